Source: an optimization exercise on an open RTL-to-GDS flow (aim: small area, a short achievable clock period and few clock cycles per item). Production flows keep margins and buffers that such runs may drop.
At most, simulation tests tie the RTL to the original design; equivalence was not proved.
Order is by start time. A run may have started before the one above it ended, and the first run may already hold edits.
The series may have gaps, and a smaller design here may also do less where the tests do not look.
Only the layout flow was run in run 2; the RTL was not checked for function there.

File: run.sh
#!/bin/bash
# synth_recipe.tcl (not shown) runs the flow's synth.tcl, then flattens the netlist and writes it again
# the make line also repeats each setting of config.mk as NAME=value (left out here)
make -C /OpenROAD-flow-scripts/flow DESIGN_CONFIG=/design/flow/config.mk WORK_HOME=/design/flow/orfs CLKGATE_MAP_FILE= SYNTH_SCRIPT=/design/flow/synth_recipe.tcl finish
File: design.v
module rpsc_iter_unit (
    input  logic        aclk,
    input  logic        aresetn,
    input  logic        cmd_start,
    input  logic        cmd_sqrt_mode,
    input  logic [33:0] cmd_rem_init,
    input  logic [30:0] cmd_low_bits,
    input  logic [33:0] cmd_divisor,
    input  logic [4:0]  cmd_steps,
    input  logic [59:0] cmd_radicand,
    output logic        sts_done,
    output logic [30:0] sts_result
);
    logic        busy_reg, busy_next;
    logic        done_reg, done_next;
    logic        mode_reg, mode_next;
    logic [4:0]  cnt_reg, cnt_next;
    logic [33:0] rem_reg, rem_next;
    logic [30:0] low_reg, low_next;
    logic [30:0] q_reg, q_next;
    logic [33:0] div_reg, div_next;
    logic [61:0] v_reg, v_next;
    logic [61:0] res_reg, res_next;
    logic [61:0] bit_reg, bit_next;
    logic [34:0] r2;
    logic [34:0] diff;
    logic [61:0] trial;
    always_comb begin
        busy_next = busy_reg;
        done_next = 1'b0;
        mode_next = mode_reg;
        cnt_next  = cnt_reg;
        rem_next  = rem_reg;
        low_next  = low_reg;
        q_next    = q_reg;
        div_next  = div_reg;
        v_next    = v_reg;
        res_next  = res_reg;
        bit_next  = bit_reg;
        r2        = {rem_reg, low_reg[30]};
        diff      = r2 - {1'b0, div_reg};
        trial     = res_reg + bit_reg;
        if (busy_reg) begin
            if (mode_reg) begin
                if (v_reg >= trial) begin
                    v_next   = v_reg - trial;
                    res_next = (res_reg >> 1) + bit_reg;
                end else begin
                    res_next = res_reg >> 1;
                end
                bit_next = bit_reg >> 2;
            end else begin
                if (r2 >= {1'b0, div_reg}) begin
                    rem_next = diff[33:0];
                    q_next   = {q_reg[29:0], 1'b1};
                end else begin
                    rem_next = r2[33:0];
                    q_next   = {q_reg[29:0], 1'b0};
                end
                low_next = {low_reg[29:0], 1'b0};
            end
            cnt_next = cnt_reg - 5'd1;
            if (cnt_reg == 5'd0) begin
                busy_next = 1'b0;
                done_next = 1'b1;
            end
        end else if (cmd_start) begin
            busy_next = 1'b1;
            mode_next = cmd_sqrt_mode;
            cnt_next  = cmd_steps - 5'd1;
            rem_next  = cmd_rem_init;
            low_next  = cmd_low_bits;
            div_next  = cmd_divisor;
            q_next    = '0;
            v_next    = {2'b00, cmd_radicand};
            res_next  = '0;
            bit_next  = 62'h1000_0000_0000_0000;
        end
    end
    always_ff @(posedge aclk) begin
        if (!aresetn) begin
            busy_reg <= 1'b0;
            done_reg <= 1'b0;
        end else begin
            busy_reg <= busy_next;
            done_reg <= done_next;
        end
    end
    always_ff @(posedge aclk) begin
        mode_reg <= mode_next;
        cnt_reg  <= cnt_next;
        rem_reg  <= rem_next;
        low_reg  <= low_next;
        q_reg    <= q_next;
        div_reg  <= div_next;
        v_reg    <= v_next;
        res_reg  <= res_next;
        bit_reg  <= bit_next;
    end
    assign sts_done   = done_reg;
    assign sts_result = mode_reg ? res_reg[30:0] : q_reg;
endmodule
module ray_plane_set_clipper (
    input  logic          aclk,
    input  logic          aresetn,
    input  logic          s_valid,
    output logic          s_ready,
    input  logic [227:0]  s_item,
    output logic          m_valid,
    input  logic          m_ready,
    output logic [162:0]  m_item,
    input  logic          cfg_we,
    input  logic [1:0]    cfg_index,
    input  logic [31:0]   cfg_wdata
);
    localparam logic signed [31:0] DIST_MAX = 32'sh7FFF_FFFF;
    localparam logic [2:0] S_IDLE = 3'd0;
    localparam logic [2:0] S_CLIP = 3'd1;
    localparam logic [2:0] S_FIN  = 3'd2;
    localparam logic [2:0] S_RES  = 3'd3;
    localparam logic [2:0] S_LOAD = 3'd4;
    localparam logic [2:0] L_M2   = 3'd0;
    localparam logic [2:0] L_M2B  = 3'd1;
    localparam logic [2:0] L_SQRT = 3'd2;
    localparam logic [2:0] L_TRI  = 3'd3;
    localparam logic [2:0] L_NDIV = 3'd4;
    localparam logic [1:0] M_CLIP = 2'd0;
    localparam logic [1:0] M_SQRT = 2'd1;
    localparam logic [1:0] M_NDIV = 2'd2;
    function automatic logic [2:0] benc(input logic [2:0] b, input logic flip);
        logic m1, m2, ng;
        m1 = b[1] ^ b[0];
        m2 = (b[2] & ~b[1] & ~b[0]) | (~b[2] & b[1] & b[0]);
        ng = flip ? (~b[2] & (b[1] | b[0])) : (b[2] & ~(b[1] & b[0]));
        benc = {ng, m2, m1};
    endfunction
    function automatic logic [50:0] bpp51(input logic [2:0] e, input logic [50:0] x);
        bpp51 = (({51{e[0]}} & x) | ({51{e[1]}} & {x[49:0], 1'b0})) ^ {51{e[2]}};
    endfunction
    function automatic logic [35:0] bpp36(input logic [2:0] e, input logic [35:0] x);
        bpp36 = (({36{e[0]}} & x) | ({36{e[1]}} & {x[34:0], 1'b0})) ^ {36{e[2]}};
    endfunction
    function automatic logic [101:0] csa51(input logic [50:0] a, input logic [50:0] b,
                                           input logic [50:0] c);
        logic [50:0] s, m;
        s = a ^ b ^ c;
        m = (a & b) | (a & c) | (b & c);
        csa51 = {m[49:0], 1'b0, s};
    endfunction
    function automatic logic [71:0] csa36(input logic [35:0] a, input logic [35:0] b,
                                          input logic [35:0] c);
        logic [35:0] s, m;
        s = a ^ b ^ c;
        m = (a & b) | (a & c) | (b & c);
        csa36 = {m[34:0], 1'b0, s};
    endfunction
    logic               in_operation;
    logic [2:0]         in_plane_slot;
    assign in_operation  = s_item[227];
    assign in_plane_slot = s_item[226:224];
    logic [2:0]         state_r;
    logic [2:0]         ph_r;
    logic [3:0]         pc_r;
    logic signed [31:0] near_r, far_r;
    logic [47:0]        tn [8];
    logic [31:0]        tc [8];
    logic [44:0]        tu [8];
    logic [31:0]        o0_r, o1_r, o2_r;
    logic [15:0]        d0_r, d1_r, d2_r;
    logic [3:0]         lim_r;
    logic [2:0]         slot_r;
    logic [1:0]         comp_r;
    logic               mu_act, mu_rdy;
    logic [1:0]         mu_cnt;
    logic [2:0]         mu_idx;
    logic [50:0]        ns_r, nc_r;
    logic [35:0]        ds_r, dc_r;
    logic               dv_act;
    logic [1:0]         dv_mode;
    logic [4:0]         dv_cnt;
    logic [32:0]        dv_r;
    logic [35:0]        dv_d, dv_d3;
    logic               dv_c1, dv_c3;
    logic [31:0]        dv_l;
    logic [31:0]        dv_q;
    logic [2:0]         dv_idx;
    logic               dv_dneg, dv_neg;
    logic signed [31:0] sd_r, ed_r;
    logic               ex_r, es_r, xs_r, rex_r, mv_r;
    logic [15:0]        en0_r, en1_r, en2_r, xn0_r, xn1_r, xn2_r;
    assign s_ready = (state_r == S_IDLE);
    assign m_valid = mv_r;
    assign m_item  = {rex_r, sd_r, ed_r,
                      es_r, en0_r & {16{es_r}}, en1_r & {16{es_r}}, en2_r & {16{es_r}},
                      xs_r, xn0_r & {16{xs_r}}, xn1_r & {16{xs_r}}, xn2_r & {16{xs_r}}};
    logic [47:0] rn;
    logic [31:0] rc;
    logic [15:0] n0, n1, n2;
    logic [4:0]  b0, b1, b2;
    logic [2:0]  eh0, el0, eh1, el1, eh2, el2;    
    logic [2:0]  fh0, fl0, fh1, fl1, fh2, fl2;    
    logic [50:0] nx0, nx1, nx2;
    logic [35:0] dx0, dx1, dx2;
    logic [50:0] nfs, nfc, ncorr;
    logic [35:0] dfs, dfc, dcorr;
    logic [50:0] ns_n, nc_n;
    logic [35:0] ds_n, dc_n;
    assign rn = tn[mu_idx];
    assign rc = tc[mu_idx];
    assign n0 = rn[47:32];
    assign n1 = rn[31:16];
    assign n2 = rn[15:0];
    always_comb begin
        case (mu_cnt)
            2'd0: begin b0 = n0[15:11]; b1 = n1[15:11]; b2 = n2[15:11]; end
            2'd1: begin b0 = n0[11:7];  b1 = n1[11:7];  b2 = n2[11:7];  end
            2'd2: begin b0 = n0[7:3];   b1 = n1[7:3];   b2 = n2[7:3];   end
            default: begin
                b0 = {n0[3:0], 1'b0}; b1 = {n1[3:0], 1'b0}; b2 = {n2[3:0], 1'b0};
            end
        endcase
        eh0 = benc(b0[4:2], 1'b0); el0 = benc(b0[2:0], 1'b0);
        eh1 = benc(b1[4:2], 1'b0); el1 = benc(b1[2:0], 1'b0);
        eh2 = benc(b2[4:2], 1'b0); el2 = benc(b2[2:0], 1'b0);
        fh0 = benc(b0[4:2], 1'b1); fl0 = benc(b0[2:0], 1'b1);
        fh1 = benc(b1[4:2], 1'b1); fl1 = benc(b1[2:0], 1'b1);
        fh2 = benc(b2[4:2], 1'b1); fl2 = benc(b2[2:0], 1'b1);
        nx0 = {{19{o0_r[31]}}, o0_r};
        nx1 = {{19{o1_r[31]}}, o1_r};
        nx2 = {{19{o2_r[31]}}, o2_r};
        dx0 = {{20{d0_r[15]}}, d0_r};
        dx1 = {{20{d1_r[15]}}, d1_r};
        dx2 = {{20{d2_r[15]}}, d2_r};
        if (mu_cnt == 2'd0) begin
            nfs = {{17{rc[31]}}, rc[31:2], 4'b0};
            nfc = '0;
            dfs = '0;
            dfc = '0;
        end else begin
            nfs = {ns_r[46:0], 4'b0};
            nfc = {nc_r[46:0], 4'b0};
            dfs = {ds_r[31:0], 4'b0};
            dfc = {dc_r[31:0], 4'b0};
        end
        ncorr = {47'd0, {1'b0, fh0[2]} + {1'b0, fh1[2]} + {1'b0, fh2[2]}, 2'b00}
              + {49'd0, {1'b0, fl0[2]} + {1'b0, fl1[2]} + {1'b0, fl2[2]}};
        if (mu_cnt == 2'd3) begin
            ncorr[15:14] = rc[1:0];
        end
        dcorr = {32'd0, {1'b0, eh0[2]} + {1'b0, eh1[2]} + {1'b0, eh2[2]}, 2'b00}
              + {34'd0, {1'b0, el0[2]} + {1'b0, el1[2]} + {1'b0, el2[2]}};
    end
    logic [50:0]  ph0, pl0, ph1, pl1, ph2, pl2;
    logic [35:0]  qh0, ql0, qh1, ql1, qh2, ql2;
    logic [101:0] t1, t2, t3, t4, t5, t6, t7;
    logic [71:0]  u1, u2, u3, u4, u5, u6, u7;
    always_comb begin
        ph0 = bpp51(fh0, nx0); pl0 = bpp51(fl0, nx0);
        ph1 = bpp51(fh1, nx1); pl1 = bpp51(fl1, nx1);
        ph2 = bpp51(fh2, nx2); pl2 = bpp51(fl2, nx2);
        qh0 = bpp36(eh0, dx0); ql0 = bpp36(el0, dx0);
        qh1 = bpp36(eh1, dx1); ql1 = bpp36(el1, dx1);
        qh2 = bpp36(eh2, dx2); ql2 = bpp36(el2, dx2);
        t1 = csa51(nfs, nfc, {ph0[48:0], 2'b0});
        t2 = csa51(pl0, {ph1[48:0], 2'b0}, pl1);
        t3 = csa51({ph2[48:0], 2'b0}, pl2, ncorr);
        t4 = csa51(t1[50:0], t1[101:51], t2[50:0]);
        t5 = csa51(t2[101:51], t3[50:0], t3[101:51]);
        t6 = csa51(t4[50:0], t4[101:51], t5[50:0]);
        t7 = csa51(t6[50:0], t6[101:51], t5[101:51]);
        ns_n = t7[50:0];
        nc_n = t7[101:51];
        u1 = csa36(dfs, dfc, {qh0[33:0], 2'b0});
        u2 = csa36(ql0, {qh1[33:0], 2'b0}, ql1);
        u3 = csa36({qh2[33:0], 2'b0}, ql2, dcorr);
        u4 = csa36(u1[35:0], u1[71:36], u2[35:0]);
        u5 = csa36(u2[71:36], u3[35:0], u3[71:36]);
        u6 = csa36(u4[35:0], u4[71:36], u5[35:0]);
        u7 = csa36(u6[35:0], u6[71:36], u5[71:36]);
        ds_n = u7[35:0];
        dc_n = u7[71:36];
    end
    logic [35:0] p_den, p_den3;
    logic [50:0] p_num, p_mnum, p_un;
    logic        p_dneg, p_dzero, p_nneg, p_npos;
    logic [35:0] p_dd, p_dd3;
    logic [71:0] w1, w2;
    always_comb begin
        p_den  = ds_r + dc_r;
        w1     = csa36(ds_r, dc_r, {ds_r[34:0], 1'b0});
        w2     = csa36(w1[35:0], w1[71:36], {dc_r[34:0], 1'b0});
        p_den3 = w2[35:0] + w2[71:36];
        p_num  = ns_r + nc_r;
        p_mnum = ~ns_r + ~nc_r + 51'd2;
        p_nneg = p_num[50];
        p_un   = p_nneg ? p_mnum : p_num;
        p_npos = !p_nneg && (p_num != '0);
        p_dneg = p_den[35];
        p_dzero = (p_den == '0);
        p_dd   = p_dneg ? p_den  : ~p_den;
        p_dd3  = p_dneg ? p_den3 : ~p_den3;
    end
    logic [35:0] x, a1, a2h, a2, a3, rsel;
    logic        ge1, ge2, ge3;
    logic [1:0]  dig;
    logic [31:0] q_step, qmask;
    always_comb begin
        x   = {1'b0, dv_r, dv_l[31:30]};
        a1  = x + dv_d + {35'd0, dv_c1};
        a2h = {1'b0, x[35:1]} + dv_d + {35'd0, dv_c1};
        a2  = {a2h[34:0], x[0]};
        a3  = x + dv_d3 + {35'd0, dv_c3};
        ge3 = !a3[35];
        ge2 = !a2h[35] && (dv_mode != M_SQRT);
        ge1 = !a1[35] && (dv_mode != M_SQRT);
        if (ge3) begin
            dig = 2'd3; rsel = a3;
        end else if (ge2) begin
            dig = 2'd2; rsel = a2;
        end else if (ge1) begin
            dig = 2'd1; rsel = a1;
        end else begin
            dig = 2'd0; rsel = x;
        end
        q_step = dv_q;
        for (int i = 0; i < 16; i++) begin
            if (5'd15 - i[4:0] == dv_cnt) begin
                q_step[2*i +: 2] = dig;
            end
            qmask[2*i +: 2] = (i[4:0] + dv_cnt <= 5'd15) ? 2'b11 : 2'b00;
        end
    end
    logic        cl_entry, cA, cB, cC, cD;
    logic [33:0] dsum;
    logic        nt, dv_cmpl, dv_fin, tight;
    logic [31:0] t_val;
    logic [47:0] un_sgn;
    logic [15:0] nv0, nv1, nv2;
    logic [33:0] qa, bb;
    always_comb begin
        cl_entry = !dv_dneg;
        cA = cl_entry && !dv_neg;
        cB = cl_entry && dv_neg;
        cC = !cl_entry && !dv_neg;
        cD = !cl_entry && dv_neg;
        qa = (cA || cD) ? {2'b00, dv_q | qmask} : {2'b00, dv_q};
        if (cA)      bb = ~{{2{sd_r[31]}}, sd_r};
        else if (cB) bb = {{2{sd_r[31]}}, sd_r};
        else if (cC) bb = ~{{2{ed_r[31]}}, ed_r};
        else         bb = {{2{ed_r[31]}}, ed_r};
        dsum = qa + bb + {33'd0, cC};
        if (cA)            nt = dsum[33];
        else if (cB || cC) nt = !dsum[33];
        else               nt = dsum[33] || (dsum == '0);
        dv_cmpl = (dv_cnt == 5'd16);
        dv_fin  = dv_act && (dv_mode == M_CLIP) && (nt || dv_cmpl);
        tight   = dv_act && (dv_mode == M_CLIP) && !nt && dv_cmpl;
        t_val   = dv_neg ? -dv_q : dv_q;
        un_sgn  = tn[dv_idx];
        nv0 = (un_sgn[47] ^ cl_entry) ? -{1'b0, tu[dv_idx][44:30]} : {1'b0, tu[dv_idx][44:30]};
        nv1 = (un_sgn[31] ^ cl_entry) ? -{1'b0, tu[dv_idx][29:15]} : {1'b0, tu[dv_idx][29:15]};
        nv2 = (un_sgn[15] ^ cl_entry) ? -{1'b0, tu[dv_idx][14:0]}  : {1'b0, tu[dv_idx][14:0]};
    end
    logic        dv_free, xfer, accept;
    logic [15:0] nabs;
    logic        dv_done;
    assign accept  = s_valid && (state_r == S_IDLE);
    assign dv_done = (dv_mode == M_SQRT) ? (dv_cnt == 5'd30) : (dv_cnt == 5'd16);
    assign dv_free = !dv_act || dv_fin;
    assign xfer    = (state_r == S_CLIP) && mu_rdy && dv_free;
    logic [15:0] nk;
    logic [1:0]  ck;
    always_comb begin
        ck = (ph_r == L_NDIV) ? comp_r + 2'd1 : 2'd0;
        case (ck)
            2'd0:    nk = n0;
            2'd1:    nk = n1;
            default: nk = n2;
        endcase
        nabs = nk[15] ? -nk : nk;
    end
    always_ff @(posedge aclk) begin
        if (!aresetn) begin
            pc_r   <= 4'd0;
            near_r <= '0;
            far_r  <= DIST_MAX;
        end else if (cfg_we) begin
            case (cfg_index)
                2'd0: pc_r   <= cfg_wdata[3:0];
                2'd1: near_r <= $signed(cfg_wdata);
                2'd2: far_r  <= $signed(cfg_wdata);
                default: begin
                end
            endcase
        end
    end
    always_ff @(posedge aclk) begin
        if (accept && !in_operation) begin
            tn[in_plane_slot] <= s_item[223:176];
            tc[in_plane_slot] <= s_item[175:144];
        end
        if (state_r == S_LOAD && ph_r == L_SQRT && dv_cnt == 5'd30 && dv_q == '0) begin
            tu[slot_r] <= '0;
        end
        if (state_r == S_LOAD && ph_r == L_NDIV && dv_cnt == 5'd16) begin
            case (comp_r)
                2'd0:    tu[slot_r][44:30] <= dv_q[14:0];
                2'd1:    tu[slot_r][29:15] <= dv_q[14:0];
                default: tu[slot_r][14:0]  <= dv_q[14:0];
            endcase
        end
    end
    always_ff @(posedge aclk) begin
        if (!aresetn) begin
            state_r <= (state_r == S_LOAD) ? S_LOAD : S_IDLE;
            mv_r    <= 1'b0;
            mu_act  <= (state_r == S_LOAD);
            mu_rdy  <= 1'b0;
            dv_act  <= 1'b0;
        end else begin
            case (state_r)
                S_IDLE: begin
                    if (accept) begin
                        if (in_operation) begin
                            if (pc_r == 4'd0) begin
                                state_r <= S_FIN;
                            end else begin
                                state_r <= S_CLIP;
                                mu_act  <= 1'b1;
                            end
                        end else begin
                            state_r <= S_LOAD;
                            mu_act  <= 1'b1;
                        end
                    end
                end
                S_CLIP: begin
                    if (mu_act && mu_cnt == 2'd3) begin
                        mu_act <= 1'b0;
                        mu_rdy <= 1'b1;
                    end
                    if (dv_fin) begin
                        dv_act <= 1'b0;
                    end
                    if (xfer) begin
                        mu_rdy <= 1'b0;
                        if ({1'b0, mu_idx} + 4'd1 < lim_r && !(p_dzero && p_npos)) begin
                            mu_act <= 1'b1;
                        end
                        if (!p_dzero) begin
                            dv_act <= 1'b1;
                        end
                    end
                    if ((dv_fin && {1'b0, dv_idx} + 4'd1 == lim_r) ||
                        (xfer && p_dzero && (p_npos || {1'b0, mu_idx} + 4'd1 == lim_r))) begin
                        state_r <= S_FIN;
                        mu_act  <= 1'b0;
                        mu_rdy  <= 1'b0;
                        dv_act  <= 1'b0;
                    end
                end
                S_FIN: begin
                    mv_r    <= 1'b1;
                    state_r <= S_RES;
                end
                S_RES: begin
                    if (m_ready) begin
                        mv_r    <= 1'b0;
                        state_r <= S_IDLE;
                    end
                end
                default: begin  
                    case (ph_r)
                        L_M2: begin
                            if (mu_act && mu_cnt == 2'd3) begin
                                mu_act <= 1'b0;
                            end
                        end
                        L_M2B: begin
                            dv_act <= 1'b1;
                        end
                        L_SQRT: begin
                            if (dv_cnt == 5'd30) begin
                                dv_act <= 1'b0;
                                if (dv_q == '0) begin
                                    state_r <= S_IDLE;
                                end
                            end
                        end
                        L_TRI: begin
                            dv_act <= 1'b1;
                        end
                        default: begin
                            if (dv_cnt == 5'd16 && comp_r == 2'd2) begin
                                dv_act  <= 1'b0;
                                state_r <= S_IDLE;
                            end
                        end
                    endcase
                end
            endcase
        end
    end
    always_ff @(posedge aclk) begin
        if (accept) begin
            if (in_operation) begin
                o0_r <= s_item[143:112];
                o1_r <= s_item[111:80];
                o2_r <= s_item[79:48];
                d0_r <= s_item[47:32];
                d1_r <= s_item[31:16];
                d2_r <= s_item[15:0];
                sd_r <= near_r;
                ed_r <= far_r;
                ex_r <= 1'b1;
                es_r <= 1'b0;
                xs_r <= 1'b0;
                lim_r <= (pc_r > 4'd8) ? 4'd8 : pc_r;
                mu_idx <= 3'd0;
            end else begin
                d0_r <= s_item[223:208];
                d1_r <= s_item[207:192];
                d2_r <= s_item[191:176];
                mu_idx <= in_plane_slot;
                slot_r <= in_plane_slot;
                ph_r   <= L_M2;
            end
            mu_cnt <= 2'd0;
        end
        if (mu_act) begin
            mu_cnt <= mu_cnt + 2'd1;
            ns_r <= ns_n;
            nc_r <= nc_n;
            ds_r <= ds_n;
            dc_r <= dc_n;
        end
        if (xfer && {1'b0, mu_idx} + 4'd1 < lim_r) begin
            mu_idx <= mu_idx + 3'd1;
            mu_cnt <= 2'd0;
        end
        if (dv_act && !dv_done) begin
            dv_r   <= rsel[32:0];
            dv_l   <= {dv_l[29:0], 2'b00};
            dv_cnt <= dv_cnt + 5'd1;
            if (dv_mode == M_SQRT) begin
                dv_q  <= {dv_q[30:0], ge3};
                dv_d3 <= ~{3'b0, dv_q[29:0], ge3, 2'b01};
            end else begin
                dv_q <= q_step;
            end
            if (dv_mode == M_CLIP && dv_cnt == 5'd0 && !a2h[35]) begin
                dv_q   <= dv_neg ? 32'h8000_0000 : 32'h7FFF_FFFF;
                dv_cnt <= 5'd16;
            end
        end
        if (tight) begin
            if (cl_entry) begin
                sd_r  <= t_val;
                es_r  <= 1'b1;
                en0_r <= nv0;
                en1_r <= nv1;
                en2_r <= nv2;
            end else begin
                ed_r  <= t_val;
                xs_r  <= 1'b1;
                xn0_r <= nv0;
                xn1_r <= nv1;
                xn2_r <= nv2;
            end
        end
        if (xfer) begin
            if (p_dzero) begin
                if (p_npos) begin
                    ex_r <= 1'b0;
                end
            end else begin
                dv_mode <= M_CLIP;
                dv_cnt  <= 5'd0;
                dv_r    <= p_un[50:18];
                dv_l    <= {p_un[17:0], 14'b0};
                dv_d    <= p_dd;
                dv_c1   <= !p_dneg;
                dv_d3   <= p_dd3;
                dv_c3   <= !p_dneg;
                dv_q    <= '0;
                dv_idx  <= mu_idx;
                dv_dneg <= p_dneg;
                dv_neg  <= p_nneg ^ p_dneg;
            end
        end
        if (state_r == S_FIN) begin
            rex_r <= ex_r && !(ed_r < sd_r);
        end
        if (state_r == S_LOAD) begin
            case (ph_r)
                L_M2: begin
                    if (mu_act && mu_cnt == 2'd3) begin
                        ph_r <= L_M2B;
                    end
                end
                L_M2B: begin
                    ph_r    <= L_SQRT;
                    dv_mode <= M_SQRT;
                    dv_cnt  <= 5'd0;
                    dv_r    <= '0;
                    dv_q    <= '0;
                    dv_l    <= p_den[31:0];
                    dv_d3   <= ~36'd1;
                    dv_c3   <= 1'b1;
                end
                L_SQRT: begin
                    if (dv_cnt == 5'd30) begin
                        ph_r <= L_TRI;
                        ds_r <= {6'b0, dv_q[29:0]};
                        dc_r <= '0;
                    end
                    comp_r <= 2'd0;
                end
                L_TRI: begin
                    ph_r    <= L_NDIV;
                    dv_mode <= M_NDIV;
                    dv_cnt  <= 5'd8;
                    dv_r    <= {5'b0, nabs, 12'b0};
                    dv_l    <= '0;
                    dv_q    <= '0;
                    dv_d    <= p_dd;
                    dv_c1   <= 1'b1;
                    dv_d3   <= p_dd3;
                    dv_c3   <= 1'b1;
                end
                default: begin
                    if (dv_cnt == 5'd16) begin
                        comp_r <= comp_r + 2'd1;
                        dv_cnt <= 5'd8;
                        dv_r   <= {5'b0, nabs, 12'b0};
                        dv_q   <= '0;
                    end
                end
            endcase
        end
        if (!aresetn && state_r == S_LOAD) begin
            ph_r   <= L_M2;
            mu_cnt <= 2'd0;
            mu_idx <= slot_r;
        end
    end
endmodule
File: config.mk
export PLATFORM = sky130hd
export DESIGN_NAME = ray_plane_set_clipper
export DESIGN_NICKNAME = ray_plane_set_clipper
export VERILOG_FILES = /design/flow/design.v
export SDC_FILE = /design/flow/constraint.sdc
export NUM_CORES = 4
export LEC_CHECK = 0
export CAP_MARGIN = 20
export CORE_MARGIN = 2
export CORE_UTILIZATION = 40
export SLEW_MARGIN = 20
File: constraint.sdc
create_clock -name core_clock -period 12.0 [get_ports {aclk}]
set_input_delay 2.4000 -clock core_clock [delete_from_list [all_inputs] [get_ports {aclk}]]
set_output_delay 2.4000 -clock core_clock [all_outputs]
set_load 0.01 [all_outputs]
==> results of run 1 <==
[area by class of cell]
| type | instances | area, um^2 |
|---|---|---|
| sequential | 1761 | 48900 |
| fill | 24900 | 149000 |
| tap | 3589 | 4490 |
| multi-input combinational | 6667 | 56800 |
| inverter | 694 | 2620 |
| timing repair buffer | 552 | 5280 |
| clock inverter | 114 | 1040 |
| clock buffer | 244 | 5270 |
| antenna | 15 | 37.5 |
[placed cells by master (no fill, tap or decap), types with 52 or more instances in the layout]
master           netlist  layout
a21o_1               140     140
o21ai_0              342     336
clkbuf_16              0     202
o21a_1                53      53
mux2i_1              237     236
nand2_1              646     645
a211oi_1             148     148
inv_1                687     686
edfxtp_1            1362    1362
o22ai_1               55      55
ha_1                 500     491
nor2b_1              131     130
and2_1               176     176
a31oi_1               52      52
fa_1                 502     500
a22oi_1              318     318
nor2_1               639     600
mux4_2               256     256
nor3_1                89      83
mux2_2                69      69
buf_4                  6     115
xor2_1               288     288
and3_1                81      78
nand2b_1              64      64
dfxtp_1              399     394
xnor2_1              466     465
clkdlybuf4s50_1        0     429
o211ai_1              60      60
nand3_1              134     134
a21oi_1              598     598
[per-stage QoR]
stage	hold WS (ps)	cell area [um^2]
2_1_floorplan	440	110000
3_3_place_gp	452	118000
3_5_place_dp	458	118000
4_1_cts	473	124000
5_1_grt	494	124000
6_report	474	124000
[metal layers]
metal	track usage	up-vias
li1	-	35400
met1	0.318	39100
met2	0.385	2932
met3	0.0379	572
met4	0.0938	40
met5	0	-
[worst min-delay path: stages (launching register included)]
cell	delay [ps]
dfxtp_1	320
nand2_1	50
a21boi_0	60
[flip-flops by register name (all words and copies together) (netlist names), 33 cells and up, named ones only]
name / flops
tn: 384
tu: 360
tc: 256
ns_r: 51
nc_r: 49
dc_r: 36
ds_r: 36
dv_d3: 36
dv_d: 36
dv_r: 33
[worst min-delay path by stage]
stage | from | endpoint | slack (ps) | cells past startpoint
2_1_floorplan | far_r[0] | far_r[0] | 440 | 2
3_3_place_gp | near_r[30] | near_r[30] | 450 | 2
3_5_place_dp | far_r[10] | far_r[10] | 460 | 2
4_1_cts | near_r[22] | near_r[22] | 470 | 2
5_1_grt | far_r[3] | far_r[3] | 490 | 2
6_report | near_r[22] | near_r[22] | 470 | 2
[kinds of logic after synthesis]
logic type | synth area share
buffers and inverters | 0.0421
muxes | 0.0811
adders and majority gates | 0.148
DFF | 0.445
AOI/OAI and AO/OA | 0.129
and+or+nand+nor | 0.0941
xor gates and xnor gates | 0.0601
==> qor.yml, run 1 <==
sta:
  setup_violations: 0
  period_share: 0.770
  finalHoldViolations: 0
  slew_viol_final: 0
  worstMarginPinSlew_ps: 1230
  setup_tns_ps: 0
  max_freq_mhz: 108
  skew_ps: 74.6
  period_needed_ps: 9240
  finalWorstSetupSlack_ps: 2760
  maxSlewHeadroom: 0.183
  rsz0062_at_grt: "false"
job:
  cap_violations: 0
floorplanning:
  core-area_mm2: 0.273
  ios: 432
  fp.dieH_um: 528
  dieArea_mm2: 0.279
  placementRows: 192
  start_util: 0.402
  fp.dieW_um: 528
synth:
  synth_fp_nets: 10900
  ys.flop_type: "edfxtp_1"
  yosysMostFrequentCell: "edfxtp_1"
  synth_area_leaders: "edfxtp_1 37%, fa_1 9.1%, dfxtp_1 7.3%, ha_1 5.7%, mux4_2 5.2%"
  ys_seq_area_frac: 0.445
  ys_warn_count: 1
  async_reset_ff_frac: 0
  netlist_top_cells_count: "1362 x edfxtp_1, 687 x inv_1, 646 x nand2_1, 639 x nor2_1, 598 x a21oi_1"
  syn_inst: 9634
  synth_area_mm2: 0.110
  avgSynthCellArea_um2: 11.4
  yosys.area.top_type: "edfxtp_1"
  post-synth-top-area-fraction: 0.372
  synth_edf_count: 1362
  yosysUniqueCellTypes: 100
  postSynthRegisterBits: 1761
grt:
  grt_pass1_wl_mm: 502
  grt_start_max_net_pins: 143
  gr-total-overflow: 0
  antenna_found_initial: 40
  first_global_vias: 78100
  track_usage: 0.238
clock_network:
  htreeDepth: 4
  clk_path_buf_depth: 4
  path_clk_slew_ps: 70
  cts_sinks: 1761
  cts_tree: "built"
  cts_made_buffers: 200
  ctsResizeCount: 0
  worstSkewPairLatency_ps: 880
  post_cts_buffers: 0
  clockRootBuffer: "clkbuf_16"
  cts.hold.buffers_added: 0
worst_setup_path:
  cp.depth: 26
  reg2regPathDepth: 26
  crit_path_max_fanout: 39
  crit_path_end: "dv_d3[33]"
  worst-setup-path-type: "register to register"
  cp-end-kind: "register"
  worstPathRequired_ps: 12670
  r2r-end: "dv_d3[33]"
  slowest_delay_ps: 690
  worst-path-buf-inv: 3
  crit_start: "dc_r[0]"
  r2r_start: "dc_r[0]"
  critPathLaunchType: "register"
  critPathArrivalTime_ps: 9910
  cp_top_family: "compound AO/OA/AOI/OAI gates"
  slowest_stage: "nor4_4"
  rrSetupSlack_ps: 2760
place:
  dp_hpwl_mm: 251
  port_buffers: 431
  dp.cells: 13300
  dp_slack_ps: 2840
  gp_congestion: 0.943
detailed_routing:
  wl_met2_mm: 156
  wl_per_cell_um: 24.8
  met3_length_mm: 24.1
  drtIter0Drc: 7302
  drt-vias-per-instance: 5.72
  finalWirelength_mm: 338
  vias: 78100
  m1WireLength_mm: 143
  drc_errors: 0
  antenna_left: 0
  dr.pass1.iters: 7
  top_layer_used: "met5"
cells_and_area:
  finalNetCount: 11100
  final_util: 0.455
  stdcell_count: 13600
  syn2layout_area_growth_pct: 13.2
  drive_above_1_share: 0.0915
min_path:
  hold_path_class: "register to register"
outcome:
  outcome: "finished clean"
Testbench counts, summed over its fixed seeds: cycles 70,766, items 768.
Power of run 1 is left out: the tool's default activity adds up to more than one toggle a clock period on the data nets, which glitch-free logic cannot reach.
==> run 2, diff against run 1 <==
--- a/design.v
+++ b/design.v
@@ -114,6 +114,10 @@
     input  logic [31:0]   cfg_wdata
 );
     localparam logic signed [31:0] DIST_MAX = 32'sh7FFF_FFFF;
+    localparam int K = 2;
+    localparam logic [4:0] CL_END = 5'(16 / K);         
+    localparam logic [4:0] SQ_END = 5'(30 / K);         
+    localparam logic [4:0] ND_BEG = 5'(8 / K);          
     localparam logic [2:0] S_IDLE = 3'd0;
     localparam logic [2:0] S_CLIP = 3'd1;
     localparam logic [2:0] S_FIN  = 3'd2;
@@ -184,7 +188,7 @@
     logic [31:0]        dv_l;
     logic [31:0]        dv_q;
     logic [2:0]         dv_idx;
-    logic               dv_dneg, dv_neg;
+    logic               dv_dneg, dv_neg, dv_dz, dv_np;
     logic signed [31:0] sd_r, ed_r;
     logic               ex_r, es_r, xs_r, rex_r, mv_r;
     logic [15:0]        en0_r, en1_r, en2_r, xn0_r, xn1_r, xn2_r;
@@ -294,45 +298,67 @@
         p_mnum = ~ns_r + ~nc_r + 51'd2;
         p_nneg = p_num[50];
         p_un   = p_nneg ? p_mnum : p_num;
-        p_npos = !p_nneg && (p_num != '0);
+        p_npos = !p_nneg && ((ns_r ^ nc_r) != {nc_r[49:0] | ns_r[49:0], 1'b0});
         p_dneg = p_den[35];
-        p_dzero = (p_den == '0);
+        p_dzero = ((ds_r ^ dc_r) == {dc_r[34:0] | ds_r[34:0], 1'b0});
         p_dd   = p_dneg ? p_den  : ~p_den;
         p_dd3  = p_dneg ? p_den3 : ~p_den3;
     end
-    logic [35:0] x, a1, a2h, a2, a3, rsel;
-    logic        ge1, ge2, ge3;
-    logic [1:0]  dig;
-    logic [31:0] q_step, qmask;
+    function automatic logic [34:0] dstep(input logic [35:0] x, input logic [35:0] dd,
+                                          input logic c1, input logic [35:0] dd3,
+                                          input logic c3, input logic sq);
+        logic [35:0] a1, a2h, a3;
+        a1  = x + dd + {35'd0, c1};
+        a2h = {1'b0, x[35:1]} + dd + {35'd0, c1};
+        a3  = x + dd3 + {35'd0, c3};
+        if (!a3[35]) begin
+            dstep = {2'd3, a3[32:0]};
+        end else if (!a2h[35] && !sq) begin
+            dstep = {2'd2, a2h[31:0], x[0]};
+        end else if (!a1[35] && !sq) begin
+            dstep = {2'd1, a1[32:0]};
+        end else begin
+            dstep = {2'd0, x[32:0]};
+        end
+    endfunction
+    logic [35:0] x1, x2, sat_a;
+    logic [34:0] st1, st2;
+    logic [35:0] d3s2;
+    logic        sq_mode;
+    logic [32:0] r_step;
+    logic [2*K-1:0] digs;
+    logic [31:0] q_step, qmask, q_sq;
     always_comb begin
-        x   = {1'b0, dv_r, dv_l[31:30]};
-        a1  = x + dv_d + {35'd0, dv_c1};
-        a2h = {1'b0, x[35:1]} + dv_d + {35'd0, dv_c1};
-        a2  = {a2h[34:0], x[0]};
-        a3  = x + dv_d3 + {35'd0, dv_c3};
-        ge3 = !a3[35];
-        ge2 = !a2h[35] && (dv_mode != M_SQRT);
-        ge1 = !a1[35] && (dv_mode != M_SQRT);
-        if (ge3) begin
-            dig = 2'd3; rsel = a3;
-        end else if (ge2) begin
-            dig = 2'd2; rsel = a2;
-        end else if (ge1) begin
-            dig = 2'd1; rsel = a1;
+        sq_mode = (dv_mode == M_SQRT);
+        x1  = {1'b0, dv_r, dv_l[31:30]};
+        st1 = dstep(x1, dv_d, dv_c1, dv_d3, dv_c3, sq_mode);
+        sat_a = {1'b0, x1[35:1]} + dv_d + {35'd0, dv_c1};
+        if (K == 2) begin
+            x2   = {1'b0, st1[32:0], dv_l[29:28]};
+            d3s2 = sq_mode ? ~{3'b0, dv_q[29:0], st1[33], 2'b01} : dv_d3;
+            st2  = dstep(x2, dv_d, dv_c1, d3s2, dv_c3, sq_mode);
+            r_step = st2[32:0];
+            digs = {st1[34:33], st2[34:33]};
+            q_sq = {dv_q[29:0], st1[33], st2[33]};
         end else begin
-            dig = 2'd0; rsel = x;
+            x2   = '0;
+            d3s2 = '0;
+            st2  = '0;
+            r_step = st1[32:0];
+            digs = st1[34:33];
+            q_sq = {dv_q[30:0], st1[33]};
         end
         q_step = dv_q;
-        for (int i = 0; i < 16; i++) begin
-            if (5'd15 - i[4:0] == dv_cnt) begin
-                q_step[2*i +: 2] = dig;
+        for (int i = 0; i < 16 / K; i++) begin
+            if (CL_END - 5'd1 - i[4:0] == dv_cnt) begin
+                q_step[2*K*i +: 2*K] = digs;
             end
-            qmask[2*i +: 2] = (i[4:0] + dv_cnt <= 5'd15) ? 2'b11 : 2'b00;
+            qmask[2*K*i +: 2*K] = (i[4:0] + dv_cnt <= CL_END - 5'd1) ? {2*K{1'b1}} : {2*K{1'b0}};
         end
     end
     logic        cl_entry, cA, cB, cC, cD;
     logic [33:0] dsum;
-    logic        nt, dv_cmpl, dv_fin, tight;
+    logic        nt, dv_cmpl, dv_fin, tight, dv_stop;
     logic [31:0] t_val;
     logic [47:0] un_sgn;
     logic [15:0] nv0, nv1, nv2;
@@ -352,9 +378,10 @@
         if (cA)            nt = dsum[33];
         else if (cB || cC) nt = !dsum[33];
         else               nt = dsum[33] || (dsum == '0);
-        dv_cmpl = (dv_cnt == 5'd16);
-        dv_fin  = dv_act && (dv_mode == M_CLIP) && (nt || dv_cmpl);
-        tight   = dv_act && (dv_mode == M_CLIP) && !nt && dv_cmpl;
+        dv_cmpl = (dv_cnt == CL_END);
+        dv_fin  = dv_act && (dv_mode == M_CLIP) && (dv_dz || nt || dv_cmpl);
+        tight   = dv_act && (dv_mode == M_CLIP) && !dv_dz && !nt && dv_cmpl;
+        dv_stop = dv_act && (dv_mode == M_CLIP) && dv_dz && dv_np;
         t_val   = dv_neg ? -dv_q : dv_q;
         un_sgn  = tn[dv_idx];
         nv0 = (un_sgn[47] ^ cl_entry) ? -{1'b0, tu[dv_idx][44:30]} : {1'b0, tu[dv_idx][44:30]};
@@ -365,7 +392,7 @@
     logic [15:0] nabs;
     logic        dv_done;
     assign accept  = s_valid && (state_r == S_IDLE);
-    assign dv_done = (dv_mode == M_SQRT) ? (dv_cnt == 5'd30) : (dv_cnt == 5'd16);
+    assign dv_done = (dv_mode == M_SQRT) ? (dv_cnt == SQ_END) : (dv_cnt == CL_END);
     assign dv_free = !dv_act || dv_fin;
     assign xfer    = (state_r == S_CLIP) && mu_rdy && dv_free;
     logic [15:0] nk;
@@ -399,10 +426,10 @@
             tn[in_plane_slot] <= s_item[223:176];
             tc[in_plane_slot] <= s_item[175:144];
         end
-        if (state_r == S_LOAD && ph_r == L_SQRT && dv_cnt == 5'd30 && dv_q == '0) begin
+        if (state_r == S_LOAD && ph_r == L_SQRT && dv_cnt == SQ_END && dv_q == '0) begin
             tu[slot_r] <= '0;
         end
-        if (state_r == S_LOAD && ph_r == L_NDIV && dv_cnt == 5'd16) begin
+        if (state_r == S_LOAD && ph_r == L_NDIV && dv_cnt == CL_END) begin
             case (comp_r)
                 2'd0:    tu[slot_r][44:30] <= dv_q[14:0];
                 2'd1:    tu[slot_r][29:15] <= dv_q[14:0];
@@ -444,15 +471,12 @@
                     end
                     if (xfer) begin
                         mu_rdy <= 1'b0;
-                        if ({1'b0, mu_idx} + 4'd1 < lim_r && !(p_dzero && p_npos)) begin
+                        if ({1'b0, mu_idx} + 4'd1 < lim_r) begin
                             mu_act <= 1'b1;
                         end
-                        if (!p_dzero) begin
-                            dv_act <= 1'b1;
-                        end
+                        dv_act <= 1'b1;
                     end
-                    if ((dv_fin && {1'b0, dv_idx} + 4'd1 == lim_r) ||
-                        (xfer && p_dzero && (p_npos || {1'b0, mu_idx} + 4'd1 == lim_r))) begin
+                    if ((dv_fin && {1'b0, dv_idx} + 4'd1 == lim_r) || dv_stop) begin
                         state_r <= S_FIN;
                         mu_act  <= 1'b0;
                         mu_rdy  <= 1'b0;
@@ -480,7 +504,7 @@
                             dv_act <= 1'b1;
                         end
                         L_SQRT: begin
-                            if (dv_cnt == 5'd30) begin
+                            if (dv_cnt == SQ_END) begin
                                 dv_act <= 1'b0;
                                 if (dv_q == '0) begin
                                     state_r <= S_IDLE;
@@ -491,7 +515,7 @@
                             dv_act <= 1'b1;
                         end
                         default: begin
-                            if (dv_cnt == 5'd16 && comp_r == 2'd2) begin
+                            if (dv_cnt == CL_END && comp_r == 2'd2) begin
                                 dv_act  <= 1'b0;
                                 state_r <= S_IDLE;
                             end
@@ -539,18 +563,18 @@
             mu_cnt <= 2'd0;
         end
         if (dv_act && !dv_done) begin
-            dv_r   <= rsel[32:0];
-            dv_l   <= {dv_l[29:0], 2'b00};
+            dv_r   <= r_step;
+            dv_l   <= dv_l << (2 * K);
             dv_cnt <= dv_cnt + 5'd1;
-            if (dv_mode == M_SQRT) begin
-                dv_q  <= {dv_q[30:0], ge3};
-                dv_d3 <= ~{3'b0, dv_q[29:0], ge3, 2'b01};
+            if (sq_mode) begin
+                dv_q  <= q_sq;
+                dv_d3 <= ~{3'b0, q_sq[29:0], 2'b01};
             end else begin
                 dv_q <= q_step;
             end
-            if (dv_mode == M_CLIP && dv_cnt == 5'd0 && !a2h[35]) begin
+            if (dv_mode == M_CLIP && dv_cnt == 5'd0 && !sat_a[35]) begin
                 dv_q   <= dv_neg ? 32'h8000_0000 : 32'h7FFF_FFFF;
-                dv_cnt <= 5'd16;
+                dv_cnt <= CL_END;
             end
         end
         if (tight) begin
@@ -568,12 +592,13 @@
                 xn2_r <= nv2;
             end
         end
+        if (dv_stop) begin
+            ex_r <= 1'b0;
+        end
         if (xfer) begin
-            if (p_dzero) begin
-                if (p_npos) begin
-                    ex_r <= 1'b0;
-                end
-            end else begin
+            begin
+                dv_dz   <= p_dzero;
+                dv_np   <= p_npos;
                 dv_mode <= M_CLIP;
                 dv_cnt  <= 5'd0;
                 dv_r    <= p_un[50:18];
@@ -609,7 +634,7 @@
                     dv_c3   <= 1'b1;
                 end
                 L_SQRT: begin
-                    if (dv_cnt == 5'd30) begin
+                    if (dv_cnt == SQ_END) begin
                         ph_r <= L_TRI;
                         ds_r <= {6'b0, dv_q[29:0]};
                         dc_r <= '0;
@@ -619,7 +644,7 @@
                 L_TRI: begin
                     ph_r    <= L_NDIV;
                     dv_mode <= M_NDIV;
-                    dv_cnt  <= 5'd8;
+                    dv_cnt  <= ND_BEG;
                     dv_r    <= {5'b0, nabs, 12'b0};
                     dv_l    <= '0;
                     dv_q    <= '0;
@@ -629,9 +654,9 @@
                     dv_c3   <= 1'b1;
                 end
                 default: begin
-                    if (dv_cnt == 5'd16) begin
+                    if (dv_cnt == CL_END) begin
                         comp_r <= comp_r + 2'd1;
-                        dv_cnt <= 5'd8;
+                        dv_cnt <= ND_BEG;
                         dv_r   <= {5'b0, nabs, 12'b0};
                         dv_q   <= '0;
                     end
--- a/config.mk
+++ b/config.mk
@@ -5,7 +5,9 @@
 export SDC_FILE = /design/flow/constraint.sdc
 export NUM_CORES = 4
 export LEC_CHECK = 0
+export ABC_CLOCK_PERIOD_IN_PS = 5000
 export CAP_MARGIN = 20
 export CORE_MARGIN = 2
 export CORE_UTILIZATION = 40
+export SETUP_SLACK_MARGIN = 5
 export SLEW_MARGIN = 20
==> qor.yml, run 2 <==
outcome:
  outcome: "finished clean"  # unchanged
synth:
  postSynthRegisterBits: 1763  # was 1761
  synth_area_leaders: "edfxtp_1 35%, fa_1 8.7%, dfxtp_1 6.8%, ha_1 6.7%, mux4_2 4.9%"  # was edfxtp_1 37%, fa_1 9.1%, dfxtp_1 7.3%, ha_1 5.7%, mux4_2 5.2%
  synth_area_mm2: 0.117  # was 0.110 mm^2
  yosysMostFrequentCell: "edfxtp_1"  # unchanged
  async_reset_ff_frac: 0  # unchanged
  synth_edf_count: 1364  # was 1362
  ys_seq_area_frac: 0.418  # was 0.445
  avgSynthCellArea_um2: 11.1  # was 11.4 um^2
  netlist_top_cells_count: "1364 x edfxtp_1, 793 x inv_1, 778 x nand2_1, 631 x ha_1, 610 x nor2_1"  # was 1362 x edfxtp_1, 687 x inv_1, 646 x nand2_1, 639 x nor2_1, 598 x a21oi_1
  syn_inst: 10500  # was 9634
  yosysUniqueCellTypes: 106  # was 100
  yosys.area.top_type: "edfxtp_1"  # unchanged
  post-synth-top-area-fraction: 0.350  # was 0.372
  synth_fp_nets: 11900  # was 10.9k
  ys.flop_type: "edfxtp_1"  # unchanged
  ys_warn_count: 1  # unchanged
cells_and_area:
  drive_above_1_share: 0.111  # was 0.0915
  syn2layout_area_growth_pct: 14.5  # was 13.2%
  stdcell_area_mm2: 0.134  # was 0.124 mm^2
  reg.largest.list: "tn (384), tu (360), tc (256)"  # unchanged
  fillers: 26500  # was 24.9k
  final_common_cell: "edfxtp_1"  # unchanged
  finalNetCount: 12300  # was 11.1k
  top_register: "tn"  # unchanged
  largest_reg_flops: 384  # unchanged
  final_cell_mix: "1364 x edfxtp_1, 786 x inv_1, 767 x nand2_1"  # was 1362 x edfxtp_1, 686 x inv_1, 645 x nand2_1
detailed_routing:
  drtIter0Drc: 9083  # was 7302
  drc_errors: 0  # unchanged
  antenna_left: 0  # unchanged
  finalWirelength_mm: 404  # was 338 mm
  drt-vias-per-instance: 5.84  # was 5.72
  vias: 87300  # was 78.1k
  dr.pass1.iters: 6  # was 7
  wl_per_cell_um: 27.0  # was 24.8 um
grt:
  grt_start_max_net_pins: 93  # was 143
  antenna_found_initial: 39  # was 40
  grt_pass1_wl_mm: 584  # was 502 mm
  track_usage: 0.265  # was 0.238
  first_global_vias: 85900  # was 78.1k
  gr-total-overflow: 0  # unchanged
sta:
  setup_violations: 0  # unchanged
  rsz0062_at_grt: "true"  # was false
  setup_tns_ps: 0  # unchanged
  slew_viol_final: 0  # unchanged
  hold_ws_ps: 469  # was 474 ps
  skew_ps: 99.1  # was 74.6 ps
  period_share: 0.576  # was 0.770
  worstMarginPinSlew_ps: 1230  # about the same
  max_freq_mhz: 145  # was 108 MHz
  finalHoldViolations: 0  # unchanged
  maxSlewHeadroom: 0.175  # was 0.183
  period_needed_ps: 6920  # was 9240 ps
clock_network:
  htreeDepth: 4  # unchanged
  path_clk_slew_ps: 60  # was 70 ps
  worstSkewPairLatency_ps: 890  # was 880 ps
  cts_sinks: 1763  # was 1761
  clk_path_buf_depth: 4  # unchanged
  clockRootBuffer: "clkbuf_16"  # unchanged
  cts_tree: "built"  # unchanged
  cts_made_buffers: 200  # unchanged
worst_setup_path:
  r2r-end: "dv_r[19]"  # was dv_d3[33]
  critPathArrivalTime_ps: 7600  # was 9910 ps
  cp-end-kind: "register"  # unchanged
  slowest_delay_ps: 470  # was 690 ps
  reg2regPathDepth: 27  # was 26
  critPathLaunchType: "register"  # unchanged
  cp_top_family: "compound AO/OA/AOI/OAI gates"  # unchanged
  worst-path-buf-inv: 4  # was 3
  slowest_stage: "or3_1"  # was nor4_4
  crit_path_end: "dv_r[19]"  # was dv_d3[33]
  worstPathRequired_ps: 12690  # was 12670 ps
  crit_start: "dv_r[1]"  # was dc_r[0]
  r2r_start: "dv_r[1]"  # was dc_r[0]
  worst-setup-path-type: "register to register"  # unchanged
  crit_path_frequent_cell: "buf_4"
  cp.depth: 27  # was 26
  crit_path_max_fanout: 16  # was 39
  rrSetupSlack_ps: 5080  # was 2760 ps
place:
  port_buffers: 431  # unchanged
  gp_congestion: 1.02  # was 0.943
  dp_hpwl_mm: 299  # was 251 mm
  post_dp_cell_area_mm2: 0.126  # was 0.118 mm^2
min_path:
  hold_path_class: "register to register"  # unchanged
job:
  cap_violations: 0  # unchanged
floorplanning:
  fp.dieH_um: 545  # was 528 um
  core-area_mm2: 0.291  # was 0.273 mm^2
  placementRows: 198  # was 192
  start_util: 0.402  # about the same
  fp.dieW_um: 545  # was 528 um
  ios: 432  # unchanged
  dieArea_mm2: 0.297  # was 0.279 mm^2
==> run 2: cell types whose count changed after synthesis, moves of 37 or more <==
cell / before / now
nor2b_1: 131 / 59
inv_1: 687 / 793
nand2_1: 646 / 778
o21ai_0: 342 / 442
xor2_1: 288 / 374
clkbuf_1: 414 / 371
o21ai_1: 40 / 3
nand3_1: 134 / 186
a211oi_1: 148 / 95
buf_2: 33 / 94
mux2i_1: 237 / 352
a21o_1: 140 / 210
ha_1: 500 / 631
==> run 2: through the flow <==
stage	setup WS, ps	utilization	std cells
2_1_floorplan	3940	-	10500
5_1_grt	4940	0.461	15000
4_1_cts	5000	0.458	14900
3_5_place_dp	2820	0.432	14500
3_3_place_gp	2900	0.432	14500
6_report	5080	0.461	15000
==> run 2: timing repair <==
item / in CTS / in global routing
pin swaps: 15 / 18
gates resized for setup: 132 / 125
setup endpoints to repair: 526 / 314
endpoints found under the hold margin: 0 / 0
setup buffers: 43 / 31
cloned: 2 / 5
hold buffers: 0 / 0
==> run 2: routing by layer <==
layer	global-route usage	share of wire	vias to the layer above	wire (um)
met3	0.0415	0.080	715	32400
li1	-	-	39000	-
met4	0.120	0.052	44	21100
met2	0.411	0.44	3924	178000
met1	0.365	0.43	43700	172000
met5	0	0.00067	-	270
==> run 2: how the worst min path moves through the flow <==
stage                     from         end  cells past startpoint  slack, ps
floorplan                 ex_r        ex_r                      1        430
CTS                   far_r[0]    far_r[0]                      2        470
detailed placement    far_r[0]    far_r[0]                      2        460
finish               near_r[3]   near_r[3]                      2        470
global route        near_r[21]  near_r[21]                      2        490
global placement      far_r[4]    far_r[4]                      2        450
==> run 2: worst min-delay path, cell delays in order, from the launching register on <==
cell      delay (ps)
dfxtp_1          310
nand2_1           50
a21boi_0          70
==> run 2: cell type report <==
cell class | count | area, um^2 | share of cell area
inverters | 799 | 3040 | 0.0227
clock inverters | 108 | 1040 | 0.00775
clock buffers | 249 | 5340 | 0.0398
multi-input cells | 7448 | 64100 | 0.478
flip-flops and latches | 1763 | 49000 | 0.365
diodes | 7 | 17.5 | 0.000131
well taps | 3900 | 4880 | 0.0364
repair buffers | 684 | 6670 | 0.0497
==> run 2: cells by family (layout without fill, tap and decap cells) <==
family / Yosys count / after routing / synth area share
XOR/XNOR: 873 / 873 / 0.0653
multiplexers: 714 / 714 / 0.0896
AO/OA/AOI/OAI: 2367 / 2367 / 0.133
AND/OR/NAND/NOR: 2355 / 2355 / 0.0946
flip-flops: 1763 / 1763 / 0.418
other: 0 / 7 / 0
buffers and inverters: 1330 / 1840 / 0.0446
adder cells (fa/ha/maj): 1139 / 1139 / 0.154
Power of run 2 is left out for the same reason.
==> run 3, diff against run 2 <==
--- a/design.v
+++ b/design.v
@@ -192,7 +192,12 @@
     logic signed [31:0] sd_r, ed_r;
     logic               ex_r, es_r, xs_r, rex_r, mv_r;
     logic [15:0]        en0_r, en1_r, en2_r, xn0_r, xn1_r, xn2_r;
-    assign s_ready = (state_r == S_IDLE);
+    logic               pend_r, pend_cl;
+    logic signed [31:0] nr_s, fr_s;
+    logic [3:0]         lim_s;
+    assign s_ready = !pend_r && ((state_r == S_IDLE) ||
+                                 ((state_r == S_CLIP || state_r == S_FIN || state_r == S_RES) &&
+                                  !mu_act && !mu_rdy));
     assign m_valid = mv_r;
     assign m_item  = {rex_r, sd_r, ed_r,
                       es_r, en0_r & {16{es_r}}, en1_r & {16{es_r}}, en2_r & {16{es_r}},
@@ -200,89 +205,102 @@
     logic [47:0] rn;
     logic [31:0] rc;
     logic [15:0] n0, n1, n2;
-    logic [4:0]  b0, b1, b2;
-    logic [2:0]  eh0, el0, eh1, el1, eh2, el2;    
-    logic [2:0]  fh0, fl0, fh1, fl1, fh2, fl2;    
-    logic [50:0] nx0, nx1, nx2;
-    logic [35:0] dx0, dx1, dx2;
+    logic [8:0]  b0, b1, b2;
+    logic [2:0]  de [3][4];      
+    logic [2:0]  dn [3][4];      
+    logic [50:0] nx [3];
+    logic [35:0] dx [3];
     logic [50:0] nfs, nfc, ncorr;
     logic [35:0] dfs, dfc, dcorr;
     logic [50:0] ns_n, nc_n;
     logic [35:0] ds_n, dc_n;
+    logic [50:0] npp [3][4];
+    logic [35:0] dpp [3][4];
     assign rn = tn[mu_idx];
     assign rc = tc[mu_idx];
     assign n0 = rn[47:32];
     assign n1 = rn[31:16];
     assign n2 = rn[15:0];
     always_comb begin
-        case (mu_cnt)
-            2'd0: begin b0 = n0[15:11]; b1 = n1[15:11]; b2 = n2[15:11]; end
-            2'd1: begin b0 = n0[11:7];  b1 = n1[11:7];  b2 = n2[11:7];  end
-            2'd2: begin b0 = n0[7:3];   b1 = n1[7:3];   b2 = n2[7:3];   end
-            default: begin
-                b0 = {n0[3:0], 1'b0}; b1 = {n1[3:0], 1'b0}; b2 = {n2[3:0], 1'b0};
-            end
-        endcase
-        eh0 = benc(b0[4:2], 1'b0); el0 = benc(b0[2:0], 1'b0);
-        eh1 = benc(b1[4:2], 1'b0); el1 = benc(b1[2:0], 1'b0);
-        eh2 = benc(b2[4:2], 1'b0); el2 = benc(b2[2:0], 1'b0);
-        fh0 = benc(b0[4:2], 1'b1); fl0 = benc(b0[2:0], 1'b1);
-        fh1 = benc(b1[4:2], 1'b1); fl1 = benc(b1[2:0], 1'b1);
-        fh2 = benc(b2[4:2], 1'b1); fl2 = benc(b2[2:0], 1'b1);
-        nx0 = {{19{o0_r[31]}}, o0_r};
-        nx1 = {{19{o1_r[31]}}, o1_r};
-        nx2 = {{19{o2_r[31]}}, o2_r};
-        dx0 = {{20{d0_r[15]}}, d0_r};
-        dx1 = {{20{d1_r[15]}}, d1_r};
-        dx2 = {{20{d2_r[15]}}, d2_r};
-        if (mu_cnt == 2'd0) begin
-            nfs = {{17{rc[31]}}, rc[31:2], 4'b0};
+        if (mu_cnt[0] == 1'b0) begin
+            b0 = n0[15:7]; b1 = n1[15:7]; b2 = n2[15:7];
+        end else begin
+            b0 = {n0[7:0], 1'b0}; b1 = {n1[7:0], 1'b0}; b2 = {n2[7:0], 1'b0};
+        end
+        for (int j = 0; j < 4; j++) begin
+            de[0][j] = benc(b0[8-2*j -: 3], 1'b0);
+            de[1][j] = benc(b1[8-2*j -: 3], 1'b0);
+            de[2][j] = benc(b2[8-2*j -: 3], 1'b0);
+            dn[0][j] = benc(b0[8-2*j -: 3], 1'b1);
+            dn[1][j] = benc(b1[8-2*j -: 3], 1'b1);
+            dn[2][j] = benc(b2[8-2*j -: 3], 1'b1);
+        end
+        nx[0] = {{19{o0_r[31]}}, o0_r};
+        nx[1] = {{19{o1_r[31]}}, o1_r};
+        nx[2] = {{19{o2_r[31]}}, o2_r};
+        dx[0] = {{20{d0_r[15]}}, d0_r};
+        dx[1] = {{20{d1_r[15]}}, d1_r};
+        dx[2] = {{20{d2_r[15]}}, d2_r};
+        if (mu_cnt[0] == 1'b0) begin
+            nfs = {{13{rc[31]}}, rc[31:2], 8'b0};
             nfc = '0;
             dfs = '0;
             dfc = '0;
         end else begin
-            nfs = {ns_r[46:0], 4'b0};
-            nfc = {nc_r[46:0], 4'b0};
-            dfs = {ds_r[31:0], 4'b0};
-            dfc = {dc_r[31:0], 4'b0};
-        end
-        ncorr = {47'd0, {1'b0, fh0[2]} + {1'b0, fh1[2]} + {1'b0, fh2[2]}, 2'b00}
-              + {49'd0, {1'b0, fl0[2]} + {1'b0, fl1[2]} + {1'b0, fl2[2]}};
-        if (mu_cnt == 2'd3) begin
+            nfs = {ns_r[42:0], 8'b0};
+            nfc = {nc_r[42:0], 8'b0};
+            dfs = {ds_r[27:0], 8'b0};
+            dfc = {dc_r[27:0], 8'b0};
+        end
+        ncorr = '0;
+        dcorr = '0;
+        for (int j = 0; j < 4; j++) begin
+            ncorr = ncorr + ({49'd0, {1'b0, dn[0][j][2]} + {1'b0, dn[1][j][2]} + {1'b0, dn[2][j][2]}} << (6 - 2*j));
+            dcorr = dcorr + ({34'd0, {1'b0, de[0][j][2]} + {1'b0, de[1][j][2]} + {1'b0, de[2][j][2]}} << (6 - 2*j));
+        end
+        if (mu_cnt[0] == 1'b1) begin
             ncorr[15:14] = rc[1:0];
         end
-        dcorr = {32'd0, {1'b0, eh0[2]} + {1'b0, eh1[2]} + {1'b0, eh2[2]}, 2'b00}
-              + {34'd0, {1'b0, el0[2]} + {1'b0, el1[2]} + {1'b0, el2[2]}};
+        for (int k = 0; k < 3; k++) begin
+            for (int j = 0; j < 4; j++) begin
+                npp[k][j] = bpp51(dn[k][j], nx[k]) << (6 - 2*j);
+                dpp[k][j] = bpp36(de[k][j], dx[k]) << (6 - 2*j);
+            end
+        end
     end
-    logic [50:0]  ph0, pl0, ph1, pl1, ph2, pl2;
-    logic [35:0]  qh0, ql0, qh1, ql1, qh2, ql2;
-    logic [101:0] t1, t2, t3, t4, t5, t6, t7;
-    logic [71:0]  u1, u2, u3, u4, u5, u6, u7;
+    logic [101:0] t1, t2, t3, t4, t5, t6, t7, t8, t9, t10, t11, t12, t13;
+    logic [71:0]  u1, u2, u3, u4, u5, u6, u7, u8, u9, u10, u11, u12, u13;
     always_comb begin
-        ph0 = bpp51(fh0, nx0); pl0 = bpp51(fl0, nx0);
-        ph1 = bpp51(fh1, nx1); pl1 = bpp51(fl1, nx1);
-        ph2 = bpp51(fh2, nx2); pl2 = bpp51(fl2, nx2);
-        qh0 = bpp36(eh0, dx0); ql0 = bpp36(el0, dx0);
-        qh1 = bpp36(eh1, dx1); ql1 = bpp36(el1, dx1);
-        qh2 = bpp36(eh2, dx2); ql2 = bpp36(el2, dx2);
-        t1 = csa51(nfs, nfc, {ph0[48:0], 2'b0});
-        t2 = csa51(pl0, {ph1[48:0], 2'b0}, pl1);
-        t3 = csa51({ph2[48:0], 2'b0}, pl2, ncorr);
-        t4 = csa51(t1[50:0], t1[101:51], t2[50:0]);
-        t5 = csa51(t2[101:51], t3[50:0], t3[101:51]);
-        t6 = csa51(t4[50:0], t4[101:51], t5[50:0]);
-        t7 = csa51(t6[50:0], t6[101:51], t5[101:51]);
-        ns_n = t7[50:0];
-        nc_n = t7[101:51];
-        u1 = csa36(dfs, dfc, {qh0[33:0], 2'b0});
-        u2 = csa36(ql0, {qh1[33:0], 2'b0}, ql1);
-        u3 = csa36({qh2[33:0], 2'b0}, ql2, dcorr);
-        u4 = csa36(u1[35:0], u1[71:36], u2[35:0]);
-        u5 = csa36(u2[71:36], u3[35:0], u3[71:36]);
-        u6 = csa36(u4[35:0], u4[71:36], u5[35:0]);
-        u7 = csa36(u6[35:0], u6[71:36], u5[71:36]);
-        ds_n = u7[35:0];
-        dc_n = u7[71:36];
+        t1  = csa51(nfs, nfc, ncorr);
+        t2  = csa51(npp[0][0], npp[0][1], npp[0][2]);
+        t3  = csa51(npp[0][3], npp[1][0], npp[1][1]);
+        t4  = csa51(npp[1][2], npp[1][3], npp[2][0]);
+        t5  = csa51(npp[2][1], npp[2][2], npp[2][3]);
+        t6  = csa51(t1[50:0], t1[101:51], t2[50:0]);
+        t7  = csa51(t2[101:51], t3[50:0], t3[101:51]);
+        t8  = csa51(t4[50:0], t4[101:51], t5[50:0]);
+        t9  = csa51(t6[50:0], t6[101:51], t7[50:0]);
+        t10 = csa51(t7[101:51], t8[50:0], t8[101:51]);
+        t11 = csa51(t9[50:0], t9[101:51], t10[50:0]);
+        t12 = csa51(t11[50:0], t11[101:51], t10[101:51]);
+        t13 = csa51(t12[50:0], t12[101:51], t5[101:51]);
+        ns_n = t13[50:0];
+        nc_n = t13[101:51];
+        u1  = csa36(dfs, dfc, dcorr);
+        u2  = csa36(dpp[0][0], dpp[0][1], dpp[0][2]);
+        u3  = csa36(dpp[0][3], dpp[1][0], dpp[1][1]);
+        u4  = csa36(dpp[1][2], dpp[1][3], dpp[2][0]);
+        u5  = csa36(dpp[2][1], dpp[2][2], dpp[2][3]);
+        u6  = csa36(u1[35:0], u1[71:36], u2[35:0]);
+        u7  = csa36(u2[71:36], u3[35:0], u3[71:36]);
+        u8  = csa36(u4[35:0], u4[71:36], u5[35:0]);
+        u9  = csa36(u6[35:0], u6[71:36], u7[35:0]);
+        u10 = csa36(u7[71:36], u8[35:0], u8[71:36]);
+        u11 = csa36(u9[35:0], u9[71:36], u10[35:0]);
+        u12 = csa36(u11[35:0], u11[71:36], u10[71:36]);
+        u13 = csa36(u12[35:0], u12[71:36], u5[71:36]);
+        ds_n = u13[35:0];
+        dc_n = u13[71:36];
     end
     logic [35:0] p_den, p_den3;
     logic [50:0] p_num, p_mnum, p_un;
@@ -356,45 +374,57 @@
             qmask[2*K*i +: 2*K] = (i[4:0] + dv_cnt <= CL_END - 5'd1) ? {2*K{1'b1}} : {2*K{1'b0}};
         end
     end
-    logic        cl_entry, cA, cB, cC, cD;
-    logic [33:0] dsum;
-    logic        nt, dv_cmpl, dv_fin, tight, dv_stop;
-    logic [31:0] t_val;
+    function automatic logic notight(input logic [31:0] qlo, input logic [31:0] qhi,
+                                     input logic dneg, input logic neg,
+                                     input logic [31:0] sv, input logic [31:0] ev);
+        logic        cA, cB, cC;
+        logic [33:0] qa, bb, sm;
+        cA = !dneg && !neg;
+        cB = !dneg && neg;
+        cC = dneg && !neg;
+        qa = (cA || (dneg && neg)) ? {2'b00, qhi} : {2'b00, qlo};
+        if (cA)      bb = ~{{2{sv[31]}}, sv};
+        else if (cB) bb = {{2{sv[31]}}, sv};
+        else if (cC) bb = ~{{2{ev[31]}}, ev};
+        else         bb = {{2{ev[31]}}, ev};
+        sm = qa + bb + {33'd0, cC};
+        if (cA)            notight = sm[33];
+        else if (cB || cC) notight = !sm[33];
+        else               notight = sm[33] || (sm == '0);
+    endfunction
+    logic               up_v, up_neg, up_dneg;
+    logic [31:0]        up_q;
+    logic [2:0]         up_idx;
+    logic        cl_entry;
+    logic        nt, nt_u, dv_last, dv_fin, cap, tight, dv_stop;
+    logic [31:0] t_val, cap_q;
     logic [47:0] un_sgn;
     logic [15:0] nv0, nv1, nv2;
-    logic [33:0] qa, bb;
     always_comb begin
-        cl_entry = !dv_dneg;
-        cA = cl_entry && !dv_neg;
-        cB = cl_entry && dv_neg;
-        cC = !cl_entry && !dv_neg;
-        cD = !cl_entry && dv_neg;
-        qa = (cA || cD) ? {2'b00, dv_q | qmask} : {2'b00, dv_q};
-        if (cA)      bb = ~{{2{sd_r[31]}}, sd_r};
-        else if (cB) bb = {{2{sd_r[31]}}, sd_r};
-        else if (cC) bb = ~{{2{ed_r[31]}}, ed_r};
-        else         bb = {{2{ed_r[31]}}, ed_r};
-        dsum = qa + bb + {33'd0, cC};
-        if (cA)            nt = dsum[33];
-        else if (cB || cC) nt = !dsum[33];
-        else               nt = dsum[33] || (dsum == '0);
-        dv_cmpl = (dv_cnt == CL_END);
-        dv_fin  = dv_act && (dv_mode == M_CLIP) && (dv_dz || nt || dv_cmpl);
-        tight   = dv_act && (dv_mode == M_CLIP) && !dv_dz && !nt && dv_cmpl;
+        nt      = notight(dv_q, dv_q | qmask, dv_dneg, dv_neg, sd_r, ed_r);
+        dv_last = (dv_cnt >= CL_END - 5'd1);
+        dv_fin  = dv_act && (dv_mode == M_CLIP) && (dv_dz || nt || dv_last);
+        cap     = dv_act && (dv_mode == M_CLIP) && !dv_dz && !nt && dv_last;
+        cap_q   = (dv_cnt == CL_END) ? dv_q : q_step;
         dv_stop = dv_act && (dv_mode == M_CLIP) && dv_dz && dv_np;
-        t_val   = dv_neg ? -dv_q : dv_q;
-        un_sgn  = tn[dv_idx];
-        nv0 = (un_sgn[47] ^ cl_entry) ? -{1'b0, tu[dv_idx][44:30]} : {1'b0, tu[dv_idx][44:30]};
-        nv1 = (un_sgn[31] ^ cl_entry) ? -{1'b0, tu[dv_idx][29:15]} : {1'b0, tu[dv_idx][29:15]};
-        nv2 = (un_sgn[15] ^ cl_entry) ? -{1'b0, tu[dv_idx][14:0]}  : {1'b0, tu[dv_idx][14:0]};
+        nt_u    = notight(up_q, up_q, up_dneg, up_neg, sd_r, ed_r);
+        tight   = up_v && !nt_u;
+        cl_entry = !up_dneg;
+        t_val   = up_neg ? -up_q : up_q;
+        un_sgn  = tn[up_idx];
+        nv0 = (un_sgn[47] ^ cl_entry) ? -{1'b0, tu[up_idx][44:30]} : {1'b0, tu[up_idx][44:30]};
+        nv1 = (un_sgn[31] ^ cl_entry) ? -{1'b0, tu[up_idx][29:15]} : {1'b0, tu[up_idx][29:15]};
+        nv2 = (un_sgn[15] ^ cl_entry) ? -{1'b0, tu[up_idx][14:0]}  : {1'b0, tu[up_idx][14:0]};
     end
-    logic        dv_free, xfer, accept;
+    logic        dv_free, xfer, accept, start, ld_rst;
     logic [15:0] nabs;
     logic        dv_done;
-    assign accept  = s_valid && (state_r == S_IDLE);
+    assign accept  = aresetn && s_valid && s_ready;
+    assign start   = pend_r && ((state_r == S_IDLE) || (state_r == S_RES && m_ready));
+    assign ld_rst  = !aresetn && ((state_r == S_LOAD) || (pend_r && !pend_cl));
     assign dv_done = (dv_mode == M_SQRT) ? (dv_cnt == SQ_END) : (dv_cnt == CL_END);
     assign dv_free = !dv_act || dv_fin;
-    assign xfer    = (state_r == S_CLIP) && mu_rdy && dv_free;
+    assign xfer    = (state_r == S_CLIP) && !pend_r && mu_rdy && dv_free;
     logic [15:0] nk;
     logic [1:0]  ck;
     always_comb begin
@@ -422,9 +452,9 @@
         end
     end
     always_ff @(posedge aclk) begin
-        if (accept && !in_operation) begin
-            tn[in_plane_slot] <= s_item[223:176];
-            tc[in_plane_slot] <= s_item[175:144];
+        if ((start && !pend_cl) || (ld_rst && pend_r && !pend_cl)) begin
+            tn[slot_r] <= {d0_r, d1_r, d2_r};
+            tc[slot_r] <= o0_r;
         end
         if (state_r == S_LOAD && ph_r == L_SQRT && dv_cnt == SQ_END && dv_q == '0) begin
             tu[slot_r] <= '0;
@@ -439,33 +469,40 @@
     end
     always_ff @(posedge aclk) begin
         if (!aresetn) begin
-            state_r <= (state_r == S_LOAD) ? S_LOAD : S_IDLE;
+            state_r <= ld_rst ? S_LOAD : S_IDLE;
             mv_r    <= 1'b0;
-            mu_act  <= (state_r == S_LOAD);
+            mu_act  <= ld_rst;
             mu_rdy  <= 1'b0;
             dv_act  <= 1'b0;
+            pend_r  <= 1'b0;
+            up_v    <= 1'b0;
         end else begin
+            up_v <= cap && (state_r == S_CLIP) &&
+                    !(up_v && {1'b0, up_idx} + 4'd1 == lim_r) && !dv_stop;
+            if (mu_act && mu_cnt[0]) begin
+                mu_act <= 1'b0;
+                mu_rdy <= (state_r != S_LOAD);
+            end
+            if (accept) begin
+                pend_r  <= 1'b1;
+                pend_cl <= s_item[227];
+                if (s_item[227] && pc_r != 4'd0) begin
+                    mu_act <= 1'b1;
+                end
+            end
+            if (start) begin
+                pend_r <= 1'b0;
+                if (pend_cl) begin
+                    state_r <= (lim_s == 4'd0) ? S_FIN : S_CLIP;
+                end else begin
+                    state_r <= S_LOAD;
+                    mu_act  <= 1'b1;
+                end
+            end
             case (state_r)
                 S_IDLE: begin
-                    if (accept) begin
-                        if (in_operation) begin
-                            if (pc_r == 4'd0) begin
-                                state_r <= S_FIN;
-                            end else begin
-                                state_r <= S_CLIP;
-                                mu_act  <= 1'b1;
-                            end
-                        end else begin
-                            state_r <= S_LOAD;
-                            mu_act  <= 1'b1;
-                        end
-                    end
                 end
                 S_CLIP: begin
-                    if (mu_act && mu_cnt == 2'd3) begin
-                        mu_act <= 1'b0;
-                        mu_rdy <= 1'b1;
-                    end
                     if (dv_fin) begin
                         dv_act <= 1'b0;
                     end
@@ -476,11 +513,14 @@
                         end
                         dv_act <= 1'b1;
                     end
-                    if ((dv_fin && {1'b0, dv_idx} + 4'd1 == lim_r) || dv_stop) begin
+                    if ((dv_fin && !cap && {1'b0, dv_idx} + 4'd1 == lim_r) ||
+                        (up_v && {1'b0, up_idx} + 4'd1 == lim_r) || dv_stop) begin
                         state_r <= S_FIN;
-                        mu_act  <= 1'b0;
-                        mu_rdy  <= 1'b0;
                         dv_act  <= 1'b0;
+                        if (!pend_r && !accept) begin
+                            mu_act <= 1'b0;
+                            mu_rdy <= 1'b0;
+                        end
                     end
                 end
                 S_FIN: begin
@@ -489,17 +529,14 @@
                 end
                 S_RES: begin
                     if (m_ready) begin
-                        mv_r    <= 1'b0;
-                        state_r <= S_IDLE;
+                        mv_r <= 1'b0;
+                        if (!pend_r) begin
+                            state_r <= S_IDLE;
+                        end
                     end
                 end
                 default: begin  
                     case (ph_r)
-                        L_M2: begin
-                            if (mu_act && mu_cnt == 2'd3) begin
-                                mu_act <= 1'b0;
-                            end
-                        end
                         L_M2B: begin
                             dv_act <= 1'b1;
                         end
@@ -514,12 +551,14 @@
                         L_TRI: begin
                             dv_act <= 1'b1;
                         end
-                        default: begin
+                        L_NDIV: begin
                             if (dv_cnt == CL_END && comp_r == 2'd2) begin
                                 dv_act  <= 1'b0;
                                 state_r <= S_IDLE;
                             end
                         end
+                        default: begin
+                        end
                     endcase
                 end
             endcase
@@ -527,32 +566,42 @@
     end
     always_ff @(posedge aclk) begin
         if (accept) begin
-            if (in_operation) begin
-                o0_r <= s_item[143:112];
-                o1_r <= s_item[111:80];
-                o2_r <= s_item[79:48];
-                d0_r <= s_item[47:32];
-                d1_r <= s_item[31:16];
-                d2_r <= s_item[15:0];
-                sd_r <= near_r;
-                ed_r <= far_r;
-                ex_r <= 1'b1;
-                es_r <= 1'b0;
-                xs_r <= 1'b0;
-                lim_r <= (pc_r > 4'd8) ? 4'd8 : pc_r;
+            if (s_item[227]) begin
+                o0_r  <= s_item[143:112];
+                d0_r  <= s_item[47:32];
+                d1_r  <= s_item[31:16];
+                d2_r  <= s_item[15:0];
+                nr_s  <= near_r;
+                fr_s  <= far_r;
+                lim_s <= (pc_r > 4'd8) ? 4'd8 : pc_r;
                 mu_idx <= 3'd0;
+                mu_cnt <= 2'd0;
             end else begin
-                d0_r <= s_item[223:208];
-                d1_r <= s_item[207:192];
-                d2_r <= s_item[191:176];
-                mu_idx <= in_plane_slot;
+                o0_r   <= s_item[175:144];
+                d0_r   <= s_item[223:208];
+                d1_r   <= s_item[207:192];
+                d2_r   <= s_item[191:176];
                 slot_r <= in_plane_slot;
+            end
+            o1_r <= s_item[111:80];
+            o2_r <= s_item[79:48];
+        end
+        if (start) begin
+            if (pend_cl) begin
+                sd_r  <= nr_s;
+                ed_r  <= fr_s;
+                ex_r  <= 1'b1;
+                es_r  <= 1'b0;
+                xs_r  <= 1'b0;
+                lim_r <= lim_s;
+            end else begin
+                mu_idx <= slot_r;
+                mu_cnt <= 2'd0;
                 ph_r   <= L_M2;
             end
-            mu_cnt <= 2'd0;
         end
         if (mu_act) begin
-            mu_cnt <= mu_cnt + 2'd1;
+            mu_cnt <= {1'b0, !mu_cnt[0]};
             ns_r <= ns_n;
             nc_r <= nc_n;
             ds_r <= ds_n;
@@ -595,23 +644,27 @@
         if (dv_stop) begin
             ex_r <= 1'b0;
         end
+        if (cap) begin
+            up_q    <= cap_q;
+            up_neg  <= dv_neg;
+            up_dneg <= dv_dneg;
+            up_idx  <= dv_idx;
+        end
         if (xfer) begin
-            begin
-                dv_dz   <= p_dzero;
-                dv_np   <= p_npos;
-                dv_mode <= M_CLIP;
-                dv_cnt  <= 5'd0;
-                dv_r    <= p_un[50:18];
-                dv_l    <= {p_un[17:0], 14'b0};
-                dv_d    <= p_dd;
-                dv_c1   <= !p_dneg;
-                dv_d3   <= p_dd3;
-                dv_c3   <= !p_dneg;
-                dv_q    <= '0;
-                dv_idx  <= mu_idx;
-                dv_dneg <= p_dneg;
-                dv_neg  <= p_nneg ^ p_dneg;
-            end
+            dv_dz   <= p_dzero;
+            dv_np   <= p_npos;
+            dv_mode <= M_CLIP;
+            dv_cnt  <= 5'd0;
+            dv_r    <= p_un[50:18];
+            dv_l    <= {p_un[17:0], 14'b0};
+            dv_d    <= p_dd;
+            dv_c1   <= !p_dneg;
+            dv_d3   <= p_dd3;
+            dv_c3   <= !p_dneg;
+            dv_q    <= '0;
+            dv_idx  <= mu_idx;
+            dv_dneg <= p_dneg;
+            dv_neg  <= p_nneg ^ p_dneg;
         end
         if (state_r == S_FIN) begin
             rex_r <= ex_r && !(ed_r < sd_r);
@@ -619,7 +672,7 @@
         if (state_r == S_LOAD) begin
             case (ph_r)
                 L_M2: begin
-                    if (mu_act && mu_cnt == 2'd3) begin
+                    if (mu_act && mu_cnt[0]) begin
                         ph_r <= L_M2B;
                     end
                 end
@@ -663,7 +716,7 @@
                 end
             endcase
         end
-        if (!aresetn && state_r == S_LOAD) begin
+        if (ld_rst) begin
             ph_r   <= L_M2;
             mu_cnt <= 2'd0;
             mu_idx <= slot_r;
==> qor.yml, run 3 <==
sta:
  max_freq_mhz: 140  # was 145 MHz
  slew_viol_final: 0  # unchanged
  period_needed_ps: 7140  # was 6920 ps
  worstMarginPinSlew_ps: 1390  # was 1230 ps
  skew_ps: 68.6  # was 99.1 ps
  setup_tns_ps: 0  # unchanged
  finalHoldViolations: 0  # unchanged
  setup_violations: 0  # unchanged
  rsz0062_at_grt: "true"  # unchanged
  maxSlewHeadroom: 0.0678  # was 0.175
  hold_ws_ps: 423  # was 469 ps
  period_share: 0.595  # was 0.576
synth:
  synth_area_leaders: "edfxtp_1 32%, fa_1 12%, ha_1 6.6%, dfxtp_1 5.8%, xnor2_1 4.4%"  # was edfxtp_1 35%, fa_1 8.7%, dfxtp_1 6.8%, ha_1 6.7%, mux4_2 4.9%
  ys.flop_type: "edfxtp_1"  # unchanged
  yosysUniqueCellTypes: 121  # was 106
  syn_inst: 12700  # was 10.5k
  avgSynthCellArea_um2: 11.0  # was 11.1 um^2
  synth_area_mm2: 0.139  # was 0.117 mm^2
  postSynthRegisterBits: 1866  # was 1763
  synth_fp_nets: 14500  # was 11.9k
  ys_warn_count: 7  # was 1
  yosysMostFrequentCell: "edfxtp_1"  # unchanged
  yosys.area.top_type: "edfxtp_1"  # unchanged
  async_reset_ff_frac: 0  # unchanged
  post-synth-top-area-fraction: 0.316  # was 0.350
  ys_seq_area_frac: 0.374  # was 0.418
  netlist_top_cells_count: "1462 x edfxtp_1, 1135 x inv_1, 848 x fa_1, 736 x nand2_1, 735 x ha_1"  # was 1364 x edfxtp_1, 793 x inv_1, 778 x nand2_1, 631 x ha_1, 610 x nor2_1
  synth_edf_count: 1462  # was 1364
worst_setup_path:
  r2r-end: "dv_r[30]"  # was dv_r[19]
  cp.depth: 26  # was 27
  slowest_stage: "or4b_4"  # was or3_1
  crit_start: "dv_c1"  # was dv_r[1]
  crit_path_frequent_cell: "o21bai_1"  # was buf_4
  cp-end-kind: "register"  # unchanged
  crit_path_end: "dv_r[30]"  # was dv_r[19]
  worst-setup-path-type: "register to register"  # unchanged
  rrSetupSlack_ps: 4860  # was 5080 ps
  worstPathRequired_ps: 12710  # was 12690 ps
  critPathArrivalTime_ps: 7850  # was 7600 ps
  slowest_delay_ps: 630  # was 470 ps
  r2r_start: "dv_c1"  # was dv_r[1]
  cp_top_family: "compound AO/OA/AOI/OAI gates"  # unchanged
  worst-path-buf-inv: 2  # was 4
  crit_path_max_fanout: 7  # was 16
  reg2regPathDepth: 26  # was 27
  critPathLaunchType: "register"  # unchanged
clock_network:
  worstSkewPairLatency_ps: 880  # was 890 ps
  cts_tree: "built"  # unchanged
  path_clk_slew_ps: 70  # was 60 ps
  clk_path_buf_depth: 4  # unchanged
  htreeDepth: 4  # unchanged
  cts_sinks: 1866  # was 1763
  cts_made_buffers: 199  # was 200
  cts.hold.buffers_added: 0  # unchanged
  clockRootBuffer: "clkbuf_16"  # unchanged
detailed_routing:
  drtIter0Drc: 11000  # was 9083
  wl_per_cell_um: 26.3  # was 27.0 um
  antenna_left: 0  # unchanged
  vias: 103000  # was 87.3k
  drt-vias-per-instance: 5.79  # was 5.84
  dr.pass1.iters: 8  # was 6
  finalWirelength_mm: 467  # was 404 mm
  drc_errors: 0  # unchanged
floorplanning:
  fp.dieW_um: 594  # was 545 um
  dieArea_mm2: 0.352  # was 0.297 mm^2
  ios: 432  # unchanged
  start_util: 0.402  # about the same
  fp.dieH_um: 594  # was 545 um
  placementRows: 216  # was 198
  core-area_mm2: 0.346  # was 0.291 mm^2
cells_and_area:
  largest_reg_flops: 384  # unchanged
  fillers: 31800  # was 26.5k
  stdcell_count: 17800  # was 15.0k
  final_common_cell: "edfxtp_1"  # unchanged
  reg.largest.list: "tn (384), tu (360), tc (256)"  # unchanged
  drive_above_1_share: 0.129  # was 0.111
  syn2layout_area_growth_pct: 15.0  # was 14.5%
  finalNetCount: 14900  # was 12.3k
  final_cell_mix: "1462 x edfxtp_1, 1118 x inv_1, 836 x fa_1"  # was 1364 x edfxtp_1, 786 x inv_1, 767 x nand2_1
  top_register: "tn"  # unchanged
grt:
  grt_start_max_net_pins: 146  # was 93
  first_global_vias: 101000  # was 85.9k
  gr-total-overflow: 0  # unchanged
  track_usage: 0.256  # was 0.265
  grt_pass1_wl_mm: 680  # was 584 mm
  antenna_found_initial: 21  # was 39
min_path:
  hold_path_class: "register to register"  # unchanged
  worstHoldPathCells: 0  # was 2
place:
  dp_hpwl_mm: 345  # was 299 mm
  gp_congestion: 1.03  # was 1.02
  port_buffers: 431  # unchanged
  dp.cells: 17100  # was 14.5k
outcome:
  outcome: "finished clean"  # unchanged
job:
  cap_violations: 0  # unchanged
==> run 3: metrics by stage <==
| stage | instance area [um^2] | utilization | worst slack (ps) |
|---|---|---|---|
| 3_5_place_dp | 148000 | 0.428 | 2910 |
| 5_1_grt | 160000 | 0.462 | 4740 |
| 2_1_floorplan | 139000 | - | 5010 |
| 3_3_place_gp | 148000 | 0.428 | 2930 |
| 4_1_cts | 157000 | 0.454 | 4920 |
| 6_report | 160000 | 0.462 | 4860 |
==> run 3: repair_timing <==
item	CTS	global route
gates cloned	6	12
resized for setup	297	269
pin swaps	44	81
setup endpoints to repair	470	440
setup buffers	111	156
==> run 3: cell type report <==
type	instances	area (um^2)	share of cell area
Inverter	1149	4390	0.0275
Tap cell	4578	5730	0.0358
Sequential cell	1866	52000	0.325
Multi-Input combinational cell	8878	81800	0.512
Timing Repair Buffer	948	9290	0.0581
Antenna cell	13	32.5	0.000203
Clock inverter	104	1210	0.00757
Clock buffer	254	5370	0.0336
==> run 3: worst min path at each step <==
| stage | start | endpoint |
|---|---|---|
| global placement | far_r[17] | fr_s[17] |
| global route | lim_s[2] | lim_r[2] |
| floorplan | mu_idx[2] | dv_idx[2] |
| detailed placement | far_r[31] | fr_s[31] |
| finish | lim_s[2] | lim_r[2] |
| CTS | lim_s[2] | lim_r[2] |
==> run 3: per-layer routing <==
metal / wire length, um / global-route usage / share of wire / vias to the layer above
li1: - / - / - / 46000
met1: 191000 / 0.342 / 0.41 / 51200
met3: 41900 / 0.0506 / 0.090 / 939
met4: 25800 / 0.121 / 0.055 / 14
met2: 208000 / 0.401 / 0.45 / 4872
met5: 90 / 0 / 0.00019 / -
==> run 3: logic make-up after synthesis <==
kind of cell	count (synthesis)	synth area share
flops	1866	0.374
buf+inv	1946	0.0569
compound gates	2839	0.136
fa+ha+maj	1583	0.188
mux	816	0.0833
simple gates	2424	0.0845
xor+xnor	1213	0.0772
Testbench counts for the RTL of run 3, summed over its fixed seeds: cycles 36,616, items 768.
Power of run 3 is left out for the same reason.
==> run 4, diff against run 3 <==
--- a/config.mk
+++ b/config.mk
@@ -5,9 +5,9 @@
 export SDC_FILE = /design/flow/constraint.sdc
 export NUM_CORES = 4
 export LEC_CHECK = 0
-export ABC_CLOCK_PERIOD_IN_PS = 5000
+export ABC_CLOCK_PERIOD_IN_PS = 6000
 export CAP_MARGIN = 20
 export CORE_MARGIN = 2
-export CORE_UTILIZATION = 40
+export CORE_UTILIZATION = 55
 export SETUP_SLACK_MARGIN = 5
 export SLEW_MARGIN = 20
==> qor.yml, run 4 <==
outcome:
  outcome: "finished clean"  # unchanged
floorplanning:
  placementRows: 184  # was 216
  dieArea_mm2: 0.257  # was 0.352 mm^2
  fp.dieH_um: 507  # was 594 um
  fp.dieW_um: 507  # was 594 um
  start_util: 0.553  # was 0.402
  core-area_mm2: 0.251  # was 0.346 mm^2
  ios: 432  # unchanged
synth:
  synth_edf_count: 1462  # unchanged
  yosysMostFrequentCell: "edfxtp_1"  # unchanged
  post-synth-top-area-fraction: 0.316  # unchanged
  ys.flop_type: "edfxtp_1"  # unchanged
  ys_seq_area_frac: 0.374  # unchanged
  avgSynthCellArea_um2: 11.0  # unchanged
  async_reset_ff_frac: 0  # unchanged
  syn_inst: 12700  # unchanged
  synth_fp_nets: 14500  # unchanged
  netlist_top_cells_count: "1462 x edfxtp_1, 1135 x inv_1, 848 x fa_1, 736 x nand2_1, 735 x ha_1"  # unchanged
  yosysUniqueCellTypes: 121  # unchanged
  yosys.area.top_type: "edfxtp_1"  # unchanged
  postSynthRegisterBits: 1866  # unchanged
  ys_warn_count: 7  # unchanged
  synth_area_leaders: "edfxtp_1 32%, fa_1 12%, ha_1 6.6%, dfxtp_1 5.8%, xnor2_1 4.4%"  # unchanged
  synth_area_mm2: 0.139  # unchanged
worst_setup_path:
  crit_path_max_fanout: 6  # was 7
  cp-end-kind: "register"  # unchanged
  worst-setup-path-type: "register to register"  # unchanged
  critPathArrivalTime_ps: 7830  # was 7850 ps
  slowest_stage: "nor2_1"  # was or4b_4
  r2r-end: "dv_r[15]"  # was dv_r[30]
  worstPathRequired_ps: 12770  # was 12710 ps
  slowest_delay_ps: 590  # was 630 ps
  reg2regPathDepth: 27  # was 26
  r2r_start: "dv_d[0]"  # was dv_c1
  critPathLaunchType: "register"  # unchanged
  rrSetupSlack_ps: 4950  # was 4860 ps
sta:
  period_share: 0.588  # was 0.595
  setup_violations: 0  # unchanged
  maxSlewHeadroom: 0.179  # was 0.0678
  rsz0062_at_grt: "true"  # unchanged
  setup_tns_ps: 0  # unchanged
  finalHoldViolations: 0  # unchanged
  period_needed_ps: 7050  # was 7140 ps
  skew_ps: 130  # was 68.6 ps
  worstMarginPinSlew_ps: 1230  # was 1390 ps
  max_freq_mhz: 142  # was 140 MHz
  slew_viol_final: 0  # unchanged
detailed_routing:
  finalWirelength_mm: 486  # was 467 mm
  antenna_left: 0  # unchanged
  drc_errors: 0  # unchanged
  drt-vias-per-instance: 6.43  # was 5.79
  dr.pass1.iters: 7  # was 8
  wl_per_cell_um: 29.3  # was 26.3 um
  drtIter0Drc: 13200  # was 11.0k
  vias: 106000  # was 103k
grt:
  grt_pass1_wl_mm: 706  # was 680 mm
  first_global_vias: 105000  # was 101k
  grt_start_max_net_pins: 156  # was 146
  gr-total-overflow: 0  # unchanged
  antenna_found_initial: 22  # was 21
  track_usage: 0.371  # was 0.256
place:
  gp_congestion: 1.07  # was 1.03
  dp_hpwl_mm: 358  # was 345 mm
  port_buffers: 431  # unchanged
min_path:
  worstHoldPathCells: 0  # unchanged
  min-delay-start: "near_r[0]"  # was lim_s[2]
  whs_endpoint: "nr_s[0]"  # was lim_r[2]
  hold_path_class: "register to register"  # unchanged
cells_and_area:
  fillers: 19900  # was 31.8k
  top_register: "tn"  # unchanged
  final_common_cell: "edfxtp_1"  # unchanged
  finalNetCount: 14900  # about the same
  reg.largest.list: "tn (384), tu (360), tc (256)"  # unchanged
  final_cell_mix: "1462 x edfxtp_1, 1113 x inv_1, 835 x fa_1"  # was 1462 x edfxtp_1, 1118 x inv_1, 836 x fa_1
  largest_reg_flops: 384  # unchanged
  drive_above_1_share: 0.139  # was 0.129
  syn2layout_area_growth_pct: 14.6  # was 15.0%
clock_network:
  worstSkewPairLatency_ps: 910  # was 880 ps
  htreeDepth: 4  # unchanged
  path_clk_slew_ps: 70  # about the same
  cts_tree: "built"  # unchanged
  cts_sinks: 1866  # unchanged
  clockRootBuffer: "clkbuf_16"  # unchanged
  clk_path_buf_depth: 3  # was 4
  cts_made_buffers: 198  # was 199
job:
  cap_violations: 0  # unchanged
-- run 4: kinds of logic (layout without fill, tap and decap cells) --
family / after synthesis / in the layout / synth area share
AO/OA/AOI/OAI: 2839 / 2841 / 0.136
XOR/XNOR: 1213 / 1213 / 0.0772
adder cells (fa/ha/maj): 1583 / 1583 / 0.188
buffers and inverters: 1946 / 2450 / 0.0569
flip-flops: 1866 / 1866 / 0.374
multiplexers: 816 / 818 / 0.0833
other: 0 / 11 / 0
AND/OR/NAND/NOR: 2424 / 2425 / 0.0845
-- run 4: worst max-delay path: cells and delay by family, from the launching register on --
kind	cells	cell delay, ps
xor gates and xnor gates	1	210
DFF	1	370
AOI/OAI and AO/OA	13	2810
adders and majority gates	2	720
and+or+nand+nor	6	1820
buffers and inverters	4	630
muxes	1	380
-- run 4: area by class of cell --
| cell class | count | area (um^2) | share of cell area |
|---|---|---|---|
| multi-input combinational | 8880 | 82500 | 0.517 |
| antenna | 11 | 27.5 | 0.000173 |
| timing repair buffer | 928 | 9310 | 0.0584 |
| timing repair inverter | 1 | 5.00 | 0.0000314 |
| tap | 3348 | 4190 | 0.0263 |
| clock buffer | 242 | 5240 | 0.0329 |
| clock inverter | 130 | 1670 | 0.0105 |
| inverter | 1149 | 4390 | 0.0275 |
| sequential | 1866 | 52100 | 0.327 |
-- run 4: per-stage QoR --
step                      cell area, um^2  instances  setup WS (ps)  utilization  hold WS (ps)
after floorplan                    139000      12700           5010            -           406
after global placement             146000      15900           2660        0.582           410
after detailed placement           146000      15900           2660        0.582           415
after CTS                          157000      16400           4900        0.623           369
after global routing               159000      16500           4890        0.634           377
final                              159000      16600           4950        0.634           370
-- run 4: how the worst max path moves through the flow --
stage              start        to  slack (ps)  cells after the start
6_report         dv_d[0]  dv_r[15]        4950                     27
5_1_grt          dv_d[0]  dv_r[16]        4890                     30
4_1_cts          up_dneg  en0_r[7]        4900                     19
3_5_place_dp   mu_idx[1]  ns_r[50]        2660                     23
3_3_place_gp   mu_idx[1]  ns_r[50]        2660                     23
2_1_floorplan  mu_idx[0]  ns_r[50]        5010                     26
-- run 4: per-layer routing --
layer / wire [um] / GRT usage / vias to the layer above
met4: 28900 / 0.179 / 8
li1: - / - / 45900
met1: 189000 / 0.500 / 53400
met3: 49700 / 0.0774 / 1195
met2: 218000 / 0.575 / 5898
met5: 49 / 0 / -
-- run 4: timing repair --
action	in CTS	in global routing
gates resized for setup	376	327
pin swaps	69	141
endpoints found under the hold margin	0	0
cloned	18	6
hold buffers	0	0
setup buffers	121	140
setup endpoints to repair	485	434
Power of run 4 is left out for the same reason.
==> run 5, diff against run 4 <==
--- a/design.v
+++ b/design.v
@@ -116,7 +116,7 @@
     localparam logic signed [31:0] DIST_MAX = 32'sh7FFF_FFFF;
     localparam int K = 2;
     localparam logic [4:0] CL_END = 5'(16 / K);         
-    localparam logic [4:0] SQ_END = 5'(30 / K);         
+    localparam logic [4:0] SQ_END = 5'd8;               
     localparam logic [4:0] ND_BEG = 5'(8 / K);          
     localparam logic [2:0] S_IDLE = 3'd0;
     localparam logic [2:0] S_CLIP = 3'd1;
@@ -141,6 +141,16 @@
     function automatic logic [50:0] bpp51(input logic [2:0] e, input logic [50:0] x);
         bpp51 = (({51{e[0]}} & x) | ({51{e[1]}} & {x[49:0], 1'b0})) ^ {51{e[2]}};
     endfunction
+    function automatic logic [33:0] bpn(input logic [2:0] e, input logic [33:0] x);
+        logic [33:0] v;
+        v = (({34{e[0]}} & x) | ({34{e[1]}} & {x[32:0], 1'b0})) ^ {34{e[2]}};
+        bpn = {~v[33], v[32:0]};
+    endfunction
+    function automatic logic [17:0] bpd(input logic [2:0] e, input logic [17:0] x);
+        logic [17:0] v;
+        v = (({18{e[0]}} & x) | ({18{e[1]}} & {x[16:0], 1'b0})) ^ {18{e[2]}};
+        bpd = {~v[17], v[16:0]};
+    endfunction
     function automatic logic [35:0] bpp36(input logic [2:0] e, input logic [35:0] x);
         bpp36 = (({36{e[0]}} & x) | ({36{e[1]}} & {x[34:0], 1'b0})) ^ {36{e[2]}};
     endfunction
@@ -176,7 +186,10 @@
     logic [1:0]         comp_r;
     logic               mu_act, mu_rdy;
     logic [1:0]         mu_cnt;
-    logic [2:0]         mu_idx;
+    logic [2:0]         mu_idx;      
+    logic [2:0]         pl_idx;      
+    logic [3:0]         mu_lim;
+    logic               mu_more;
     logic [50:0]        ns_r, nc_r;
     logic [35:0]        ds_r, dc_r;
     logic               dv_act;
@@ -190,7 +203,9 @@
     logic [2:0]         dv_idx;
     logic               dv_dneg, dv_neg, dv_dz, dv_np;
     logic signed [31:0] sd_r, ed_r;
-    logic               ex_r, es_r, xs_r, rex_r, mv_r;
+    logic               ex_r, es_r, xs_r, mv_r;
+    logic               ldw;
+    logic [1:0]         ldc;
     logic [15:0]        en0_r, en1_r, en2_r, xn0_r, xn1_r, xn2_r;
     logic               pend_r, pend_cl;
     logic signed [31:0] nr_s, fr_s;
@@ -199,7 +214,7 @@
                                  ((state_r == S_CLIP || state_r == S_FIN || state_r == S_RES) &&
                                   !mu_act && !mu_rdy));
     assign m_valid = mv_r;
-    assign m_item  = {rex_r, sd_r, ed_r,
+    assign m_item  = {ex_r && !(ed_r < sd_r), sd_r, ed_r,
                       es_r, en0_r & {16{es_r}}, en1_r & {16{es_r}}, en2_r & {16{es_r}},
                       xs_r, xn0_r & {16{xs_r}}, xn1_r & {16{xs_r}}, xn2_r & {16{xs_r}}};
     logic [47:0] rn;
@@ -261,10 +276,12 @@
         if (mu_cnt[0] == 1'b1) begin
             ncorr[15:14] = rc[1:0];
         end
+        ncorr = ncorr + {18'h3FF01, 33'd0};
+        dcorr = dcorr + {19'h7FF01, 17'd0};
         for (int k = 0; k < 3; k++) begin
             for (int j = 0; j < 4; j++) begin
-                npp[k][j] = bpp51(dn[k][j], nx[k]) << (6 - 2*j);
-                dpp[k][j] = bpp36(de[k][j], dx[k]) << (6 - 2*j);
+                npp[k][j] = {17'd0, bpn(dn[k][j], nx[k][33:0])} << (6 - 2*j);
+                dpp[k][j] = {18'd0, bpd(de[k][j], dx[k][17:0])} << (6 - 2*j);
             end
         end
     end
@@ -306,6 +323,8 @@
     logic [50:0] p_num, p_mnum, p_un;
     logic        p_dneg, p_dzero, p_nneg, p_npos;
     logic [35:0] p_dd, p_dd3;
+    logic [41:0] p_jz2;
+    logic [45:0] p_jz3;
     logic [71:0] w1, w2;
     always_comb begin
         p_den  = ds_r + dc_r;
@@ -321,19 +340,21 @@
         p_dzero = ((ds_r ^ dc_r) == {dc_r[34:0] | ds_r[34:0], 1'b0});
         p_dd   = p_dneg ? p_den  : ~p_den;
         p_dd3  = p_dneg ? p_den3 : ~p_den3;
+        p_jz2  = {1'b0, p_un[50:10]} + {{6{p_dd[35]}}, p_dd} + {41'd0, !p_dneg};
+        p_jz3  = {1'b0, p_un[50:6]} + {{10{p_dd[35]}}, p_dd} + {45'd0, !p_dneg};
     end
     function automatic logic [34:0] dstep(input logic [35:0] x, input logic [35:0] dd,
-                                          input logic c1, input logic [35:0] dd3,
-                                          input logic c3, input logic sq);
+                                          input logic c1, input logic c2,
+                                          input logic [35:0] dd3, input logic c3);
         logic [35:0] a1, a2h, a3;
         a1  = x + dd + {35'd0, c1};
-        a2h = {1'b0, x[35:1]} + dd + {35'd0, c1};
+        a2h = {1'b0, x[35:1]} + dd + {35'd0, c2};
         a3  = x + dd3 + {35'd0, c3};
         if (!a3[35]) begin
             dstep = {2'd3, a3[32:0]};
-        end else if (!a2h[35] && !sq) begin
+        end else if (!a2h[35]) begin
             dstep = {2'd2, a2h[31:0], x[0]};
-        end else if (!a1[35] && !sq) begin
+        end else if (!a1[35]) begin
             dstep = {2'd1, a1[32:0]};
         end else begin
             dstep = {2'd0, x[32:0]};
@@ -341,37 +362,59 @@
     endfunction
     logic [35:0] x1, x2, sat_a;
     logic [34:0] st1, st2;
-    logic [35:0] d3s2;
-    logic        sq_mode;
+    logic [35:0] dd1, dd2, d3s2;
+    logic        sq_mode, c2s;
     logic [32:0] r_step;
-    logic [2*K-1:0] digs;
+    logic [3:0]  digs;
     logic [31:0] q_step, qmask, q_sq;
+    logic [31:0] rp, rpm, rpp, rp1, rp1m, rp1p, rp2;
+    logic [35:0] d3_sq;
     always_comb begin
         sq_mode = (dv_mode == M_SQRT);
-        x1  = {1'b0, dv_r, dv_l[31:30]};
-        st1 = dstep(x1, dv_d, dv_c1, dv_d3, dv_c3, sq_mode);
+        c2s = sq_mode ? 1'b0 : dv_c1;
+        rp  = ~dv_d3[34:3];
+        rpm = rp - 32'd1;
+        rpp = rp + 32'd1;
+        x1  = sq_mode ? {dv_r[31:0], dv_l[31:28]} : {1'b0, dv_r, dv_l[31:30]};
+        dd1 = sq_mode ? ~{3'b0, dv_q[29:0], 3'b001} : dv_d;
+        st1 = dstep(x1, dd1, dv_c1, c2s, dv_d3, dv_c3);
         sat_a = {1'b0, x1[35:1]} + dv_d + {35'd0, dv_c1};
-        if (K == 2) begin
-            x2   = {1'b0, st1[32:0], dv_l[29:28]};
-            d3s2 = sq_mode ? ~{3'b0, dv_q[29:0], st1[33], 2'b01} : dv_d3;
-            st2  = dstep(x2, dv_d, dv_c1, d3s2, dv_c3, sq_mode);
+        case (st1[34:33])
+            2'd0:    begin rp1 = {rpm[29:0], 2'b01}; rp1m = {rpm[29:0], 2'b00}; rp1p = {rpm[29:0], 2'b10}; end
+            2'd1:    begin rp1 = {rp[29:0],  2'b00}; rp1m = {rpm[29:0], 2'b11}; rp1p = {rp[29:0],  2'b01}; end
+            2'd2:    begin rp1 = {rp[29:0],  2'b11}; rp1m = {rp[29:0],  2'b10}; rp1p = {rpp[29:0], 2'b00}; end
+            default: begin rp1 = {rpp[29:0], 2'b10}; rp1m = {rpp[29:0], 2'b01}; rp1p = {rpp[29:0], 2'b11}; end
+        endcase
+        x2   = sq_mode ? {st1[31:0], dv_l[27:24]} : {1'b0, st1[32:0], dv_l[29:28]};
+        dd2  = sq_mode ? ~{1'b0, dv_q[29:0], st1[34:33], 3'b001} : dv_d;
+        d3s2 = sq_mode ? ~{1'b0, rp1, 3'b001} : dv_d3;
+        st2  = dstep(x2, dd2, dv_c1, c2s, d3s2, dv_c3);
+        case (st2[34:33])
+            2'd0:    rp2 = {rp1m[29:0], 2'b01};
+            2'd1:    rp2 = {rp1[29:0],  2'b00};
+            2'd2:    rp2 = {rp1[29:0],  2'b11};
+            default: rp2 = {rp1p[29:0], 2'b10};
+        endcase
+        digs = {st1[34:33], st2[34:33]};
+        if (sq_mode && dv_cnt == SQ_END - 5'd1) begin
+            r_step = st1[32:0];
+            q_sq   = {dv_q[29:0], st1[34:33]};
+            d3_sq  = ~{1'b0, rp1, 3'b001};
+        end else if (sq_mode) begin
             r_step = st2[32:0];
-            digs = {st1[34:33], st2[34:33]};
-            q_sq = {dv_q[29:0], st1[33], st2[33]};
+            q_sq   = {dv_q[27:0], st1[34:33], st2[34:33]};
+            d3_sq  = ~{1'b0, rp2, 3'b001};
         end else begin
-            x2   = '0;
-            d3s2 = '0;
-            st2  = '0;
-            r_step = st1[32:0];
-            digs = st1[34:33];
-            q_sq = {dv_q[30:0], st1[33]};
+            r_step = st2[32:0];
+            q_sq   = '0;
+            d3_sq  = '0;
         end
         q_step = dv_q;
-        for (int i = 0; i < 16 / K; i++) begin
+        for (int i = 0; i < 8; i++) begin
             if (CL_END - 5'd1 - i[4:0] == dv_cnt) begin
-                q_step[2*K*i +: 2*K] = digs;
+                q_step[4*i +: 4] = digs;
             end
-            qmask[2*K*i +: 2*K] = (i[4:0] + dv_cnt <= CL_END - 5'd1) ? {2*K{1'b1}} : {2*K{1'b0}};
+            qmask[4*i +: 4] = (i[4:0] + dv_cnt <= CL_END - 5'd1) ? 4'hF : 4'h0;
         end
     end
     function automatic logic notight(input logic [31:0] qlo, input logic [31:0] qhi,
@@ -416,7 +459,7 @@
         nv1 = (un_sgn[31] ^ cl_entry) ? -{1'b0, tu[up_idx][29:15]} : {1'b0, tu[up_idx][29:15]};
         nv2 = (un_sgn[15] ^ cl_entry) ? -{1'b0, tu[up_idx][14:0]}  : {1'b0, tu[up_idx][14:0]};
     end
-    logic        dv_free, xfer, accept, start, ld_rst;
+    logic        dv_free, xfer, accept, start, ld_rst, frj, take, hand_af, walk_end, hand_all;
     logic [15:0] nabs;
     logic        dv_done;
     assign accept  = aresetn && s_valid && s_ready;
@@ -424,7 +467,12 @@
     assign ld_rst  = !aresetn && ((state_r == S_LOAD) || (pend_r && !pend_cl));
     assign dv_done = (dv_mode == M_SQRT) ? (dv_cnt == SQ_END) : (dv_cnt == CL_END);
     assign dv_free = !dv_act || dv_fin;
-    assign xfer    = (state_r == S_CLIP) && !pend_r && mu_rdy && dv_free;
+    assign frj     = (state_r == S_CLIP) && !pend_r && mu_rdy && !p_dzero && p_nneg &&
+                     ((!p_dneg && !sd_r[31]) || (p_dneg && ed_r[31]));
+    assign xfer    = (state_r == S_CLIP) && !pend_r && mu_rdy && dv_free && !frj;
+    assign take    = xfer || frj;
+    assign hand_af = hand_all || (take && {1'b0, pl_idx} + 4'd1 == lim_r);
+    assign walk_end = dv_stop || (hand_af && !(dv_act && !dv_fin) && !xfer && !cap);
     logic [15:0] nk;
     logic [1:0]  ck;
     always_comb begin
@@ -459,11 +507,11 @@
         if (state_r == S_LOAD && ph_r == L_SQRT && dv_cnt == SQ_END && dv_q == '0) begin
             tu[slot_r] <= '0;
         end
-        if (state_r == S_LOAD && ph_r == L_NDIV && dv_cnt == CL_END) begin
-            case (comp_r)
-                2'd0:    tu[slot_r][44:30] <= dv_q[14:0];
-                2'd1:    tu[slot_r][29:15] <= dv_q[14:0];
-                default: tu[slot_r][14:0]  <= dv_q[14:0];
+        if (ldw) begin
+            case (ldc)
+                2'd0:    tu[slot_r][44:30] <= up_q[14:0];
+                2'd1:    tu[slot_r][29:15] <= up_q[14:0];
+                default: tu[slot_r][14:0]  <= up_q[14:0];
             endcase
         end
     end
@@ -476,12 +524,15 @@
             dv_act  <= 1'b0;
             pend_r  <= 1'b0;
             up_v    <= 1'b0;
+            ldw     <= 1'b0;
         end else begin
-            up_v <= cap && (state_r == S_CLIP) &&
-                    !(up_v && {1'b0, up_idx} + 4'd1 == lim_r) && !dv_stop;
+            ldw <= (state_r == S_LOAD) && (ph_r == L_NDIV) && dv_act && (dv_cnt == CL_END - 5'd1);
+            up_v <= cap && (state_r == S_CLIP);
+            hand_all <= hand_af && !start;
             if (mu_act && mu_cnt[0]) begin
-                mu_act <= 1'b0;
-                mu_rdy <= (state_r != S_LOAD);
+                mu_act  <= 1'b0;
+                mu_rdy  <= (state_r != S_LOAD);
+                mu_more <= ({1'b0, mu_idx} + 4'd1 < mu_lim) && (state_r != S_LOAD);
             end
             if (accept) begin
                 pend_r  <= 1'b1;
@@ -493,7 +544,7 @@
             if (start) begin
                 pend_r <= 1'b0;
                 if (pend_cl) begin
-                    state_r <= (lim_s == 4'd0) ? S_FIN : S_CLIP;
+                    state_r <= (lim_s == 4'd0) ? S_RES : S_CLIP;
                 end else begin
                     state_r <= S_LOAD;
                     mu_act  <= 1'b1;
@@ -506,16 +557,18 @@
                     if (dv_fin) begin
                         dv_act <= 1'b0;
                     end
-                    if (xfer) begin
+                    if (take) begin
                         mu_rdy <= 1'b0;
-                        if ({1'b0, mu_idx} + 4'd1 < lim_r) begin
+                        if (mu_more) begin
                             mu_act <= 1'b1;
                         end
+                    end
+                    if (xfer) begin
                         dv_act <= 1'b1;
                     end
-                    if ((dv_fin && !cap && {1'b0, dv_idx} + 4'd1 == lim_r) ||
-                        (up_v && {1'b0, up_idx} + 4'd1 == lim_r) || dv_stop) begin
-                        state_r <= S_FIN;
+                    if (walk_end) begin
+                        state_r <= S_RES;
+                        mv_r    <= 1'b1;
                         dv_act  <= 1'b0;
                         if (!pend_r && !accept) begin
                             mu_act <= 1'b0;
@@ -552,7 +605,7 @@
                             dv_act <= 1'b1;
                         end
                         L_NDIV: begin
-                            if (dv_cnt == CL_END && comp_r == 2'd2) begin
+                            if (ldw && ldc == 2'd2) begin
                                 dv_act  <= 1'b0;
                                 state_r <= S_IDLE;
                             end
@@ -562,6 +615,9 @@
                     endcase
                 end
             endcase
+            if (start && pend_cl && lim_s == 4'd0) begin
+                mv_r <= 1'b1;
+            end
         end
     end
     always_ff @(posedge aclk) begin
@@ -576,6 +632,7 @@
                 lim_s <= (pc_r > 4'd8) ? 4'd8 : pc_r;
                 mu_idx <= 3'd0;
                 mu_cnt <= 2'd0;
+                mu_lim <= (pc_r > 4'd8) ? 4'd8 : pc_r;
             end else begin
                 o0_r   <= s_item[175:144];
                 d0_r   <= s_item[223:208];
@@ -600,24 +657,26 @@
                 ph_r   <= L_M2;
             end
         end
-        if (mu_act) begin
+        if (mu_act || (take && mu_more)) begin
             mu_cnt <= {1'b0, !mu_cnt[0]};
             ns_r <= ns_n;
             nc_r <= nc_n;
             ds_r <= ds_n;
             dc_r <= dc_n;
         end
-        if (xfer && {1'b0, mu_idx} + 4'd1 < lim_r) begin
-            mu_idx <= mu_idx + 3'd1;
-            mu_cnt <= 2'd0;
+        if (mu_act && mu_cnt[0] && state_r != S_LOAD) begin
+            pl_idx <= mu_idx;
+            if ({1'b0, mu_idx} + 4'd1 < mu_lim) begin
+                mu_idx <= mu_idx + 3'd1;
+            end
         end
         if (dv_act && !dv_done) begin
             dv_r   <= r_step;
-            dv_l   <= dv_l << (2 * K);
+            dv_l   <= sq_mode ? (dv_l << 8) : (dv_l << 4);
             dv_cnt <= dv_cnt + 5'd1;
             if (sq_mode) begin
                 dv_q  <= q_sq;
-                dv_d3 <= ~{3'b0, q_sq[29:0], 2'b01};
+                dv_d3 <= d3_sq;
             end else begin
                 dv_q <= q_step;
             end
@@ -654,21 +713,28 @@
             dv_dz   <= p_dzero;
             dv_np   <= p_npos;
             dv_mode <= M_CLIP;
-            dv_cnt  <= 5'd0;
-            dv_r    <= p_un[50:18];
-            dv_l    <= {p_un[17:0], 14'b0};
+            if (p_jz3[45]) begin
+                dv_cnt <= 5'd3;
+                dv_r   <= p_un[38:6];
+                dv_l   <= {p_un[5:0], 26'b0};
+            end else if (p_jz2[41]) begin
+                dv_cnt <= 5'd2;
+                dv_r   <= p_un[42:10];
+                dv_l   <= {p_un[9:0], 22'b0};
+            end else begin
+                dv_cnt <= 5'd0;
+                dv_r   <= p_un[50:18];
+                dv_l   <= {p_un[17:0], 14'b0};
+            end
             dv_d    <= p_dd;
             dv_c1   <= !p_dneg;
             dv_d3   <= p_dd3;
             dv_c3   <= !p_dneg;
             dv_q    <= '0;
-            dv_idx  <= mu_idx;
+            dv_idx  <= pl_idx;
             dv_dneg <= p_dneg;
             dv_neg  <= p_nneg ^ p_dneg;
         end
-        if (state_r == S_FIN) begin
-            rex_r <= ex_r && !(ed_r < sd_r);
-        end
         if (state_r == S_LOAD) begin
             case (ph_r)
                 L_M2: begin
@@ -683,8 +749,9 @@
                     dv_r    <= '0;
                     dv_q    <= '0;
                     dv_l    <= p_den[31:0];
-                    dv_d3   <= ~36'd1;
+                    dv_d3   <= ~{1'b0, 32'd1, 3'b001};
                     dv_c3   <= 1'b1;
+                    dv_c1   <= 1'b1;
                 end
                 L_SQRT: begin
                     if (dv_cnt == SQ_END) begin
@@ -707,11 +774,15 @@
                     dv_c3   <= 1'b1;
                 end
                 default: begin
-                    if (dv_cnt == CL_END) begin
-                        comp_r <= comp_r + 2'd1;
-                        dv_cnt <= ND_BEG;
-                        dv_r   <= {5'b0, nabs, 12'b0};
-                        dv_q   <= '0;
+                    if (dv_act && dv_cnt == CL_END - 5'd1) begin
+                        up_q <= q_step;
+                        ldc  <= comp_r;
+                        if (comp_r != 2'd2) begin
+                            comp_r <= comp_r + 2'd1;
+                            dv_cnt <= ND_BEG;
+                            dv_r   <= {5'b0, nabs, 12'b0};
+                            dv_q   <= '0;
+                        end
                     end
                 end
             endcase
--- a/config.mk
+++ b/config.mk
@@ -5,9 +5,9 @@
 export SDC_FILE = /design/flow/constraint.sdc
 export NUM_CORES = 4
 export LEC_CHECK = 0
-export ABC_CLOCK_PERIOD_IN_PS = 6000
+export ABC_CLOCK_PERIOD_IN_PS = 5000
 export CAP_MARGIN = 20
 export CORE_MARGIN = 2
-export CORE_UTILIZATION = 55
+export CORE_UTILIZATION = 40
 export SETUP_SLACK_MARGIN = 5
 export SLEW_MARGIN = 20
==> qor.yml, run 5 <==
sta:
  skew_ps: 105  # was 130 ps
  slew_viol_final: 0  # unchanged
  period_needed_ps: 8750  # was 7050 ps
  setup_tns_ps: 0  # unchanged
  worstMarginPinSlew_ps: 1330  # was 1230 ps
  period_share: 0.730  # was 0.588
  rsz0062_at_grt: "true"  # unchanged
  maxSlewHeadroom: 0.101  # was 0.179
  hold_ws_ps: 406  # was 370 ps
  setup_violations: 0  # unchanged
  max_freq_mhz: 114  # was 142 MHz
  finalHoldViolations: 0  # unchanged
synth:
  ys_seq_area_frac: 0.356  # was 0.374
  synth_area_mm2: 0.146  # was 0.139 mm^2
  async_reset_ff_frac: 0  # unchanged
  avgSynthCellArea_um2: 10.3  # was 11.0 um^2
  yosys.area_share.simple: 0.0998  # was 0.0845
  synth_comb_area_leader: "adder cells"  # unchanged
  synth_compound_area_frac: 0.153  # was 0.136
  yosysMostFrequentCell: "edfxtp_1"  # unchanged
  synthAdderAreaFrac: 0.179  # was 0.188
  synth_fp_nets: 16100  # was 14.5k
  synth_area_leaders: "edfxtp_1 30%, fa_1 9.6%, ha_1 8.4%, dfxtp_1 6.0%, xnor2_1 4.9%"  # was edfxtp_1 32%, fa_1 12%, ha_1 6.6%, dfxtp_1 5.8%, xnor2_1 4.4%
  syn_inst: 14200  # was 12.7k
  postSynthRegisterBits: 1873  # was 1866
  netlist_top_cells_count: "1436 x edfxtp_1, 1100 x inv_1, 1094 x nand2_1, 972 x ha_1, 822 x xnor2_1"  # was 1462 x edfxtp_1, 1135 x inv_1, 848 x fa_1, 736 x nand2_1, 735 x ha_1
  post-synth-top-area-fraction: 0.296  # was 0.316
  ys_warn_count: 7  # unchanged
  synth_edf_count: 1436  # was 1462
  ys.flop_type: "edfxtp_1"  # unchanged
  synth_xor_area_frac: 0.0750  # was 0.0772
  yosys.area.top_type: "edfxtp_1"  # unchanged
  yosysUniqueCellTypes: 127  # was 121
  muxShareOfSynthArea: 0.0816  # was 0.0833
outcome:
  outcome: "finished clean"  # unchanged
floorplanning:
  placementRows: 221  # was 184
  fp.dieW_um: 607  # was 507 um
  start_util: 0.402  # was 0.553
  dieArea_mm2: 0.369  # was 0.257 mm^2
  fp.dieH_um: 607  # was 507 um
  core-area_mm2: 0.362  # was 0.251 mm^2
  ios: 432  # unchanged
place:
  post_dp_cell_area_mm2: 0.155  # was 0.146 mm^2
  dp_hpwl_mm: 411  # was 358 mm
  port_buffers: 431  # unchanged
  gp_congestion: 1.06  # was 1.07
detailed_routing:
  drt-vias-per-instance: 6.04  # was 6.43
  drc_errors: 0  # unchanged
  drtIter0Drc: 15000  # was 13.2k
  wl_per_cell_um: 29.0  # was 29.3 um
  dr.pass1.iters: 10  # was 7
  vias: 119000  # was 106k
  finalWirelength_mm: 570  # was 486 mm
  antenna_left: 0  # unchanged
clock_network:
  worstSkewPairLatency_ps: 940  # was 910 ps
  cts.hold.buffers_added: 0  # unchanged
  clk_path_buf_depth: 4  # was 3
  cts_tree: "built"  # unchanged
  htreeDepth: 4  # unchanged
  cts_made_buffers: 209  # was 198
  path_clk_slew_ps: 70  # about the same
  clockRootBuffer: "clkbuf_16"  # unchanged
  cts_sinks: 1873  # was 1866
worst_setup_path:
  critPathArrivalTime_ps: 9560  # was 7830 ps
  worst-setup-path-type: "register to register"  # unchanged
  worstPathRequired_ps: 12810  # was 12770 ps
  critPathLaunchType: "register"  # unchanged
  crit_path_max_fanout: 6  # unchanged
  slowest_delay_ps: 530  # was 590 ps
  crit_path_frequent_cell: "buf_12"
  slowest_stage: "o41ai_4"  # was nor2_1
  cp-end-kind: "register"  # unchanged
cells_and_area:
  syn2layout_area_growth_pct: 18.8  # was 14.6%
  reg.largest.list: "tn (384), tu (360), tc (256)"  # unchanged
  drive_above_1_share: 0.162  # was 0.139
  stdcell_area_mm2: 0.173  # was 0.159 mm^2
  final_cell_mix: "1436 x edfxtp_1, 1087 x inv_1, 1054 x nand2_1"  # was 1462 x edfxtp_1, 1113 x inv_1, 835 x fa_1
  largest_reg_flops: 384  # unchanged
  final_common_cell: "edfxtp_1"  # unchanged
  top_register: "tn"  # unchanged
  finalNetCount: 16600  # was 14.9k
job:
  cap_violations: 0  # unchanged
grt:
  grt_start_max_net_pins: 172  # was 156
  first_global_vias: 114000  # was 105k
  track_usage: 0.295  # was 0.371
  gr-total-overflow: 0  # unchanged
  grt_pass1_wl_mm: 806  # was 706 mm
  antenna_found_initial: 40  # was 22
min_path:
  hold_path_class: "register to register"  # unchanged
## run 5: critical path: cells and delay by family (launching register included)
kind / cells / cell delay [ps]
and+or+nand+nor: 9 / 1550
AOI/OAI and AO/OA: 16 / 4170
muxes: 2 / 470
buffers and inverters: 11 / 1300
xor gates and xnor gates: 1 / 190
DFF: 1 / 360
adders and majority gates: 3 / 560
## run 5: final cells by class
class,instances,area (um^2)
Timing Repair Buffer,1227,13000
Fill cell,33500,189000
Sequential cell,1873,52000
Clock inverter,125,1530
Antenna cell,25,62.6
Timing Repair inverter,1,8.76
Multi-Input combinational cell,10300,90400
Inverter,1118,4300
Clock buffer,259,5570
Tap cell,4794,6000
## run 5: timing repair
item,in CTS,in global routing
endpoints found under the setup margin,578,571
pin swaps,199,193
gates cloned,41,18
setup buffers,265,146
resized for setup,790,420
## run 5: per-layer routing
layer,wire length [um],track usage,part of all wire,vias up
met4,41300,0.175,0.072,10
met5,70,0,0.00012,-
met2,249000,0.455,0.44,6482
met1,224000,0.387,0.39,59100
li1,-,-,-,51900
met3,54800,0.0530,0.096,1429
## run 5: logic make-up after synthesis
kind of cell / Yosys count
buffers and inverters: 2057
AND/OR/NAND/NOR: 3099
multiplexers: 844
XOR/XNOR: 1244
flip-flops: 1873
AO/OA/AOI/OAI: 3410
adder cells (fa/ha/maj): 1667
## run 5: final timing paths
path	startpoint	end	slack (ps)	depth (start not counted)
max reg2reg	dv_mode[0]	dv_r[16]	3250	42
max	dv_mode[0]	dv_r[16]	3250	42
min	near_r[3]	nr_s[3]	410	0
min reg2reg	near_r[3]	nr_s[3]	410	0
## run 5: metrics by stage
step,cells,setup WS (ps),utilization
5_1_grt,19700,3170,0.477
3_5_place_dp,18800,1470,0.429
2_1_floorplan,14200,3550,-
4_1_cts,19500,3690,0.467
3_3_place_gp,18800,1690,0.429
6_report,19700,3250,0.478
Testbench counts for the RTL of run 5, summed over its fixed seeds: cycles 23,413, items 768.
Power of run 5 is left out for the same reason.
==> run 6, diff against run 5 <==
--- a/design.v
+++ b/design.v
@@ -126,7 +126,6 @@
     localparam logic [2:0] L_M2   = 3'd0;
     localparam logic [2:0] L_M2B  = 3'd1;
     localparam logic [2:0] L_SQRT = 3'd2;
-    localparam logic [2:0] L_TRI  = 3'd3;
     localparam logic [2:0] L_NDIV = 3'd4;
     localparam logic [1:0] M_CLIP = 2'd0;
     localparam logic [1:0] M_SQRT = 2'd1;
@@ -594,16 +593,11 @@
                             dv_act <= 1'b1;
                         end
                         L_SQRT: begin
-                            if (dv_cnt == SQ_END) begin
-                                dv_act <= 1'b0;
-                                if (dv_q == '0) begin
-                                    state_r <= S_IDLE;
-                                end
+                            if (dv_cnt == SQ_END && dv_q == '0) begin
+                                dv_act  <= 1'b0;
+                                state_r <= S_IDLE;
                             end
                         end
-                        L_TRI: begin
-                            dv_act <= 1'b1;
-                        end
                         L_NDIV: begin
                             if (ldw && ldc == 2'd2) begin
                                 dv_act  <= 1'b0;
@@ -755,24 +749,19 @@
                 end
                 L_SQRT: begin
                     if (dv_cnt == SQ_END) begin
-                        ph_r <= L_TRI;
-                        ds_r <= {6'b0, dv_q[29:0]};
-                        dc_r <= '0;
+                        ph_r    <= L_NDIV;
+                        dv_mode <= M_NDIV;
+                        dv_cnt  <= ND_BEG;
+                        dv_r    <= {5'b0, nabs, 12'b0};
+                        dv_l    <= '0;
+                        dv_q    <= '0;
+                        dv_d    <= ~{6'b0, dv_q[29:0]};
+                        dv_c1   <= 1'b1;
+                        dv_d3   <= ~{4'b0, rpm};
+                        dv_c3   <= 1'b1;
                     end
                     comp_r <= 2'd0;
                 end
-                L_TRI: begin
-                    ph_r    <= L_NDIV;
-                    dv_mode <= M_NDIV;
-                    dv_cnt  <= ND_BEG;
-                    dv_r    <= {5'b0, nabs, 12'b0};
-                    dv_l    <= '0;
-                    dv_q    <= '0;
-                    dv_d    <= p_dd;
-                    dv_c1   <= 1'b1;
-                    dv_d3   <= p_dd3;
-                    dv_c3   <= 1'b1;
-                end
                 default: begin
                     if (dv_act && dv_cnt == CL_END - 5'd1) begin
                         up_q <= q_step;
--- a/config.mk
+++ b/config.mk
@@ -9,5 +9,6 @@
 export CAP_MARGIN = 20
 export CORE_MARGIN = 2
 export CORE_UTILIZATION = 40
+export CTS_BUF_LIST = sky130_fd_sc_hd__clkbuf_8
 export SETUP_SLACK_MARGIN = 5
 export SLEW_MARGIN = 20
==> qor.yml, run 6 <==
cells_and_area:
  syn2layout_area_growth_pct: 18.5  # was 18.8%
  final_util: 0.476  # was 0.478
  final_common_cell: "edfxtp_1"  # unchanged
  drive_above_1_share: 0.168  # was 0.162
  finalNetCount: 16700  # was 16.6k
  stdcell_count: 19800  # was 19.7k
  top_register: "tn"  # unchanged
  fillers: 33400  # was 33.5k
  largest_reg_flops: 384  # unchanged
  reg.largest.list: "tn (384), tu (360), tc (256)"  # unchanged
  final_cell_mix: "1505 x edfxtp_1, 1201 x inv_1, 989 x nand2_1"  # was 1436 x edfxtp_1, 1087 x inv_1, 1054 x nand2_1
sta:
  finalHoldViolations: 0  # unchanged
  period_share: 0.694  # was 0.730
  rsz0062_at_grt: "true"  # unchanged
  finalWorstSetupSlack_ps: 3680  # was 3250 ps
  max_freq_mhz: 120  # was 114 MHz
  maxSlewHeadroom: 0.152  # was 0.101
  period_needed_ps: 8320  # was 8750 ps
  setup_tns_ps: 0  # unchanged
  setup_violations: 0  # unchanged
  skew_ps: 119  # was 105 ps
  slew_viol_final: 0  # unchanged
  worstMarginPinSlew_ps: 1270  # was 1330 ps
detailed_routing:
  antenna_left: 0  # unchanged
  wl_per_cell_um: 27.9  # was 29.0 um
  dr.pass1.iters: 9  # was 10
  drtIter0Drc: 14400  # was 15.0k
  drt-vias-per-instance: 5.99  # was 6.04
  vias: 119000  # about the same
  finalWirelength_mm: 553  # was 570 mm
  drc_errors: 0  # unchanged
worst_setup_path:
  slowest_stage: "or4b_4"  # was o41ai_4
  worst-setup-path-type: "register to register"  # unchanged
  reg2regPathDepth: 42  # unchanged
  cp-end-kind: "register"  # unchanged
  slowest_delay_ps: 570  # was 530 ps
  crit_path_max_fanout: 9  # was 6
  r2r_start: "dv_mode[0]"  # unchanged
  critPathLaunchType: "register"  # unchanged
  rrSetupSlack_ps: 3680  # was 3250 ps
  r2r-end: "up_q[28]"  # was dv_r[16]
  worstPathRequired_ps: 12870  # was 12810 ps
  critPathArrivalTime_ps: 9190  # was 9560 ps
  crit_path_frequent_cell: "buf_12"  # unchanged
synth:
  synth_edf_count: 1505  # was 1436
  ys_warn_count: 7  # unchanged
  ys_seq_area_frac: 0.360  # was 0.356
  synth_area_mm2: 0.146  # about the same
  yosys.area.top_type: "edfxtp_1"  # unchanged
  synthAdderAreaFrac: 0.177  # was 0.179
  synth_compound_area_frac: 0.155  # was 0.153
  ys.flop_type: "edfxtp_1"  # unchanged
  yosysMostFrequentCell: "edfxtp_1"  # unchanged
  postSynthRegisterBits: 1870  # was 1873
  post-synth-top-area-fraction: 0.310  # was 0.296
  avgSynthCellArea_um2: 10.3  # about the same
  async_reset_ff_frac: 0  # unchanged
  syn_inst: 14200  # about the same
  muxShareOfSynthArea: 0.0784  # was 0.0816
  synth_comb_area_leader: "adder cells"  # unchanged
  yosys.area_share.simple: 0.0990  # was 0.0998
  synth_area_leaders: "edfxtp_1 31%, fa_1 9.4%, ha_1 8.3%, xnor2_1 5.2%, dfxtp_1 5.0%"  # was edfxtp_1 30%, fa_1 9.6%, ha_1 8.4%, dfxtp_1 6.0%, xnor2_1 4.9%
  yosysUniqueCellTypes: 107  # was 127
  synth_xor_area_frac: 0.0759  # was 0.0750
  netlist_top_cells_count: "1505 x edfxtp_1, 1103 x inv_1, 1043 x nand2_1, 965 x ha_1"  # was 1436 x edfxtp_1, 1100 x inv_1, 1094 x nand2_1, 972 x ha_1, 822 x xnor2_1
  synth_fp_nets: 16100  # about the same
grt:
  gr-total-overflow: 0  # unchanged
  track_usage: 0.287  # was 0.295
  antenna_found_initial: 42  # was 40
  first_global_vias: 116000  # was 114k
  grt_pass1_wl_mm: 792  # was 806 mm
  grt_start_max_net_pins: 97  # was 172
clock_network:
  worstSkewPairLatency_ps: 1080  # was 940 ps
  cts_made_buffers: 319  # was 209
  clk_path_buf_depth: 4  # unchanged
  path_clk_slew_ps: 70  # about the same
  cts_sinks: 1870  # was 1873
  cts_tree: "built"  # unchanged
  clockRootBuffer: "clkbuf_8"  # was clkbuf_16
  htreeDepth: 5  # was 4
job:
  cap_violations: 0  # unchanged
min_path:
  min-delay-start: "near_r[23]"  # was near_r[3]
  worstHoldPathCells: 0  # unchanged
  whs_endpoint: "nr_s[23]"  # was nr_s[3]
  hold_path_class: "register to register"  # unchanged
place:
  gp_congestion: 1.00  # was 1.06
  dp_slack_ps: 1450  # was 1470 ps
  dp_hpwl_mm: 396  # was 411 mm
  dp.cells: 18700  # was 18.8k
  port_buffers: 431  # unchanged
floorplanning:
  core-area_mm2: 0.363  # was 0.362 mm^2
  dieArea_mm2: 0.370  # was 0.369 mm^2
  fp.dieH_um: 608  # was 607 um
  ios: 432  # unchanged
  placementRows: 221  # unchanged
  fp.dieW_um: 608  # was 607 um
  start_util: 0.402  # about the same
outcome:
  outcome: "finished clean"  # unchanged
-- run 6: final cells by class --
cell class / count / area (um^2) / share of cell area
Tap cell: 4794 / 6000 / 0.0347
Antenna cell: 22 / 55.1 / 0.000319
Inverter: 1120 / 4300 / 0.0249
Timing Repair inverter: 3 / 25.0 / 0.000145
Timing Repair Buffer: 1203 / 12500 / 0.0722
Multi-Input combinational cell: 10300 / 91400 / 0.529
Clock inverter: 226 / 1300 / 0.00751
Clock buffer: 342 / 4710 / 0.0272
Sequential cell: 1870 / 52600 / 0.304
-- run 6: per-stage QoR --
stage	area [um^2]	hold slack (ps)
global route	173000	427
finish	173000	423
floorplan	147000	408
detailed placement	156000	413
CTS	169000	424
global placement	156000	409
-- run 6: logic make-up (layout without fill, tap and decap cells) --
group,after synthesis,count (layout)
flip-flops,1870,1870
AND/OR/NAND/NOR,3056,3069
multiplexers,805,806
AO/OA/AOI/OAI,3474,3475
XOR/XNOR,1264,1264
buffers and inverters,2070,2894
adder cells (fa/ha/maj),1654,1654
other,0,22
-- run 6: how the worst max path moves through the flow --
stage          slack, ps  cells after the start  startpoint  endpoint
6_report            3680                     42  dv_mode[0]  up_q[28]
3_5_place_dp        1450                     34  dv_mode[1]   dv_r[4]
5_1_grt             3560                     43  dv_mode[0]  up_q[20]
3_3_place_gp        1570                     34  dv_mode[1]   dv_r[4]
2_1_floorplan       3590                     45  dv_mode[1]   dv_r[4]
4_1_cts             3800                     43  dv_mode[1]  up_q[12]
-- run 6: worst max-delay path, delay by kind of cell (launching register included) --
family,cells,cell delay (ps)
buffers and inverters,11,1710
adders and majority gates,3,760
and+or+nand+nor,6,1180
DFF,1,370
muxes,1,320
AOI/OAI and AO/OA,20,3670
xor gates and xnor gates,1,120
-- run 6: repair_timing --
| action | CTS | global route |
|---|---|---|
| hold buffers | 0 | 0 |
| cloned | 36 | 20 |
| setup buffers | 270 | 196 |
| endpoints found under the setup margin | 676 | 627 |
| resized for setup | 705 | 450 |
| pin swaps | 183 | 214 |
-- run 6: routing by layer --
layer	global-route usage	share of wire
met5	0	0.00028
met4	0.146	0.059
met3	0.0587	0.094
met2	0.454	0.45
met1	0.371	0.39
Testbench counts for the RTL of run 6, summed over its fixed seeds: cycles 23,197, items 768.
Power of run 6 is left out for the same reason.
==> run 7, diff against run 6 <==
--- a/design.v
+++ b/design.v
@@ -116,7 +116,7 @@
     localparam logic signed [31:0] DIST_MAX = 32'sh7FFF_FFFF;
     localparam int K = 2;
     localparam logic [4:0] CL_END = 5'(16 / K);         
-    localparam logic [4:0] SQ_END = 5'd8;               
+    localparam logic [4:0] SQ_END = 5'd15;              
     localparam logic [4:0] ND_BEG = 5'(8 / K);          
     localparam logic [2:0] S_IDLE = 3'd0;
     localparam logic [2:0] S_CLIP = 3'd1;
@@ -181,7 +181,9 @@
     logic [31:0]        o0_r, o1_r, o2_r;
     logic [15:0]        d0_r, d1_r, d2_r;
     logic [3:0]         lim_r;
-    logic [2:0]         slot_r;
+    logic [2:0]         slot_r;      
+    logic [2:0]         ps_r;        
+    logic [2:0]         lds;         
     logic [1:0]         comp_r;
     logic               mu_act, mu_rdy;
     logic [1:0]         mu_cnt;
@@ -196,7 +198,8 @@
     logic [4:0]         dv_cnt;
     logic [32:0]        dv_r;
     logic [35:0]        dv_d, dv_d3;
-    logic               dv_c1, dv_c3;
+    logic               dv_c1, dv_c2, dv_c3, dv_sq;
+    logic               mz_r;
     logic [31:0]        dv_l;
     logic [31:0]        dv_q;
     logic [2:0]         dv_idx;
@@ -211,7 +214,8 @@
     logic [3:0]         lim_s;
     assign s_ready = !pend_r && ((state_r == S_IDLE) ||
                                  ((state_r == S_CLIP || state_r == S_FIN || state_r == S_RES) &&
-                                  !mu_act && !mu_rdy));
+                                  !mu_act && !mu_rdy) ||
+                                 (state_r == S_LOAD && ph_r == L_NDIV && comp_r == 2'd2));
     assign m_valid = mv_r;
     assign m_item  = {ex_r && !(ed_r < sd_r), sd_r, ed_r,
                       es_r, en0_r & {16{es_r}}, en1_r & {16{es_r}}, en2_r & {16{es_r}},
@@ -252,9 +256,15 @@
         nx[0] = {{19{o0_r[31]}}, o0_r};
         nx[1] = {{19{o1_r[31]}}, o1_r};
         nx[2] = {{19{o2_r[31]}}, o2_r};
-        dx[0] = {{20{d0_r[15]}}, d0_r};
-        dx[1] = {{20{d1_r[15]}}, d1_r};
-        dx[2] = {{20{d2_r[15]}}, d2_r};
+        if (state_r == S_LOAD && ph_r == L_M2) begin
+            dx[0] = {{20{n0[15]}}, n0};
+            dx[1] = {{20{n1[15]}}, n1};
+            dx[2] = {{20{n2[15]}}, n2};
+        end else begin
+            dx[0] = {{20{d0_r[15]}}, d0_r};
+            dx[1] = {{20{d1_r[15]}}, d1_r};
+            dx[2] = {{20{d2_r[15]}}, d2_r};
+        end
         if (mu_cnt[0] == 1'b0) begin
             nfs = {{13{rc[31]}}, rc[31:2], 8'b0};
             nfc = '0;
@@ -369,13 +379,13 @@
     logic [31:0] rp, rpm, rpp, rp1, rp1m, rp1p, rp2;
     logic [35:0] d3_sq;
     always_comb begin
-        sq_mode = (dv_mode == M_SQRT);
-        c2s = sq_mode ? 1'b0 : dv_c1;
+        sq_mode = dv_sq;
+        c2s = dv_c2;
         rp  = ~dv_d3[34:3];
         rpm = rp - 32'd1;
         rpp = rp + 32'd1;
         x1  = sq_mode ? {dv_r[31:0], dv_l[31:28]} : {1'b0, dv_r, dv_l[31:30]};
-        dd1 = sq_mode ? ~{3'b0, dv_q[29:0], 3'b001} : dv_d;
+        dd1 = dv_d;
         st1 = dstep(x1, dd1, dv_c1, c2s, dv_d3, dv_c3);
         sat_a = {1'b0, x1[35:1]} + dv_d + {35'd0, dv_c1};
         case (st1[34:33])
@@ -384,9 +394,9 @@
             2'd2:    begin rp1 = {rp[29:0],  2'b11}; rp1m = {rp[29:0],  2'b10}; rp1p = {rpp[29:0], 2'b00}; end
             default: begin rp1 = {rpp[29:0], 2'b10}; rp1m = {rpp[29:0], 2'b01}; rp1p = {rpp[29:0], 2'b11}; end
         endcase
-        x2   = sq_mode ? {st1[31:0], dv_l[27:24]} : {1'b0, st1[32:0], dv_l[29:28]};
-        dd2  = sq_mode ? ~{1'b0, dv_q[29:0], st1[34:33], 3'b001} : dv_d;
-        d3s2 = sq_mode ? ~{1'b0, rp1, 3'b001} : dv_d3;
+        x2   = {1'b0, st1[32:0], dv_l[29:28]};
+        dd2  = dv_d;
+        d3s2 = dv_d3;
         st2  = dstep(x2, dd2, dv_c1, c2s, d3s2, dv_c3);
         case (st2[34:33])
             2'd0:    rp2 = {rp1m[29:0], 2'b01};
@@ -395,14 +405,10 @@
             default: rp2 = {rp1p[29:0], 2'b10};
         endcase
         digs = {st1[34:33], st2[34:33]};
-        if (sq_mode && dv_cnt == SQ_END - 5'd1) begin
+        if (sq_mode) begin
             r_step = st1[32:0];
             q_sq   = {dv_q[29:0], st1[34:33]};
             d3_sq  = ~{1'b0, rp1, 3'b001};
-        end else if (sq_mode) begin
-            r_step = st2[32:0];
-            q_sq   = {dv_q[27:0], st1[34:33], st2[34:33]};
-            d3_sq  = ~{1'b0, rp2, 3'b001};
         end else begin
             r_step = st2[32:0];
             q_sq   = '0;
@@ -458,11 +464,15 @@
         nv1 = (un_sgn[31] ^ cl_entry) ? -{1'b0, tu[up_idx][29:15]} : {1'b0, tu[up_idx][29:15]};
         nv2 = (un_sgn[15] ^ cl_entry) ? -{1'b0, tu[up_idx][14:0]}  : {1'b0, tu[up_idx][14:0]};
     end
+    logic        ld_end;
     logic        dv_free, xfer, accept, start, ld_rst, frj, take, hand_af, walk_end, hand_all;
     logic [15:0] nabs;
     logic        dv_done;
     assign accept  = aresetn && s_valid && s_ready;
-    assign start   = pend_r && ((state_r == S_IDLE) || (state_r == S_RES && m_ready));
+    assign ld_end  = (state_r == S_LOAD) && dv_act &&
+                     ((ph_r == L_NDIV && dv_cnt == CL_END - 5'd1 && comp_r == 2'd2) ||
+                      (ph_r == L_SQRT && dv_cnt == SQ_END - 5'd1 && mz_r));
+    assign start   = pend_r && ((state_r == S_IDLE) || (state_r == S_RES && m_ready) || ld_end);
     assign ld_rst  = !aresetn && ((state_r == S_LOAD) || (pend_r && !pend_cl));
     assign dv_done = (dv_mode == M_SQRT) ? (dv_cnt == SQ_END) : (dv_cnt == CL_END);
     assign dv_free = !dv_act || dv_fin;
@@ -499,18 +509,19 @@
         end
     end
     always_ff @(posedge aclk) begin
-        if ((start && !pend_cl) || (ld_rst && pend_r && !pend_cl)) begin
-            tn[slot_r] <= {d0_r, d1_r, d2_r};
-            tc[slot_r] <= o0_r;
+        if ((start && !pend_cl) || (ld_rst && state_r != S_LOAD && pend_r && !pend_cl)) begin
+            tn[ps_r] <= {d0_r, d1_r, d2_r};
+            tc[ps_r] <= o0_r;
         end
-        if (state_r == S_LOAD && ph_r == L_SQRT && dv_cnt == SQ_END && dv_q == '0) begin
+        if (state_r == S_LOAD && ph_r == L_SQRT && dv_act && dv_cnt == SQ_END - 5'd1 &&
+            mz_r) begin
             tu[slot_r] <= '0;
         end
         if (ldw) begin
             case (ldc)
-                2'd0:    tu[slot_r][44:30] <= up_q[14:0];
-                2'd1:    tu[slot_r][29:15] <= up_q[14:0];
-                default: tu[slot_r][14:0]  <= up_q[14:0];
+                2'd0:    tu[lds][44:30] <= up_q[14:0];
+                2'd1:    tu[lds][29:15] <= up_q[14:0];
+                default: tu[lds][14:0]  <= up_q[14:0];
             endcase
         end
     end
@@ -521,7 +532,7 @@
             mu_act  <= ld_rst;
             mu_rdy  <= 1'b0;
             dv_act  <= 1'b0;
-            pend_r  <= 1'b0;
+            pend_r  <= (state_r == S_LOAD) && pend_r && !pend_cl;
             up_v    <= 1'b0;
             ldw     <= 1'b0;
         end else begin
@@ -530,8 +541,8 @@
             hand_all <= hand_af && !start;
             if (mu_act && mu_cnt[0]) begin
                 mu_act  <= 1'b0;
-                mu_rdy  <= (state_r != S_LOAD);
-                mu_more <= ({1'b0, mu_idx} + 4'd1 < mu_lim) && (state_r != S_LOAD);
+                mu_rdy  <= !(state_r == S_LOAD && ph_r == L_M2);
+                mu_more <= ({1'b0, mu_idx} + 4'd1 < mu_lim) && !(state_r == S_LOAD && ph_r == L_M2);
             end
             if (accept) begin
                 pend_r  <= 1'b1;
@@ -540,15 +551,6 @@
                     mu_act <= 1'b1;
                 end
             end
-            if (start) begin
-                pend_r <= 1'b0;
-                if (pend_cl) begin
-                    state_r <= (lim_s == 4'd0) ? S_RES : S_CLIP;
-                end else begin
-                    state_r <= S_LOAD;
-                    mu_act  <= 1'b1;
-                end
-            end
             case (state_r)
                 S_IDLE: begin
                 end
@@ -592,14 +594,8 @@
                         L_M2B: begin
                             dv_act <= 1'b1;
                         end
-                        L_SQRT: begin
-                            if (dv_cnt == SQ_END && dv_q == '0) begin
-                                dv_act  <= 1'b0;
-                                state_r <= S_IDLE;
-                            end
-                        end
-                        L_NDIV: begin
-                            if (ldw && ldc == 2'd2) begin
+                        L_SQRT, L_NDIV: begin
+                            if (ld_end) begin
                                 dv_act  <= 1'b0;
                                 state_r <= S_IDLE;
                             end
@@ -609,6 +605,15 @@
                     endcase
                 end
             endcase
+            if (start) begin
+                pend_r <= 1'b0;
+                if (pend_cl) begin
+                    state_r <= (lim_s == 4'd0) ? S_RES : S_CLIP;
+                end else begin
+                    state_r <= S_LOAD;
+                    mu_act  <= 1'b1;
+                end
+            end
             if (start && pend_cl && lim_s == 4'd0) begin
                 mv_r <= 1'b1;
             end
@@ -632,7 +637,7 @@
                 d0_r   <= s_item[223:208];
                 d1_r   <= s_item[207:192];
                 d2_r   <= s_item[191:176];
-                slot_r <= in_plane_slot;
+                ps_r   <= in_plane_slot;
             end
             o1_r <= s_item[111:80];
             o2_r <= s_item[79:48];
@@ -646,7 +651,8 @@
                 xs_r  <= 1'b0;
                 lim_r <= lim_s;
             end else begin
-                mu_idx <= slot_r;
+                mu_idx <= ps_r;
+                slot_r <= ps_r;
                 mu_cnt <= 2'd0;
                 ph_r   <= L_M2;
             end
@@ -658,7 +664,7 @@
             ds_r <= ds_n;
             dc_r <= dc_n;
         end
-        if (mu_act && mu_cnt[0] && state_r != S_LOAD) begin
+        if (mu_act && mu_cnt[0] && !(state_r == S_LOAD && ph_r == L_M2)) begin
             pl_idx <= mu_idx;
             if ({1'b0, mu_idx} + 4'd1 < mu_lim) begin
                 mu_idx <= mu_idx + 3'd1;
@@ -666,11 +672,12 @@
         end
         if (dv_act && !dv_done) begin
             dv_r   <= r_step;
-            dv_l   <= sq_mode ? (dv_l << 8) : (dv_l << 4);
+            dv_l   <= dv_l << 4;
             dv_cnt <= dv_cnt + 5'd1;
             if (sq_mode) begin
                 dv_q  <= q_sq;
                 dv_d3 <= d3_sq;
+                dv_d  <= ~{3'b0, q_sq[29:0], 3'b001};
             end else begin
                 dv_q <= q_step;
             end
@@ -707,6 +714,8 @@
             dv_dz   <= p_dzero;
             dv_np   <= p_npos;
             dv_mode <= M_CLIP;
+            dv_sq   <= 1'b0;
+            dv_c2   <= !p_dneg;
             if (p_jz3[45]) begin
                 dv_cnt <= 5'd3;
                 dv_r   <= p_un[38:6];
@@ -739,25 +748,31 @@
                 L_M2B: begin
                     ph_r    <= L_SQRT;
                     dv_mode <= M_SQRT;
+                    dv_sq   <= 1'b1;
+                    dv_c2   <= 1'b0;
+                    dv_d    <= ~{3'b0, 30'd0, 3'b001};
                     dv_cnt  <= 5'd0;
                     dv_r    <= '0;
                     dv_q    <= '0;
                     dv_l    <= p_den[31:0];
+                    mz_r    <= p_dzero;      
                     dv_d3   <= ~{1'b0, 32'd1, 3'b001};
                     dv_c3   <= 1'b1;
                     dv_c1   <= 1'b1;
                 end
                 L_SQRT: begin
-                    if (dv_cnt == SQ_END) begin
+                    if (dv_act && dv_cnt == SQ_END - 5'd1 && !mz_r) begin
                         ph_r    <= L_NDIV;
                         dv_mode <= M_NDIV;
+                        dv_sq   <= 1'b0;
+                        dv_c2   <= 1'b1;
                         dv_cnt  <= ND_BEG;
                         dv_r    <= {5'b0, nabs, 12'b0};
                         dv_l    <= '0;
                         dv_q    <= '0;
-                        dv_d    <= ~{6'b0, dv_q[29:0]};
+                        dv_d    <= ~{6'b0, q_sq[29:0]};
                         dv_c1   <= 1'b1;
-                        dv_d3   <= ~{4'b0, rpm};
+                        dv_d3   <= ~{4'b0, rp1m};
                         dv_c3   <= 1'b1;
                     end
                     comp_r <= 2'd0;
@@ -766,6 +781,7 @@
                     if (dv_act && dv_cnt == CL_END - 5'd1) begin
                         up_q <= q_step;
                         ldc  <= comp_r;
+                        lds  <= slot_r;
                         if (comp_r != 2'd2) begin
                             comp_r <= comp_r + 2'd1;
                             dv_cnt <= ND_BEG;
@@ -779,7 +795,12 @@
         if (ld_rst) begin
             ph_r   <= L_M2;
             mu_cnt <= 2'd0;
-            mu_idx <= slot_r;
+            if (state_r == S_LOAD) begin
+                mu_idx <= slot_r;
+            end else begin
+                mu_idx <= ps_r;
+                slot_r <= ps_r;
+            end
         end
     end
 endmodule
==> qor.yml, run 7 <==
outcome:
  outcome: "finished clean"  # unchanged
floorplanning:
  placementRows: 221  # unchanged
  core-area_mm2: 0.362  # was 0.363 mm^2
  start_util: 0.402  # about the same
  ios: 432  # unchanged
  fp.dieW_um: 607  # was 608 um
  dieArea_mm2: 0.369  # was 0.370 mm^2
  fp.dieH_um: 607  # was 608 um
cells_and_area:
  final_cell_mix: "1513 x edfxtp_1, 1174 x inv_1, 984 x nand2_1"  # was 1505 x edfxtp_1, 1201 x inv_1, 989 x nand2_1
  final_common_cell: "edfxtp_1"  # unchanged
  stdcell_area_mm2: 0.170  # was 0.173 mm^2
  drive_above_1_share: 0.156  # was 0.168
  fillers: 33800  # was 33.4k
  reg.largest.list: "tn (384), tu (360), tc (256)"  # unchanged
  syn2layout_area_growth_pct: 16.8  # was 18.5%
  regArea_mm2: 0.0528  # was 0.0526 mm^2
  largest_reg_flops: 384  # unchanged
  finalNetCount: 16500  # was 16.7k
  multi_input_area_mm2: 0.0900  # was 0.0914 mm^2
  top_register: "tn"  # unchanged
clock_network:
  path_clk_slew_ps: 70  # about the same
  cts.hold.buffers_added: 0  # unchanged
  htreeDepth: 5  # unchanged
  cts_sinks: 1879  # was 1870
  cts_made_buffers: 324  # was 319
  clk_path_buf_depth: 4  # unchanged
  worstSkewPairLatency_ps: 1090  # was 1080 ps
  cts_tree: "built"  # unchanged
  clockRootBuffer: "clkbuf_8"  # unchanged
synth:
  netlist_top_cells_count: "1513 x edfxtp_1, 1081 x inv_1, 1015 x nand2_1, 937 x ha_1, 815 x xnor2_1"  # was 1505 x edfxtp_1, 1103 x inv_1, 1043 x nand2_1, 965 x ha_1
  syn_inst: 14100  # was 14.2k
  postSynthRegisterBits: 1879  # was 1870
  post-synth-top-area-fraction: 0.312  # was 0.310
  ys_seq_area_frac: 0.363  # was 0.360
  ys.flop_type: "edfxtp_1"  # unchanged
  ys_warn_count: 7  # unchanged
  avgSynthCellArea_um2: 10.3  # about the same
  yosys.area.top_type: "edfxtp_1"  # unchanged
  async_reset_ff_frac: 0  # unchanged
  yosysMostFrequentCell: "edfxtp_1"  # unchanged
  yosysUniqueCellTypes: 110  # was 107
  synth_area_leaders: "edfxtp_1 31%, fa_1 9.5%, ha_1 8.1%, dfxtp_1 5.0%, xnor2_1 4.9%"  # was edfxtp_1 31%, fa_1 9.4%, ha_1 8.3%, xnor2_1 5.2%, dfxtp_1 5.0%
  synth_edf_count: 1513  # was 1505
  synth_fp_nets: 16000  # was 16.1k
  synth_area_mm2: 0.145  # was 0.146 mm^2
grt:
  gr-total-overflow: 0  # unchanged
  antenna_found_initial: 41  # was 42
  first_global_vias: 113000  # was 116k
  track_usage: 0.278  # was 0.287
  grtUsageMet2: 0.443  # was 0.454
  grt_start_max_net_pins: 87  # was 97
  grt_pass1_wl_mm: 766  # was 792 mm
  top_usage_layer: "met2"  # unchanged
  met3_usage: 0.0527  # was 0.0587
  grt_use_met1: 0.360  # was 0.371
detailed_routing:
  vias: 115000  # was 119k
  finalWirelength_mm: 525  # was 553 mm
  drtIter0Drc: 11900  # was 14.4k
  dr.pass1.iters: 6  # was 9
  wl_per_cell_um: 26.7  # was 27.9 um
  antenna_left: 0  # unchanged
  drc_errors: 0  # unchanged
  drt-vias-per-instance: 5.87  # was 5.99
worst_setup_path:
  r2r_start: "dv_sq"  # was dv_mode[0]
  crit_path_max_fanout: 7  # was 9
  critPathArrivalTime_ps: 8610  # was 9190 ps
  slowest_delay_ps: 380  # was 570 ps
  slowest_stage: "dfxtp_4"  # was or4b_4
  worst-setup-path-type: "register to register"  # unchanged
  cp.depth: 41  # was 42
  worst-path-buf-inv: 13  # was 11
  crit_start: "dv_sq"  # was dv_mode[0]
  crit_path_frequent_cell: "buf_12"  # unchanged
  worstPathRequired_ps: 12920  # was 12870 ps
  cp-end-kind: "register"  # unchanged
  critPathLaunchType: "register"  # unchanged
  reg2regPathDepth: 41  # was 42
  cp_top_family: "compound AO/OA/AOI/OAI gates"  # unchanged
sta:
  skew_ps: 104  # was 119 ps
  period_share: 0.641  # was 0.694
  setup_violations: 0  # unchanged
  finalHoldViolations: 0  # unchanged
  maxSlewHeadroom: 0.108  # was 0.152
  max_freq_mhz: 130  # was 120 MHz
  worstMarginPinSlew_ps: 1330  # was 1270 ps
  slew_viol_final: 0  # unchanged
  rsz0062_at_grt: "true"  # unchanged
  period_needed_ps: 7690  # was 8320 ps
  setup_tns_ps: 0  # unchanged
place:
  port_buffers: 431  # unchanged
  gp_congestion: 1.01  # was 1.00
  dp_hpwl_mm: 383  # was 396 mm
  post_dp_cell_area_mm2: 0.155  # was 0.156 mm^2
min_path:
  worstHoldPathCells: 0  # unchanged
  min-delay-start: "near_r[7]"  # was near_r[23]
  hold_path_class: "register to register"  # unchanged
job:
  cap_violations: 0  # unchanged
-- run 7: cell types whose count changed in the layout (fill, tap and decap cells not counted), sizes merged, moves of 23 or more --
cell | previous run | this run
and2 | 232 | 464
buf | 749 | 599
a21oi | 872 | 787
o21ai | 694 | 614
xnor2 | 872 | 817
xor2 | 392 | 442
nand2 | 1049 | 1015
nor2 | 734 | 767
nand3 | 228 | 198
a21boi | 32 | 61
ha | 965 | 937
nor3 | 164 | 187
-- run 7: through the flow --
step / cells / utilization / worst slack [ps] / hold WS [ps]
2_1_floorplan: 14100 / - / 4750 / 406
3_3_place_gp: 18700 / 0.428 / 2620 / 411
3_5_place_dp: 18700 / 0.429 / 2460 / 413
4_1_cts: 19500 / 0.461 / 4450 / 362
5_1_grt: 19600 / 0.469 / 4080 / 371
6_report: 19700 / 0.469 / 4310 / 379
-- run 7: what timing repair did --
action                     CTS  global route
pin swaps                  135           197
setup endpoints to repair  684           643
gates resized for setup    637           411
gates cloned                29             6
setup buffers              231           119
-- run 7: path summary, 6_finish.rpt --
check / to / slack, ps
max reg2reg: dv_r[7] / 4310
min: nr_s[7] / 380
min reg2reg: nr_s[7] / 380
max: dv_r[7] / 4310
-- run 7: layout make-up --
type,instances,share of cell area
clock inverter,230,0.00840
sequential,1879,0.311
inverter,1106,0.0249
timing repair buffer,1051,0.0630
multi-input combinational,10200,0.529
antenna,42,0.000618
tap,4794,0.0353
timing repair inverter,3,0.000162
clock buffer,339,0.0275
-- run 7: routing by layer --
layer / wire (um) / vias to the layer above
li1: - / 51500
met1: 210000 / 57100
met2: 238000 / 5530
met3: 45100 / 1315
met4: 31600 / 8
met5: 181 / -
-- run 7: cell families after synthesis --
family | Yosys count | share of synthesized area
AOI/OAI and AO/OA | 3237 | 0.145
xor gates and xnor gates | 1258 | 0.0759
adders and majority gates | 1624 | 0.175
buffers and inverters | 1999 | 0.0539
DFF | 1879 | 0.363
muxes | 795 | 0.0780
and+or+nand+nor | 3286 | 0.110
Testbench counts for the RTL of run 7, summed over its fixed seeds: cycles 23,813, items 768.
Power of run 7 is left out for the same reason.
==> run 8, diff against run 7 <==
--- a/design.v
+++ b/design.v
@@ -384,7 +384,7 @@
         rp  = ~dv_d3[34:3];
         rpm = rp - 32'd1;
         rpp = rp + 32'd1;
-        x1  = sq_mode ? {dv_r[31:0], dv_l[31:28]} : {1'b0, dv_r, dv_l[31:30]};
+        x1  = {1'b0, dv_r, dv_l[31:30]};
         dd1 = dv_d;
         st1 = dstep(x1, dd1, dv_c1, c2s, dv_d3, dv_c3);
         sat_a = {1'b0, x1[35:1]} + dv_d + {35'd0, dv_c1};
@@ -406,7 +406,7 @@
         endcase
         digs = {st1[34:33], st2[34:33]};
         if (sq_mode) begin
-            r_step = st1[32:0];
+            r_step = {st1[30:0], dv_l[29:28]};
             q_sq   = {dv_q[29:0], st1[34:33]};
             d3_sq  = ~{1'b0, rp1, 3'b001};
         end else begin
@@ -752,9 +752,9 @@
                     dv_c2   <= 1'b0;
                     dv_d    <= ~{3'b0, 30'd0, 3'b001};
                     dv_cnt  <= 5'd0;
-                    dv_r    <= '0;
+                    dv_r    <= {31'd0, p_den[31:30]};
                     dv_q    <= '0;
-                    dv_l    <= p_den[31:0];
+                    dv_l    <= {p_den[29:0], 2'b00};
                     mz_r    <= p_dzero;      
                     dv_d3   <= ~{1'b0, 32'd1, 3'b001};
                     dv_c3   <= 1'b1;
==> qor.yml, run 8 <==
floorplanning:
  dieArea_mm2: 0.368  # was 0.369 mm^2
  core-area_mm2: 0.362  # unchanged
  placementRows: 221  # unchanged
  fp.dieH_um: 607  # about the same
  fp.dieW_um: 607  # about the same
  ios: 432  # unchanged
  start_util: 0.401  # was 0.402
sta:
  period_needed_ps: 8250  # was 7690 ps
  period_share: 0.688  # was 0.641
  max_freq_mhz: 121  # was 130 MHz
  slew_viol_final: 0  # unchanged
  finalHoldViolations: 0  # unchanged
  rsz0062_at_grt: "true"  # unchanged
  setup_violations: 0  # unchanged
  skew_ps: 130  # was 104 ps
  worstMarginPinSlew_ps: 1170  # was 1330 ps
  setup_tns_ps: 0  # unchanged
  maxSlewHeadroom: 0.215  # was 0.108
worst_setup_path:
  rrSetupSlack_ps: 3750  # was 4310 ps
  critPathArrivalTime_ps: 9150  # was 8610 ps
  crit_start: "dv_d[6]"  # was dv_sq
  worstPathRequired_ps: 12890  # was 12920 ps
  cp-end-kind: "register"  # unchanged
  reg2regPathDepth: 33  # was 41
  critPathLaunchType: "register"  # unchanged
  r2r_start: "dv_d[6]"  # was dv_sq
  crit_path_end: "dv_r[0]"  # was dv_r[7]
  slowest_delay_ps: 450  # was 380 ps
  crit_path_max_fanout: 9  # was 7
  slowest_stage: "o211ai_1"  # was dfxtp_4
  r2r-end: "dv_r[0]"  # was dv_r[7]
  worst-setup-path-type: "register to register"  # unchanged
synth:
  synth_area_leaders: "edfxtp_1 31%, fa_1 9.5%, ha_1 8.1%, dfxtp_1 5.0%, xnor2_1 4.9%"  # unchanged
  postSynthRegisterBits: 1879  # unchanged
  synth_fp_nets: 15900  # was 16.0k
  ys_seq_area_frac: 0.363  # about the same
  async_reset_ff_frac: 0  # unchanged
  avgSynthCellArea_um2: 10.4  # was 10.3 um^2
  yosys.area.top_type: "edfxtp_1"  # unchanged
  synth_area_mm2: 0.145  # about the same
  synth_edf_count: 1513  # unchanged
  netlist_top_cells_count: "1513 x edfxtp_1, 1067 x inv_1, 1016 x nand2_1, 937 x ha_1, 816 x a21oi_1"  # was 1513 x edfxtp_1, 1081 x inv_1, 1015 x nand2_1, 937 x ha_1, 815 x xnor2_1
  syn_inst: 14000  # was 14.1k
  yosysMostFrequentCell: "edfxtp_1"  # unchanged
  ys_warn_count: 7  # unchanged
  ys.flop_type: "edfxtp_1"  # unchanged
  yosysUniqueCellTypes: 115  # was 110
  post-synth-top-area-fraction: 0.312  # about the same
cells_and_area:
  syn2layout_area_growth_pct: 15.3  # was 16.8%
  fillers: 33900  # was 33.8k
  top_register: "tn"  # unchanged
  drive_above_1_share: 0.141  # was 0.156
  reg.largest.list: "tn (384), tu (360), tc (256)"  # unchanged
  stdcell_area_mm2: 0.168  # was 0.170 mm^2
  finalNetCount: 16200  # was 16.5k
  largest_reg_flops: 384  # unchanged
  final_cell_mix: "1513 x edfxtp_1, 1152 x inv_1, 1004 x nand2_1"  # was 1513 x edfxtp_1, 1174 x inv_1, 984 x nand2_1
  final_common_cell: "edfxtp_1"  # unchanged
place:
  gp_congestion: 1.01  # about the same
  port_buffers: 431  # unchanged
  dp_hpwl_mm: 377  # was 383 mm
  post_dp_cell_area_mm2: 0.155  # about the same
clock_network:
  cts_tree: "built"  # unchanged
  worstSkewPairLatency_ps: 1090  # about the same
  clk_path_buf_depth: 4  # unchanged
  htreeDepth: 5  # unchanged
  cts_made_buffers: 326  # was 324
  path_clk_slew_ps: 70  # about the same
  cts_sinks: 1879  # unchanged
  clockRootBuffer: "clkbuf_8"  # unchanged
detailed_routing:
  dr.pass1.iters: 10  # was 6
  drc_errors: 0  # unchanged
  vias: 114000  # was 115k
  drt-vias-per-instance: 5.90  # was 5.87
  drtIter0Drc: 11700  # was 11.9k
  finalWirelength_mm: 517  # was 525 mm
  wl_per_cell_um: 26.6  # was 26.7 um
  antenna_left: 0  # unchanged
grt:
  antenna_found_initial: 49  # was 41
  first_global_vias: 112000  # was 113k
  track_usage: 0.273  # was 0.278
  grt_start_max_net_pins: 98  # was 87
  gr-total-overflow: 0  # unchanged
  grt_pass1_wl_mm: 755  # was 766 mm
outcome:
  outcome: "finished clean"  # unchanged
min_path:
  min-delay-start: "near_r[16]"  # was near_r[7]
  worstHoldPathCells: 0  # unchanged
  hold_path_class: "register to register"  # unchanged
job:
  cap_violations: 0  # unchanged
-- run 8: cell count changes in the layout (fill, tap and decap cells not counted), sizes merged, moves of 39 or more --
cell / delta
and2: +63
inv: -39
a211oi: -53
buf: -148
nor2: -139
o211ai: +54
a21boi: -42
-- run 8: kinds of logic after synthesis --
group,after synthesis,share of synthesized area
multiplexers,758,0.0753
adder cells (fa/ha/maj),1624,0.175
AND/OR/NAND/NOR,3184,0.107
AO/OA/AOI/OAI,3321,0.150
flip-flops,1879,0.363
XOR/XNOR,1260,0.0759
buffers and inverters,1998,0.0535
-- run 8: what timing repair did --
| action | in CTS | in global routing |
|---|---|---|
| pin swaps | 120 | 133 |
| setup endpoints to repair | 664 | 579 |
| setup buffers | 118 | 85 |
| gates cloned | 25 | 11 |
| resized for setup | 512 | 405 |
| hold buffers | 0 | 0 |
-- run 8: stage by stage --
stage	util	hold WS, ps	instances	setup WS, ps
2_1_floorplan	-	406	14000	4830
3_3_place_gp	0.427	411	18600	1990
3_5_place_dp	0.427	412	18600	1570
4_1_cts	0.455	411	19300	3930
5_1_grt	0.463	432	19400	3710
6_report	0.463	418	19400	3750
-- run 8: worst min-delay path by stage --
stage | slack, ps | to
floorplan | 410 | pl_idx[2]
global placement | 410 | nr_s[28]
detailed placement | 410 | nr_s[30]
CTS | 410 | nr_s[16]
global route | 430 | nr_s[16]
finish | 420 | nr_s[16]
-- run 8: final cells by class --
class / instances / area (um^2) / share of cell area
inverters: 1091 / 4150 / 0.0247
repair inverters: 1 / 5.00 / 0.0000298
flip-flops and latches: 1879 / 52900 / 0.315
multi-input cells: 10200 / 88900 / 0.530
repair buffers: 898 / 9360 / 0.0558
diodes: 23 / 57.6 / 0.000343
clock inverters: 225 / 1410 / 0.00839
well taps: 4794 / 6000 / 0.0358
clock buffers: 358 / 4930 / 0.0294
-- run 8: layer usage --
layer  GRT usage  vias to the layer above  share of wire
met5           0                        -        0.00015
met4       0.134                       10          0.057
met3      0.0408                     1133          0.077
met2       0.438                     5414           0.45
met1       0.361                    56800           0.41
li1            -                    51200              -
-- run 8: worst max-delay path: cells and delay by family (launching register included) --
family / cells / cell delay (ps)
AND/OR/NAND/NOR: 8 / 1520
flip-flops: 1 / 380
buffers and inverters: 6 / 1000
AO/OA/AOI/OAI: 15 / 4150
adder cells (fa/ha/maj): 2 / 480
XOR/XNOR: 2 / 510
Testbench counts for the RTL of run 8, summed over its fixed seeds: cycles 23,813, items 768.
Power of run 8 is left out for the same reason.
==> run 9, diff against run 8 <==
--- a/design.v
+++ b/design.v
@@ -384,7 +384,7 @@
         rp  = ~dv_d3[34:3];
         rpm = rp - 32'd1;
         rpp = rp + 32'd1;
-        x1  = {1'b0, dv_r, dv_l[31:30]};
+        x1  = sq_mode ? {dv_r[31:0], dv_l[31:28]} : {1'b0, dv_r, dv_l[31:30]};
         dd1 = dv_d;
         st1 = dstep(x1, dd1, dv_c1, c2s, dv_d3, dv_c3);
         sat_a = {1'b0, x1[35:1]} + dv_d + {35'd0, dv_c1};
@@ -406,7 +406,7 @@
         endcase
         digs = {st1[34:33], st2[34:33]};
         if (sq_mode) begin
-            r_step = {st1[30:0], dv_l[29:28]};
+            r_step = st1[32:0];
             q_sq   = {dv_q[29:0], st1[34:33]};
             d3_sq  = ~{1'b0, rp1, 3'b001};
         end else begin
@@ -752,9 +752,9 @@
                     dv_c2   <= 1'b0;
                     dv_d    <= ~{3'b0, 30'd0, 3'b001};
                     dv_cnt  <= 5'd0;
-                    dv_r    <= {31'd0, p_den[31:30]};
+                    dv_r    <= '0;
                     dv_q    <= '0;
-                    dv_l    <= {p_den[29:0], 2'b00};
+                    dv_l    <= p_den[31:0];
                     mz_r    <= p_dzero;      
                     dv_d3   <= ~{1'b0, 32'd1, 3'b001};
                     dv_c3   <= 1'b1;
--- a/config.mk
+++ b/config.mk
@@ -8,7 +8,7 @@
 export ABC_CLOCK_PERIOD_IN_PS = 5000
 export CAP_MARGIN = 20
 export CORE_MARGIN = 2
-export CORE_UTILIZATION = 40
+export CORE_UTILIZATION = 30
 export CTS_BUF_LIST = sky130_fd_sc_hd__clkbuf_8
 export SETUP_SLACK_MARGIN = 5
 export SLEW_MARGIN = 20
==> qor.yml, run 9 <==
outcome:
  outcome: "finished clean"  # unchanged
worst_setup_path:
  slowest_delay_ps: 470  # was 450 ps
  cp_top_family: "compound AO/OA/AOI/OAI gates"  # unchanged
  critPathArrivalTime_ps: 8740  # was 9150 ps
  critPathLaunchType: "register"  # unchanged
  crit_path_max_fanout: 5  # was 9
  worst-path-buf-inv: 9  # was 6
  slowest_stage: "o211ai_1"  # unchanged
  worstPathRequired_ps: 12910  # was 12890 ps
  cp-end-kind: "register"  # unchanged
  worst-setup-path-type: "register to register"  # unchanged
synth:
  muxShareOfSynthArea: 0.0780  # was 0.0753
  ys.flop_type: "edfxtp_1"  # unchanged
  ys_warn_count: 7  # unchanged
  synth_area_mm2: 0.145  # about the same
  synth_fp_nets: 16000  # was 15.9k
  synth_xor_area_frac: 0.0759  # about the same
  ys_seq_area_frac: 0.363  # about the same
  yosysUniqueCellTypes: 110  # was 115
  synth_compound_area_frac: 0.145  # was 0.150
  synth_area_leaders: "edfxtp_1 31%, fa_1 9.5%, ha_1 8.1%, dfxtp_1 5.0%, xnor2_1 4.9%"  # unchanged
  netlist_top_cells_count: "1513 x edfxtp_1, 1081 x inv_1, 1015 x nand2_1, 937 x ha_1, 815 x xnor2_1"  # was 1513 x edfxtp_1, 1067 x inv_1, 1016 x nand2_1, 937 x ha_1, 816 x a21oi_1
  synth_comb_area_leader: "adder cells"  # unchanged
  yosys.area_share.simple: 0.110  # was 0.107
  postSynthRegisterBits: 1879  # unchanged
  synthAdderAreaFrac: 0.175  # about the same
  avgSynthCellArea_um2: 10.3  # was 10.4 um^2
  synth_edf_count: 1513  # unchanged
  async_reset_ff_frac: 0  # unchanged
  post-synth-top-area-fraction: 0.312  # about the same
  yosys.area.top_type: "edfxtp_1"  # unchanged
  yosysMostFrequentCell: "edfxtp_1"  # unchanged
  syn_inst: 14100  # was 14.0k
detailed_routing:
  vias: 115000  # was 114k
  finalWirelength_mm: 511  # was 517 mm
  drc_errors: 0  # unchanged
  antenna_left: 0  # unchanged
  drtIter0Drc: 12500  # was 11.7k
  wl_per_cell_um: 24.1  # was 26.6 um
  drt-vias-per-instance: 5.43  # was 5.90
  dr.pass1.iters: 7  # was 10
sta:
  period_share: 0.652  # was 0.688
  finalHoldViolations: 0  # unchanged
  slew_viol_final: 0  # unchanged
  worstMarginPinSlew_ps: 1250  # was 1170 ps
  setup_tns_ps: 0  # unchanged
  period_needed_ps: 7830  # was 8250 ps
  setup_violations: 0  # unchanged
  maxSlewHeadroom: 0.158  # was 0.215
  rsz0062_at_grt: "true"  # unchanged
  max_freq_mhz: 128  # was 121 MHz
  skew_ps: 174  # was 130 ps
cells_and_area:
  final_common_cell: "edfxtp_1"  # unchanged
  finalNetCount: 16400  # was 16.2k
  top_register: "tn"  # unchanged
  final_cell_mix: "1513 x edfxtp_1, 1142 x inv_1, 987 x nand2_1"  # was 1513 x edfxtp_1, 1152 x inv_1, 1004 x nand2_1
  drive_above_1_share: 0.151  # was 0.141
  largest_reg_flops: 384  # unchanged
  syn2layout_area_growth_pct: 17.5  # was 15.3%
  fillers: 47900  # was 33.9k
  reg.largest.list: "tn (384), tu (360), tc (256)"  # unchanged
  regArea_mm2: 0.0528  # was 0.0529 mm^2
  multi_input_area_mm2: 0.0896  # was 0.0889 mm^2
place:
  gp_congestion: 0.977  # was 1.01
  dp_hpwl_mm: 373  # was 377 mm
  port_buffers: 431  # unchanged
clock_network:
  htreeDepth: 5  # unchanged
  clk_path_buf_depth: 4  # unchanged
  worstSkewPairLatency_ps: 1070  # was 1090 ps
  cts_made_buffers: 317  # was 326
  cts_tree: "built"  # unchanged
  clockRootBuffer: "clkbuf_8"  # unchanged
  path_clk_slew_ps: 70  # about the same
  cts_sinks: 1879  # unchanged
  cts.hold.buffers_added: 0  # unchanged
floorplanning:
  fp.dieH_um: 700  # was 607 um
  placementRows: 255  # was 221
  fp.dieW_um: 700  # was 607 um
  ios: 432  # unchanged
  dieArea_mm2: 0.490  # was 0.368 mm^2
  start_util: 0.301  # was 0.401
  core-area_mm2: 0.483  # was 0.362 mm^2
grt:
  first_global_vias: 112000  # about the same
  track_usage: 0.200  # was 0.273
  grt_start_max_net_pins: 87  # was 98
  gr-total-overflow: 0  # unchanged
  antenna_found_initial: 45  # was 49
  grt_pass1_wl_mm: 749  # was 755 mm
min_path:
  hold_path_class: "register to register"  # unchanged
job:
  cap_violations: 0  # unchanged
==> run 9: routing by layer <==
layer,share of wire,up-vias,GRT usage
li1,-,51300,-
met1,0.41,57000,0.268
met2,0.44,5550,0.315
met3,0.092,1176,0.0421
met4,0.050,14,0.0815
met5,0.00018,-,0
==> run 9: path summary, 6_finish.rpt <==
kind	from	end	slack, ps	cells after the start
max	dv_sq	dv_r[30]	4170	37
min	near_r[29]	nr_s[29]	420	0
max reg2reg	dv_sq	dv_r[30]	4170	37
min reg2reg	near_r[29]	nr_s[29]	420	0
==> run 9: final cells by class <==
| cell class | instances | share of cell area |
|---|---|---|
| multi-input combinational | 10200 | 0.524 |
| sequential | 1879 | 0.309 |
| timing repair buffer | 995 | 0.0590 |
| tap | 6425 | 0.0470 |
| clock buffer | 338 | 0.0272 |
| inverter | 1106 | 0.0249 |
| clock inverter | 226 | 0.00828 |
| antenna | 10 | 0.000146 |
| timing repair inverter | 2 | 0.000103 |
==> run 9: cell families (layout without fill, tap and decap cells) <==
| family | count (synthesis) | count (layout) |
|---|---|---|
| buffers and inverters | 1999 | 2667 |
| AO/OA/AOI/OAI | 3237 | 3238 |
| flip-flops | 1879 | 1879 |
| multiplexers | 795 | 795 |
| other | 0 | 10 |
| XOR/XNOR | 1258 | 1259 |
| adder cells (fa/ha/maj) | 1624 | 1624 |
| AND/OR/NAND/NOR | 3286 | 3295 |
==> run 9: metrics by stage <==
stage / instance area [um^2] / hold WS [ps] / utilization / cells / setup WS [ps]
2_1_floorplan: 146000 / 406 / - / 14100 / 4750
5_1_grt: 171000 / 435 / 0.354 / 21200 / 3930
6_report: 171000 / 419 / 0.354 / 21200 / 4170
3_5_place_dp: 157000 / 415 / 0.326 / 20300 / 2250
3_3_place_gp: 157000 / 412 / 0.326 / 20300 / 2320
4_1_cts: 168000 / 427 / 0.347 / 21000 / 4290
==> run 9: repair_timing <==
action	in CTS	in global routing
gates resized for setup	495	438
setup buffers	165	131
endpoints found under the setup margin	690	600
pin swaps	122	135
cloned	22	13
==> run 9: worst register-to-register path: cells and delay by family (launching register included) <==
family / cells / cell delay [ps]
AND/OR/NAND/NOR: 9 / 1770
AO/OA/AOI/OAI: 14 / 2940
XOR/XNOR: 2 / 320
buffers and inverters: 9 / 1360
flip-flops: 1 / 390
adder cells (fa/ha/maj): 2 / 620
multiplexers: 1 / 330
Testbench counts for the RTL of run 9, summed over its fixed seeds: cycles 23,813, items 768.
Power of run 9 is left out for the same reason.

separate check: timing with driven ports:
How much do the figures lean on ideal ports? The routed layouts below were timed once more, with nothing changed but the port constraints. Step 1 (the two cells are an assumption about what drives the block):
set clk [get_ports {aclk}]
set_driving_cell -lib_cell sky130_fd_sc_hd__clkbuf_16 $clk
set_driving_cell -lib_cell sky130_fd_sc_hd__buf_2 [delete_from_list [all_inputs] $clk]
Step 2 times the ports against the registers' clock, not the clock port: input delays grow and output delays shrink by t, the midpoint of the rising clock arrivals with the driver on. Slacks: no drivers / after step 1 / after step 2; pairs: no drivers / after step 1.
run	t (ns)	slack for setup (ns)	worst setup path after step 2	latest minus earliest clock arrival (ns)	worst slew at a driven data input, ns
run 1	0.951	2.758 / 2.758 / 2.758	register to register	0.074 / 0.075	0.21
run 2	0.946	5.083 / 5.083 / 5.083	register to register	0.100 / 0.100	0.17
run 3	0.957	4.861 / 4.861 / 4.861	register to register	0.077 / 0.077	0.16
run 4	0.944	4.948 / 4.948 / 4.948	register to register	0.134 / 0.134	0.14
run 5	0.995	3.246 / 3.246 / 3.246	register to register	0.108 / 0.108	0.18
run 6	1.133	3.678 / 3.678 / 3.678	register to register	0.120 / 0.120	0.32
run 7	1.141	4.313 / 4.313 / 4.313	register to register	0.108 / 0.108	0.23
run 8	1.137	3.746 / 3.746 / 3.746	register to register	0.130 / 0.129	0.29
run 9	1.109	4.171 / 4.171 / 4.171	register to register	0.174 / 0.174	0.24
After both steps every run listed still meets setup and hold.
